This design comes from an exercise in tuning for small area, a short achievable clock period and few clock cycles on the open sky130 flow, not from production work. At most, simulation tests tie the RTL to the original design; equivalence was not proved. Runs are listed by start time; runs that overlapped did not see each other's results, and the first one shown may already differ from the original design. Some runs may be left out. An edit can pass the tests and still lose a function that they never use. Function not checked in runs 5, 7, 12 and 24 to 26: the RTL went through the layout flow alone. Power and IR drop assume default switching activity.

==> flow/design.v <==
package tkcl_pkg;
    localparam int LIST_DEPTH = 8;
    localparam int IDX_W      = (LIST_DEPTH > 1) ? $clog2(LIST_DEPTH) : 1;
    localparam int CNT_W      = $clog2(LIST_DEPTH + 1);
    localparam int ID_W       = 16;
    localparam int SCORE_W    = 16;
    localparam int STATUS_W   = 3;
    localparam int RANK_W     = 3;
    localparam int COUNT_W    = 4;
    localparam int S_TDATA_W  = 32;
    localparam int S_TUSER_W  = 2;
    localparam int M_PAYLOAD_W = RANK_W + ID_W + SCORE_W + COUNT_W;
    localparam int M_TDATA_W  = 40;
    localparam int M_PAD_W    = M_TDATA_W - M_PAYLOAD_W;
    localparam int M_TUSER_W  = STATUS_W;
    localparam logic ACT_CLEAR = 1'b0;
    localparam logic ACT_OFFER = 1'b1;
    typedef enum logic [STATUS_W-1:0] {
        STAT_CLEARED    = 3'd0,
        STAT_INSERTED   = 3'd1,
        STAT_NO_CHANCE  = 3'd2,
        STAT_DUPLICATE  = 3'd3,
        STAT_FULL_WORSE = 3'd4
    } status_t;
    typedef enum logic [1:0] {
        S_IDLE,
        S_DECIDE,
        S_LIST
    } ctrl_state_t;
    typedef struct packed {
        logic req_load;
        logic cnt_clear;
        logic insert;
        logic out_load_status;
        logic out_load_entry;
        logic idx_clr;
        logic idx_inc;
    } dp_cmd_t;
    typedef struct packed {
        status_t verdict;
        logic    idx_last;
    } dp_stat_t;
endpackage
import tkcl_pkg::*;
module tkcl_ctrl
(
    input  logic     aclk,
    input  logic     aresetn,
    input  logic     s_tvalid,
    output logic     s_tready,
    output logic     m_tvalid,
    input  logic     m_tready,
    output tkcl_pkg::dp_cmd_t  cmd,
    input  tkcl_pkg::dp_stat_t stat
);
    tkcl_pkg::ctrl_state_t state_reg;
    tkcl_pkg::ctrl_state_t state_next;
    logic        m_tvalid_reg;
    logic        m_tvalid_next;
    logic        out_free;
    assign out_free = !m_tvalid_reg || m_tready;
    always_ff @(posedge aclk) begin
        if (!aresetn) begin
            state_reg    <= S_IDLE;
            m_tvalid_reg <= 1'b0;
        end else begin
            state_reg    <= state_next;
            m_tvalid_reg <= m_tvalid_next;
        end
    end
    always_comb begin
        state_next = state_reg;
        cmd        = '0;
        s_tready   = 1'b0;
        unique case (state_reg)
            S_IDLE: begin
                s_tready = 1'b1;
                if (s_tvalid) begin
                    cmd.req_load = 1'b1;
                    state_next   = S_DECIDE;
                end
            end
            S_DECIDE: begin
                if (stat.verdict == STAT_INSERTED) begin
                    cmd.insert  = 1'b1;
                    cmd.idx_clr = 1'b1;
                    state_next  = S_LIST;
                end else if (out_free) begin
                    cmd.out_load_status = 1'b1;
                    cmd.cnt_clear       = (stat.verdict == STAT_CLEARED);
                    state_next          = S_IDLE;
                end
            end
            S_LIST: begin
                if (out_free) begin
                    cmd.out_load_entry = 1'b1;
                    cmd.idx_inc        = 1'b1;
                    if (stat.idx_last) begin
                        state_next = S_IDLE;
                    end
                end
            end
            default: begin
                state_next = S_IDLE;
            end
        endcase
    end
    always_comb begin
        if (cmd.out_load_status || cmd.out_load_entry) begin
            m_tvalid_next = 1'b1;
        end else if (m_tready) begin
            m_tvalid_next = 1'b0;
        end else begin
            m_tvalid_next = m_tvalid_reg;
        end
    end
    assign m_tvalid = m_tvalid_reg;
endmodule
import tkcl_pkg::*;
module tkcl_datapath
(
    input  logic                 aclk,
    input  logic                 aresetn,
    input  tkcl_pkg::dp_cmd_t              cmd,
    output tkcl_pkg::dp_stat_t             stat,
    input  logic [S_TDATA_W-1:0] s_tdata,    
    input  logic [S_TUSER_W-1:0] s_tuser,    
    output logic [M_TDATA_W-1:0] m_tdata,    
    output logic [M_TUSER_W-1:0] m_tuser,    
    output logic                 m_tlast
);
    logic               req_action_reg;
    logic               req_no_chance_reg;
    logic [ID_W-1:0]    req_id_reg;
    logic [SCORE_W-1:0] req_score_reg;
    logic [ID_W-1:0]    held_id_reg    [LIST_DEPTH];
    logic [SCORE_W-1:0] held_score_reg [LIST_DEPTH];
    logic [CNT_W-1:0]   held_count_reg;
    logic [CNT_W-1:0]   held_count_next;
    logic [IDX_W-1:0]   idx_reg;
    logic [IDX_W-1:0]   idx_next;
    tkcl_pkg::status_t            out_status_reg;
    logic [RANK_W-1:0]  out_rank_reg;
    logic [ID_W-1:0]    out_id_reg;
    logic [SCORE_W-1:0] out_score_reg;
    logic [COUNT_W-1:0] out_count_reg;
    logic               out_last_reg;
    logic [LIST_DEPTH-1:0] id_match;
    logic [LIST_DEPTH-1:0] score_le;
    logic [CNT_W-1:0]      ins_pos;
    logic                  pos_full;
    tkcl_pkg::status_t               verdict;
    always_ff @(posedge aclk) begin
        if (cmd.req_load) begin
            req_id_reg        <= s_tdata[ID_W-1:0];
            req_score_reg     <= s_tdata[ID_W +: SCORE_W];
            req_action_reg    <= s_tuser[0];
            req_no_chance_reg <= s_tuser[1];
        end
    end
    always_comb begin
        for (int k = 0; k < LIST_DEPTH; k++) begin
            id_match[k] = (CNT_W'(k) < held_count_reg) && (held_id_reg[k] == req_id_reg);
            score_le[k] = (CNT_W'(k) < held_count_reg) &&
                          (held_score_reg[k] <= req_score_reg);
        end
    end
    assign ins_pos  = CNT_W'($countones(score_le));
    assign pos_full = (ins_pos == CNT_W'(LIST_DEPTH));
    always_comb begin
        priority if (req_action_reg == ACT_CLEAR) begin
            verdict = STAT_CLEARED;
        end else if (req_no_chance_reg) begin
            verdict = STAT_NO_CHANCE;
        end else if (|id_match) begin
            verdict = STAT_DUPLICATE;
        end else if (pos_full) begin
            verdict = STAT_FULL_WORSE;
        end else begin
            verdict = STAT_INSERTED;
        end
    end
    assign stat.verdict  = verdict;
    assign stat.idx_last = ((CNT_W'(idx_reg) + CNT_W'(1)) == held_count_reg);
    for (genvar k = 0; k < LIST_DEPTH; k++) begin : g_cell
        logic [ID_W-1:0]    cell_id;
        logic [SCORE_W-1:0] cell_score;
        if (k == 0) begin : g_head
            assign cell_id    = req_id_reg;
            assign cell_score = req_score_reg;
        end else begin : g_body
            assign cell_id    = (CNT_W'(k) > ins_pos) ? held_id_reg[k-1] : req_id_reg;
            assign cell_score = (CNT_W'(k) > ins_pos) ? held_score_reg[k-1] : req_score_reg;
        end
        always_ff @(posedge aclk) begin
            if (cmd.insert && (CNT_W'(k) >= ins_pos)) begin
                held_id_reg[k]    <= cell_id;
                held_score_reg[k] <= cell_score;
            end
        end
    end
    always_comb begin
        held_count_next = held_count_reg;
        if (cmd.cnt_clear) begin
            held_count_next = '0;
        end else if (cmd.insert && (held_count_reg < CNT_W'(LIST_DEPTH))) begin
            held_count_next = held_count_reg + CNT_W'(1);
        end
    end
    always_comb begin
        idx_next = idx_reg;
        if (cmd.idx_clr) begin
            idx_next = '0;
        end else if (cmd.idx_inc && !stat.idx_last) begin
            idx_next = idx_reg + IDX_W'(1);
        end
    end
    always_ff @(posedge aclk) begin
        if (!aresetn) begin
            held_count_reg <= '0;
            idx_reg        <= '0;
        end else begin
            held_count_reg <= held_count_next;
            idx_reg        <= idx_next;
        end
    end
    always_ff @(posedge aclk) begin
        if (cmd.out_load_status) begin
            out_status_reg <= verdict;
            out_rank_reg   <= '0;
            out_id_reg     <= '0;
            out_score_reg  <= '0;
            out_count_reg  <= (verdict == STAT_CLEARED) ? '0 : COUNT_W'(held_count_reg);
            out_last_reg   <= 1'b1;
        end else if (cmd.out_load_entry) begin
            out_status_reg <= STAT_INSERTED;
            out_rank_reg   <= RANK_W'(idx_reg);
            out_id_reg     <= held_id_reg[idx_reg];
            out_score_reg  <= held_score_reg[idx_reg];
            out_count_reg  <= COUNT_W'(held_count_reg);
            out_last_reg   <= stat.idx_last;
        end
    end
    assign m_tdata = {{M_PAD_W{1'b0}}, out_count_reg, out_score_reg, out_id_reg, out_rank_reg};
    assign m_tuser = out_status_reg;
    assign m_tlast = out_last_reg;
endmodule
import tkcl_pkg::*;
module top_k_candidate_list_unit
(
    input  logic                 aclk,
    input  logic                 aresetn,
    input  logic                 s_tvalid,
    output logic                 s_tready,
    input  logic [S_TDATA_W-1:0] s_tdata,    
    input  logic [S_TUSER_W-1:0] s_tuser,    
    output logic                 m_tvalid,
    input  logic                 m_tready,
    output logic [M_TDATA_W-1:0] m_tdata,    
    output logic [M_TUSER_W-1:0] m_tuser,    
    output logic                 m_tlast
);
    tkcl_pkg::dp_cmd_t  cmd;
    tkcl_pkg::dp_stat_t stat;
    tkcl_ctrl u_ctrl (
        .aclk     (aclk),
        .aresetn  (aresetn),
        .s_tvalid (s_tvalid),
        .s_tready (s_tready),
        .m_tvalid (m_tvalid),
        .m_tready (m_tready),
        .cmd      (cmd),
        .stat     (stat)
    );
    tkcl_datapath u_datapath (
        .aclk    (aclk),
        .aresetn (aresetn),
        .cmd     (cmd),
        .stat    (stat),
        .s_tdata (s_tdata),
        .s_tuser (s_tuser),
        .m_tdata (m_tdata),
        .m_tuser (m_tuser),
        .m_tlast (m_tlast)
    );
endmodule
==> flow/run.sh <==
#!/bin/bash
# synth_recipe.tcl (not shown) runs the flow's synth.tcl, then flattens the netlist and writes it again
# the make line also repeats each setting of config.mk as NAME=value (left out here)
make -C /OpenROAD-flow-scripts/flow DESIGN_CONFIG=/design/flow/config.mk WORK_HOME=/design/flow/orfs CLKGATE_MAP_FILE= SYNTH_SCRIPT=/design/flow/synth_recipe.tcl finish
==> flow/config.mk <==
export PLATFORM = sky130hd
export DESIGN_NAME = top_k_candidate_list_unit
export DESIGN_NICKNAME = top_k_candidate_list_unit
export VERILOG_FILES = /design/flow/design.v
export SDC_FILE = /design/flow/constraint.sdc
export NUM_CORES = 4
export LEC_CHECK = 0
export CAP_MARGIN = 20
export CORE_MARGIN = 2
export CORE_UTILIZATION = 40
export SLEW_MARGIN = 20
==> flow/constraint.sdc <==
create_clock -name core_clock -period 7.0 [get_ports {aclk}]
set_input_delay 1.4000 -clock core_clock [delete_from_list [all_inputs] [get_ports {aclk}]]
set_output_delay 1.4000 -clock core_clock [all_outputs]
set_load 0.01 [all_outputs]
==> results.py, run 1 <==
metrics = {
    "yosys": {
        "ys_seq_area_share_pct": 49.63,
        "ys_ff_latch": 343,
        "syn_inst": 1650,
        "syn_area_per_cell_um2": 12.01,
        "synth_area_leaders": "edfxtp_1 45%, mux2_2 12%, ha_1 8.8%, dfxtp_1 4.6%, nand2_1 3.1%",
        "yosysWarnings": 4,
        "synth_top_area_share_pct": 44.99,
        "synth_top_cell_by_area": "edfxtp_1",
        "syn-cell-area_um2": 19820,
        "synth-edff-count": 297,
        "ys.flop_type": "edfxtp_1",
        "syn-num-nets": 1831,
        "synth_cell_type_count": 62,
        "ys_async_sr_fraction_pct": 0,
    },
    "critical_path": {
        "critical_path.cell_chain": "inv_1 -> ha_1 -> nor2b_1 -> o21a_1 -> o21a_1 -> o21ai_0 -> nand2b_1 -> a21oi_1 -> o211a_1 -> o21ai_0 -> fa_1 -> fa_1 -> fa_1 -> fa_1 -> and2_1 -> nand2_1 -> nor2_1 -> nor3_1 -> nand3_1 -> buf_12 -> nor2_4 -> buf_4",
        "cpPeakStageDelay_ns": 0.82,
        "r2r_end": "u_datapath.held_score_reg[3][4]",
        "start_kind": "flop",
        "ff2ff_setup_slack_ns": 0.39,
        "r2r-start": "u_datapath.req_score_reg[1]",
        "cpMostUsedCell": "fa_1",
        "reg2regPathDepth": 22,
        "end_kind": "flop",
        "path_max_fanout": 25,
        "path_class": "flop to flop",
        "cp_slowest_cell": "nor2_4",
        "cp.arrival_ns": 6.88,
        "critPathRequiredTime_ns": 7.27,
    },
    "power": {
        "p_comb_share_pct": 11.2,
        "switchingPower_mw": 1.284,
        "p_int_mw": 3.802,
        "clockPowerShare_pct": 41.7,
        "ir_drop_v": 0.0001472,
        "leakagePower_nw": 8.350,
        "powerDensity_nw_per_um2": 222.2,
        "swShare_pct": 25.24,
        "p_seq_share_pct": 47.1,
    },
    "timing": {
        "hold_viol": 0,
        "worstMarginPinSlew_ns": 1.106,
        "slew_headroom_pct": 26.10,
        "finalCriticalPeriod_ns": 6.610,
        "fin_skew_ns": 0.02570,
        "setup_violations": 0,
        "rsz0062_at_grt": "no",
        "slew_violations": 0,
        "timing.fmax_mhz": 151.3,
        "period_share_pct": 94.43,
        "tns_ns": 0,
    },
    "die": {
        "rows": 81,
        "die_area_um2": 51360,
        "fp.dieH_um": 226.6,
        "pin_count": 84,
        "core_area_um2": 48950,
        "start_util_pct": 40.50,
        "die_w_um": 226.6,
    },
    "detailed_routing": {
        "via_count": 14600,
        "wl_met2_mm": 29.78,
        "wl_per_cell_um": 27.79,
        "vias_per_cell": 5.998,
        "drt_first_pass_iters": 6,
        "ant_nets": 0,
        "drc": 0,
        "m1WireLength_mm": 29.74,
        "drtIter0Drc": 1649,
        "top_layer_used": "met4",
        "route.met3.wl_mm": 5.877,
        "wl_mm": 67.67,
    },
    "clock_tree": {
        "clock_latency_ns": 0.58,
        "post_cts_buffers": 0,
        "hold_buffers": 0,
        "cts_buffer_depth": 3,
        "cts_sinks": 343,
        "ctsResizeCount": 0,
        "cts_buffers": 41,
        "cts_root_buffer": "clkbuf_16",
        "cts-htree-levels": 2,
        "cts_tree": "built",
        "clk_pin_slew_worst_paths_ns": 0.06,
    },
    "min_path": {
        "holdPathEnd": "u_datapath.out_rank_reg[1]",
        "min_path_cells": 2,
        "hp-start": "u_datapath.out_rank_reg[1]",
        "hp-class": "flop to flop",
    },
    "cells_and_area": {
        "multi_input_area_um2": 9361,
        "finalNetCount": 1921,
        "area_delta_synth_final_pct": 15.43,
        "design_area_um2": 22880,
        "antenna_cells": 0,
        "fillers": 4480,
        "drive_gt1_share_pct": 21.12,
        "utilization_pct": 46.74,
        "seqCellArea_um2": 9841,
    },
    "global_route": {
        "antenna_found_initial": 1,
        "global_route.usage.total_pct": 26.50,
        "grt_pass1_wl_mm": 97.73,
        "overflow": 0,
        "grt_pass1_vias": 14200,
        "grt_max_degree": 49,
    },
    "placement": {
        "dpl-instance-area_um2": 21570,
        "port_buffers": 82,
        "post-dp-hpwl_mm": 45.84,
        "gp_congestion": 0.9538,
    },
    "status": {
        "status": "timing/DRC/antenna clean",
    },
    "run": {
        "drv_cap": 0,
    },
}
-- per-stage QoR --
| stage | total power, mW | hold slack (ns) | std cells | setup slack (ns) |
|---|---|---|---|---|
| finish | 5.085 | 0.4652 | 2435 | 0.3900 |
| global route | 5.237 | 0.4874 | 2435 | 0.03753 |
| CTS | 5.116 | 0.4673 | 2435 | 0.3903 |
| detailed placement | 2.999 | 0.4579 | 2361 | 0.3860 |
| global placement | 2.993 | 0.4637 | 2360 | 0.4762 |
| floorplan | 2.732 | 0.4206 | 1650 | 0.4010 |
-- cell usage in the layout, fill, tap and decap left out, types with 5 or more instances in the layout --
master | synthesis | routed
ha_1 | 139 | 139
nor2b_1 | 20 | 19
nor2_4 | 0 | 8
clkbuf_1 | 57 | 6
a22oi_1 | 10 | 10
nand3_1 | 23 | 23
a211oi_2 | 13 | 13
nor2_1 | 67 | 59
nand2_1 | 166 | 164
a222oi_1 | 39 | 39
a21o_1 | 24 | 24
buf_4 | 21 | 63
nor4_1 | 22 | 22
nand4_1 | 44 | 44
o21a_1 | 17 | 16
buf_12 | 0 | 5
clkbuf_16 | 0 | 41
clkbuf_8 | 0 | 5
clkdlybuf4s50_1 | 0 | 82
nor3_1 | 13 | 13
inv_1 | 37 | 37
clkinv_1 | 0 | 6
edfxtp_1 | 297 | 297
mux2_2 | 203 | 203
clkinv_2 | 0 | 7
a221oi_1 | 23 | 23
a2111oi_0 | 6 | 6
a21oi_1 | 49 | 49
xor2_1 | 65 | 65
nand2b_1 | 12 | 12
dfxtp_1 | 46 | 45
o21ai_0 | 70 | 70
a31oi_1 | 7 | 7
a211oi_1 | 9 | 9
xnor2_1 | 67 | 67
-- critical path: cells and delay by family (launching register included) --
| kind | cells | cell delay [ns] |
|---|---|---|
| AOI/OAI and AO/OA | 6 | 0.99 |
| DFF | 1 | 0.38 |
| and+or+nand+nor | 8 | 1.82 |
| buffers and inverters | 3 | 0.80 |
| adders and majority gates | 5 | 2.31 |
-- power groups by stage --
stage / registers, mW / logic, mW / clock network, mW
finish: 2.40 / 0.568 / 2.12
global route: 2.41 / 0.616 / 2.22
CTS: 2.39 / 0.567 / 2.15
detailed placement: 2.44 / 0.562 / 0
global placement: 2.44 / 0.558 / 0
floorplan: 2.41 / 0.325 / 0
-- per-layer routing --
layer	GRT usage, %	vias up
met2	40.46	743
met5	0	-
li1	-	6438
met1	37.35	7285
met4	9.550	0
met3	5.170	138
-- cell type report --
cell class                      count  area share (%)
Sequential cell                   343           43.01
Timing Repair Buffer              150           6.091
Clock inverter                     22          0.8530
Clock buffer                       52           4.883
Tap cell                          664           3.631
Inverter                           38          0.6234
Multi-Input combinational cell   1166           40.91
-- how the worst max path moves through the flow --
stage | startpoint | endpoint | slack [ns] | cells past startpoint
floorplan | u_datapath.req_score_reg[1] | u_datapath.held_id_reg[2][0] | 0.40 | 20
finish | u_datapath.req_score_reg[1] | u_datapath.held_score_reg[3][4] | 0.39 | 22
global route | u_datapath.req_score_reg[1] | u_datapath.held_id_reg[1][10] | 0.04 | 22
detailed placement | u_datapath.req_score_reg[1] | u_datapath.held_score_reg[3][3] | 0.39 | 22
CTS | u_datapath.req_score_reg[1] | u_datapath.held_score_reg[3][3] | 0.39 | 22
global placement | u_datapath.req_score_reg[1] | u_datapath.held_score_reg[3][3] | 0.48 | 22
-- cells by family (layout without fill, tap and decap cells) --
kind of cell | Yosys count | after routing | share of synthesized area, %
mux | 206 | 206 | 11.68
flops | 343 | 343 | 49.63
simple gates | 387 | 387 | 9.127
fa+ha+maj | 143 | 143 | 9.177
compound gates | 297 | 297 | 10.80
buf+inv | 141 | 262 | 3.730
other cells | 1 | 1 | 0.01892
xor+xnor | 132 | 132 | 5.832
-- synthesized netlist by cell type (37+ instances only) --
cell type    n
a21oi_1     49
a222oi_1    39
clkbuf_1    57
dfxtp_1     46
edfxtp_1   297
ha_1       139
inv_1       37
mux2_2     203
nand2_1    166
nand4_1     44
nor2_1      67
o21ai_0     70
xnor2_1     67
xor2_1      65
Testbench counts, summed over its fixed seeds: cycles 19,657.
==> run 2: changes to the inputs <==
==> flow/design.v (replaced) <==
package tkcl_pkg;
    localparam int LIST_DEPTH = 8;
    localparam int IDX_W      = (LIST_DEPTH > 1) ? $clog2(LIST_DEPTH) : 1;
    localparam int CNT_W      = $clog2(LIST_DEPTH + 1);
    localparam int ID_W       = 16;
    localparam int SCORE_W    = 16;
    localparam int STATUS_W   = 3;
    localparam int RANK_W     = 3;
    localparam int COUNT_W    = 4;
    localparam int S_TDATA_W  = 32;
    localparam int S_TUSER_W  = 2;
    localparam int M_PAYLOAD_W = RANK_W + ID_W + SCORE_W + COUNT_W;
    localparam int M_TDATA_W  = 40;
    localparam int M_PAD_W    = M_TDATA_W - M_PAYLOAD_W;
    localparam int M_TUSER_W  = STATUS_W;
    localparam logic ACT_CLEAR = 1'b0;
    localparam logic ACT_OFFER = 1'b1;
    typedef enum logic [STATUS_W-1:0] {
        STAT_CLEARED    = 3'd0,
        STAT_INSERTED   = 3'd1,
        STAT_NO_CHANCE  = 3'd2,
        STAT_DUPLICATE  = 3'd3,
        STAT_FULL_WORSE = 3'd4
    } status_t;
    typedef enum logic [1:0] {
        S_IDLE,
        S_DECIDE,
        S_LIST
    } ctrl_state_t;
    typedef struct packed {
        logic req_load;
        logic cnt_clear;
        logic insert;
        logic out_load_status;
        logic out_load_entry;
        logic idx_clr;
        logic idx_inc;
    } dp_cmd_t;
    typedef struct packed {
        status_t verdict;
        logic    idx_last;
    } dp_stat_t;
endpackage
import tkcl_pkg::*;
module tkcl_ctrl
(
    input  logic              aclk,
    input  logic              aresetn,
    input  logic              s_tvalid,
    output logic              s_tready,
    output logic              m_tvalid,
    input  logic              m_tready,
    output logic [M_TUSER_W-1:0] m_tuser,
    output logic              m_tlast,
    output logic              take,
    input  tkcl_pkg::status_t verdict,
    input  logic [CNT_W-1:0]  held_count,    
    output logic [RANK_W-1:0] idx,
    output logic              out_entry
);
    logic              valid_reg;
    logic              last_reg;
    tkcl_pkg::status_t status_reg;
    logic [RANK_W-1:0] idx_reg;
    logic [CNT_W-1:0]  count_reg;    
    logic              beat_done;
    assign beat_done = valid_reg && m_tready;
    assign s_tready  = !valid_reg || (m_tready && last_reg);
    assign take      = s_tvalid && s_tready;
    always_ff @(posedge aclk) begin
        if (!aresetn) begin
            valid_reg <= 1'b0;
        end else if (take) begin
            valid_reg <= 1'b1;
        end else if (beat_done && last_reg) begin
            valid_reg <= 1'b0;
        end
    end
    always_ff @(posedge aclk) begin
        if (take) begin
            status_reg <= verdict;
            idx_reg    <= '0;
            last_reg   <= (verdict != STAT_INSERTED) || (held_count == CNT_W'(1));
            count_reg  <= held_count;
        end else if (beat_done && !last_reg) begin
            idx_reg  <= idx_reg + RANK_W'(1);
            last_reg <= (CNT_W'(idx_reg) + CNT_W'(2)) == count_reg;
        end
    end
    assign m_tvalid  = valid_reg;
    assign m_tuser   = status_reg;
    assign m_tlast   = last_reg;
    assign idx       = idx_reg;
    assign out_entry = (status_reg == STAT_INSERTED);
endmodule
import tkcl_pkg::*;
module tkcl_datapath
(
    input  logic                 aclk,
    input  logic                 aresetn,
    input  logic                 take,
    input  logic [S_TDATA_W-1:0] s_tdata,    
    input  logic [S_TUSER_W-1:0] s_tuser,    
    output tkcl_pkg::status_t    verdict,
    output logic [CNT_W-1:0]     held_count,
    input  logic [RANK_W-1:0]    idx,
    input  logic                 out_entry,
    output logic [M_TDATA_W-1:0] m_tdata     
);
    logic [ID_W-1:0]    slot_id    [LIST_DEPTH];
    logic [SCORE_W-1:0] slot_score [LIST_DEPTH];
    logic [IDX_W-1:0]   slot_rank  [LIST_DEPTH];
    logic [CNT_W-1:0]   count_reg;
    logic [ID_W-1:0]       req_id;
    logic [SCORE_W-1:0]    req_score;
    logic [LIST_DEPTH-1:0] held;
    logic [LIST_DEPTH-1:0] id_match;
    logic [LIST_DEPTH-1:0] score_le;
    logic [LIST_DEPTH-1:0] last_rank;
    logic [LIST_DEPTH-1:0] target;
    logic [IDX_W-1:0]      ins_rank;
    logic                  full;
    logic                  insert;
    logic                  clear;
    assign req_id    = s_tdata[ID_W-1:0];
    assign req_score = s_tdata[ID_W +: SCORE_W];
    assign full      = count_reg[CNT_W-1];
    always_comb begin
        for (int k = 0; k < LIST_DEPTH; k++) begin
            held[k]      = (CNT_W'(k) < count_reg);
            id_match[k]  = held[k] && (slot_id[k] == req_id);
            score_le[k]  = held[k] && (slot_score[k] <= req_score);
            last_rank[k] = (slot_rank[k] == IDX_W'(LIST_DEPTH - 1));
            target[k]    = full ? last_rank[k] : (count_reg == CNT_W'(k));
        end
    end
    always_comb begin
        ins_rank = '0;
        for (int k = 0; k < LIST_DEPTH; k++) begin
            ins_rank = ins_rank + IDX_W'(score_le[k]);
        end
    end
    always_comb begin
        if (s_tuser[0] == ACT_CLEAR) begin
            verdict = STAT_CLEARED;
        end else if (s_tuser[1]) begin
            verdict = STAT_NO_CHANCE;
        end else if (|id_match) begin
            verdict = STAT_DUPLICATE;
        end else if (full && (&score_le)) begin
            verdict = STAT_FULL_WORSE;
        end else begin
            verdict = STAT_INSERTED;
        end
    end
    assign clear  = take && (s_tuser[0] == ACT_CLEAR);
    assign insert = take && (verdict == STAT_INSERTED);
    for (genvar k = 0; k < LIST_DEPTH; k++) begin : g_slot
        always_ff @(posedge aclk) begin
            if (insert && target[k]) begin
                slot_id[k]    <= req_id;
                slot_score[k] <= req_score;
            end
        end
        always_ff @(posedge aclk) begin
            if (insert) begin
                if (target[k]) begin
                    slot_rank[k] <= ins_rank;
                end else if (!score_le[k]) begin
                    slot_rank[k] <= slot_rank[k] + IDX_W'(1);
                end
            end
        end
    end
    always_ff @(posedge aclk) begin
        if (!aresetn || clear) begin
            count_reg <= '0;
        end else if (insert && !full) begin
            count_reg <= count_reg + CNT_W'(1);
        end
    end
    assign held_count = clear ? '0 : (count_reg + CNT_W'(insert && !full));
    logic [ID_W-1:0]    out_id;
    logic [SCORE_W-1:0] out_score;
    always_comb begin
        out_id    = '0;
        out_score = '0;
        for (int k = 0; k < LIST_DEPTH; k++) begin
            if (out_entry && held[k] && (slot_rank[k] == idx)) begin
                out_id    = out_id    | slot_id[k];
                out_score = out_score | slot_score[k];
            end
        end
    end
    assign m_tdata = {{M_PAD_W{1'b0}}, COUNT_W'(count_reg), out_score, out_id, idx};
endmodule
import tkcl_pkg::*;
module top_k_candidate_list_unit
(
    input  logic                 aclk,
    input  logic                 aresetn,
    input  logic                 s_tvalid,
    output logic                 s_tready,
    input  logic [S_TDATA_W-1:0] s_tdata,    
    input  logic [S_TUSER_W-1:0] s_tuser,    
    output logic                 m_tvalid,
    input  logic                 m_tready,
    output logic [M_TDATA_W-1:0] m_tdata,    
    output logic [M_TUSER_W-1:0] m_tuser,    
    output logic                 m_tlast
);
    logic                take;
    tkcl_pkg::status_t   verdict;
    logic [CNT_W-1:0]    held_count;
    logic [RANK_W-1:0]   idx;
    logic                out_entry;
    tkcl_ctrl u_ctrl (
        .aclk       (aclk),
        .aresetn    (aresetn),
        .s_tvalid   (s_tvalid),
        .s_tready   (s_tready),
        .m_tvalid   (m_tvalid),
        .m_tready   (m_tready),
        .m_tuser    (m_tuser),
        .m_tlast    (m_tlast),
        .take       (take),
        .verdict    (verdict),
        .held_count (held_count),
        .idx        (idx),
        .out_entry  (out_entry)
    );
    tkcl_datapath u_datapath (
        .aclk       (aclk),
        .aresetn    (aresetn),
        .take       (take),
        .s_tdata    (s_tdata),
        .s_tuser    (s_tuser),
        .verdict    (verdict),
        .held_count (held_count),
        .idx        (idx),
        .out_entry  (out_entry),
        .m_tdata    (m_tdata)
    );
endmodule
==> run 2 against run 1 <==
Against the previous run:
- wire length down 27%
- still clean
- largest power group unchanged
- clock-buffer cell count down 16
- non-clock buffer count down 20
- hold slack better by 0.16 ns
==> results.py, run 2 <==
metrics = {
    "global_route": {
        "antenna_found_initial": 0,
        "grtUsageMet1_pct": 34.39,
        "grt_max_degree": 33,
        "grtUsageMet3_pct": 4.260,
        "global_route.usage.total_pct": 23.72,
        "grt_pass1_vias": 11290,
        "met2_usage_pct": 36.34,
        "grt_pass1_wl_mm": 73.37,
        "top_usage_layer": "met2",
        "overflow": 0,
    },
    "power": {
        "leakagePower_nw": 6.816,
        "ir_drop_v": 0.0001395,
        "fin_total_pwr_mw": 4.018,
        "powerDensity_nw_per_um2": 211.1,
    },
    "clock_tree": {
        "ctsResizeCount": 0,
        "cts_buffers": 34,
        "hold_buffers": 0,
        "cts-htree-levels": 2,
        "cts_root_buffer": "clkbuf_16",
        "cts_sinks": 296,
        "post_cts_buffers": 0,
        "cts_tree": "built",
        "clock_latency_ns": 0.54,
        "cts_buffer_depth": 3,
        "clk_pin_slew_worst_paths_ns": 0.06,
    },
    "cells_and_area": {
        "seqCellArea_um2": 8808,
        "multi_input_area_um2": 7087,
        "fillers": 3511,
        "drive_gt1_share_pct": 10.80,
        "area_delta_synth_final_pct": 17.35,
        "layout_common_cells": "288 x edfxtp_1, 153 x ha_1, 122 x a22oi_1",
        "layout.cells.most_common": "edfxtp_1",
        "antenna_cells": 0,
        "finalNetCount": 1552,
    },
    "yosys": {
        "synth_cell_type_count": 63,
        "synth_area_leaders": "edfxtp_1 53%, ha_1 12%, a22oi_1 5.6%, xor2_1 5.5%, xnor2_1 3.2%",
        "synth-edff-count": 288,
        "yosysWarnings": 5,
        "synth_top_area_share_pct": 53.33,
        "syn-cell-area_um2": 16220,
        "yosysMostFrequentCell": "edfxtp_1",
        "ys_async_sr_fraction_pct": 0,
        "ys_ff_latch": 296,
        "yosys-top-cells-count": "288 x edfxtp_1, 153 x ha_1, 122 x a22oi_1, 102 x xor2_1, 68 x nand4_1",
        "ys.flop_type": "edfxtp_1",
        "syn_inst": 1243,
        "ys_seq_area_share_pct": 54.32,
        "syn-num-nets": 1438,
        "synth_top_cell_by_area": "edfxtp_1",
        "syn_area_per_cell_um2": 13.05,
    },
    "detailed_routing": {
        "drtIter0Drc": 1173,
        "drt_first_pass_iters": 5,
        "wl_per_cell_um": 25.99,
        "drc": 0,
        "vias_per_cell": 5.922,
        "ant_nets": 0,
        "wl_mm": 49.52,
        "via_count": 11280,
    },
    "critical_path": {
        "cpPeakStageDelay_ns": 0.67,
        "cpMostUsedCell": "fa_1",
        "cp_top_family": "adder cells",
        "reg2regPathDepth": 14,
        "r2r-start": "u_datapath.slot_score[1][11]",
        "end_kind": "flop",
        "critical_path.cell_chain": "clkdlybuf4s50_1 -> inv_1 -> ha_1 -> nor2b_1 -> o21a_1 -> o21ai_0 -> nand2b_1 -> a211oi_1 -> o21ai_0 -> a221oi_1 -> ha_1 -> fa_1 -> inv_1 -> fa_1 -> fa_1 -> inv_1 -> fa_1 -> xor2_1 -> mux2_2",
        "r2r_end": "u_datapath.slot_rank[0][2]",
        "start_kind": "primary input",
        "crit_buf_inv": 4,
        "cp_slowest_cell": "clkdlybuf4s50_1",
        "path_max_fanout": 9,
        "cp.arrival_ns": 6.87,
        "critPathRequiredTime_ns": 7.39,
        "path_class": "primary input to flop",
        "ff2ff_setup_slack_ns": 1.72,
    },
    "placement": {
        "post-dp-hpwl_mm": 34.08,
        "port_buffers": 82,
        "gp_congestion": 0.8826,
    },
    "timing": {
        "fin_skew_ns": 0.02363,
        "slew_headroom_pct": 26.22,
        "finalCriticalPeriod_ns": 6.473,
        "slew_violations": 0,
        "setup_violations": 0,
        "hold_viol": 0,
        "timing.fmax_mhz": 154.5,
        "rsz0062_at_grt": "no",
        "worstMarginPinSlew_ns": 1.104,
        "period_share_pct": 92.48,
        "tns_ns": 0,
    },
    "min_path": {
        "hp-class": "flop to flop",
        "holdPathEnd": "u_ctrl.valid_reg",
        "hp-start": "u_ctrl.valid_reg",
        "min_path_cells": 2,
    },
    "die": {
        "pin_count": 84,
        "start_util_pct": 40.63,
        "core_area_um2": 39910,
        "die_area_um2": 42160,
        "fp.dieH_um": 205.3,
        "die_w_um": 205.3,
        "rows": 73,
    },
    "run": {
        "drv_cap": 0,
    },
    "status": {
        "status": "timing/DRC/antenna clean",
    },
}
[run 2: cell count changes after synthesis, sizes merged, moves of 25 or more]
cell and delta:
a222oi -39, a22oi +112, clkbuf -38, dfxtp -38, mux2 -186, nand2 -134
nand4 +25, nor2 -37, o21ai -60, xor2 +37
[run 2: per-layer routing]
layer | wire length, µm | up-vias
li1 | - | 5096
met4 | 1137 | 0
met3 | 3943 | 79
met5 | 0 | -
met2 | 22110 | 474
met1 | 22330 | 5632
[run 2: per-stage QoR]
stage / instance area [µm²] / worst slack, ns / utilization (%) / instances / hold WS [ns]
2_1_floorplan: 16220 / 1.275 / - / 1243 / 0.5968
3_3_place_gp: 17940 / 0.1394 / 44.95 / 1846 / 0.6066
3_5_place_dp: 17940 / 0.06432 / 44.95 / 1846 / 0.6063
4_1_cts: 19030 / 0.6010 / 47.67 / 1905 / 0.6146
5_1_grt: 19030 / 0.2291 / 47.67 / 1905 / 0.6453
6_report: 19030 / 0.5265 / 47.67 / 1905 / 0.6246
[run 2: worst max-delay path by stage]
stage,from,endpoint,slack (ns),cells after the start
final,s_tdata[17],u_datapath.slot_rank[0][2],0.53,19
after global routing,s_tdata[24],u_datapath.slot_rank[0][2],0.23,16
after CTS,s_tdata[17],u_datapath.slot_rank[0][2],0.60,19
after detailed placement,s_tdata[17],u_datapath.slot_rank[7][2],0.06,19
after global placement,s_tdata[24],u_datapath.slot_rank[3][1],0.14,15
after floorplan,s_tdata[25],u_datapath.slot_rank[3][1],1.27,14
[run 2: cells by family (layout without fill, tap and decap cells)]
family | Yosys count | after routing | synth area share (%)
compound gates | 262 | 262 | 11.50
simple gates | 252 | 252 | 8.835
fa+ha+maj | 157 | 157 | 12.30
other cells | 1 | 1 | 0.02313
buf+inv | 88 | 225 | 2.585
mux | 26 | 26 | 1.736
xor+xnor | 161 | 161 | 8.696
flops | 296 | 296 | 54.32
[run 2: where the power goes]
group	switching [mW]	internal, mW	total, mW	leakage [nW]
registers	0.0179	1.96	1.98	2.67
logic	0.167	0.119	0.285	3.62
clock network	0.731	1.02	1.75	0.528
[run 2: worst reg2reg max path, cell delays in order (launching register included)]
cell and delay, ns:
edfxtp_1 0.41, ha_1 0.35, nand4_1 0.24, or4_2 0.74
nor3b_1 0.16, a221oi_1 0.43, ha_1 0.33, fa_1 0.48
inv_1 0.05, fa_1 0.49, fa_1 0.16, inv_1 0.05
fa_1 0.37, xor2_1 0.62, mux2_2 0.28
[run 2: layout make-up]
type	instances	share of cell area [%]
clock buffers	36	4.623
clock inverters	23	1.078
repair buffers	130	6.602
inverters	36	0.7102
multi-input cells	859	37.24
flip-flops and latches	296	46.29
well taps	525	3.452
Testbench counts for the RTL of run 2, summed over its fixed seeds: cycles 13,733.
==> run 3: changes to the inputs <==
==> flow/design.v (replaced) <==
package tkcl_pkg;
    localparam int LIST_DEPTH = 8;
    localparam int IDX_W      = (LIST_DEPTH > 1) ? $clog2(LIST_DEPTH) : 1;
    localparam int CNT_W      = $clog2(LIST_DEPTH + 1);
    localparam int ID_W       = 16;
    localparam int SCORE_W    = 16;
    localparam int STATUS_W   = 3;
    localparam int RANK_W     = 3;
    localparam int COUNT_W    = 4;
    localparam int S_TDATA_W  = 32;
    localparam int S_TUSER_W  = 2;
    localparam int M_PAYLOAD_W = RANK_W + ID_W + SCORE_W + COUNT_W;
    localparam int M_TDATA_W  = 40;
    localparam int M_PAD_W    = M_TDATA_W - M_PAYLOAD_W;
    localparam int M_TUSER_W  = STATUS_W;
    localparam logic ACT_CLEAR = 1'b0;
    localparam logic ACT_OFFER = 1'b1;
    typedef enum logic [STATUS_W-1:0] {
        STAT_CLEARED    = 3'd0,
        STAT_INSERTED   = 3'd1,
        STAT_NO_CHANCE  = 3'd2,
        STAT_DUPLICATE  = 3'd3,
        STAT_FULL_WORSE = 3'd4
    } status_t;
    typedef enum logic [1:0] {
        S_IDLE,
        S_DECIDE,
        S_LIST
    } ctrl_state_t;
    typedef struct packed {
        logic req_load;
        logic cnt_clear;
        logic insert;
        logic out_load_status;
        logic out_load_entry;
        logic idx_clr;
        logic idx_inc;
    } dp_cmd_t;
    typedef struct packed {
        status_t verdict;
        logic    idx_last;
    } dp_stat_t;
endpackage
import tkcl_pkg::*;
module tkcl_ctrl
(
    input  logic                 aclk,
    input  logic                 aresetn,
    input  logic                 s_tvalid,
    output logic                 s_tready,
    input  logic [S_TDATA_W-1:0] s_tdata,
    input  logic [S_TUSER_W-1:0] s_tuser,
    output logic                 m_tvalid,
    input  logic                 m_tready,
    output logic [M_TDATA_W-1:0] m_tdata,
    output logic [M_TUSER_W-1:0] m_tuser,
    output logic                 m_tlast,
    output logic [ID_W-1:0]      req_id,
    output logic [SCORE_W-1:0]   req_score,
    output logic                 req_action,
    output logic                 req_no_chance,
    output logic                 pop,           
    output logic [RANK_W-1:0]    rd_idx,
    input  tkcl_pkg::status_t    verdict,       
    input  logic                 new_first,     
    input  logic [CNT_W-1:0]     held_count,
    input  logic [ID_W-1:0]      rd_id,
    input  logic [SCORE_W-1:0]   rd_score
);
    localparam int Q_W = S_TUSER_W + S_TDATA_W;
    logic [Q_W-1:0] q0_reg, q1_reg;
    logic           q0_valid, q1_valid;
    logic           push;
    logic              list_reg;      
    logic [RANK_W-1:0] idx_reg;       
    logic               out_valid_reg;
    tkcl_pkg::status_t  out_status_reg;
    logic [RANK_W-1:0]  out_rank_reg;
    logic [ID_W-1:0]    out_id_reg;
    logic [SCORE_W-1:0] out_score_reg;
    logic [COUNT_W-1:0] out_count_reg;
    logic               out_last_reg;
    logic out_free;
    logic list_last;
    logic head_insert;
    assign s_tready = !q1_valid;
    assign push     = s_tvalid && !q1_valid;
    assign {req_no_chance, req_action, req_score, req_id} = q0_reg;
    assign out_free    = !out_valid_reg || m_tready;
    assign list_last   = (CNT_W'(idx_reg) + CNT_W'(1)) == held_count;
    assign head_insert = (verdict == STAT_INSERTED);
    assign pop = q0_valid && out_free && (!list_reg || (list_last && head_insert));
    always_ff @(posedge aclk) begin
        if (!aresetn) begin
            q0_valid <= 1'b0;
            q1_valid <= 1'b0;
        end else begin
            if (!q0_valid || pop) begin
                q0_valid <= q1_valid || push;
            end
            if (q1_valid) begin
                q1_valid <= !pop;
            end else begin
                q1_valid <= push && q0_valid && !pop;
            end
        end
    end
    always_ff @(posedge aclk) begin
        if (!q0_valid || pop) begin
            q0_reg <= q1_valid ? q1_reg : {s_tuser, s_tdata};
        end
        if (!q1_valid) begin
            q1_reg <= {s_tuser, s_tdata};
        end
    end
    assign rd_idx = idx_reg;
    always_ff @(posedge aclk) begin
        if (!aresetn) begin
            out_valid_reg <= 1'b0;
            list_reg      <= 1'b0;
            idx_reg       <= '0;
        end else if (out_free) begin
            if (list_reg) begin
                out_valid_reg <= 1'b1;
                if (list_last) begin
                    list_reg <= pop;         
                    idx_reg  <= '0;
                end else begin
                    idx_reg  <= idx_reg + RANK_W'(1);
                end
            end else if (q0_valid) begin
                out_valid_reg <= 1'b1;
                if (head_insert) begin
                    list_reg <= (held_count != '0);
                    idx_reg  <= RANK_W'(held_count != '0);
                end
            end else begin
                out_valid_reg <= 1'b0;
            end
        end
    end
    always_ff @(posedge aclk) begin
        if (out_free) begin
            if (list_reg) begin
                out_status_reg <= STAT_INSERTED;
                out_rank_reg   <= idx_reg;
                out_id_reg     <= rd_id;
                out_score_reg  <= rd_score;
                out_count_reg  <= COUNT_W'(held_count);
                out_last_reg   <= list_last;
            end else if (head_insert) begin
                out_status_reg <= STAT_INSERTED;
                out_rank_reg   <= '0;
                out_id_reg     <= new_first ? req_id    : rd_id;
                out_score_reg  <= new_first ? req_score : rd_score;
                out_count_reg  <= held_count[CNT_W-1] ? COUNT_W'(LIST_DEPTH)
                                                      : COUNT_W'(held_count) + COUNT_W'(1);
                out_last_reg   <= (held_count == '0);
            end else begin
                out_status_reg <= verdict;
                out_rank_reg   <= '0;
                out_id_reg     <= '0;
                out_score_reg  <= '0;
                out_count_reg  <= (verdict == STAT_CLEARED) ? '0 : COUNT_W'(held_count);
                out_last_reg   <= 1'b1;
            end
        end
    end
    assign m_tvalid = out_valid_reg;
    assign m_tdata  = {{M_PAD_W{1'b0}}, out_count_reg, out_score_reg, out_id_reg, out_rank_reg};
    assign m_tuser  = out_status_reg;
    assign m_tlast  = out_last_reg;
endmodule
import tkcl_pkg::*;
module tkcl_datapath
(
    input  logic                 aclk,
    input  logic                 aresetn,
    input  logic [ID_W-1:0]      req_id,
    input  logic [SCORE_W-1:0]   req_score,
    input  logic                 req_action,
    input  logic                 req_no_chance,
    input  logic                 pop,
    input  logic [RANK_W-1:0]    rd_idx,
    output tkcl_pkg::status_t    verdict,
    output logic                 new_first,
    output logic [CNT_W-1:0]     held_count,
    output logic [ID_W-1:0]      rd_id,
    output logic [SCORE_W-1:0]   rd_score
);
    function automatic logic le16(input logic [15:0] a, input logic [15:0] b);
        logic [15:0] gt, eq;
        logic [7:0]  gt2, eq2;
        logic [3:0]  gt4, eq4;
        logic [1:0]  gt8, eq8;
        gt = a & ~b;
        eq = ~(a ^ b);
        for (int i = 0; i < 8; i++) begin
            gt2[i] = gt[2*i+1] | (eq[2*i+1] & gt[2*i]);
            eq2[i] = eq[2*i+1] & eq[2*i];
        end
        for (int i = 0; i < 4; i++) begin
            gt4[i] = gt2[2*i+1] | (eq2[2*i+1] & gt2[2*i]);
            eq4[i] = eq2[2*i+1] & eq2[2*i];
        end
        for (int i = 0; i < 2; i++) begin
            gt8[i] = gt4[2*i+1] | (eq4[2*i+1] & gt4[2*i]);
            eq8[i] = eq4[2*i+1] & eq4[2*i];
        end
        le16 = ~(gt8[1] | (eq8[1] & gt8[0]));
    endfunction
    function automatic logic [2:0] ones8(input logic [7:0] v);
        logic s0, c0, s1, c1, s2, c2, s3, c3, s4, c4;
        s0 = v[0] ^ v[1] ^ v[2];
        c0 = (v[0] & v[1]) | (v[0] & v[2]) | (v[1] & v[2]);
        s1 = v[3] ^ v[4] ^ v[5];
        c1 = (v[3] & v[4]) | (v[3] & v[5]) | (v[4] & v[5]);
        s2 = s0 ^ s1 ^ v[6];
        c2 = (s0 & s1) | (s0 & v[6]) | (s1 & v[6]);
        s3 = s2 ^ v[7];
        c3 = s2 & v[7];
        s4 = c0 ^ c1 ^ c2 ^ c3;
        c4 = (c0 & c1) ^ (c2 & c3) ^ ((c0 ^ c1) & (c2 ^ c3));
        ones8 = {c4, s4, s3};
    endfunction
    logic [ID_W-1:0]    slot_id    [LIST_DEPTH];
    logic [SCORE_W-1:0] slot_score [LIST_DEPTH];
    logic [IDX_W-1:0]   slot_rank  [LIST_DEPTH];
    logic [CNT_W-1:0]   count_reg;
    logic [LIST_DEPTH-1:0] held;
    logic [LIST_DEPTH-1:0] id_match;
    logic [LIST_DEPTH-1:0] score_le;
    logic [LIST_DEPTH-1:0] target;
    logic [LIST_DEPTH-1:0] rd_sel;
    logic [IDX_W-1:0]      ins_rank;
    logic                  full;
    logic                  insert;
    logic                  clear;
    assign full = count_reg[CNT_W-1];
    always_comb begin
        for (int k = 0; k < LIST_DEPTH; k++) begin
            held[k]     = (CNT_W'(k) < count_reg);
            id_match[k] = held[k] && (slot_id[k] == req_id);
            score_le[k] = held[k] && le16(slot_score[k], req_score);
            target[k]   = full ? (slot_rank[k] == IDX_W'(LIST_DEPTH - 1))
                               : (count_reg == CNT_W'(k));
            rd_sel[k]   = held[k] && (slot_rank[k] == rd_idx);
        end
    end
    assign ins_rank  = ones8(score_le);
    assign new_first = !(|score_le);
    always_comb begin
        if (req_action == ACT_CLEAR) begin
            verdict = STAT_CLEARED;
        end else if (req_no_chance) begin
            verdict = STAT_NO_CHANCE;
        end else if (|id_match) begin
            verdict = STAT_DUPLICATE;
        end else if (full && (&score_le)) begin
            verdict = STAT_FULL_WORSE;
        end else begin
            verdict = STAT_INSERTED;
        end
    end
    assign clear  = pop && (req_action == ACT_CLEAR);
    assign insert = pop && (verdict == STAT_INSERTED);
    for (genvar k = 0; k < LIST_DEPTH; k++) begin : g_slot
        always_ff @(posedge aclk) begin
            if (insert && target[k]) begin
                slot_id[k]    <= req_id;
                slot_score[k] <= req_score;
            end
        end
        always_ff @(posedge aclk) begin
            if (insert) begin
                if (target[k]) begin
                    slot_rank[k] <= ins_rank;
                end else if (!score_le[k]) begin
                    slot_rank[k] <= {slot_rank[k][2] ^ (slot_rank[k][1] & slot_rank[k][0]),
                                     slot_rank[k][1] ^ slot_rank[k][0],
                                     !slot_rank[k][0]};
                end
            end
        end
    end
    always_ff @(posedge aclk) begin
        if (!aresetn || clear) begin
            count_reg <= '0;
        end else if (insert && !full) begin
            count_reg <= count_reg + CNT_W'(1);
        end
    end
    assign held_count = count_reg;
    always_comb begin
        rd_id    = '0;
        rd_score = '0;
        for (int k = 0; k < LIST_DEPTH; k++) begin
            rd_id    = rd_id    | ({ID_W{rd_sel[k]}}    & slot_id[k]);
            rd_score = rd_score | ({SCORE_W{rd_sel[k]}} & slot_score[k]);
        end
    end
endmodule
import tkcl_pkg::*;
module top_k_candidate_list_unit
(
    input  logic                 aclk,
    input  logic                 aresetn,
    input  logic                 s_tvalid,
    output logic                 s_tready,
    input  logic [S_TDATA_W-1:0] s_tdata,    
    input  logic [S_TUSER_W-1:0] s_tuser,    
    output logic                 m_tvalid,
    input  logic                 m_tready,
    output logic [M_TDATA_W-1:0] m_tdata,    
    output logic [M_TUSER_W-1:0] m_tuser,    
    output logic                 m_tlast
);
    logic [ID_W-1:0]    req_id;
    logic [SCORE_W-1:0] req_score;
    logic               req_action;
    logic               req_no_chance;
    logic               pop;
    logic [RANK_W-1:0]  rd_idx;
    tkcl_pkg::status_t  verdict;
    logic               new_first;
    logic [CNT_W-1:0]   held_count;
    logic [ID_W-1:0]    rd_id;
    logic [SCORE_W-1:0] rd_score;
    tkcl_ctrl u_ctrl (
        .aclk          (aclk),
        .aresetn       (aresetn),
        .s_tvalid      (s_tvalid),
        .s_tready      (s_tready),
        .s_tdata       (s_tdata),
        .s_tuser       (s_tuser),
        .m_tvalid      (m_tvalid),
        .m_tready      (m_tready),
        .m_tdata       (m_tdata),
        .m_tuser       (m_tuser),
        .m_tlast       (m_tlast),
        .req_id        (req_id),
        .req_score     (req_score),
        .req_action    (req_action),
        .req_no_chance (req_no_chance),
        .pop           (pop),
        .rd_idx        (rd_idx),
        .verdict       (verdict),
        .new_first     (new_first),
        .held_count    (held_count),
        .rd_id         (rd_id),
        .rd_score      (rd_score)
    );
    tkcl_datapath u_datapath (
        .aclk          (aclk),
        .aresetn       (aresetn),
        .req_id        (req_id),
        .req_score     (req_score),
        .req_action    (req_action),
        .req_no_chance (req_no_chance),
        .pop           (pop),
        .rd_idx        (rd_idx),
        .verdict       (verdict),
        .new_first     (new_first),
        .held_count    (held_count),
        .rd_id         (rd_id),
        .rd_score      (rd_score)
    );
endmodule
--- a/flow/config.mk
+++ b/flow/config.mk
@@ -7,2 +7,3 @@
 export LEC_CHECK = 0
+export ABC_CLOCK_PERIOD_IN_PS = 2500
 export CAP_MARGIN = 20
@@ -10,2 +11,3 @@
 export CORE_UTILIZATION = 40
+export SETUP_SLACK_MARGIN = 4.3
 export SLEW_MARGIN = 20
==> run 3 against run 2 <==
Against the previous run:
- cell area grew 39%
- highest routed layer unchanged
- combinational power grew 150%
- critical path type is now flop to flop
- setup slack gained 2.3 ns
- synthesized cell count grew 18%
- sequential share of layout area shrank 2.2 points
==> results.py, run 3 <==
metrics = {
    "global_route": {
        "antenna_found_initial": 0,
        "global_route.usage.total_pct": 26.09,
        "grt_pass1_vias": 14170,
        "grt_pass1_wl_mm": 96.38,
        "grt_max_degree": 49,
        "overflow": 0,
    },
    "critical_path": {
        "end_kind": "flop",
        "cp.arrival_ns": 4.53,
        "cp_slowest_cell": "fa_1",
        "reg2regPathDepth": 14,
        "critical_path.cell_chain": "inv_4 -> ha_4 -> nand4b_1 -> a211oi_2 -> o21ai_1 -> o211ai_1 -> inv_2 -> fa_1 -> fa_1 -> ha_4 -> ha_4 -> xor2_4 -> xnor2_4 -> mux2_4",
        "critPathRequiredTime_ns": 7.33,
        "r2r_end": "u_datapath.slot_rank[5][2]",
        "ff2ff_setup_slack_ns": 2.80,
        "r2r-start": "u_ctrl.q0_reg[18]",
        "cpMostUsedCell": "ha_4",
        "cpPeakStageDelay_ns": 0.57,
        "path_max_fanout": 8,
        "start_kind": "flop",
        "path_class": "flop to flop",
    },
    "die": {
        "die_w_um": 227.7,
        "fp.dieH_um": 227.7,
        "die_area_um2": 51830,
        "start_util_pct": 40.71,
        "core_area_um2": 49150,
        "pin_count": 84,
        "rows": 81,
    },
    "timing": {
        "worstMarginPinSlew_ns": 1.186,
        "fin_skew_ns": 0.02250,
        "finalCriticalPeriod_ns": 4.202,
        "rsz0062_at_grt": "yes",
        "timing.fmax_mhz": 238.0,
        "slew_violations": 0,
        "period_share_pct": 60.03,
        "setup_violations": 0,
        "slew_headroom_pct": 20.91,
        "hold_viol": 0,
        "tns_ns": 0,
    },
    "min_path": {
        "hp-start": "u_ctrl.q1_reg[1]",
        "holdPathEnd": "u_ctrl.q1_reg[1]",
        "min_path_cells": 1,
        "hp-class": "flop to flop",
    },
    "detailed_routing": {
        "ant_nets": 0,
        "drc": 0,
        "wl_per_cell_um": 27.63,
        "vias_per_cell": 5.924,
        "wl_mm": 67.24,
        "via_count": 14420,
        "drtIter0Drc": 1481,
        "drt_first_pass_iters": 5,
    },
    "yosys": {
        "ys.flop_type": "edfxtp_1",
        "yosysMostFrequentCell": "edfxtp_1",
        "ys_seq_area_share_pct": 58.08,
        "ys_ff_latch": 402,
        "syn_inst": 1468,
        "yosysWarnings": 5,
        "synth-edff-count": 357,
        "synth_top_cell_by_area": "edfxtp_1",
        "yosys-top-cells-count": "357 x edfxtp_1, 146 x ha_1, 138 x xor2_1, 85 x nor2_1, 65 x a221oi_1",
        "syn-cell-area_um2": 20010,
        "ys_async_sr_fraction_pct": 0,
        "synth_top_area_share_pct": 53.58,
        "syn-num-nets": 1655,
        "synth_cell_type_count": 67,
        "synth_area_leaders": "edfxtp_1 54%, ha_1 9.1%, xor2_1 6.0%, dfxtp_1 4.5%, a221oi_1 2.8%",
        "syn_area_per_cell_um2": 13.63,
    },
    "placement": {
        "dpl-instance-area_um2": 21950,
        "post-dp-hpwl_mm": 39.54,
        "place_inst": 2168,
        "gp_congestion": 0.8981,
        "port_buffers": 82,
    },
    "cells_and_area": {
        "finalNetCount": 1920,
        "layout_common_cells": "357 x edfxtp_1, 138 x ha_1, 137 x xor2_1",
        "fillers": 4100,
        "multi_input_area_um2": 9089,
        "antenna_cells": 0,
        "layout.cells.most_common": "edfxtp_1",
        "stdcell_count": 2434,
        "design_area_um2": 26390,
        "seqCellArea_um2": 11630,
        "drive_gt1_share_pct": 31.02,
        "area_delta_synth_final_pct": 31.88,
    },
    "run": {
        "drv_cap": 0,
    },
    "clock_tree": {
        "cts_sinks": 402,
        "cts_tree": "built",
        "cts_root_buffer": "clkbuf_16",
        "hold_buffers": 0,
        "cts_buffers": 45,
        "clock_latency_ns": 0.60,
        "clk_pin_slew_worst_paths_ns": 0.06,
        "cts-htree-levels": 2,
        "cts_buffer_depth": 3,
    },
    "power": {
        "leakagePower_nw": 9.770,
        "powerDensity_nw_per_um2": 223.3,
        "ir_drop_v": 0.0001511,
    },
    "status": {
        "status": "timing/DRC/antenna clean",
    },
}
==> run 3: final cells by class <==
cell class                      instances  share of cell area [%]
Clock buffer                           55                   4.523
Sequential cell                       402                   44.08
Inverter                               41                  0.6543
Tap cell                              664                   3.148
Timing Repair Buffer                  283                   11.93
Clock inverter                         29                   1.228
Multi-Input combinational cell        960                   34.44
==> run 3: layer usage <==
metal	GRT usage, %	part of all wire (%)
met4	9.994	3.4
met3	5.373	9.1
met1	36.64	43
met5	0	0
met2	39.80	45
==> run 3: critical path, delay by kind of cell, from the launching register on <==
family | cells | cell delay, ns
AO/OA/AOI/OAI | 3 | 0.76
XOR/XNOR | 2 | 0.36
adder cells (fa/ha/maj) | 5 | 1.69
buffers and inverters | 2 | 0.24
flip-flops | 1 | 0.46
multiplexers | 1 | 0.29
AND/OR/NAND/NOR | 1 | 0.14
==> run 3: kinds of logic after synthesis <==
kind of cell	Yosys count	share of synthesized area (%)
flops	402	58.08
simple gates	294	8.204
compound gates	293	11.44
xor+xnor	160	7.003
fa+ha+maj	149	9.430
buf+inv	114	2.764
mux	55	3.064
other cells	1	0.01874
==> run 3: report_power, final <==
group | switching, mW | leakage (nW) | total (mW) | internal (mW)
logic | 0.392 | 5.30 | 0.705 | 0.314
clock network | 1.03 | 0.717 | 2.44 | 1.41
registers | 0.0411 | 3.76 | 2.74 | 2.70
total | 1.46 | 9.77 | 5.89 | 4.43
==> run 3: metrics by stage <==
stage          total power [mW]  utilization [%]  hold WS, ns  worst slack, ns
6_report                  5.892            53.69       0.4702            2.798
5_1_grt                   6.073            53.69       0.4829            2.695
4_1_cts                   5.900            52.91       0.4756            2.829
3_5_place_dp              3.319            44.66       0.4601            1.997
3_3_place_gp              3.318            44.66       0.4542            2.001
2_1_floorplan             3.116                -       0.4461            3.110
==> run 3: repair_timing <==
item	CTS	global route
setup endpoints to repair	433	392
setup buffers	143	16
gates resized for setup	231	48
cloned	22	0
pin swaps	48	20
==> run 3: worst max path at each step <==
stage,from,end,slack [ns],cells past startpoint
finish,u_ctrl.q0_reg[18],u_datapath.slot_rank[5][2],2.80,14
global route,u_ctrl.q0_reg[17],u_datapath.slot_rank[1][2],2.69,17
CTS,u_ctrl.q0_reg[17],u_datapath.slot_rank[1][2],2.83,18
detailed placement,u_ctrl.q0_reg[17],u_datapath.slot_rank[1][1],2.00,16
global placement,u_ctrl.q0_reg[17],u_datapath.slot_rank[1][1],2.00,16
floorplan,u_ctrl.q0_reg[17],u_datapath.slot_rank[0][2],3.11,18
Testbench counts for the RTL of run 3, summed over its fixed seeds: cycles 13,741.
==> run 4: changes to the inputs <==
--- a/flow/config.mk
+++ b/flow/config.mk
@@ -7,3 +7,3 @@
 export LEC_CHECK = 0
-export ABC_CLOCK_PERIOD_IN_PS = 2500
+export ABC_CLOCK_PERIOD_IN_PS = 3000
 export CAP_MARGIN = 20
@@ -11,3 +11,3 @@
 export CORE_UTILIZATION = 40
-export SETUP_SLACK_MARGIN = 4.3
+export SETUP_SLACK_MARGIN = 3.8
 export SLEW_MARGIN = 20
==> run 4 against run 3 <==
Against the previous run:
- setup slack got worse by 0.075 ns
- highest routed layer is now met5
- clock skew increased by 0.0024 ns
- still clean on timing, DRC and antenna
- global-route usage decreased by 1.1 points
- register-to-register slack worse by 0.07 ns
- via count shrank 0.13%
- wire length down 1.6%
- flip-flop and latch count stayed put
- clock power about the same
==> results.py, run 4 <==
metrics = {
    "detailed_routing": {
        "via_count": 14400,
        "drt_first_pass_iters": 5,
        "vias_per_cell": 6.025,
        "ant_nets": 0,
        "wl_per_cell_um": 27.68,
        "wl_mm": 66.16,
        "drc": 0,
        "drtIter0Drc": 1819,
    },
    "cells_and_area": {
        "area_delta_synth_final_pct": 28.55,
        "finalNetCount": 1877,
        "layout_common_cells": "357 x edfxtp_1, 141 x ha_1, 137 x xor2_1",
        "fillers": 4072,
        "drive_gt1_share_pct": 26.07,
        "stdcell_count": 2390,
        "design_area_um2": 25720,
        "layout.cells.most_common": "edfxtp_1",
        "antenna_cells": 0,
    },
    "timing": {
        "setup_violations": 0,
        "tns_ns": 0,
        "worstMarginPinSlew_ns": 1.357,
        "timing.fmax_mhz": 233.8,
        "hold_viol": 0,
        "period_share_pct": 61.10,
        "fin_skew_ns": 0.02489,
        "finalCriticalPeriod_ns": 4.277,
        "slew_violations": 0,
        "slew_headroom_pct": 9.506,
        "rsz0062_at_grt": "yes",
        "fin_ws_ns": 2.723,
    },
    "yosys": {
        "syn-num-nets": 1655,
        "synth-edff-count": 357,
        "synth_top_cell_by_area": "edfxtp_1",
        "syn_inst": 1468,
        "ys_seq_area_share_pct": 58.08,
        "synth_top_area_share_pct": 53.58,
        "ys.flop_type": "edfxtp_1",
        "syn-cell-area_um2": 20010,
        "synth_area_leaders": "edfxtp_1 54%, ha_1 9.1%, xor2_1 6.0%, dfxtp_1 4.5%, a221oi_1 2.8%",
        "yosys-top-cells-count": "357 x edfxtp_1, 146 x ha_1, 138 x xor2_1, 85 x nor2_1, 65 x a221oi_1",
        "yosysWarnings": 5,
        "syn_area_per_cell_um2": 13.63,
        "ys_ff_latch": 402,
        "yosysMostFrequentCell": "edfxtp_1",
        "synth_cell_type_count": 67,
        "ys_async_sr_fraction_pct": 0,
    },
    "global_route": {
        "overflow": 0,
        "antenna_found_initial": 3,
        "grt_pass1_wl_mm": 93.41,
        "global_route.usage.total_pct": 24.99,
        "grt_pass1_vias": 13890,
        "grt_max_degree": 49,
    },
    "die": {
        "die_area_um2": 51830,
        "rows": 81,
        "pin_count": 84,
        "fp.dieH_um": 227.7,
        "core_area_um2": 49150,
        "start_util_pct": 40.71,
        "die_w_um": 227.7,
    },
    "critical_path": {
        "end_kind": "flop",
        "cpPeakStageDelay_ns": 0.53,
        "start_kind": "flop",
        "ff2ff_setup_slack_ns": 2.72,
        "path_max_fanout": 8,
        "cp.arrival_ns": 4.59,
        "critical_path.cell_chain": "clkinvlp_4 -> buf_6 -> buf_6 -> ha_1 -> nand4_1 -> o21ai_2 -> nor3_2 -> o21ai_1 -> a21oi_2 -> inv_1 -> fa_1 -> inv_2 -> fa_1 -> ha_4 -> ha_4 -> nand2_4 -> xnor2_4 -> mux2_4",
        "cp_slowest_cell": "fa_1",
        "path_class": "flop to flop",
        "cp_top_family": "adder cells",
        "crit_buf_inv": 5,
        "critPathRequiredTime_ns": 7.31,
    },
    "clock_tree": {
        "clk_pin_slew_worst_paths_ns": 0.06,
        "cts_buffer_depth": 3,
        "cts_sinks": 402,
        "cts-htree-levels": 2,
        "clock_latency_ns": 0.59,
        "cts_root_buffer": "clkbuf_16",
        "hold_buffers": 0,
        "cts_buffers": 45,
        "cts_tree": "built",
    },
    "placement": {
        "place_ws_ns": 1.874,
        "post-dp-hpwl_mm": 39.15,
        "port_buffers": 82,
        "gp_congestion": 0.8934,
        "dpl-instance-area_um2": 21710,
        "place_inst": 2166,
    },
    "min_path": {
        "hp-class": "flop to flop",
    },
    "power": {
        "powerDensity_nw_per_um2": 225.7,
        "leakagePower_nw": 9.423,
        "ir_drop_v": 0.0001321,
    },
    "status": {
        "status": "timing/DRC/antenna clean",
    },
    "run": {
        "drv_cap": 0,
    },
}
[run 4: cell types whose count changed in the layout (fill, tap and decap cells not counted), sizes merged, moves of 4 or more]
cell	previous run	this run
clkdlybuf4s15	8	0
clkdlybuf4s50	37	82
clkbuf	55	71
buf	197	155
clkinvlp	10	4
clkinv	14	10
dlygate4sd2	37	0
[run 4: metrics by stage]
| step | util (%) | hold slack [ns] | power [mW] |
|---|---|---|---|
| after floorplan | - | 0.4461 | 3.096 |
| after global placement | 44.16 | 0.4543 | 3.292 |
| after detailed placement | 44.16 | 0.4577 | 3.298 |
| after CTS | 51.13 | 0.4739 | 5.799 |
| after global routing | 52.33 | 0.4876 | 5.981 |
| final | 52.33 | 0.4694 | 5.806 |
[run 4: cell type report]
class	instances	area [µm²]	area share (%)
timing repair buffer	245	2977	11.57
clock buffer	65	1284	4.991
tap	664	830.8	3.230
clock inverter	18	201.4	0.7832
multi-input combinational	955	8631	33.56
sequential	402	11630	45.21
inverter	41	168.9	0.6567
[run 4: final timing paths]
check,endpoint,depth (start not counted),start
max,u_datapath.slot_rank[6][2],18,u_ctrl.q0_reg[28]
min,u_ctrl.q1_reg[33],1,u_ctrl.q1_reg[33]
min reg2reg,u_ctrl.q1_reg[33],1,u_ctrl.q1_reg[33]
max reg2reg,u_datapath.slot_rank[6][2],18,u_ctrl.q0_reg[28]
[run 4: repair_timing]
item / CTS / global route
setup endpoints to repair: 387 / 387
endpoints found under the hold margin: 0 / 0
gates resized for setup: 174 / 56
cloned: 17 / 6
pin swaps: 33 / 19
setup buffers: 88 / 30
[run 4: metal layers]
layer / wire, µm / vias to the layer above / track usage [%]
met2: 29470 / 800 / 37.78
met4: 2525 / 4 / 9.825
li1: - / 6196 / -
met3: 6255 / 155 / 4.499
met1: 27880 / 7245 / 35.70
met5: 26 / - / 0
[run 4: cell families (layout without fill, tap and decap cells)]
logic type	count (synthesis)	count (layout)	synth area share, %
multiplexers	55	55	3.064
AND/OR/NAND/NOR	294	297	8.204
buffers and inverters	114	369	2.764
AO/OA/AOI/OAI	293	293	11.44
XOR/XNOR	160	160	7.003
adder cells (fa/ha/maj)	149	149	9.430
flip-flops	402	402	58.08
other	1	1	0.01874
[run 4: where the power goes]
part	internal [mW]	leakage [nW]	switching, mW
Clock	1.42	0.727	0.999
Sequential	2.70	3.76	0.0670
Combinational	0.275	4.94	0.338
Total	4.40	9.42	1.40
==> run 5: changes to the inputs <==
==> flow/design.v (replaced) <==
package tkcl_pkg;
    localparam int LIST_DEPTH = 8;
    localparam int IDX_W      = (LIST_DEPTH > 1) ? $clog2(LIST_DEPTH) : 1;
    localparam int CNT_W      = $clog2(LIST_DEPTH + 1);
    localparam int ID_W       = 16;
    localparam int SCORE_W    = 16;
    localparam int STATUS_W   = 3;
    localparam int RANK_W     = 3;
    localparam int COUNT_W    = 4;
    localparam int S_TDATA_W  = 32;
    localparam int S_TUSER_W  = 2;
    localparam int M_PAYLOAD_W = RANK_W + ID_W + SCORE_W + COUNT_W;
    localparam int M_TDATA_W  = 40;
    localparam int M_PAD_W    = M_TDATA_W - M_PAYLOAD_W;
    localparam int M_TUSER_W  = STATUS_W;
    localparam logic ACT_CLEAR = 1'b0;
    localparam logic ACT_OFFER = 1'b1;
    typedef enum logic [STATUS_W-1:0] {
        STAT_CLEARED    = 3'd0,
        STAT_INSERTED   = 3'd1,
        STAT_NO_CHANCE  = 3'd2,
        STAT_DUPLICATE  = 3'd3,
        STAT_FULL_WORSE = 3'd4
    } status_t;
    typedef enum logic [1:0] {
        S_IDLE,
        S_DECIDE,
        S_LIST
    } ctrl_state_t;
    typedef struct packed {
        logic req_load;
        logic cnt_clear;
        logic insert;
        logic out_load_status;
        logic out_load_entry;
        logic idx_clr;
        logic idx_inc;
    } dp_cmd_t;
    typedef struct packed {
        status_t verdict;
        logic    idx_last;
    } dp_stat_t;
endpackage
import tkcl_pkg::*;
module tkcl_ctrl
(
    input  logic                  aclk,
    input  logic                  aresetn,
    input  logic                  s_tvalid,
    output logic                  s_tready,
    input  logic [S_TDATA_W-1:0]  s_tdata,
    input  logic [S_TUSER_W-1:0]  s_tuser,
    output logic                  m_tvalid,
    input  logic                  m_tready,
    output logic [M_TUSER_W-1:0]  m_tuser,
    output logic                  m_tlast,
    output logic [ID_W-1:0]       req_id,
    output logic [SCORE_W-1:0]    req_score,
    output logic                  req_action,
    output logic                  req_no_chance,
    output logic                  pop,           
    output logic [RANK_W-1:0]     idx,
    output logic [LIST_DEPTH-1:0] sel,
    input  tkcl_pkg::status_t     verdict,       
    input  logic [LIST_DEPTH-1:0] first_sel,     
    input  logic [LIST_DEPTH-1:0] next_sel,      
    input  logic [CNT_W-1:0]      held_count
);
    logic                  valid_reg;
    logic                  last_reg;
    tkcl_pkg::status_t     status_reg;
    logic [RANK_W-1:0]     idx_reg;
    logic [LIST_DEPTH-1:0] sel_reg;
    logic advance;    
    assign {req_no_chance, req_action, req_score, req_id} = {s_tuser, s_tdata};
    assign advance  = !valid_reg || m_tready;
    assign s_tready = !valid_reg || (m_tready && last_reg);
    assign pop      = s_tvalid && s_tready;
    always_ff @(posedge aclk) begin
        if (!aresetn) begin
            valid_reg <= 1'b0;
        end else if (advance) begin
            valid_reg <= (valid_reg && !last_reg) || s_tvalid;
        end
    end
    always_ff @(posedge aclk) begin
        if (advance) begin
            if (valid_reg && !last_reg) begin
                idx_reg  <= idx_reg + RANK_W'(1);
                sel_reg  <= next_sel;
                last_reg <= (CNT_W'(idx_reg) + CNT_W'(2)) == held_count;
            end else begin
                idx_reg <= '0;
                if (verdict == STAT_INSERTED) begin
                    status_reg <= STAT_INSERTED;
                    sel_reg    <= first_sel;
                    last_reg   <= (held_count == '0);
                end else begin
                    status_reg <= verdict;
                    sel_reg    <= '0;
                    last_reg   <= 1'b1;
                end
            end
        end
    end
    assign m_tvalid = valid_reg;
    assign m_tuser  = status_reg;
    assign m_tlast  = last_reg;
    assign idx      = idx_reg;
    assign sel      = sel_reg;
endmodule
import tkcl_pkg::*;
module tkcl_datapath
(
    input  logic                  aclk,
    input  logic                  aresetn,
    input  logic [ID_W-1:0]       req_id,
    input  logic [SCORE_W-1:0]    req_score,
    input  logic                  req_action,
    input  logic                  req_no_chance,
    input  logic                  pop,
    input  logic [RANK_W-1:0]     idx,
    input  logic [LIST_DEPTH-1:0] sel,
    output tkcl_pkg::status_t     verdict,
    output logic [LIST_DEPTH-1:0] first_sel,
    output logic [LIST_DEPTH-1:0] next_sel,
    output logic [CNT_W-1:0]      held_count,
    output logic [ID_W-1:0]       rd_id,
    output logic [SCORE_W-1:0]    rd_score
);
    function automatic logic le16(input logic [15:0] a, input logic [15:0] b);
        logic [15:0] gt, eq;
        logic [7:0]  gt2, eq2;
        logic [3:0]  gt4, eq4;
        logic [1:0]  gt8, eq8;
        gt = a & ~b;
        eq = ~(a ^ b);
        for (int i = 0; i < 8; i++) begin
            gt2[i] = gt[2*i+1] | (eq[2*i+1] & gt[2*i]);
            eq2[i] = eq[2*i+1] & eq[2*i];
        end
        for (int i = 0; i < 4; i++) begin
            gt4[i] = gt2[2*i+1] | (eq2[2*i+1] & gt2[2*i]);
            eq4[i] = eq2[2*i+1] & eq2[2*i];
        end
        for (int i = 0; i < 2; i++) begin
            gt8[i] = gt4[2*i+1] | (eq4[2*i+1] & gt4[2*i]);
            eq8[i] = eq4[2*i+1] & eq4[2*i];
        end
        le16 = ~(gt8[1] | (eq8[1] & gt8[0]));
    endfunction
    logic [ID_W-1:0]    slot_id    [LIST_DEPTH];
    logic [SCORE_W-1:0] slot_score [LIST_DEPTH];
    logic [IDX_W-1:0]   slot_rank  [LIST_DEPTH];
    logic [CNT_W-1:0]   count_reg;
    logic [LIST_DEPTH-1:0] held;
    logic [LIST_DEPTH-1:0] id_match;
    logic [LIST_DEPTH-1:0] score_le;
    logic [LIST_DEPTH-1:0] target;
    logic [LIST_DEPTH-1:0] rank_first;
    logic [LIST_DEPTH-1:0] rank_le;     
    logic [IDX_W-1:0]      ins_rank;
    logic [IDX_W-1:0]      idx_inc;
    logic                  new_first;
    logic                  full;
    logic                  insert;
    logic                  clear;
    assign full    = count_reg[CNT_W-1];
    assign idx_inc = idx + IDX_W'(1);
    always_comb begin
        for (int k = 0; k < LIST_DEPTH; k++) begin
            held[k]       = (CNT_W'(k) < count_reg);
            id_match[k]   = held[k] && (slot_id[k] == req_id);
            score_le[k]   = held[k] && le16(slot_score[k], req_score);
            target[k]     = full ? (slot_rank[k] == IDX_W'(LIST_DEPTH - 1))
                                 : (count_reg == CNT_W'(k));
            rank_first[k] = held[k] && (slot_rank[k] == '0);
            next_sel[k]   = held[k] && (slot_rank[k] == idx_inc);
        end
    end
    always_comb begin
        for (int r = 0; r < LIST_DEPTH; r++) begin
            rank_le[r] = 1'b0;
            for (int k = 0; k < LIST_DEPTH; k++) begin
                rank_le[r] = rank_le[r] | (score_le[k] && (slot_rank[k] == IDX_W'(r)));
            end
        end
    end
    assign ins_rank[2] = rank_le[3];
    assign ins_rank[1] = (rank_le[1] & ~rank_le[3]) | rank_le[5];
    assign ins_rank[0] = (rank_le[0] & ~rank_le[1]) | (rank_le[2] & ~rank_le[3]) |
                         (rank_le[4] & ~rank_le[5]) | (rank_le[6] & ~rank_le[7]);
    assign new_first = !rank_le[0];
    assign first_sel = new_first ? target : rank_first;
    always_comb begin
        if (req_action == ACT_CLEAR) begin
            verdict = STAT_CLEARED;
        end else if (req_no_chance) begin
            verdict = STAT_NO_CHANCE;
        end else if (|id_match) begin
            verdict = STAT_DUPLICATE;
        end else if (full && rank_le[LIST_DEPTH-1]) begin
            verdict = STAT_FULL_WORSE;
        end else begin
            verdict = STAT_INSERTED;
        end
    end
    assign clear  = pop && (req_action == ACT_CLEAR);
    assign insert = pop && (verdict == STAT_INSERTED);
    for (genvar k = 0; k < LIST_DEPTH; k++) begin : g_slot
        always_ff @(posedge aclk) begin
            if (insert && target[k]) begin
                slot_id[k]    <= req_id;
                slot_score[k] <= req_score;
            end
        end
        always_ff @(posedge aclk) begin
            if (insert) begin
                if (target[k]) begin
                    slot_rank[k] <= ins_rank;
                end else if (!score_le[k]) begin
                    slot_rank[k] <= {slot_rank[k][2] ^ (slot_rank[k][1] & slot_rank[k][0]),
                                     slot_rank[k][1] ^ slot_rank[k][0],
                                     !slot_rank[k][0]};
                end
            end
        end
    end
    always_ff @(posedge aclk) begin
        if (!aresetn || clear) begin
            count_reg <= '0;
        end else if (insert && !full) begin
            count_reg <= count_reg + CNT_W'(1);
        end
    end
    assign held_count = count_reg;
    always_comb begin
        rd_id    = '0;
        rd_score = '0;
        for (int k = 0; k < LIST_DEPTH; k++) begin
            rd_id    = rd_id    | ({ID_W{sel[k]}}    & slot_id[k]);
            rd_score = rd_score | ({SCORE_W{sel[k]}} & slot_score[k]);
        end
    end
endmodule
import tkcl_pkg::*;
module top_k_candidate_list_unit
(
    input  logic                 aclk,
    input  logic                 aresetn,
    input  logic                 s_tvalid,
    output logic                 s_tready,
    input  logic [S_TDATA_W-1:0] s_tdata,    
    input  logic [S_TUSER_W-1:0] s_tuser,    
    output logic                 m_tvalid,
    input  logic                 m_tready,
    output logic [M_TDATA_W-1:0] m_tdata,    
    output logic [M_TUSER_W-1:0] m_tuser,    
    output logic                 m_tlast
);
    logic [ID_W-1:0]       req_id;
    logic [SCORE_W-1:0]    req_score;
    logic                  req_action;
    logic                  req_no_chance;
    logic                  pop;
    logic [RANK_W-1:0]     idx;
    logic [LIST_DEPTH-1:0] sel;
    tkcl_pkg::status_t     verdict;
    logic [LIST_DEPTH-1:0] first_sel;
    logic [LIST_DEPTH-1:0] next_sel;
    logic [CNT_W-1:0]      held_count;
    logic [ID_W-1:0]       rd_id;
    logic [SCORE_W-1:0]    rd_score;
    tkcl_ctrl u_ctrl (
        .aclk          (aclk),
        .aresetn       (aresetn),
        .s_tvalid      (s_tvalid),
        .s_tready      (s_tready),
        .s_tdata       (s_tdata),
        .s_tuser       (s_tuser),
        .m_tvalid      (m_tvalid),
        .m_tready      (m_tready),
        .m_tuser       (m_tuser),
        .m_tlast       (m_tlast),
        .req_id        (req_id),
        .req_score     (req_score),
        .req_action    (req_action),
        .req_no_chance (req_no_chance),
        .pop           (pop),
        .idx           (idx),
        .sel           (sel),
        .verdict       (verdict),
        .first_sel     (first_sel),
        .next_sel      (next_sel),
        .held_count    (held_count)
    );
    tkcl_datapath u_datapath (
        .aclk          (aclk),
        .aresetn       (aresetn),
        .req_id        (req_id),
        .req_score     (req_score),
        .req_action    (req_action),
        .req_no_chance (req_no_chance),
        .pop           (pop),
        .idx           (idx),
        .sel           (sel),
        .verdict       (verdict),
        .first_sel     (first_sel),
        .next_sel      (next_sel),
        .held_count    (held_count),
        .rd_id         (rd_id),
        .rd_score      (rd_score)
    );
    assign m_tdata = {{M_PAD_W{1'b0}}, COUNT_W'(held_count), rd_score, rd_id, idx};
endmodule
--- a/flow/config.mk
+++ b/flow/config.mk
@@ -7,3 +7,2 @@
 export LEC_CHECK = 0
-export ABC_CLOCK_PERIOD_IN_PS = 3000
 export CAP_MARGIN = 20
@@ -11,3 +10,2 @@
 export CORE_UTILIZATION = 40
-export SETUP_SLACK_MARGIN = 3.8
 export SLEW_MARGIN = 20
==> run 5 against run 4 <==
Against the previous run:
- still clean
- synthesized cell count is 5.9% lower
- sequential share of layout area is 0.33 points lower
- via count is 12% lower
- clock-buffer cell count is 23 lower
- first-iteration DRC count is 24% lower
- clock power is 29% lower
- cell count is 13% lower
- critical path type is now primary input to flop
- largest power group unchanged
==> results.py, run 5 <==
metrics = {
    "power": {
        "leakagePower_nw": 7.064,
        "ir_drop_v": 0.0001445,
        "powerDensity_nw_per_um2": 209.0,
    },
    "global_route": {
        "grt_pass1_vias": 12510,
        "grt_max_degree": 38,
        "overflow": 0,
        "global_route.usage.total_pct": 24.89,
        "grt_pass1_wl_mm": 81.19,
        "antenna_found_initial": 2,
    },
    "timing": {
        "fin_skew_ns": 0.01558,
        "slew_violations": 0,
        "hold_viol": 0,
        "period_share_pct": 88.58,
        "worstMarginPinSlew_ns": 1.058,
        "rsz0062_at_grt": "no",
        "hold_ws_ns": 0.7719,
        "finalCriticalPeriod_ns": 6.201,
        "setup_violations": 0,
        "tns_ns": 0,
        "timing.fmax_mhz": 161.3,
        "slew_headroom_pct": 29.26,
    },
    "cells_and_area": {
        "design_area_um2": 19960,
        "layout_common_cells": "295 x edfxtp_1, 173 x ha_1, 139 x a22oi_1",
        "area_delta_synth_final_pct": 15.59,
        "finalNetCount": 1683,
        "layout.cells.most_common": "edfxtp_1",
        "stdcell_count": 2081,
        "antenna_cells": 0,
        "drive_gt1_share_pct": 8.489,
    },
    "yosys": {
        "ys_ff_latch": 300,
        "synthXorXnorAreaFrac_pct": 8.013,
        "yosysMostFrequentCell": "edfxtp_1",
        "synth-edff-count": 295,
        "synth_top_cell_by_area": "edfxtp_1",
        "syn-cell-area_um2": 17270,
        "ys_seq_area_share_pct": 51.87,
        "synth_comb_area_leader": "compound AO/OA/AOI/OAI gates",
        "ys.flop_type": "edfxtp_1",
        "yosys-top-cells-count": "295 x edfxtp_1, 173 x ha_1, 139 x a22oi_1, 100 x xnor2_1, 79 x nand4_1",
        "syn_inst": 1381,
        "synth_area_leaders": "edfxtp_1 51%, ha_1 13%, a22oi_1 6.0%, xnor2_1 5.1%, xor2_1 2.9%",
        "syn-num-nets": 1592,
        "yosys.area_share.simple_pct": 10.58,
        "ys_async_sr_fraction_pct": 0,
        "synth_top_area_share_pct": 51.29,
        "yosysWarnings": 5,
        "synth_fa_ha_area_share_pct": 12.53,
        "syn_area_per_cell_um2": 12.51,
        "synth_cell_type_count": 83,
        "synthMuxAreaShare_pct": 1.072,
        "synth_compound_area_share_pct": 13.29,
    },
    "clock_tree": {
        "clk_pin_slew_worst_paths_ns": 0.06,
        "post_cts_buffers": 0,
        "clock_latency_ns": 0.56,
        "cts_sinks": 300,
        "ctsResizeCount": 0,
        "cts_buffer_depth": 3,
        "hold_buffers": 0,
        "cts_buffers": 34,
        "cts-htree-levels": 2,
        "cts_tree": "built",
        "cts_root_buffer": "clkbuf_16",
    },
    "critical_path": {
        "end_kind": "flop",
        "r2r_end": "u_datapath.slot_score[4][6]",
        "reg2regPathDepth": 10,
        "path_class": "primary input to flop",
        "start_kind": "primary input",
        "path_max_fanout": 32,
        "critPathRequiredTime_ns": 7.19,
        "r2r-start": "u_datapath.slot_score[0][15]",
        "cp-endpoint": "u_datapath.slot_score[4][6]",
        "startpoint": "s_tdata[31]",
        "cp.arrival_ns": 6.39,
        "ff2ff_setup_slack_ns": 2.16,
    },
    "detailed_routing": {
        "via_count": 12600,
        "wl_per_cell_um": 26.78,
        "vias_per_cell": 6.056,
        "drtIter0Drc": 1388,
        "wl_mm": 55.73,
        "ant_nets": 0,
        "drc": 0,
        "drt_first_pass_iters": 6,
    },
    "placement": {
        "place_inst": 2021,
        "port_buffers": 82,
        "post-dp-hpwl_mm": 38.50,
        "dpl-instance-area_um2": 18900,
        "gp_congestion": 0.9483,
    },
    "run": {
        "drv_cap": 0,
    },
    "die": {
        "pin_count": 84,
        "start_util_pct": 40.27,
        "core_area_um2": 42890,
        "fp.dieH_um": 211.8,
        "rows": 76,
        "die_w_um": 211.8,
        "die_area_um2": 44850,
    },
    "status": {
        "status": "timing/DRC/antenna clean",
    },
    "min_path": {
        "hp-class": "flop to flop",
        "min_path_cells": 2,
    },
}
## run 5: cell count changes in the layout (fill, tap and decap cells not counted), moves of 33 or more
| cell | delta |
|---|---|
| edfxtp_1 | -62 |
| xnor2_1 | +80 |
| xor2_1 | -79 |
| a22o_1 | -58 |
| mux2_2 | -34 |
| nand4_1 | +52 |
| a221oi_1 | -65 |
| a22oi_1 | +135 |
| buf_12 | -33 |
| buf_4 | -60 |
| dfxtp_1 | -36 |
## run 5: worst max-delay path, stage by stage
cell             delay [ns]
clkdlybuf4s50_1        0.66
inv_1                  0.26
ha_1                   0.40
nand4_1                0.15
nor3_1                 0.61
o2111ai_1              0.55
and4_1                 0.38
a311o_1                0.34
o41ai_4                0.50
nand4_4                0.44
nor2_4                 0.17
buf_4                  0.51
## run 5: worst min path at each step
stage	start	endpoint	slack, ns
3_3_place_gp	u_datapath.count_reg[2]	u_datapath.count_reg[2]	0.76
3_5_place_dp	u_datapath.count_reg[1]	u_datapath.count_reg[1]	0.76
6_report	u_datapath.count_reg[1]	u_datapath.count_reg[1]	0.77
2_1_floorplan	u_datapath.count_reg[0]	u_datapath.count_reg[3]	0.63
4_1_cts	u_datapath.count_reg[1]	u_datapath.count_reg[1]	0.77
5_1_grt	u_datapath.slot_rank[5][2]	u_ctrl.sel_reg[5]	0.82
## run 5: power breakdown
group / switching [mW] / internal, mW
Combinational: 0.263 / 0.173
Clock: 0.751 / 0.980
Sequential: 0.0160 / 1.99
## run 5: cell families after synthesis
family / count (synthesis)
AND/OR/NAND/NOR: 311
buffers and inverters: 108
other: 1
multiplexers: 17
adder cells (fa/ha/maj): 173
AO/OA/AOI/OAI: 313
flip-flops: 300
XOR/XNOR: 158
## run 5: through the flow
step | total power [mW] | setup slack (ns) | utilization [%]
final | 4.173 | 0.7995 | 46.55
after global routing | 4.297 | 0.6267 | 46.55
after CTS | 4.195 | 0.8794 | 46.55
after detailed placement | 2.472 | 0.3075 | 44.07
after global placement | 2.469 | 0.4695 | 44.07
after floorplan | 2.270 | 1.623 | -
## run 5: final cells by class
| class | instances | area [µm²] |
|---|---|---|
| well taps | 585 | 732.0 |
| inverters | 53 | 198.9 |
| repair buffers | 110 | 1094 |
| clock inverters | 18 | 183.9 |
| flip-flops and latches | 300 | 8959 |
| multi-input cells | 973 | 7915 |
| clock buffers | 42 | 880.8 |
| fillers | 3836 | 22920 |
## run 5: per-layer routing
layer,share of wire (%),wire [µm],vias to the layer above,track usage (%)
li1,-,-,5614,-
met2,45,25090,634,38.45
met3,8.9,4941,98,6.290
met5,0.048,27,-,0
met4,2.6,1464,4,7.431
met1,43,24200,6253,34.51
==> run 6: changes to the inputs <==
--- a/flow/design.v
+++ b/flow/design.v
@@ -46,58 +46,115 @@
 (
-    input  logic                  aclk,
-    input  logic                  aresetn,
-    input  logic                  s_tvalid,
-    output logic                  s_tready,
-    input  logic [S_TDATA_W-1:0]  s_tdata,
-    input  logic [S_TUSER_W-1:0]  s_tuser,
-    output logic                  m_tvalid,
-    input  logic                  m_tready,
-    output logic [M_TUSER_W-1:0]  m_tuser,
-    output logic                  m_tlast,
-    output logic [ID_W-1:0]       req_id,
-    output logic [SCORE_W-1:0]    req_score,
-    output logic                  req_action,
-    output logic                  req_no_chance,
-    output logic                  pop,           
-    output logic [RANK_W-1:0]     idx,
-    output logic [LIST_DEPTH-1:0] sel,
-    input  tkcl_pkg::status_t     verdict,       
-    input  logic [LIST_DEPTH-1:0] first_sel,     
-    input  logic [LIST_DEPTH-1:0] next_sel,      
-    input  logic [CNT_W-1:0]      held_count
+    input  logic                 aclk,
+    input  logic                 aresetn,
+    input  logic                 s_tvalid,
+    output logic                 s_tready,
+    input  logic [S_TDATA_W-1:0] s_tdata,
+    input  logic [S_TUSER_W-1:0] s_tuser,
+    output logic                 m_tvalid,
+    input  logic                 m_tready,
+    output logic [M_TDATA_W-1:0] m_tdata,
+    output logic [M_TUSER_W-1:0] m_tuser,
+    output logic                 m_tlast,
+    output logic [ID_W-1:0]      req_id,
+    output logic [SCORE_W-1:0]   req_score,
+    output logic                 req_action,
+    output logic                 req_no_chance,
+    output logic                 pop,           
+    output logic [RANK_W-1:0]    rd_idx,
+    input  tkcl_pkg::status_t    verdict,       
+    input  logic [CNT_W-1:0]     held_count,
+    input  logic [ID_W-1:0]      rd_id,
+    input  logic [SCORE_W-1:0]   rd_score
 );
-    logic                  valid_reg;
-    logic                  last_reg;
-    tkcl_pkg::status_t     status_reg;
-    logic [RANK_W-1:0]     idx_reg;
-    logic [LIST_DEPTH-1:0] sel_reg;
-    logic advance;    
-    assign {req_no_chance, req_action, req_score, req_id} = {s_tuser, s_tdata};
-    assign advance  = !valid_reg || m_tready;
-    assign s_tready = !valid_reg || (m_tready && last_reg);
-    assign pop      = s_tvalid && s_tready;
+    localparam int Q_W = S_TUSER_W + S_TDATA_W;
+    logic [Q_W-1:0] q0_reg, q1_reg;
+    logic           q0_valid, q1_valid;
+    logic           push;
+    logic              gen_status_reg;    
+    logic              gen_list_reg;      
+    tkcl_pkg::status_t gen_code_reg;
+    logic [RANK_W-1:0] idx_reg;
+    logic               out_valid_reg;
+    tkcl_pkg::status_t  out_status_reg;
+    logic [RANK_W-1:0]  out_rank_reg;
+    logic [ID_W-1:0]    out_id_reg;
+    logic [SCORE_W-1:0] out_score_reg;
+    logic [COUNT_W-1:0] out_count_reg;
+    logic               out_last_reg;
+    logic out_free;
+    logic gen;
+    logic list_last;
+    logic gen_last;
+    assign s_tready = !q1_valid;
+    assign push     = s_tvalid && !q1_valid;
+    assign {req_no_chance, req_action, req_score, req_id} = q0_reg;
+    assign out_free  = !out_valid_reg || m_tready;
+    assign list_last = (CNT_W'(idx_reg) + CNT_W'(1)) == held_count;
+    assign gen       = out_free && (gen_status_reg || gen_list_reg);
+    assign gen_last  = gen_status_reg || list_last;
+    assign pop = q0_valid && (!(gen_status_reg || gen_list_reg) || (out_free && gen_last));
     always_ff @(posedge aclk) begin
         if (!aresetn) begin
-            valid_reg <= 1'b0;
-        end else if (advance) begin
-            valid_reg <= (valid_reg && !last_reg) || s_tvalid;
+            q0_valid <= 1'b0;
+            q1_valid <= 1'b0;
+        end else begin
+            if (!q0_valid || pop) begin
+                q0_valid <= q1_valid || push;
+            end
+            if (q1_valid) begin
+                q1_valid <= !pop;
+            end else begin
+                q1_valid <= push && q0_valid && !pop;
+            end
+        end
+    end
+    always_ff @(posedge aclk) begin
+        if (!q0_valid || pop) begin
+            q0_reg <= q1_valid ? q1_reg : {s_tuser, s_tdata};
+        end
+        if (!q1_valid) begin
+            q1_reg <= {s_tuser, s_tdata};
         end
     end
+    assign rd_idx = idx_reg;
     always_ff @(posedge aclk) begin
-        if (advance) begin
-            if (valid_reg && !last_reg) begin
-                idx_reg  <= idx_reg + RANK_W'(1);
-                sel_reg  <= next_sel;
-                last_reg <= (CNT_W'(idx_reg) + CNT_W'(2)) == held_count;
+        if (!aresetn) begin
+            gen_status_reg <= 1'b0;
+            gen_list_reg   <= 1'b0;
+        end else if (pop) begin
+            gen_status_reg <= (verdict != STAT_INSERTED);
+            gen_list_reg   <= (verdict == STAT_INSERTED);
+        end else if (gen && gen_last) begin
+            gen_status_reg <= 1'b0;
+            gen_list_reg   <= 1'b0;
+        end
+    end
+    always_ff @(posedge aclk) begin
+        if (pop) begin
+            gen_code_reg <= verdict;
+            idx_reg      <= '0;
+        end else if (gen) begin
+            idx_reg      <= idx_reg + RANK_W'(1);
+        end
+    end
+    always_ff @(posedge aclk) begin
+        if (!aresetn) begin
+            out_valid_reg <= 1'b0;
+        end else if (out_free) begin
+            out_valid_reg <= gen_status_reg || gen_list_reg;
+        end
+    end
+    always_ff @(posedge aclk) begin
+        if (out_free) begin
+            out_status_reg <= gen_code_reg;
+            out_count_reg  <= COUNT_W'(held_count);
+            out_last_reg   <= gen_last;
+            if (gen_list_reg) begin
+                out_rank_reg  <= idx_reg;
+                out_id_reg    <= rd_id;
+                out_score_reg <= rd_score;
             end else begin
-                idx_reg <= '0;
-                if (verdict == STAT_INSERTED) begin
-                    status_reg <= STAT_INSERTED;
-                    sel_reg    <= first_sel;
-                    last_reg   <= (held_count == '0);
-                end else begin
-                    status_reg <= verdict;
-                    sel_reg    <= '0;
-                    last_reg   <= 1'b1;
-                end
+                out_rank_reg  <= '0;
+                out_id_reg    <= '0;
+                out_score_reg <= '0;
             end
@@ -105,7 +162,6 @@
     end
-    assign m_tvalid = valid_reg;
-    assign m_tuser  = status_reg;
-    assign m_tlast  = last_reg;
-    assign idx      = idx_reg;
-    assign sel      = sel_reg;
+    assign m_tvalid = out_valid_reg;
+    assign m_tdata  = {{M_PAD_W{1'b0}}, out_count_reg, out_score_reg, out_id_reg, out_rank_reg};
+    assign m_tuser  = out_status_reg;
+    assign m_tlast  = out_last_reg;
 endmodule
@@ -114,17 +170,14 @@
 (
-    input  logic                  aclk,
-    input  logic                  aresetn,
-    input  logic [ID_W-1:0]       req_id,
-    input  logic [SCORE_W-1:0]    req_score,
-    input  logic                  req_action,
-    input  logic                  req_no_chance,
-    input  logic                  pop,
-    input  logic [RANK_W-1:0]     idx,
-    input  logic [LIST_DEPTH-1:0] sel,
-    output tkcl_pkg::status_t     verdict,
-    output logic [LIST_DEPTH-1:0] first_sel,
-    output logic [LIST_DEPTH-1:0] next_sel,
-    output logic [CNT_W-1:0]      held_count,
-    output logic [ID_W-1:0]       rd_id,
-    output logic [SCORE_W-1:0]    rd_score
+    input  logic                 aclk,
+    input  logic                 aresetn,
+    input  logic [ID_W-1:0]      req_id,
+    input  logic [SCORE_W-1:0]   req_score,
+    input  logic                 req_action,
+    input  logic                 req_no_chance,
+    input  logic                 pop,
+    input  logic [RANK_W-1:0]    rd_idx,
+    output tkcl_pkg::status_t    verdict,
+    output logic [CNT_W-1:0]     held_count,
+    output logic [ID_W-1:0]      rd_id,
+    output logic [SCORE_W-1:0]   rd_score
 );
@@ -159,7 +212,5 @@
     logic [LIST_DEPTH-1:0] target;
-    logic [LIST_DEPTH-1:0] rank_first;
+    logic [LIST_DEPTH-1:0] rd_sel;
     logic [LIST_DEPTH-1:0] rank_le;     
     logic [IDX_W-1:0]      ins_rank;
-    logic [IDX_W-1:0]      idx_inc;
-    logic                  new_first;
     logic                  full;
@@ -167,13 +218,11 @@
     logic                  clear;
-    assign full    = count_reg[CNT_W-1];
-    assign idx_inc = idx + IDX_W'(1);
+    assign full = count_reg[CNT_W-1];
     always_comb begin
         for (int k = 0; k < LIST_DEPTH; k++) begin
-            held[k]       = (CNT_W'(k) < count_reg);
-            id_match[k]   = held[k] && (slot_id[k] == req_id);
-            score_le[k]   = held[k] && le16(slot_score[k], req_score);
-            target[k]     = full ? (slot_rank[k] == IDX_W'(LIST_DEPTH - 1))
-                                 : (count_reg == CNT_W'(k));
-            rank_first[k] = held[k] && (slot_rank[k] == '0);
-            next_sel[k]   = held[k] && (slot_rank[k] == idx_inc);
+            held[k]     = (CNT_W'(k) < count_reg);
+            id_match[k] = held[k] && (slot_id[k] == req_id);
+            score_le[k] = held[k] && le16(slot_score[k], req_score);
+            target[k]   = full ? (slot_rank[k] == IDX_W'(LIST_DEPTH - 1))
+                               : (count_reg == CNT_W'(k));
+            rd_sel[k]   = held[k] && (slot_rank[k] == rd_idx);
         end
@@ -192,4 +241,2 @@
                          (rank_le[4] & ~rank_le[5]) | (rank_le[6] & ~rank_le[7]);
-    assign new_first = !rank_le[0];
-    assign first_sel = new_first ? target : rank_first;
     always_comb begin
@@ -240,4 +287,4 @@
         for (int k = 0; k < LIST_DEPTH; k++) begin
-            rd_id    = rd_id    | ({ID_W{sel[k]}}    & slot_id[k]);
-            rd_score = rd_score | ({SCORE_W{sel[k]}} & slot_score[k]);
+            rd_id    = rd_id    | ({ID_W{rd_sel[k]}}    & slot_id[k]);
+            rd_score = rd_score | ({SCORE_W{rd_sel[k]}} & slot_score[k]);
         end
@@ -260,15 +307,12 @@
 );
-    logic [ID_W-1:0]       req_id;
-    logic [SCORE_W-1:0]    req_score;
-    logic                  req_action;
-    logic                  req_no_chance;
-    logic                  pop;
-    logic [RANK_W-1:0]     idx;
-    logic [LIST_DEPTH-1:0] sel;
-    tkcl_pkg::status_t     verdict;
-    logic [LIST_DEPTH-1:0] first_sel;
-    logic [LIST_DEPTH-1:0] next_sel;
-    logic [CNT_W-1:0]      held_count;
-    logic [ID_W-1:0]       rd_id;
-    logic [SCORE_W-1:0]    rd_score;
+    logic [ID_W-1:0]    req_id;
+    logic [SCORE_W-1:0] req_score;
+    logic               req_action;
+    logic               req_no_chance;
+    logic               pop;
+    logic [RANK_W-1:0]  rd_idx;
+    tkcl_pkg::status_t  verdict;
+    logic [CNT_W-1:0]   held_count;
+    logic [ID_W-1:0]    rd_id;
+    logic [SCORE_W-1:0] rd_score;
     tkcl_ctrl u_ctrl (
@@ -282,2 +326,3 @@
         .m_tready      (m_tready),
+        .m_tdata       (m_tdata),
         .m_tuser       (m_tuser),
@@ -289,8 +334,7 @@
         .pop           (pop),
-        .idx           (idx),
-        .sel           (sel),
+        .rd_idx        (rd_idx),
         .verdict       (verdict),
-        .first_sel     (first_sel),
-        .next_sel      (next_sel),
-        .held_count    (held_count)
+        .held_count    (held_count),
+        .rd_id         (rd_id),
+        .rd_score      (rd_score)
     );
@@ -304,7 +348,4 @@
         .pop           (pop),
-        .idx           (idx),
-        .sel           (sel),
+        .rd_idx        (rd_idx),
         .verdict       (verdict),
-        .first_sel     (first_sel),
-        .next_sel      (next_sel),
         .held_count    (held_count),
@@ -313,3 +354,2 @@
     );
-    assign m_tdata = {{M_PAD_W{1'b0}}, COUNT_W'(held_count), rd_score, rd_id, idx};
 endmodule
==> run 6 against run 5 <==
Against the previous run:
- non-clock buffer count fell by 3
- clock-buffer cell count increased by 23
- first-iteration DRC count is 4.2% higher
- setup slack improved by 0.98 ns
- critical path type is now flop to flop
==> results.py, run 6 <==
metrics = {
    "timing": {
        "slew_headroom_pct": 27.19,
        "finalCriticalPeriod_ns": 5.220,
        "worstMarginPinSlew_ns": 1.082,
        "tns_ns": 0,
        "period_share_pct": 74.58,
        "rsz0062_at_grt": "no",
        "fin_skew_ns": 0.02853,
        "slew_violations": 0,
        "fin_ws_ns": 1.780,
        "hold_viol": 0,
        "timing.fmax_mhz": 191.6,
        "hold_ws_ns": 0.4233,
        "setup_violations": 0,
    },
    "status": {
        "status": "timing/DRC/antenna clean",
    },
    "clock_tree": {
        "hold_buffers": 0,
        "cts_buffers": 44,
        "cts_sinks": 406,
        "post_cts_buffers": 0,
        "ctsResizeCount": 0,
        "clk_pin_slew_worst_paths_ns": 0.06,
        "cts_tree": "built",
        "clock_latency_ns": 0.59,
        "cts_buffer_depth": 3,
        "cts-htree-levels": 2,
        "cts_root_buffer": "clkbuf_16",
    },
    "critical_path": {
        "start_kind": "flop",
        "crit_buf_inv": 2,
        "critical_path.cell_chain": "inv_1 -> ha_1 -> nand4b_4 -> a2111oi_4 -> o211ai_2 -> and3_1 -> a221o_1 -> o41ai_4 -> nand2_2 -> nor2_4 -> buf_4",
        "cp.arrival_ns": 5.50,
        "path_class": "flop to flop",
        "cp_slowest_cell": "nor2_4",
        "reg2regPathDepth": 11,
        "r2r-start": "u_ctrl.q0_reg[18]",
        "r2r_end": "u_datapath.slot_id[3][5]",
        "path_max_fanout": 22,
        "startpoint": "u_ctrl.q0_reg[18]",
        "path_depth": 11,
        "cp-endpoint": "u_datapath.slot_id[3][5]",
        "cp_top_family": "simple AND/OR/NAND/NOR gates",
        "critPathRequiredTime_ns": 7.28,
        "cpPeakStageDelay_ns": 0.96,
        "end_kind": "flop",
        "ff2ff_setup_slack_ns": 1.78,
    },
    "global_route": {
        "global_route.usage.total_pct": 22.35,
        "grt_pass1_vias": 13450,
        "grt_max_degree": 46,
        "antenna_found_initial": 1,
        "overflow": 0,
        "grt_pass1_wl_mm": 87.58,
    },
    "detailed_routing": {
        "route.met3.wl_mm": 4.274,
        "vias_per_cell": 5.884,
        "drt_first_pass_iters": 7,
        "ant_nets": 0,
        "wl_mm": 59.43,
        "wl_met2_mm": 26.53,
        "via_count": 13700,
        "m1WireLength_mm": 26.80,
        "drtIter0Drc": 1446,
        "top_layer_used": "met5",
        "wl_per_cell_um": 25.52,
        "drc": 0,
    },
    "yosys": {
        "synth_top_area_share_pct": 53.32,
        "synth-edff-count": 360,
        "syn-cell-area_um2": 20270,
        "synth_area_leaders": "edfxtp_1 53%, ha_1 11%, xor2_1 5.1%, dfxtp_1 4.5%, a22oi_1 3.4%",
        "ys_seq_area_share_pct": 57.86,
        "ys_async_sr_fraction_pct": 0,
        "syn_inst": 1526,
        "yosysWarnings": 5,
        "synth_cell_type_count": 84,
        "syn-num-nets": 1736,
        "ys_ff_latch": 406,
        "yosys-top-cells-count": "360 x edfxtp_1, 172 x ha_1, 118 x xor2_1, 91 x a22oi_1, 78 x inv_1",
        "ys.flop_type": "edfxtp_1",
        "syn_area_per_cell_um2": 13.29,
        "synth_top_cell_by_area": "edfxtp_1",
        "yosysMostFrequentCell": "edfxtp_1",
    },
    "die": {
        "die_area_um2": 52500,
        "pin_count": 84,
        "die_w_um": 229.1,
        "fp.dieH_um": 229.1,
        "core_area_um2": 50070,
        "start_util_pct": 40.49,
        "rows": 82,
    },
    "power": {
        "p_int_mw": 4.345,
        "leakagePower_nw": 8.341,
        "p_seq_share_pct": 50.3,
        "clockPowerShare_pct": 40.9,
        "swShare_pct": 24.45,
        "switchingPower_mw": 1.406,
        "p_comb_share_pct": 8.8,
        "powerDensity_nw_per_um2": 245.4,
        "ir_drop_v": 0.0001657,
    },
    "cells_and_area": {
        "drive_gt1_share_pct": 10.08,
        "area_delta_synth_final_pct": 15.60,
        "layout_common_cells": "360 x edfxtp_1, 172 x ha_1, 118 x xor2_1",
        "layout.cells.most_common": "edfxtp_1",
        "fillers": 4552,
        "antenna_cells": 0,
        "finalNetCount": 1832,
    },
    "placement": {
        "post-dp-hpwl_mm": 40.06,
        "place_ws_ns": 1.830,
        "port_buffers": 82,
        "gp_congestion": 0.9448,
    },
    "min_path": {
        "hp-class": "flop to flop",
    },
    "run": {
        "drv_cap": 0,
    },
}
==> run 6: cell count changes after synthesis, moves of 37 or more <==
cell,change
xor2_1,+60
xnor2_1,-61
a22oi_1,-48
edfxtp_1,+65
nand4_1,-37
dfxtp_1,+41
==> run 6: worst register-to-register path, cell delays in order (launching register included) <==
cell       delay (ns)
edfxtp_1         0.49
inv_1            0.22
ha_1             0.39
nand4b_4         0.11
a2111oi_4        0.51
o211ai_2         0.27
and3_1           0.24
a221o_1          0.32
o41ai_4          0.52
nand2_2          0.51
nor2_4           0.97
buf_4            0.37
==> run 6: worst min path at each step <==
stage | from | endpoint | slack [ns] | depth (start not counted)
floorplan | u_ctrl.gen_code_reg[0] | u_ctrl.out_status_reg[0] | 0.40 | 0
global placement | u_ctrl.gen_code_reg[0] | u_ctrl.out_status_reg[0] | 0.44 | 0
detailed placement | u_ctrl.gen_code_reg[2] | u_ctrl.out_status_reg[2] | 0.41 | 0
CTS | u_ctrl.gen_code_reg[2] | u_ctrl.out_status_reg[2] | 0.42 | 0
global route | u_ctrl.gen_code_reg[2] | u_ctrl.out_status_reg[2] | 0.43 | 0
finish | u_ctrl.gen_code_reg[2] | u_ctrl.out_status_reg[2] | 0.42 | 0
==> run 6: logic make-up (layout without fill, tap and decap cells) <==
kind of cell               count (synthesis)  after routing  synth area share [%]
and+or+nand+nor                          269            269                 7.282
other                                      1              1               0.01850
DFF                                      406            406                 57.86
adders and majority gates                172            172                 10.61
AOI/OAI and AO/OA                        342            342                 12.37
buffers and inverters                    136            267                 2.685
muxes                                     43             43                 2.382
xor gates and xnor gates                 157            157                 6.782
==> run 6: through the flow <==
stage          utilization (%)  std cells  total power, mW  area, µm²
2_1_floorplan                -       1526            3.210      20270
5_1_grt                  46.81       2329            5.957      23440
3_5_place_dp             43.89       2247            3.441      21980
4_1_cts                  46.80       2328            5.796      23430
6_report                 46.81       2329            5.751      23440
3_3_place_gp             43.89       2247            3.431      21980
==> run 6: power by group through the flow <==
stage / clock network [mW] / logic, mW / registers (mW)
2_1_floorplan: 0 / 0.361 / 2.85
3_3_place_gp: 0 / 0.496 / 2.94
3_5_place_dp: 0 / 0.501 / 2.94
4_1_cts: 2.40 / 0.505 / 2.89
5_1_grt: 2.49 / 0.558 / 2.90
6_report: 2.35 / 0.506 / 2.89
==> run 6: layout make-up <==
type / count / area, µm² / area share, %
Inverter: 79 / 296.5 / 1.265
Multi-Input combinational cell: 984 / 8105 / 34.58
Tap cell: 672 / 840.8 / 3.587
Sequential cell: 406 / 11730 / 50.06
Clock inverter: 16 / 222.7 / 0.9502
Clock buffer: 65 / 1231 / 5.253
Timing Repair Buffer: 107 / 1008 / 4.303
==> run 6: routing by layer <==
metal,up-vias,GRT usage [%]
met5,-,0
met4,2,7.610
met3,126,3.374
met2,624,34.55
met1,6814,32.14
li1,6137,-
Testbench counts for the RTL of run 6, summed over its fixed seeds: cycles 13,749.
==> run 7: changes to the inputs <==
==> flow/design.v: back to that of run 5 <==
--- a/flow/config.mk
+++ b/flow/config.mk
@@ -10,2 +10,3 @@
 export CORE_UTILIZATION = 40
+export SETUP_SLACK_MARGIN = 3.2
 export SLEW_MARGIN = 20
==> run 7 against run 6 <==
Against the previous run:
- synthesized cell count fell by 9.5%
- register-to-register slack gained 1.3 ns
- first-iteration DRC count increased by 18%
- cell area is 3.8% lower
- die area decreased by 15%
- utilization up 5.8 points
- total power down 27%
- sequential share of layout area fell by 10 points
- clock power shrank 28%
- critical endpoint is now u_datapath.slot_id[5][14]
- flip-flop and latch count down 106
- cell count down 6.0%
==> results.py, run 7 <==
metrics = {
    "detailed_routing": {
        "drc": 0,
        "via_count": 13410,
        "ant_nets": 0,
        "drtIter0Drc": 1713,
        "vias_per_cell": 6.125,
        "drt_first_pass_iters": 7,
        "wl_per_cell_um": 28.26,
        "wl_mm": 61.90,
    },
    "global_route": {
        "grt_pass1_vias": 13130,
        "antenna_found_initial": 1,
        "global_route.usage.total_pct": 26.96,
        "grt_max_degree": 38,
        "overflow": 0,
        "grt_pass1_wl_mm": 87.78,
    },
    "clock_tree": {
        "cts_root_buffer": "clkbuf_16",
        "cts_buffer_depth": 3,
        "cts_buffers": 35,
        "cts_tree": "built",
        "cts_sinks": 300,
        "clk_pin_slew_worst_paths_ns": 0.06,
        "cts-htree-levels": 2,
        "clock_latency_ns": 0.56,
        "hold_buffers": 0,
    },
    "critical_path": {
        "critPathRequiredTime_ns": 7.27,
        "startpoint": "s_tdata[20]",
        "start_kind": "primary input",
        "ff2ff_setup_slack_ns": 3.03,
        "r2r-start": "u_datapath.count_reg[0]",
        "end_kind": "flop",
        "r2r_end": "u_datapath.slot_id[5][14]",
        "reg2regPathDepth": 16,
        "path_max_fanout": 9,
        "cp.arrival_ns": 4.65,
        "path_class": "primary input to flop",
    },
    "timing": {
        "slew_headroom_pct": 34.22,
        "setup_violations": 0,
        "fin_skew_ns": 0.02409,
        "worstMarginPinSlew_ns": 0.9867,
        "period_share_pct": 62.56,
        "slew_violations": 0,
        "tns_ns": 0,
        "timing.fmax_mhz": 228.3,
        "rsz0062_at_grt": "yes",
        "finalCriticalPeriod_ns": 4.379,
        "hold_viol": 0,
        "hold_ws_ns": 0.7629,
    },
    "placement": {
        "post-dp-hpwl_mm": 38.62,
        "port_buffers": 82,
        "place_inst": 2015,
        "gp_congestion": 0.9305,
    },
    "min_path": {
        "holdPathEnd": "u_datapath.count_reg[3]",
        "min_path_cells": 2,
        "hp-start": "u_datapath.count_reg[0]",
        "hp-class": "flop to flop",
    },
    "yosys": {
        "yosys-top-cells-count": "295 x edfxtp_1, 173 x ha_1, 139 x a22oi_1, 100 x xnor2_1, 79 x nand4_1",
        "yosys.area_share.simple_pct": 10.58,
        "synth-edff-count": 295,
        "synth_fa_ha_area_share_pct": 12.53,
        "synth_area_leaders": "edfxtp_1 51%, ha_1 13%, a22oi_1 6.0%, xnor2_1 5.1%, xor2_1 2.9%",
        "yosysMostFrequentCell": "edfxtp_1",
        "ys.flop_type": "edfxtp_1",
        "ys_seq_area_share_pct": 51.87,
        "syn_area_per_cell_um2": 12.51,
        "syn-cell-area_um2": 17270,
        "syn_inst": 1381,
        "yosysWarnings": 5,
        "synth_cell_type_count": 83,
        "synthMuxAreaShare_pct": 1.072,
        "synth_top_cell_by_area": "edfxtp_1",
        "synth_compound_area_share_pct": 13.29,
        "syn-num-nets": 1592,
        "synth_top_area_share_pct": 51.29,
        "synth_comb_area_leader": "compound AO/OA/AOI/OAI gates",
        "ys_ff_latch": 300,
        "synthXorXnorAreaFrac_pct": 8.013,
        "ys_async_sr_fraction_pct": 0,
    },
    "die": {
        "rows": 76,
        "pin_count": 84,
        "die_area_um2": 44850,
        "core_area_um2": 42890,
        "start_util_pct": 40.27,
        "die_w_um": 211.8,
        "fp.dieH_um": 211.8,
    },
    "run": {
        "drv_cap": 0,
    },
    "cells_and_area": {
        "drive_gt1_share_pct": 23.55,
        "layout.cells.most_common": "edfxtp_1",
        "finalNetCount": 1793,
        "stdcell_count": 2190,
        "area_delta_synth_final_pct": 30.57,
        "antenna_cells": 0,
        "layout_common_cells": "295 x edfxtp_1, 154 x ha_1, 133 x a22oi_1",
    },
    "status": {
        "status": "timing/DRC/antenna clean",
    },
    "power": {
        "ir_drop_v": 0.0001483,
        "powerDensity_nw_per_um2": 186.3,
        "leakagePower_nw": 8.019,
    },
}
## run 7: changes by cell type after synthesis, sizes merged, moves of 31 or more
cell / before / now
a31oi: 32 / 1
xnor2: 39 / 100
xor2: 118 / 58
nand4: 43 / 82
edfxtp: 360 / 295
dfxtp: 46 / 5
a22oi: 91 / 139
## run 7: area by class of cell
class | count | area [µm²]
multi-input combinational | 973 | 8876
fill | 3619 | 20340
tap | 585 | 732.0
clock buffer | 42 | 902.1
timing repair buffer | 219 | 2703
inverter | 53 | 241.5
clock inverter | 18 | 136.4
sequential | 300 | 8959
## run 7: how the worst max path moves through the flow
stage                                   to
6_report         u_datapath.slot_id[5][14]
5_1_grt          u_datapath.slot_id[5][11]
4_1_cts          u_datapath.slot_id[5][14]
3_5_place_dp   u_datapath.slot_score[5][8]
3_3_place_gp   u_datapath.slot_score[5][8]
2_1_floorplan     u_datapath.slot_id[0][0]
## run 7: worst max-delay path, stage by stage
cell	delay, ns
buf_2	0.19
inv_4	0.09
ha_1	0.29
and4_4	0.24
o311a_4	0.23
nor4b_4	0.05
buf_4	0.16
o211a_1	0.20
a311o_1	0.35
o41ai_4	0.32
buf_4	0.20
nand4_4	0.08
buf_8	0.16
buf_12	0.15
nor2_4	0.14
buf_12	0.15
buf_12	0.10
buf_16	0.13
## run 7: cells by family (layout without fill, tap and decap cells)
family,Yosys count,count (layout)
and+or+nand+nor,311,311
AOI/OAI and AO/OA,313,313
buffers and inverters,108,332
DFF,300,300
muxes,17,17
adders and majority gates,173,173
other,1,1
xor gates and xnor gates,158,158
## run 7: repair_timing
action	4_1_cts	5_1_grt
endpoints found under the setup margin	325	325
pin swaps	57	22
hold endpoints to repair	0	0
setup buffers	71	20
gates cloned	12	12
resized for setup	285	83
## run 7: where the power goes
part           internal, mW  leakage [nW]  switching (mW)
Clock                 0.930         0.495           0.760
Combinational         0.211          4.79           0.294
Sequential             1.99          2.73          0.0170
## run 7: through the flow
stage               setup slack [ns]  power, mW  utilization, %  area, µm²
detailed placement            0.6960      2.474           44.33      19010
CTS                            2.726      4.206           50.97      21860
global route                   2.557      4.326           52.58      22550
global placement              0.7494      2.471           44.33      19010
finish                         2.621      4.201           52.58      22550
floorplan                      2.307      2.274               -      17430
## run 7: layer usage
layer / GRT usage, % / share of wire, % / up-vias
met1: 38.11 / 43 / 6706
li1: - / - / 5849
met4: 8.888 / 3.3 / 0
met5: 0 / 0 / -
met2: 41.98 / 45 / 725
met3: 4.732 / 8.7 / 133
==> run 8: changes to the inputs <==
==> flow/design.v: back to that of run 6 <==
--- a/flow/config.mk
+++ b/flow/config.mk
@@ -10,3 +10,3 @@
 export CORE_UTILIZATION = 40
-export SETUP_SLACK_MARGIN = 3.2
+export SETUP_SLACK_MARGIN = 3.8
 export SLEW_MARGIN = 20
==> run 8 against run 7 <==
Against the previous run:
- still clean
- clock power increased by 44%
- total power up 44%
- hold slack got worse by 0.34 ns
- clock-buffer cell count up 14
- maximum frequency rose by 23%
- via count increased by 10%
- synthesized area rose by 17%
- non-clock buffer count grew 91
- critical path depth is 4 lower
- wire length up 8.1%
- cell count grew 16%
- largest cell class unchanged
- largest power group unchanged
- highest routed layer unchanged
==> results.py, run 8 <==
metrics = {
    "yosys": {
        "synth_area_leaders": "edfxtp_1 53%, ha_1 11%, xor2_1 5.1%, dfxtp_1 4.5%, a22oi_1 3.4%",
        "ys_async_sr_fraction_pct": 0,
        "ys_seq_area_share_pct": 57.86,
        "ys_ff_latch": 406,
        "synth_cell_type_count": 84,
        "yosys.area_share.simple_pct": 7.282,
        "synthMuxAreaShare_pct": 2.382,
        "yosysMostFrequentCell": "edfxtp_1",
        "synthXorXnorAreaFrac_pct": 6.782,
        "synth-edff-count": 360,
        "yosys-top-cells-count": "360 x edfxtp_1, 172 x ha_1, 118 x xor2_1, 91 x a22oi_1, 78 x inv_1",
        "syn-num-nets": 1736,
        "synth_top_area_share_pct": 53.32,
        "synth_fa_ha_area_share_pct": 10.61,
        "ys.flop_type": "edfxtp_1",
        "synth_compound_area_share_pct": 12.37,
        "synth_top_cell_by_area": "edfxtp_1",
        "syn-cell-area_um2": 20270,
        "syn_inst": 1526,
        "yosysWarnings": 5,
        "synth_comb_area_leader": "compound AO/OA/AOI/OAI gates",
        "syn_area_per_cell_um2": 13.29,
    },
    "cells_and_area": {
        "utilization_pct": 54.05,
        "layout_common_cells": "360 x edfxtp_1, 154 x ha_1, 128 x buf_4",
        "finalNetCount": 2036,
        "multi_input_area_um2": 9067,
        "layout.cells.most_common": "edfxtp_1",
        "seqCellArea_um2": 11740,
        "drive_gt1_share_pct": 27.31,
        "antenna_cells": 0,
        "area_delta_synth_final_pct": 33.49,
        "stdcell_count": 2532,
        "fillers": 4183,
    },
    "global_route": {
        "grt_pass1_vias": 14510,
        "overflow": 0,
        "antenna_found_initial": 0,
        "grt_pass1_wl_mm": 95.81,
        "grt_max_degree": 46,
        "global_route.usage.total_pct": 24.68,
    },
    "detailed_routing": {
        "drc": 0,
        "via_count": 14760,
        "route.met3.wl_mm": 5.741,
        "ant_nets": 0,
        "m1WireLength_mm": 29.05,
        "wl_per_cell_um": 26.43,
        "drtIter0Drc": 1708,
        "drt_first_pass_iters": 7,
        "wl_mm": 66.92,
        "vias_per_cell": 5.828,
        "top_layer_used": "met4",
        "wl_met2_mm": 29.67,
    },
    "critical_path": {
        "path_max_fanout": 7,
        "critical_path.cell_chain": "inv_4 -> ha_1 -> nand4_1 -> nor2_2 -> nand3_4 -> o211a_4 -> a22o_4 -> o41ai_4 -> buf_6 -> nand2_8 -> nor2_4 -> buf_12 -> buf_12 -> clkbuf_16",
        "r2r-start": "u_ctrl.q0_reg[30]",
        "r2r_end": "u_datapath.slot_score[0][3]",
        "crit_buf_inv": 5,
        "reg2regPathDepth": 14,
        "cpPeakStageDelay_ns": 0.43,
        "critPathRequiredTime_ns": 7.29,
        "cp.arrival_ns": 3.85,
        "cp_top_family": "compound AO/OA/AOI/OAI gates",
        "ff2ff_setup_slack_ns": 3.45,
        "start_kind": "flop",
        "path_class": "flop to flop",
        "end_kind": "flop",
        "cpMostUsedCell": "buf_12",
        "cp_slowest_cell": "edfxtp_1",
    },
    "clock_tree": {
        "cts_root_buffer": "clkbuf_16",
        "cts_sinks": 406,
        "clock_latency_ns": 0.59,
        "cts_buffers": 43,
        "cts_buffer_depth": 3,
        "clk_pin_slew_worst_paths_ns": 0.06,
        "cts-htree-levels": 2,
        "cts_tree": "built",
        "hold_buffers": 0,
    },
    "timing": {
        "rsz0062_at_grt": "yes",
        "fin_ws_ns": 3.446,
        "fin_skew_ns": 0.02307,
        "setup_violations": 0,
        "slew_violations": 0,
        "tns_ns": 0,
        "slew_headroom_pct": 25.20,
        "period_share_pct": 50.77,
        "finalCriticalPeriod_ns": 3.554,
        "timing.fmax_mhz": 281.4,
        "hold_viol": 0,
        "worstMarginPinSlew_ns": 1.122,
    },
    "power": {
        "powerDensity_nw_per_um2": 223.3,
        "fin_total_pwr_mw": 6.042,
        "leakagePower_nw": 9.801,
        "ir_drop_v": 0.0001512,
    },
    "placement": {
        "post-dp-hpwl_mm": 41.21,
        "port_buffers": 82,
        "place_inst": 2245,
        "place_ws_ns": 2.078,
        "gp_congestion": 0.9345,
    },
    "min_path": {
        "holdPathEnd": "u_ctrl.out_status_reg[1]",
        "hp-start": "u_ctrl.gen_code_reg[1]",
        "min_path_cells": 0,
        "hp-class": "flop to flop",
    },
    "status": {
        "status": "timing/DRC/antenna clean",
    },
    "die": {
        "rows": 82,
        "pin_count": 84,
        "die_area_um2": 52500,
        "core_area_um2": 50070,
        "start_util_pct": 40.49,
        "die_w_um": 229.1,
        "fp.dieH_um": 229.1,
    },
    "run": {
        "drv_cap": 0,
    },
}
==> run 8: cells by family after synthesis <==
logic type                 Yosys count
AOI/OAI and AO/OA                  342
xor gates and xnor gates           157
adders and majority gates          172
buffers and inverters              136
DFF                                406
muxes                               43
other                                1
and+or+nand+nor                    269
==> run 8: per-stage QoR <==
| step | hold WS, ns | cell area, µm² |
|---|---|---|
| 2_1_floorplan | 0.4003 | 20390 |
| 3_3_place_gp | 0.4089 | 22000 |
| 3_5_place_dp | 0.4152 | 22000 |
| 4_1_cts | 0.4296 | 25950 |
| 5_1_grt | 0.4355 | 27060 |
| 6_report | 0.4253 | 27060 |
==> run 8: worst max-delay path by stage <==
stage | start | endpoint | slack, ns | cells after the start
5_1_grt | u_ctrl.q0_reg[3] | u_datapath.slot_id[2][11] | 3.31 | 11
2_1_floorplan | m_tready | u_datapath.slot_id[0][0] | 3.26 | 9
4_1_cts | u_ctrl.q0_reg[17] | u_datapath.slot_score[2][12] | 3.49 | 14
3_3_place_gp | u_ctrl.q0_reg[31] | u_datapath.slot_id[0][11] | 2.14 | 11
6_report | u_ctrl.q0_reg[30] | u_datapath.slot_score[0][3] | 3.45 | 14
3_5_place_dp | u_ctrl.q0_reg[31] | u_datapath.slot_score[3][0] | 2.08 | 11
==> run 8: final cells by class <==
| type | instances | share of cell area, % |
|---|---|---|
| Multi-Input combinational cell | 986 | 33.50 |
| Inverter | 79 | 1.211 |
| Sequential cell | 406 | 43.36 |
| Timing Repair Buffer | 310 | 13.20 |
| Clock buffer | 56 | 4.452 |
| Tap cell | 672 | 3.107 |
| Clock inverter | 23 | 1.165 |
==> run 8: layer usage <==
| metal | vias up | global-route usage, % |
|---|---|---|
| met5 | - | 0 |
| met4 | 0 | 9.781 |
| met3 | 137 | 5.876 |
| met2 | 712 | 37.39 |
| met1 | 7330 | 34.17 |
| li1 | 6577 | - |
==> run 8: report_power, final <==
group          total (mW)  switching [mW]  internal [mW]
combinational       0.772           0.424          0.348
clock                2.44           0.994           1.45
sequential           2.83          0.0860           2.74
==> run 8: timing repair <==
item,in CTS,in global routing
gates resized for setup,196,110
setup endpoints to repair,338,310
pin swaps,36,46
setup buffers,141,45
endpoints found under the hold margin,0,0
cloned,13,9
Testbench counts for the RTL of run 8, summed over its fixed seeds: cycles 13,749.
==> run 9: changes to the inputs <==
--- a/flow/config.mk
+++ b/flow/config.mk
@@ -10,3 +10,3 @@
 export CORE_UTILIZATION = 40
-export SETUP_SLACK_MARGIN = 3.8
+export SETUP_SLACK_MARGIN = 3.3
 export SLEW_MARGIN = 20
==> run 9 against run 8 <==
Against the previous run:
- critical path type unchanged
- still clean
- critical endpoint is now u_datapath.slot_score[1][8]
- maximum frequency decreased by 2.5%
- utilization shrank 5.4 points
- register-to-register slack worse by 0.09 ns
- die area did not move
- wire length is 6.7% lower
- cell count down 5.5%
- synthesized cell count is the same
- highest routed layer is now met5
- clock skew shrank 0.0027 ns
==> results.py, run 9 <==
metrics = {
    "status": {
        "status": "timing/DRC/antenna clean",
    },
    "cells_and_area": {
        "design_area_um2": 24380,
        "finalNetCount": 1895,
        "utilization_pct": 48.69,
        "layout.cells.most_common": "edfxtp_1",
        "layout_common_cells": "360 x edfxtp_1, 172 x ha_1, 118 x xor2_1",
        "fillers": 4468,
        "seqCellArea_um2": 11730,
        "area_delta_synth_final_pct": 20.24,
        "drive_gt1_share_pct": 16.44,
        "antenna_cells": 0,
        "multi_input_area_um2": 8366,
    },
    "global_route": {
        "grt_pass1_wl_mm": 91.68,
        "global_route.usage.total_pct": 23.62,
        "grt_max_degree": 46,
        "grt_pass1_vias": 13840,
        "overflow": 0,
        "antenna_found_initial": 1,
    },
    "placement": {
        "port_buffers": 82,
        "dpl-instance-area_um2": 22000,
        "gp_congestion": 0.9550,
        "post-dp-hpwl_mm": 40.58,
    },
    "timing": {
        "rsz0062_at_grt": "yes",
        "slew_headroom_pct": 21.68,
        "period_share_pct": 52.09,
        "hold_viol": 0,
        "worstMarginPinSlew_ns": 1.175,
        "finalCriticalPeriod_ns": 3.646,
        "timing.fmax_mhz": 274.3,
        "setup_violations": 0,
        "fin_skew_ns": 0.02041,
        "tns_ns": 0,
        "slew_violations": 0,
    },
    "yosys": {
        "synth_top_cell_by_area": "edfxtp_1",
        "yosys-top-cells-count": "360 x edfxtp_1, 172 x ha_1, 118 x xor2_1, 91 x a22oi_1, 78 x inv_1",
        "syn-num-nets": 1736,
        "synth-edff-count": 360,
        "synth_area_leaders": "edfxtp_1 53%, ha_1 11%, xor2_1 5.1%, dfxtp_1 4.5%, a22oi_1 3.4%",
        "synth_top_area_share_pct": 53.32,
        "ys_async_sr_fraction_pct": 0,
        "syn-cell-area_um2": 20270,
        "ys_ff_latch": 406,
        "yosysMostFrequentCell": "edfxtp_1",
        "ys_seq_area_share_pct": 57.86,
        "synth_cell_type_count": 84,
        "yosysWarnings": 5,
        "syn_area_per_cell_um2": 13.29,
        "ys.flop_type": "edfxtp_1",
        "syn_inst": 1526,
    },
    "min_path": {
        "min_path_cells": 0,
        "hp-class": "flop to flop",
        "hp-start": "u_ctrl.gen_code_reg[2]",
        "holdPathEnd": "u_ctrl.out_status_reg[2]",
    },
    "critical_path": {
        "cp.arrival_ns": 3.93,
        "end_kind": "flop",
        "r2r_end": "u_datapath.slot_score[1][8]",
        "critPathRequiredTime_ns": 7.28,
        "start_kind": "flop",
        "r2r-start": "u_ctrl.q0_reg[31]",
        "reg2regPathDepth": 13,
        "path_max_fanout": 10,
        "path_class": "flop to flop",
        "ff2ff_setup_slack_ns": 3.35,
    },
    "clock_tree": {
        "clock_latency_ns": 0.60,
        "cts_buffer_depth": 3,
        "cts_sinks": 406,
        "cts_buffers": 45,
        "clk_pin_slew_worst_paths_ns": 0.06,
        "cts_root_buffer": "clkbuf_16",
        "hold_buffers": 0,
        "cts_tree": "built",
        "cts-htree-levels": 2,
    },
    "power": {
        "leakagePower_nw": 8.730,
        "ir_drop_v": 0.0001384,
        "fin_total_pwr_mw": 5.830,
        "powerDensity_nw_per_um2": 239.1,
    },
    "detailed_routing": {
        "via_count": 14030,
        "drt_first_pass_iters": 6,
        "drc": 0,
        "wl_mm": 62.44,
        "vias_per_cell": 5.863,
        "ant_nets": 0,
        "drtIter0Drc": 1519,
        "wl_per_cell_um": 26.09,
    },
    "die": {
        "rows": 82,
        "pin_count": 84,
        "die_area_um2": 52500,
        "die_w_um": 229.1,
        "start_util_pct": 40.49,
        "core_area_um2": 50070,
        "fp.dieH_um": 229.1,
    },
    "run": {
        "drv_cap": 0,
    },
}
==> run 9: area by class of cell <==
class | instances | area share (%)
flip-flops and latches | 406 | 48.13
well taps | 672 | 3.449
clock buffers | 62 | 5.168
clock inverters | 21 | 0.8930
repair buffers | 164 | 6.790
multi-input cells | 989 | 34.32
inverters | 79 | 1.252
==> run 9: worst max path at each step <==
stage / startpoint / endpoint / slack (ns) / cells past startpoint
global route: u_ctrl.q0_reg[26] / u_datapath.slot_rank[5][0] / 3.27 / 12
CTS: u_ctrl.q0_reg[31] / u_datapath.slot_score[5][11] / 3.31 / 12
global placement: u_ctrl.q0_reg[31] / u_datapath.slot_score[0][12] / 2.14 / 11
finish: u_ctrl.q0_reg[31] / u_datapath.slot_score[1][8] / 3.35 / 13
detailed placement: u_ctrl.q0_reg[31] / u_datapath.slot_score[0][12] / 2.07 / 11
floorplan: m_tready / u_datapath.slot_id[0][0] / 3.26 / 9
==> run 9: what timing repair did <==
| item | in CTS | in global routing |
|---|---|---|
| resized for setup | 58 | 27 |
| setup endpoints to repair | 308 | 296 |
| gates cloned | 5 | 0 |
| pin swaps | 18 | 8 |
| setup buffers | 45 | 14 |
==> run 9: metrics by stage <==
stage	setup WS (ns)	hold slack [ns]	instances
5_1_grt	3.267	0.4267	2393
4_1_cts	3.306	0.4254	2378
3_5_place_dp	2.067	0.4108	2245
6_report	3.354	0.4242	2393
3_3_place_gp	2.141	0.4104	2245
2_1_floorplan	3.256	0.4003	1526
==> run 9: per-layer routing <==
layer,GRT usage [%],wire length (µm),up-vias
met4,6.859,1656,2
met1,33.04,27670,6963
met5,0,16,-
met3,5.192,4872,124
li1,-,-,6275
met2,36.87,28220,667
==> run 9: cells by family after synthesis <==
| family | synth area share (%) |
|---|---|
| multiplexers | 2.382 |
| adder cells (fa/ha/maj) | 10.61 |
| XOR/XNOR | 6.782 |
| other | 0.01850 |
| buffers and inverters | 2.685 |
| flip-flops | 57.86 |
| AO/OA/AOI/OAI | 12.37 |
| AND/OR/NAND/NOR | 7.282 |
==> run 9: critical path, stage by stage, from the launching register on <==
cell	delay (ns)
edfxtp_1	0.39
inv_2	0.12
ha_1	0.32
nand2_1	0.18
a2111oi_2	0.35
a22oi_2	0.15
and3_2	0.26
a221o_1	0.38
o41ai_4	0.34
buf_4	0.21
nand2_8	0.13
nor2_4	0.16
buf_12	0.15
buf_8	0.18
==> run 9: where the power goes <==
part           switching (mW)  internal, mW
Sequential              0.139          2.74
Clock                   0.994          1.38
Combinational           0.321         0.251
==> run 10: changes to the inputs <==
==> flow/design.v (replaced) <==
package tkcl_pkg;
    localparam int LIST_DEPTH = 8;
    localparam int IDX_W      = (LIST_DEPTH > 1) ? $clog2(LIST_DEPTH) : 1;
    localparam int CNT_W      = $clog2(LIST_DEPTH + 1);
    localparam int ID_W       = 16;
    localparam int SCORE_W    = 16;
    localparam int STATUS_W   = 3;
    localparam int RANK_W     = 3;
    localparam int COUNT_W    = 4;
    localparam int S_TDATA_W  = 32;
    localparam int S_TUSER_W  = 2;
    localparam int M_PAYLOAD_W = RANK_W + ID_W + SCORE_W + COUNT_W;
    localparam int M_TDATA_W  = 40;
    localparam int M_PAD_W    = M_TDATA_W - M_PAYLOAD_W;
    localparam int M_TUSER_W  = STATUS_W;
    localparam logic ACT_CLEAR = 1'b0;
    localparam logic ACT_OFFER = 1'b1;
    typedef enum logic [STATUS_W-1:0] {
        STAT_CLEARED    = 3'd0,
        STAT_INSERTED   = 3'd1,
        STAT_NO_CHANCE  = 3'd2,
        STAT_DUPLICATE  = 3'd3,
        STAT_FULL_WORSE = 3'd4
    } status_t;
    typedef enum logic [1:0] {
        S_IDLE,
        S_DECIDE,
        S_LIST
    } ctrl_state_t;
    typedef struct packed {
        logic req_load;
        logic cnt_clear;
        logic insert;
        logic out_load_status;
        logic out_load_entry;
        logic idx_clr;
        logic idx_inc;
    } dp_cmd_t;
    typedef struct packed {
        status_t verdict;
        logic    idx_last;
    } dp_stat_t;
endpackage
import tkcl_pkg::*;
module tkcl_ctrl
(
    input  logic                  aclk,
    input  logic                  aresetn,
    input  logic                  s_tvalid,
    output logic                  s_tready,
    output logic                  m_tvalid,
    input  logic                  m_tready,
    output logic [M_TUSER_W-1:0]  m_tuser,
    output logic                  m_tlast,
    output logic                  push,          
    output logic                  pop,           
    output logic [RANK_W-1:0]     idx,
    output logic [LIST_DEPTH-1:0] sel,
    input  tkcl_pkg::status_t     verdict,       
    input  logic [LIST_DEPTH-1:0] first_sel,     
    input  logic [LIST_DEPTH-1:0] next_sel,      
    input  logic [CNT_W-1:0]      held_count
);
    logic                  req_valid;
    logic                  valid_reg;
    logic                  last_reg;
    tkcl_pkg::status_t     status_reg;
    logic [RANK_W-1:0]     idx_reg;
    logic [LIST_DEPTH-1:0] sel_reg;
    logic advance;     
    logic head_free;   
    assign advance   = !valid_reg || m_tready;
    assign head_free = advance && (!valid_reg || last_reg);
    assign pop       = req_valid && head_free;
    assign s_tready  = !req_valid || head_free;
    assign push      = s_tvalid && s_tready;
    always_ff @(posedge aclk) begin
        if (!aresetn) begin
            req_valid <= 1'b0;
        end else if (push) begin
            req_valid <= 1'b1;
        end else if (pop) begin
            req_valid <= 1'b0;
        end
    end
    always_ff @(posedge aclk) begin
        if (!aresetn) begin
            valid_reg <= 1'b0;
        end else if (advance) begin
            valid_reg <= (valid_reg && !last_reg) || req_valid;
        end
    end
    always_ff @(posedge aclk) begin
        if (advance) begin
            if (valid_reg && !last_reg) begin
                idx_reg  <= idx_reg + RANK_W'(1);
                sel_reg  <= next_sel;
                last_reg <= (CNT_W'(idx_reg) + CNT_W'(2)) == held_count;
            end else begin
                idx_reg <= '0;
                if (verdict == STAT_INSERTED) begin
                    status_reg <= STAT_INSERTED;
                    sel_reg    <= first_sel;
                    last_reg   <= (held_count == '0);
                end else begin
                    status_reg <= verdict;
                    sel_reg    <= '0;
                    last_reg   <= 1'b1;
                end
            end
        end
    end
    assign m_tvalid = valid_reg;
    assign m_tuser  = status_reg;
    assign m_tlast  = last_reg;
    assign idx      = idx_reg;
    assign sel      = sel_reg;
endmodule
import tkcl_pkg::*;
module tkcl_datapath
(
    input  logic                  aclk,
    input  logic                  aresetn,
    input  logic [S_TDATA_W-1:0]  s_tdata,     
    input  logic [S_TUSER_W-1:0]  s_tuser,     
    input  logic                  push,
    input  logic                  pop,
    input  logic [RANK_W-1:0]     idx,
    input  logic [LIST_DEPTH-1:0] sel,
    output tkcl_pkg::status_t     verdict,
    output logic [LIST_DEPTH-1:0] first_sel,
    output logic [LIST_DEPTH-1:0] next_sel,
    output logic [CNT_W-1:0]      held_count,
    output logic [ID_W-1:0]       rd_id,
    output logic [SCORE_W-1:0]    rd_score
);
    function automatic logic le16(input logic [15:0] a, input logic [15:0] b);
        logic [15:0] gt, eq;
        logic [7:0]  gt2, eq2;
        logic [3:0]  gt4, eq4;
        logic [1:0]  gt8, eq8;
        gt = a & ~b;
        eq = ~(a ^ b);
        for (int i = 0; i < 8; i++) begin
            gt2[i] = gt[2*i+1] | (eq[2*i+1] & gt[2*i]);
            eq2[i] = eq[2*i+1] & eq[2*i];
        end
        for (int i = 0; i < 4; i++) begin
            gt4[i] = gt2[2*i+1] | (eq2[2*i+1] & gt2[2*i]);
            eq4[i] = eq2[2*i+1] & eq2[2*i];
        end
        for (int i = 0; i < 2; i++) begin
            gt8[i] = gt4[2*i+1] | (eq4[2*i+1] & gt4[2*i]);
            eq8[i] = eq4[2*i+1] & eq4[2*i];
        end
        le16 = ~(gt8[1] | (eq8[1] & gt8[0]));
    endfunction
    logic [ID_W-1:0]       req_id;
    logic [SCORE_W-1:0]    req_score;
    logic                  req_action;
    logic                  req_no_chance;
    logic [LIST_DEPTH-1:0] flag_le;     
    logic [LIST_DEPTH-1:0] flag_eq;     
    logic [ID_W-1:0]       in_id;
    logic [SCORE_W-1:0]    in_score;
    assign in_id    = s_tdata[ID_W-1:0];
    assign in_score = s_tdata[ID_W +: SCORE_W];
    logic [ID_W-1:0]    slot_id    [LIST_DEPTH];
    logic [SCORE_W-1:0] slot_score [LIST_DEPTH];
    logic [IDX_W-1:0]   slot_rank  [LIST_DEPTH];
    logic [CNT_W-1:0]   count_reg;
    logic [LIST_DEPTH-1:0] held;
    logic [LIST_DEPTH-1:0] id_match;
    logic [LIST_DEPTH-1:0] score_le;
    logic [LIST_DEPTH-1:0] target;
    logic [LIST_DEPTH-1:0] rank_first;
    logic [LIST_DEPTH-1:0] rank_le;     
    logic [IDX_W-1:0]      ins_rank;
    logic [IDX_W-1:0]      idx_inc;
    logic                  new_first;
    logic                  full;
    logic                  insert;
    logic                  clear;
    assign full    = count_reg[CNT_W-1];
    assign idx_inc = idx + IDX_W'(1);
    always_comb begin
        for (int k = 0; k < LIST_DEPTH; k++) begin
            held[k]       = (CNT_W'(k) < count_reg);
            id_match[k]   = held[k] && flag_eq[k];
            score_le[k]   = held[k] && flag_le[k];
            target[k]     = full ? (slot_rank[k] == IDX_W'(LIST_DEPTH - 1))
                                 : (count_reg == CNT_W'(k));
            rank_first[k] = held[k] && (slot_rank[k] == '0);
            next_sel[k]   = held[k] && (slot_rank[k] == idx_inc);
        end
    end
    always_comb begin
        for (int r = 0; r < LIST_DEPTH; r++) begin
            rank_le[r] = 1'b0;
            for (int k = 0; k < LIST_DEPTH; k++) begin
                rank_le[r] = rank_le[r] | (score_le[k] && (slot_rank[k] == IDX_W'(r)));
            end
        end
    end
    assign ins_rank[2] = rank_le[3];
    assign ins_rank[1] = (rank_le[1] & ~rank_le[3]) | rank_le[5];
    assign ins_rank[0] = (rank_le[0] & ~rank_le[1]) | (rank_le[2] & ~rank_le[3]) |
                         (rank_le[4] & ~rank_le[5]) | (rank_le[6] & ~rank_le[7]);
    assign new_first = !rank_le[0];
    assign first_sel = new_first ? target : rank_first;
    always_comb begin
        if (req_action == ACT_CLEAR) begin
            verdict = STAT_CLEARED;
        end else if (req_no_chance) begin
            verdict = STAT_NO_CHANCE;
        end else if (|id_match) begin
            verdict = STAT_DUPLICATE;
        end else if (full && rank_le[LIST_DEPTH-1]) begin
            verdict = STAT_FULL_WORSE;
        end else begin
            verdict = STAT_INSERTED;
        end
    end
    assign clear  = pop && (req_action == ACT_CLEAR);
    assign insert = pop && (verdict == STAT_INSERTED);
    always_ff @(posedge aclk) begin
        if (push) begin
            req_id        <= in_id;
            req_score     <= in_score;
            req_action    <= s_tuser[0];
            req_no_chance <= s_tuser[1];
            for (int k = 0; k < LIST_DEPTH; k++) begin
                if (insert && target[k]) begin
                    flag_le[k] <= le16(req_score, in_score);
                    flag_eq[k] <= (req_id == in_id);
                end else begin
                    flag_le[k] <= le16(slot_score[k], in_score);
                    flag_eq[k] <= (slot_id[k] == in_id);
                end
            end
        end
    end
    for (genvar k = 0; k < LIST_DEPTH; k++) begin : g_slot
        always_ff @(posedge aclk) begin
            if (insert && target[k]) begin
                slot_id[k]    <= req_id;
                slot_score[k] <= req_score;
            end
        end
        always_ff @(posedge aclk) begin
            if (insert) begin
                if (target[k]) begin
                    slot_rank[k] <= ins_rank;
                end else if (!score_le[k]) begin
                    slot_rank[k] <= {slot_rank[k][2] ^ (slot_rank[k][1] & slot_rank[k][0]),
                                     slot_rank[k][1] ^ slot_rank[k][0],
                                     !slot_rank[k][0]};
                end
            end
        end
    end
    always_ff @(posedge aclk) begin
        if (!aresetn || clear) begin
            count_reg <= '0;
        end else if (insert && !full) begin
            count_reg <= count_reg + CNT_W'(1);
        end
    end
    assign held_count = count_reg;
    always_comb begin
        rd_id    = '0;
        rd_score = '0;
        for (int k = 0; k < LIST_DEPTH; k++) begin
            rd_id    = rd_id    | ({ID_W{sel[k]}}    & slot_id[k]);
            rd_score = rd_score | ({SCORE_W{sel[k]}} & slot_score[k]);
        end
    end
endmodule
import tkcl_pkg::*;
module top_k_candidate_list_unit
(
    input  logic                 aclk,
    input  logic                 aresetn,
    input  logic                 s_tvalid,
    output logic                 s_tready,
    input  logic [S_TDATA_W-1:0] s_tdata,    
    input  logic [S_TUSER_W-1:0] s_tuser,    
    output logic                 m_tvalid,
    input  logic                 m_tready,
    output logic [M_TDATA_W-1:0] m_tdata,    
    output logic [M_TUSER_W-1:0] m_tuser,    
    output logic                 m_tlast
);
    logic                  push;
    logic                  pop;
    logic [RANK_W-1:0]     idx;
    logic [LIST_DEPTH-1:0] sel;
    tkcl_pkg::status_t     verdict;
    logic [LIST_DEPTH-1:0] first_sel;
    logic [LIST_DEPTH-1:0] next_sel;
    logic [CNT_W-1:0]      held_count;
    logic [ID_W-1:0]       rd_id;
    logic [SCORE_W-1:0]    rd_score;
    tkcl_ctrl u_ctrl (
        .aclk       (aclk),
        .aresetn    (aresetn),
        .s_tvalid   (s_tvalid),
        .s_tready   (s_tready),
        .m_tvalid   (m_tvalid),
        .m_tready   (m_tready),
        .m_tuser    (m_tuser),
        .m_tlast    (m_tlast),
        .push       (push),
        .pop        (pop),
        .idx        (idx),
        .sel        (sel),
        .verdict    (verdict),
        .first_sel  (first_sel),
        .next_sel   (next_sel),
        .held_count (held_count)
    );
    tkcl_datapath u_datapath (
        .aclk       (aclk),
        .aresetn    (aresetn),
        .s_tdata    (s_tdata),
        .s_tuser    (s_tuser),
        .push       (push),
        .pop        (pop),
        .idx        (idx),
        .sel        (sel),
        .verdict    (verdict),
        .first_sel  (first_sel),
        .next_sel   (next_sel),
        .held_count (held_count),
        .rd_id      (rd_id),
        .rd_score   (rd_score)
    );
    assign m_tdata = {{M_PAD_W{1'b0}}, COUNT_W'(held_count), rd_score, rd_id, idx};
endmodule
--- a/flow/config.mk
+++ b/flow/config.mk
@@ -10,3 +10,3 @@
 export CORE_UTILIZATION = 40
-export SETUP_SLACK_MARGIN = 3.3
+export SETUP_SLACK_MARGIN = 3.4
 export SLEW_MARGIN = 20
==> run 10 against run 9 <==
Against the previous run:
- cell count decreased by 6.6%
- global-route usage about the same
- still clean
- die area decreased by 5.0%
- cell area decreased by 7.8%
- wire length decreased by 4.8%
- register-to-register slack improved by 0.11 ns
==> results.py, run 10 <==
metrics = {
    "power": {
        "ir_drop_v": 0.0001441,
        "leakagePower_nw": 8.238,
        "powerDensity_nw_per_um2": 222.2,
    },
    "cells_and_area": {
        "area_delta_synth_final_pct": 16.74,
        "seqCellArea_um2": 10490,
        "multi_input_area_um2": 8382,
        "layout.cells.most_common": "edfxtp_1",
        "design_area_um2": 22470,
        "antenna_cells": 0,
        "layout_common_cells": "345 x edfxtp_1, 186 x ha_1, 153 x xor2_1",
        "finalNetCount": 1815,
        "fillers": 4250,
        "stdcell_count": 2236,
        "drive_gt1_share_pct": 8.637,
    },
    "yosys": {
        "syn-cell-area_um2": 19250,
        "synth-edff-count": 345,
        "ys_ff_latch": 351,
        "yosysWarnings": 5,
        "yosysMostFrequentCell": "edfxtp_1",
        "ys.flop_type": "edfxtp_1",
        "syn-num-nets": 1715,
        "ys_seq_area_share_pct": 54.44,
        "synth_top_area_share_pct": 53.82,
        "synth_top_cell_by_area": "edfxtp_1",
        "synth_area_leaders": "edfxtp_1 54%, ha_1 12%, xor2_1 7.0%, a22oi_1 5.2%, nand4_1 2.4%",
        "ys_async_sr_fraction_pct": 0,
        "syn_area_per_cell_um2": 12.93,
        "yosys-top-cells-count": "345 x edfxtp_1, 188 x ha_1, 153 x xor2_1, 133 x a22oi_1, 74 x nand4_1",
        "syn_inst": 1489,
        "synth_cell_type_count": 65,
    },
    "min_path": {
        "hp-class": "flop to flop",
        "hp-start": "u_ctrl.req_valid",
    },
    "detailed_routing": {
        "drt_first_pass_iters": 6,
        "drc": 0,
        "via_count": 13640,
        "wl_per_cell_um": 26.59,
        "ant_nets": 0,
        "drtIter0Drc": 1632,
        "vias_per_cell": 6.098,
        "wl_mm": 59.45,
    },
    "critical_path": {
        "end_kind": "output pin",
        "cp.arrival_ns": 2.16,
        "path_max_fanout": 32,
        "cpPeakStageDelay_ns": 0.52,
        "cp_top_family": "buffers and inverters",
        "startpoint": "u_ctrl.sel_reg[2]",
        "start_kind": "flop",
        "cp_slowest_cell": "clkdlybuf4s50_1",
        "path_class": "flop to output pin",
        "critPathRequiredTime_ns": 5.60,
        "critical_path.cell_chain": "buf_8 -> a22oi_1 -> nand4_1 -> clkdlybuf4s50_1",
        "crit_buf_inv": 2,
        "r2r-start": "u_datapath.count_reg[3]",
    },
    "clock_tree": {
        "clock_latency_ns": 0.59,
        "clk_pin_slew_worst_paths_ns": 0.06,
        "hold_buffers": 0,
        "cts_tree": "built",
        "cts-htree-levels": 2,
        "cts_sinks": 351,
        "cts_root_buffer": "clkbuf_16",
        "cts_buffers": 40,
        "cts_buffer_depth": 3,
    },
    "die": {
        "fp.dieH_um": 223.4,
        "pin_count": 84,
        "core_area_um2": 47650,
        "start_util_pct": 40.40,
        "die_area_um2": 49890,
        "rows": 80,
        "die_w_um": 223.4,
    },
    "placement": {
        "gp_congestion": 0.9350,
        "port_buffers": 82,
        "post-dp-hpwl_mm": 39.13,
        "place_inst": 2145,
        "dpl-instance-area_um2": 20740,
    },
    "timing": {
        "tns_ns": 0,
        "hold_viol": 0,
        "timing.fmax_mhz": 281.2,
        "slew_headroom_pct": 36.26,
        "worstMarginPinSlew_ns": 0.9515,
        "setup_violations": 0,
        "rsz0062_at_grt": "yes",
        "finalCriticalPeriod_ns": 3.557,
        "fin_skew_ns": 0.04050,
        "slew_violations": 0,
        "period_share_pct": 50.81,
    },
    "global_route": {
        "grt_pass1_wl_mm": 87.55,
        "global_route.usage.total_pct": 23.65,
        "grt_max_degree": 51,
        "antenna_found_initial": 0,
        "grt_pass1_vias": 13540,
        "overflow": 0,
    },
    "status": {
        "status": "timing/DRC/antenna clean",
    },
    "run": {
        "drv_cap": 0,
    },
}
[run 10: worst register-to-register path, delay by kind of cell, from the launching register on]
kind	cells	cell delay, ns
buf+inv	4	0.86
compound gates	2	0.78
flops	1	0.44
simple gates	3	1.14
[run 10: power by group]
group | internal [mW] | switching (mW) | leakage (nW)
clock network | 1.28 | 0.907 | 0.667
registers | 2.34 | 0.0464 | 3.24
logic | 0.168 | 0.251 | 4.34
total | 3.79 | 1.20 | 8.24
[run 10: what timing repair did]
item / 4_1_cts / 5_1_grt
pin swaps: 9 / 2
setup endpoints to repair: 316 / 157
gates cloned: 0 / 3
resized for setup: 43 / 26
setup buffers: 5 / 9
[run 10: cells by family (layout without fill, tap and decap cells)]
family	Yosys count	count (layout)	synth area share, %
compound gates	348	348	12.50
flops	351	351	54.44
other cells	1	1	0.01948
fa+ha+maj	188	188	12.22
xor+xnor	174	174	7.917
buf+inv	117	249	2.489
mux	33	33	1.794
simple gates	277	277	8.619
[run 10: cell type report]
class	count	area share, %
Sequential cell	351	46.68
Multi-Input combinational cell	1021	37.30
Timing Repair Buffer	121	5.635
Clock inverter	30	1.520
Inverter	54	0.9187
Clock buffer	44	4.521
Tap cell	615	3.424
[run 10: layer usage]
| metal | global-route usage (%) | share of wire (%) |
|---|---|---|
| met3 | 4.530 | 7.7 |
| met4 | 7.634 | 3.0 |
| met5 | 0 | 0 |
| met1 | 32.86 | 43 |
| met2 | 37.38 | 46 |
[run 10: stage by stage]
step / setup slack [ns] / hold slack [ns] / total power [mW] / util (%)
2_1_floorplan: 3.189 / 0.4855 / 2.642 / -
5_1_grt: 3.397 / 0.5707 / 5.142 / 47.16
6_report: 3.443 / 0.5312 / 4.993 / 47.16
3_3_place_gp: 2.760 / 0.5158 / 2.838 / 43.54
3_5_place_dp: 2.744 / 0.5127 / 2.841 / 43.54
4_1_cts: 3.377 / 0.5287 / 5.026 / 46.69
[run 10: path summary, 6_finish.rpt]
kind | to | slack, ns | depth (start not counted)
hold reg to reg | u_ctrl.valid_reg | 0.53 | 1
setup reg to reg | u_datapath.slot_score[4][0] | 3.46 | 9
hold / removal | u_ctrl.valid_reg | 0.53 | 1
setup / recovery | m_tdata[14] | 3.44 | 4
Testbench counts for the RTL of run 10, summed over its fixed seeds: cycles 13,741.
==> run 11: changes to the inputs <==
--- a/flow/config.mk
+++ b/flow/config.mk
@@ -10,3 +10,3 @@
 export CORE_UTILIZATION = 40
-export SETUP_SLACK_MARGIN = 3.4
+export SETUP_SLACK_MARGIN = 3.7
 export SLEW_MARGIN = 20
==> run 11 against run 10 <==
Against the previous run:
- setup slack improved by 0.17 ns
- clock power decreased by 3%
- sequential share of layout area decreased by 1.9 points
- largest cell class unchanged
==> results.py, run 11 <==
metrics = {
    "status": {
        "status": "timing/DRC/antenna clean",
    },
    "clock_tree": {
        "cts_tree": "built",
        "cts-htree-levels": 2,
        "clk_pin_slew_worst_paths_ns": 0.06,
        "cts_buffers": 40,
        "clock_latency_ns": 0.59,
        "hold_buffers": 0,
        "cts_root_buffer": "clkbuf_16",
        "cts_buffer_depth": 3,
        "cts_sinks": 351,
    },
    "timing": {
        "hold_viol": 0,
        "rsz0062_at_grt": "yes",
        "worstMarginPinSlew_ns": 0.9795,
        "slew_headroom_pct": 34.70,
        "finalCriticalPeriod_ns": 3.383,
        "slew_violations": 0,
        "setup_violations": 0,
        "period_share_pct": 48.32,
        "timing.fmax_mhz": 295.6,
        "tns_ns": 0,
        "fin_skew_ns": 0.03350,
    },
    "detailed_routing": {
        "ant_nets": 0,
        "wl_mm": 62.88,
        "vias_per_cell": 6.090,
        "via_count": 13910,
        "drc": 0,
        "drtIter0Drc": 1554,
        "wl_per_cell_um": 27.53,
        "drt_first_pass_iters": 5,
    },
    "yosys": {
        "synth_cell_type_count": 65,
        "syn_area_per_cell_um2": 12.93,
        "ys_async_sr_fraction_pct": 0,
        "synth_area_leaders": "edfxtp_1 54%, ha_1 12%, xor2_1 7.0%, a22oi_1 5.2%, nand4_1 2.4%",
        "yosys-top-cells-count": "345 x edfxtp_1, 188 x ha_1, 153 x xor2_1, 133 x a22oi_1, 74 x nand4_1",
        "syn-num-nets": 1715,
        "syn-cell-area_um2": 19250,
        "ys_seq_area_share_pct": 54.44,
        "syn_inst": 1489,
        "synth-edff-count": 345,
        "ys_ff_latch": 351,
        "synth_top_area_share_pct": 53.82,
        "synth_top_cell_by_area": "edfxtp_1",
        "yosysMostFrequentCell": "edfxtp_1",
        "yosysWarnings": 5,
        "ys.flop_type": "edfxtp_1",
    },
    "min_path": {
        "holdPathEnd": "u_ctrl.valid_reg",
        "hp-class": "flop to flop",
        "min_path_cells": 1,
        "hp-start": "u_ctrl.req_valid",
    },
    "critical_path": {
        "critPathRequiredTime_ns": 5.60,
        "path_class": "flop to output pin",
        "r2r-start": "u_datapath.count_reg[3]",
        "path_max_fanout": 8,
        "end_kind": "output pin",
        "ff2ff_setup_slack_ns": 3.74,
        "reg2regPathDepth": 8,
        "start_kind": "flop",
        "cp.arrival_ns": 1.98,
        "r2r_end": "u_datapath.slot_score[4][5]",
    },
    "global_route": {
        "grt_max_degree": 51,
        "grt_pass1_vias": 13500,
        "grt_pass1_wl_mm": 89.22,
        "antenna_found_initial": 1,
        "global_route.usage.total_pct": 24.41,
        "overflow": 0,
    },
    "cells_and_area": {
        "antenna_cells": 0,
        "fillers": 4125,
        "finalNetCount": 1865,
        "design_area_um2": 23400,
        "drive_gt1_share_pct": 17.32,
        "area_delta_synth_final_pct": 21.59,
        "utilization_pct": 49.12,
        "stdcell_count": 2284,
        "layout_common_cells": "345 x edfxtp_1, 179 x ha_1, 153 x xor2_1",
        "layout.cells.most_common": "edfxtp_1",
    },
    "die": {
        "fp.dieH_um": 223.4,
        "pin_count": 84,
        "core_area_um2": 47650,
        "rows": 80,
        "start_util_pct": 40.40,
        "die_area_um2": 49890,
        "die_w_um": 223.4,
    },
    "power": {
        "fin_total_pwr_mw": 4.958,
        "leakagePower_nw": 8.519,
        "ir_drop_v": 0.0001349,
        "powerDensity_nw_per_um2": 211.8,
    },
    "placement": {
        "gp_congestion": 0.9086,
        "dpl-instance-area_um2": 20720,
        "place_inst": 2142,
        "port_buffers": 82,
        "post-dp-hpwl_mm": 38.87,
    },
    "run": {
        "drv_cap": 0,
    },
}
## run 11: cell count changes in the layout (fill, tap and decap cells not counted), moves of 8 or more
cell             before  now
a22oi_1             127   91
inv_1                52   42
a22oi_2               6   42
clkdlybuf4s50_1      68   43
buf_12                3   19
clkbuf_1              4   12
clkbuf_2              0   10
buf_2                 1   19
buf_4                19   47
## run 11: per-layer routing
| layer | track usage, % | routed length, µm |
|---|---|---|
| met4 | 6.280 | 1204 |
| met5 | 0 | 0 |
| met3 | 5.123 | 5600 |
| met2 | 39.10 | 29260 |
| met1 | 33.83 | 26810 |
## run 11: kinds of logic (layout without fill, tap and decap cells)
group	after synthesis	in the layout	synth area share [%]
xor+xnor	174	174	7.917
simple gates	277	277	8.619
compound gates	348	349	12.50
fa+ha+maj	188	188	12.22
flops	351	351	54.44
buf+inv	117	296	2.489
other cells	1	1	0.01948
mux	33	33	1.794
## run 11: report_power, final
group	internal, mW	switching, mW	total (mW)
sequential	2.34	0.0472	2.39
clock	1.23	0.885	2.12
combinational	0.180	0.275	0.455
total	3.75	1.21	4.96
## run 11: worst max path at each step
stage / startpoint / to / cells past startpoint
2_1_floorplan: u_datapath.count_reg[1] / u_datapath.flag_eq[1] / 9
3_3_place_gp: m_tready / u_datapath.flag_le[3] / 6
5_1_grt: u_ctrl.sel_reg[0] / m_tdata[13] / 5
6_report: u_ctrl.sel_reg[0] / m_tdata[31] / 5
3_5_place_dp: m_tready / u_datapath.flag_le[3] / 6
4_1_cts: u_ctrl.sel_reg[0] / m_tdata[15] / 5
## run 11: layout make-up
| class | count | area, µm² | share of cell area [%] |
|---|---|---|---|
| clock buffer | 53 | 1071 | 4.576 |
| inverter | 54 | 237.7 | 1.016 |
| tap | 615 | 769.5 | 3.288 |
| multi-input combinational | 1022 | 8790 | 37.55 |
| sequential | 351 | 10490 | 44.83 |
| clock inverter | 19 | 226.5 | 0.9676 |
| timing repair buffer | 168 | 1805 | 7.714 |
| timing repair inverter | 2 | 12.51 | 0.05346 |
## run 11: repair_timing
| action | CTS | global route |
|---|---|---|
| resized for setup | 166 | 137 |
| gates cloned | 7 | 7 |
| pin swaps | 20 | 29 |
| setup buffers | 30 | 26 |
| setup endpoints to repair | 359 | 203 |
## run 11: stage by stage
stage                     hold slack (ns)  setup slack [ns]
after floorplan                    0.4855             3.189
after global placement             0.5132             2.634
after detailed placement           0.5102             2.469
after CTS                          0.5295             3.498
after global routing               0.5574             3.595
final                              0.5282             3.617
## run 11: worst max-delay path, stage by stage (launching register included)
cell and delay (ns):
edfxtp_1 0.46, buf_6 0.18, buf_16 0.15, a22oi_1 0.16, nand4_1 0.24, buf_2 0.22
==> run 12: changes to the inputs <==
--- a/flow/design.v
+++ b/flow/design.v
@@ -57,3 +57,4 @@
     output logic [RANK_W-1:0]     idx,
-    output logic [LIST_DEPTH-1:0] sel,
+    output logic [LIST_DEPTH-1:0] sel_id,
+    output logic [LIST_DEPTH-1:0] sel_score,
     input  tkcl_pkg::status_t     verdict,       
@@ -68,3 +69,6 @@
     logic [RANK_W-1:0]     idx_reg;
-    logic [LIST_DEPTH-1:0] sel_reg;
+    logic [LIST_DEPTH-1:0] sel_reg;         
+    logic [LIST_DEPTH-1:0] sel_score_reg;   
+    logic                  free_reg;        
+    logic [LIST_DEPTH-1:0] sel_next;
     logic advance;     
@@ -74,3 +78,3 @@
     assign pop       = req_valid && head_free;
-    assign s_tready  = !req_valid || head_free;
+    assign s_tready  = free_reg || (m_tready && last_reg);
     assign push      = s_tvalid && s_tready;
@@ -93,2 +97,10 @@
     always_ff @(posedge aclk) begin
+        if (!aresetn) begin
+            free_reg <= 1'b1;
+        end else begin
+            free_reg <= !(push || (req_valid && !pop)) ||
+                        !(advance ? ((valid_reg && !last_reg) || req_valid) : valid_reg);
+        end
+    end
+    always_ff @(posedge aclk) begin
         if (advance) begin
@@ -96,3 +108,2 @@
                 idx_reg  <= idx_reg + RANK_W'(1);
-                sel_reg  <= next_sel;
                 last_reg <= (CNT_W'(idx_reg) + CNT_W'(2)) == held_count;
@@ -102,3 +113,2 @@
                     status_reg <= STAT_INSERTED;
-                    sel_reg    <= first_sel;
                     last_reg   <= (held_count == '0);
@@ -106,3 +116,2 @@
                     status_reg <= verdict;
-                    sel_reg    <= '0;
                     last_reg   <= 1'b1;
@@ -112,2 +121,23 @@
     end
+    always_comb begin
+        if (valid_reg && !last_reg) begin
+            sel_next = next_sel;
+        end else if (verdict == STAT_INSERTED) begin
+            sel_next = first_sel;
+        end else begin
+            sel_next = '0;
+        end
+    end
+    always_ff @(posedge aclk) begin
+        if (advance) begin
+            sel_reg <= sel_next;
+        end
+    end
+    always_ff @(posedge aclk) begin
+        if (!aresetn) begin
+            sel_score_reg <= '0;
+        end else if (advance) begin
+            sel_score_reg <= sel_next;
+        end
+    end
     assign m_tvalid = valid_reg;
@@ -116,3 +146,4 @@
     assign idx      = idx_reg;
-    assign sel      = sel_reg;
+    assign sel_id    = sel_reg;
+    assign sel_score = sel_score_reg;
 endmodule
@@ -128,3 +159,4 @@
     input  logic [RANK_W-1:0]     idx,
-    input  logic [LIST_DEPTH-1:0] sel,
+    input  logic [LIST_DEPTH-1:0] sel_id,      
+    input  logic [LIST_DEPTH-1:0] sel_score,   
     output tkcl_pkg::status_t     verdict,
@@ -188,4 +220,4 @@
             held[k]       = (CNT_W'(k) < count_reg);
-            id_match[k]   = held[k] && flag_eq[k];
-            score_le[k]   = held[k] && flag_le[k];
+            id_match[k]   = flag_eq[k];
+            score_le[k]   = flag_le[k];
             target[k]     = full ? (slot_rank[k] == IDX_W'(LIST_DEPTH - 1))
@@ -217,3 +249,3 @@
             verdict = STAT_DUPLICATE;
-        end else if (full && rank_le[LIST_DEPTH-1]) begin
+        end else if (full && (&score_le)) begin
             verdict = STAT_FULL_WORSE;
@@ -233,7 +265,7 @@
                 if (insert && target[k]) begin
-                    flag_le[k] <= le16(req_score, in_score);
-                    flag_eq[k] <= (req_id == in_id);
+                    flag_le[k] <= !clear && le16(req_score, in_score);
+                    flag_eq[k] <= !clear && (req_id == in_id);
                 end else begin
-                    flag_le[k] <= le16(slot_score[k], in_score);
-                    flag_eq[k] <= (slot_id[k] == in_id);
+                    flag_le[k] <= !clear && held[k] && le16(slot_score[k], in_score);
+                    flag_eq[k] <= !clear && held[k] && (slot_id[k] == in_id);
                 end
@@ -273,4 +305,4 @@
         for (int k = 0; k < LIST_DEPTH; k++) begin
-            rd_id    = rd_id    | ({ID_W{sel[k]}}    & slot_id[k]);
-            rd_score = rd_score | ({SCORE_W{sel[k]}} & slot_score[k]);
+            rd_id    = rd_id    | ({ID_W{sel_id[k]}}       & slot_id[k]);
+            rd_score = rd_score | ({SCORE_W{sel_score[k]}} & slot_score[k]);
         end
@@ -296,3 +328,4 @@
     logic [RANK_W-1:0]     idx;
-    logic [LIST_DEPTH-1:0] sel;
+    logic [LIST_DEPTH-1:0] sel_id;
+    logic [LIST_DEPTH-1:0] sel_score;
     tkcl_pkg::status_t     verdict;
@@ -315,3 +348,4 @@
         .idx        (idx),
-        .sel        (sel),
+        .sel_id     (sel_id),
+        .sel_score  (sel_score),
         .verdict    (verdict),
@@ -329,3 +363,4 @@
         .idx        (idx),
-        .sel        (sel),
+        .sel_id     (sel_id),
+        .sel_score  (sel_score),
         .verdict    (verdict),
--- a/flow/config.mk
+++ b/flow/config.mk
@@ -10,3 +10,3 @@
 export CORE_UTILIZATION = 40
-export SETUP_SLACK_MARGIN = 3.7
+export SETUP_SLACK_MARGIN = 3.9
 export SLEW_MARGIN = 20
==> run 12 against run 11 <==
Against the previous run:
- synthesized cell count grew 4.2%
- synthesized area grew 1.8%
- global-route usage grew 0.65 points
- total power grew 1.1%
- maximum frequency grew 2.3%
- critical path type unchanged
- cell count grew 3.9%
- clock skew shrank 0.0014 ns
- clock power grew 3%
==> results.py, run 12 <==
metrics = {
    "global_route": {
        "antenna_found_initial": 0,
        "grt_pass1_wl_mm": 92.87,
        "overflow": 0,
        "grt_pass1_vias": 14220,
        "grt_max_degree": 53,
        "global_route.usage.total_pct": 25.06,
    },
    "yosys": {
        "syn-num-nets": 1778,
        "synth_top_area_share_pct": 52.87,
        "yosysWarnings": 5,
        "synth-edff-count": 345,
        "syn_inst": 1552,
        "synth_cell_type_count": 63,
        "yosysMostFrequentCell": "edfxtp_1",
        "synth_area_leaders": "edfxtp_1 53%, ha_1 12%, a22oi_1 5.3%, xnor2_1 4.5%, xor2_1 3.3%",
        "syn_area_per_cell_um2": 12.63,
        "synth_top_cell_by_area": "edfxtp_1",
        "ys.flop_type": "edfxtp_1",
        "ys_seq_area_share_pct": 54.40,
        "syn-cell-area_um2": 19600,
        "yosys-top-cells-count": "345 x edfxtp_1, 188 x ha_1, 138 x a22oi_1, 101 x xnor2_1, 87 x nand4_1",
        "ys_async_sr_fraction_pct": 0,
        "ys_ff_latch": 360,
    },
    "cells_and_area": {
        "fillers": 4235,
        "utilization_pct": 49.30,
        "finalNetCount": 1948,
        "drive_gt1_share_pct": 19.76,
        "area_delta_synth_final_pct": 22.39,
        "layout.cells.most_common": "edfxtp_1",
        "layout_common_cells": "345 x edfxtp_1, 186 x ha_1, 98 x xnor2_1",
        "antenna_cells": 0,
    },
    "critical_path": {
        "cpPeakStageDelay_ns": 0.46,
        "critical_path.cell_chain": "buf_6 -> buf_6 -> a22oi_1 -> nand4_1 -> buf_2",
        "end_kind": "output pin",
        "cp_slowest_cell": "edfxtp_1",
        "cp.arrival_ns": 1.91,
        "path_class": "flop to output pin",
        "cpMostUsedCell": "buf_6",
        "start_kind": "flop",
        "path_max_fanout": 4,
        "critPathRequiredTime_ns": 5.60,
    },
    "detailed_routing": {
        "vias_per_cell": 6.078,
        "drt_first_pass_iters": 5,
        "ant_nets": 0,
        "via_count": 14420,
        "wl_mm": 64.72,
        "wl_per_cell_um": 27.27,
        "drc": 0,
        "drtIter0Drc": 1507,
    },
    "clock_tree": {
        "cts_root_buffer": "clkbuf_16",
        "clock_latency_ns": 0.60,
        "clk_pin_slew_worst_paths_ns": 0.06,
        "cts-htree-levels": 2,
        "hold_buffers": 0,
        "cts_tree": "built",
        "cts_buffers": 41,
        "cts_buffer_depth": 3,
        "cts_sinks": 360,
    },
    "power": {
        "leakagePower_nw": 8.693,
        "swShare_pct": 23.91,
        "switchingPower_mw": 1.198,
        "ir_drop_v": 0.0001462,
        "p_int_mw": 3.813,
        "p_comb_share_pct": 7.9,
        "powerDensity_nw_per_um2": 209.0,
        "clockPowerShare_pct": 43.7,
        "p_seq_share_pct": 48.4,
    },
    "die": {
        "die_w_um": 225.3,
        "die_area_um2": 50780,
        "pin_count": 84,
        "fp.dieH_um": 225.3,
        "core_area_um2": 48650,
        "rows": 81,
        "start_util_pct": 40.28,
    },
    "timing": {
        "finalCriticalPeriod_ns": 3.306,
        "rsz0062_at_grt": "yes",
        "period_share_pct": 47.22,
        "slew_violations": 0,
        "slew_headroom_pct": 39.74,
        "timing.fmax_mhz": 302.5,
        "worstMarginPinSlew_ns": 0.8812,
        "fin_skew_ns": 0.03211,
        "setup_violations": 0,
        "hold_viol": 0,
        "tns_ns": 0,
    },
    "placement": {
        "post-dp-hpwl_mm": 42.79,
        "gp_congestion": 0.9291,
        "port_buffers": 82,
    },
    "min_path": {
        "hp-class": "flop to flop",
    },
    "status": {
        "status": "timing/DRC/antenna clean",
    },
    "run": {
        "drv_cap": 0,
    },
}
-- run 12: repair_timing --
action	CTS	global route
endpoints found under the setup margin	289	117
setup buffers	67	35
cloned	2	2
pin swaps	30	42
gates resized for setup	209	107
-- run 12: cells by family (layout without fill, tap and decap cells) --
family | Yosys count | in the layout | share of synthesized area [%]
xor gates and xnor gates | 175 | 175 | 7.917
and+or+nand+nor | 334 | 334 | 9.635
buffers and inverters | 133 | 332 | 2.867
DFF | 360 | 360 | 54.40
muxes | 26 | 26 | 1.379
adders and majority gates | 189 | 189 | 12.05
AOI/OAI and AO/OA | 334 | 334 | 11.73
other | 1 | 1 | 0.01914
-- run 12: path summary, 6_finish.rpt --
check,from,endpoint,slack (ns),cells past startpoint
max reg2reg,u_datapath.slot_rank[3][0],u_datapath.slot_rank[6][1],4.07,7
min,u_ctrl.req_valid,u_ctrl.valid_reg,0.54,1
min reg2reg,u_ctrl.req_valid,u_ctrl.valid_reg,0.54,1
max,u_ctrl.sel_reg[2],m_tdata[16],3.69,5
-- run 12: area by class of cell --
| class | count | area [µm²] | share of cell area (%) |
|---|---|---|---|
| Sequential cell | 360 | 10700 | 44.61 |
| Clock inverter | 21 | 264.0 | 1.101 |
| Timing Repair Buffer | 200 | 1994 | 8.315 |
| Clock buffer | 51 | 1094 | 4.559 |
| Tap cell | 622 | 778.2 | 3.245 |
| Timing Repair inverter | 2 | 15.01 | 0.06260 |
| Multi-Input combinational cell | 1059 | 8884 | 37.04 |
| Inverter | 58 | 255.2 | 1.064 |
-- run 12: worst max-delay path: cells and delay by family (launching register included) --
family | cells | cell delay (ns)
buf+inv | 3 | 0.50
flops | 1 | 0.46
simple gates | 1 | 0.20
compound gates | 1 | 0.16
-- run 12: metrics by stage --
| stage | hold slack, ns | total power [mW] | setup slack, ns | instance area [µm²] | instances |
|---|---|---|---|---|---|
| 2_1_floorplan | 0.4923 | 2.655 | 3.909 | 19680 | 1552 |
| 3_3_place_gp | 0.5196 | 2.815 | 2.804 | 21020 | 2193 |
| 3_5_place_dp | 0.5279 | 2.818 | 2.735 | 21030 | 2194 |
| 4_1_cts | 0.5463 | 5.017 | 3.479 | 23250 | 2335 |
| 5_1_grt | 0.5829 | 5.153 | 3.644 | 23980 | 2373 |
| 6_report | 0.5444 | 5.012 | 3.694 | 23980 | 2373 |
-- run 12: layer usage --
metal / vias up / global-route usage (%) / wire length, µm
met3: 126 / 5.228 / 5705
met4: 0 / 8.417 / 2137
li1: 6398 / - / -
met2: 708 / 39.22 / 29550
met5: - / 0 / 0
met1: 7191 / 34.67 / 27330
-- run 12: power groups by stage --
stage	combinational [mW]	clock [mW]	sequential, mW
floorplan	0.209	0	2.45
global placement	0.327	0	2.49
detailed placement	0.330	0	2.49
CTS	0.371	2.22	2.42
global route	0.428	2.30	2.43
finish	0.397	2.19	2.42
==> run 13: changes to the inputs <==
--- a/flow/design.v
+++ b/flow/design.v
@@ -131,12 +131,4 @@
     always_ff @(posedge aclk) begin
-        if (advance) begin
-            sel_reg <= sel_next;
-        end
-    end
-    always_ff @(posedge aclk) begin
-        if (!aresetn) begin
-            sel_score_reg <= '0;
-        end else if (advance) begin
-            sel_score_reg <= sel_next;
-        end
+        sel_reg       <= advance ? sel_next : sel_score_reg;
+        sel_score_reg <= advance ? sel_next : sel_reg;
     end
==> run 13 against run 12 <==
Against the previous run:
- wire length rose by 4.1%
- utilization grew 0.33 points
- clock-buffer cell count shrank 3
- highest routed layer unchanged
- cell area rose by 1.1%
- die area rose by 0.68%
- clock skew is 0.019 ns higher
- critical endpoint is now m_tdata[30]
- maximum frequency up 3.1%
- non-clock buffer count is 9 lower
- sequential power is essentially flat
==> results.py, run 13 <==
metrics = {
    "power": {
        "ir_drop_v": 0.0001421,
        "powerDensity_nw_per_um2": 207.0,
        "leakagePower_nw": 8.682,
    },
    "global_route": {
        "antenna_found_initial": 1,
        "grt_pass1_wl_mm": 97.22,
        "global_route.usage.total_pct": 26.18,
        "overflow": 0,
        "grt_max_degree": 53,
        "grt_pass1_vias": 14630,
    },
    "critical_path": {
        "cp_slowest_cell": "dfxtp_4",
        "critPathRequiredTime_ns": 5.60,
        "crit_buf_inv": 2,
        "end_kind": "output pin",
        "ff2ff_setup_slack_ns": 3.94,
        "cp_top_family": "buffers and inverters",
        "cpPeakStageDelay_ns": 0.36,
        "reg2regPathDepth": 7,
        "path_class": "flop to output pin",
        "cp.arrival_ns": 1.81,
        "r2r-start": "u_datapath.slot_rank[2][0]",
        "r2r_end": "u_datapath.slot_rank[6][1]",
        "path_max_fanout": 8,
        "start_kind": "flop",
        "critical_path.cell_chain": "buf_12 -> a22oi_2 -> nand4_1 -> buf_2",
    },
    "cells_and_area": {
        "utilization_pct": 49.63,
        "area_delta_synth_final_pct": 22.87,
        "antenna_cells": 0,
        "layout_common_cells": "337 x edfxtp_1, 177 x ha_1, 132 x xnor2_1",
        "layout.cells.most_common": "edfxtp_1",
        "drive_gt1_share_pct": 22.47,
        "finalNetCount": 1954,
    },
    "yosys": {
        "yosys-top-cells-count": "337 x edfxtp_1, 188 x ha_1, 140 x xnor2_1, 137 x a22oi_1, 100 x nand4_1",
        "ys.flop_type": "edfxtp_1",
        "syn_area_per_cell_um2": 12.60,
        "yosysWarnings": 5,
        "synth_cell_type_count": 73,
        "synth_area_leaders": "edfxtp_1 51%, ha_1 12%, xnor2_1 6.2%, a22oi_1 5.2%, nand4_1 3.2%",
        "ys_seq_area_share_pct": 53.62,
        "syn-num-nets": 1792,
        "synth_top_cell_by_area": "edfxtp_1",
        "yosysMostFrequentCell": "edfxtp_1",
        "ys_async_sr_fraction_pct": 0,
        "ys_ff_latch": 360,
        "syn-cell-area_um2": 19730,
        "syn_inst": 1566,
        "synth_top_area_share_pct": 51.28,
        "synth-edff-count": 337,
    },
    "detailed_routing": {
        "drt_first_pass_iters": 6,
        "ant_nets": 0,
        "wl_per_cell_um": 27.78,
        "via_count": 14700,
        "drc": 0,
        "vias_per_cell": 6.059,
        "drtIter0Drc": 1613,
        "wl_mm": 67.39,
    },
    "placement": {
        "post-dp-hpwl_mm": 43.64,
        "port_buffers": 82,
        "gp_congestion": 0.9298,
    },
    "timing": {
        "worstMarginPinSlew_ns": 1.061,
        "slew_headroom_pct": 29.25,
        "setup_violations": 0,
        "finalCriticalPeriod_ns": 3.207,
        "slew_violations": 0,
        "period_share_pct": 45.82,
        "fin_skew_ns": 0.05075,
        "rsz0062_at_grt": "yes",
        "hold_viol": 0,
        "timing.fmax_mhz": 311.8,
        "tns_ns": 0,
    },
    "clock_tree": {
        "clk_pin_slew_worst_paths_ns": 0.06,
        "cts_tree": "built",
        "hold_buffers": 0,
        "cts-htree-levels": 2,
        "cts_sinks": 360,
        "clock_latency_ns": 0.61,
        "cts_root_buffer": "clkbuf_16",
        "cts_buffers": 42,
        "cts_buffer_depth": 3,
    },
    "min_path": {
        "holdPathEnd": "u_ctrl.sel_reg[6]",
        "hp-class": "flop to flop",
        "hp-start": "u_ctrl.sel_score_reg[6]",
        "min_path_cells": 2,
    },
    "die": {
        "fp.dieH_um": 226.1,
        "start_util_pct": 40.39,
        "core_area_um2": 48850,
        "pin_count": 84,
        "die_area_um2": 51120,
        "rows": 81,
        "die_w_um": 226.1,
    },
    "run": {
        "drv_cap": 0,
    },
    "status": {
        "status": "timing/DRC/antenna clean",
    },
}
-- run 13: cell types whose count changed after synthesis, sizes merged, moves of 9 or more --
cell | before | now
a21oi | 61 | 82
mux2i | 18 | 9
nand2 | 47 | 36
nand3 | 37 | 21
nand4 | 87 | 100
nor2 | 48 | 62
o21ai | 40 | 28
xnor2 | 102 | 140
xor2 | 73 | 35
-- run 13: worst max path at each step --
stage	from	to	slack [ns]	cells after the start
2_1_floorplan	m_tready	u_datapath.flag_le[5]	3.61	5
3_3_place_gp	m_tready	u_datapath.slot_id[3][14]	2.70	5
3_5_place_dp	m_tready	u_datapath.slot_id[3][4]	2.55	5
4_1_cts	u_ctrl.sel_reg[7]	m_tdata[14]	3.56	4
5_1_grt	u_ctrl.sel_score_reg[1]	m_tdata[30]	3.77	4
6_report	u_ctrl.sel_score_reg[1]	m_tdata[30]	3.79	4
-- run 13: power by group --
part	switching, mW	internal (mW)
registers	0.0517	2.37
clock network	0.943	1.21
logic	0.257	0.183
total	1.25	3.77
-- run 13: worst register-to-register path: stages (launching register included) --
cell and delay [ns]:
edfxtp_1 0.45, ha_1 0.26, ha_1 0.21, a22oi_1 0.28, and4_1 0.33, inv_1 0.24
o21ai_1 0.85, mux2_2 0.30
-- run 13: cell families after synthesis --
| kind of cell | synth area share (%) |
|---|---|
| adder cells (fa/ha/maj) | 11.97 |
| AO/OA/AOI/OAI | 12.92 |
| AND/OR/NAND/NOR | 9.663 |
| other | 0.01900 |
| XOR/XNOR | 7.806 |
| buffers and inverters | 3.088 |
| multiplexers | 0.9131 |
| flip-flops | 53.62 |
-- run 13: final cells by class --
type                       count  area [µm²]
clock buffer                  48        1094
clock inverter                30       269.0
fill                        4314       24600
inverter                      67       314.1
multi-input combinational   1062        9230
sequential                   360       10650
tap                          664       830.8
timing repair buffer         191        1832
timing repair inverter         4       30.03
-- run 13: routing by layer --
| layer | up-vias | wire length, µm | track usage [%] |
|---|---|---|---|
| li1 | 6450 | - | - |
| met1 | 7339 | 28040 | 35.47 |
| met2 | 761 | 31330 | 42.11 |
| met3 | 148 | 5559 | 4.020 |
| met4 | 0 | 2462 | 10.53 |
| met5 | - | 0 | 0 |
-- run 13: per-stage QoR --
step / power [mW] / hold slack, ns / cells / setup slack, ns / instance area, µm²
3_5_place_dp: 2.855 / 0.6040 / 2243 / 2.555 / 21170
6_report: 5.020 / 0.5924 / 2426 / 3.793 / 24250
5_1_grt: 5.166 / 0.6205 / 2426 / 3.769 / 24250
3_3_place_gp: 2.851 / 0.5983 / 2243 / 2.703 / 21170
4_1_cts: 5.014 / 0.5935 / 2387 / 3.559 / 23430
2_1_floorplan: 2.670 / 0.5493 / 1566 / 3.612 / 19810
-- run 13: what timing repair did --
item | in CTS | in global routing
pin swaps | 26 | 45
setup endpoints to repair | 183 | 79
gates resized for setup | 235 | 121
setup buffers | 62 | 38
cloned | 4 | 0
Testbench counts for the RTL of run 13, summed over its fixed seeds: cycles 13,741.
==> run 14: changes to the inputs <==
--- a/flow/config.mk
+++ b/flow/config.mk
@@ -10,2 +10,4 @@
 export CORE_UTILIZATION = 40
+export CTS_CLUSTER_DIAMETER = 100
+export CTS_CLUSTER_SIZE = 18
 export SETUP_SLACK_MARGIN = 3.9
==> run 14 against run 13 <==
Against the previous run:
- cell count decreased by 1.5%
- clock power fell by 34%
- sequential power about the same
- clock-buffer cell count down 7
- cell area is 3.0% lower
- total power decreased by 15%
- critical path depth did not move
- flip-flop and latch count is the same
- critical path type unchanged
- critical endpoint unchanged
- highest routed layer unchanged
==> results.py, run 14 <==
metrics = {
    "status": {
        "status": "timing/DRC/antenna clean",
    },
    "placement": {
        "gp_congestion": 0.9298,
        "port_buffers": 82,
        "place_ws_ns": 2.555,
        "post-dp-hpwl_mm": 43.64,
    },
    "cells_and_area": {
        "antenna_cells": 0,
        "area_delta_synth_final_pct": 19.18,
        "drive_gt1_share_pct": 20.22,
        "layout_common_cells": "337 x edfxtp_1, 183 x ha_1, 135 x xnor2_1",
        "utilization_pct": 48.14,
        "finalNetCount": 1935,
        "layout.cells.most_common": "edfxtp_1",
    },
    "yosys": {
        "synth-edff-count": 337,
        "synth_cell_type_count": 73,
        "synth_top_cell_by_area": "edfxtp_1",
        "syn_area_per_cell_um2": 12.60,
        "synth_area_leaders": "edfxtp_1 51%, ha_1 12%, xnor2_1 6.2%, a22oi_1 5.2%, nand4_1 3.2%",
        "ys_ff_latch": 360,
        "yosysWarnings": 5,
        "syn-num-nets": 1792,
        "yosys-top-cells-count": "337 x edfxtp_1, 188 x ha_1, 140 x xnor2_1, 137 x a22oi_1, 100 x nand4_1",
        "yosysMostFrequentCell": "edfxtp_1",
        "syn_inst": 1566,
        "ys_seq_area_share_pct": 53.62,
        "syn-cell-area_um2": 19730,
        "ys_async_sr_fraction_pct": 0,
        "synth_top_area_share_pct": 51.28,
        "ys.flop_type": "edfxtp_1",
    },
    "critical_path": {
        "path_max_fanout": 4,
        "startpoint": "u_ctrl.sel_score_reg[1]",
        "r2r-start": "u_datapath.count_reg[0]",
        "path_class": "flop to output pin",
        "start_kind": "flop",
        "cp_slowest_cell": "dfxtp_4",
        "cpPeakStageDelay_ns": 0.39,
        "cp_top_family": "buffers and inverters",
        "crit_buf_inv": 2,
        "critPathRequiredTime_ns": 5.60,
        "cp.arrival_ns": 1.85,
        "end_kind": "output pin",
        "critical_path.cell_chain": "buf_12 -> a22oi_2 -> nand4_1 -> buf_2",
    },
    "detailed_routing": {
        "drtIter0Drc": 1707,
        "drt_first_pass_iters": 5,
        "drc": 0,
        "ant_nets": 0,
        "wl_per_cell_um": 27.91,
        "via_count": 14500,
        "vias_per_cell": 6.068,
        "wl_mm": 66.70,
    },
    "timing": {
        "fin_skew_ns": 0.03689,
        "tns_ns": 0,
        "finalCriticalPeriod_ns": 3.246,
        "rsz0062_at_grt": "yes",
        "hold_ws_ns": 0.6107,
        "setup_violations": 0,
        "fin_ws_ns": 3.754,
        "worstMarginPinSlew_ns": 1.085,
        "timing.fmax_mhz": 308.1,
        "period_share_pct": 46.36,
        "slew_headroom_pct": 27.64,
        "slew_violations": 0,
        "hold_viol": 0,
    },
    "power": {
        "powerDensity_nw_per_um2": 182.1,
        "leakagePower_nw": 8.313,
        "ir_drop_v": 0.0001825,
    },
    "die": {
        "fp.dieH_um": 226.1,
        "core_area_um2": 48850,
        "pin_count": 84,
        "start_util_pct": 40.39,
        "die_area_um2": 51120,
        "die_w_um": 226.1,
        "rows": 81,
    },
    "global_route": {
        "grt_max_degree": 53,
        "grt_pass1_vias": 14430,
        "antenna_found_initial": 2,
        "global_route.usage.total_pct": 25.88,
        "overflow": 0,
        "grt_pass1_wl_mm": 96.14,
    },
    "min_path": {
        "hp-class": "flop to flop",
        "hp-start": "u_ctrl.req_valid",
    },
    "clock_tree": {
        "clk_pin_slew_worst_paths_ns": 0.09,
        "clock_latency_ns": 0.57,
        "cts-htree-levels": 1,
        "cts_root_buffer": "clkbuf_16",
        "cts_buffers": 24,
        "cts_sinks": 360,
        "hold_buffers": 0,
        "cts_buffer_depth": 3,
        "cts_tree": "built",
    },
    "run": {
        "drv_cap": 0,
    },
}
-- run 14: cell counts after synthesis --
Identical to the previous run, type by type.
-- run 14: cells by family (layout without fill, tap and decap cells) --
logic type                 Yosys count  count (layout)  share of synthesized area [%]
AOI/OAI and AO/OA                  360             360                          12.92
xor gates and xnor gates           175             175                          7.806
adders and majority gates          189             189                          11.97
buffers and inverters              144             304                          3.088
DFF                                360             360                          53.62
muxes                               17              17                         0.9131
other                                1               1                        0.01900
and+or+nand+nor                    320             320                          9.663
-- run 14: area by class of cell --
class	count	area, µm²
Timing Repair Buffer	190	1839
Clock buffer	41	685.7
Sequential cell	360	10650
Multi-Input combinational cell	1062	9156
Clock inverter	2	21.27
Tap cell	664	830.8
Fill cell	4382	25330
Inverter	67	307.8
Timing Repair inverter	4	30.03
-- run 14: final timing paths --
check,cells past startpoint,slack [ns],end
worst max-delay path,4,3.75,m_tdata[30]
worst min register to register,2,0.61,u_ctrl.req_valid
worst min-delay path,2,0.61,u_ctrl.req_valid
worst max register to register,7,4.07,u_datapath.slot_score[0][5]
-- run 14: power breakdown --
group / switching, mW / internal (mW) / leakage (nW) / total (mW)
Sequential: 0.0557 / 2.37 / 3.29 / 2.42
Combinational: 0.252 / 0.183 / 4.69 / 0.436
Clock: 0.749 / 0.674 / 0.338 / 1.42
Total: 1.06 / 3.22 / 8.31 / 4.28
-- run 14: layer usage --
layer  GRT usage (%)  part of all wire [%]
met1           34.79                    42
met5               0                     0
met4           9.041                   3.5
met2           41.87                    46
met3           4.892                   8.3
-- run 14: repair_timing --
item / CTS / global route
setup buffers: 71 / 28
pin swaps: 29 / 40
endpoints found under the hold margin: 0 / 0
cloned: 4 / 0
resized for setup: 251 / 96
endpoints found under the setup margin: 185 / 64
-- run 14: stage by stage --
stage               std cells  cell area [µm²]  power (mW)
floorplan                1566            19810       2.670
global placement         2243            21170       2.851
detailed placement       2243            21170       2.855
CTS                      2361            22840       4.268
global route             2390            23520       4.405
finish                   2390            23520       4.282
-- run 14: tightest hold or removal path: cells and delay by family, from the launching register on --
family	cells	cell delay [ns]
DFF	1	0.38
AOI/OAI and AO/OA	1	0.14
and+or+nand+nor	1	0.05
==> run 15: changes to the inputs <==
--- a/flow/config.mk
+++ b/flow/config.mk
@@ -10,5 +10,5 @@
 export CORE_UTILIZATION = 40
-export CTS_CLUSTER_DIAMETER = 100
-export CTS_CLUSTER_SIZE = 18
-export SETUP_SLACK_MARGIN = 3.9
+export CTS_CLUSTER_DIAMETER = 120
+export CTS_CLUSTER_SIZE = 24
+export SETUP_SLACK_MARGIN = 3.7
 export SLEW_MARGIN = 20
==> run 15 against run 14 <==
Against the previous run:
- first-iteration DRC count down 6.2%
- synthesized cell count unchanged
- clock skew down 0.014 ns
- via count down 1.7%
- flip-flop and latch count unchanged
- critical path type is now primary input to flop
- critical endpoint is now u_datapath.flag_le[3]
- highest routed layer unchanged
==> results.py, run 15 <==
metrics = {
    "global_route": {
        "antenna_found_initial": 1,
        "grt_pass1_wl_mm": 93.85,
        "grt_pass1_vias": 14040,
        "grt_max_degree": 53,
        "overflow": 0,
        "global_route.usage.total_pct": 25.09,
    },
    "timing": {
        "worstMarginPinSlew_ns": 1.047,
        "setup_violations": 0,
        "timing.fmax_mhz": 298.4,
        "hold_viol": 0,
        "slew_violations": 0,
        "fin_skew_ns": 0.02287,
        "fin_ws_ns": 3.649,
        "finalCriticalPeriod_ns": 3.351,
        "slew_headroom_pct": 30.20,
        "hold_ws_ns": 0.5817,
        "period_share_pct": 47.87,
        "tns_ns": 0,
        "rsz0062_at_grt": "yes",
    },
    "power": {
        "ir_drop_v": 0.0001483,
        "powerDensity_nw_per_um2": 182.0,
        "fin_total_pwr_mw": 4.068,
        "leakagePower_nw": 7.881,
    },
    "die": {
        "core_area_um2": 48850,
        "die_area_um2": 51120,
        "pin_count": 84,
        "fp.dieH_um": 226.1,
        "rows": 81,
        "die_w_um": 226.1,
        "start_util_pct": 40.39,
    },
    "cells_and_area": {
        "area_delta_synth_final_pct": 13.25,
        "design_area_um2": 22350,
        "antenna_cells": 0,
        "utilization_pct": 45.75,
        "fillers": 4479,
        "layout.cells.most_common": "edfxtp_1",
        "layout_common_cells": "337 x edfxtp_1, 186 x ha_1, 140 x xnor2_1",
        "stdcell_count": 2328,
        "drive_gt1_share_pct": 10.82,
        "finalNetCount": 1877,
    },
    "critical_path": {
        "end_kind": "flop",
        "critical_path.cell_chain": "clkdlybuf4s50_1 -> clkinvlp_4 -> buf_4 -> buf_6 -> ha_1 -> a21oi_1 -> o211ai_1 -> o21ai_0 -> nand4_1 -> o31ai_2",
        "start_kind": "primary input",
        "critPathRequiredTime_ns": 7.38,
        "path_class": "primary input to flop",
        "cp_slowest_cell": "clkdlybuf4s50_1",
        "path_max_fanout": 5,
        "cpPeakStageDelay_ns": 0.53,
        "cp.arrival_ns": 3.73,
        "crit_buf_inv": 4,
        "cp_top_family": "buffers and inverters",
    },
    "yosys": {
        "synth-edff-count": 337,
        "synth_area_leaders": "edfxtp_1 51%, ha_1 12%, xnor2_1 6.2%, a22oi_1 5.2%, nand4_1 3.2%",
        "synth_top_cell_by_area": "edfxtp_1",
        "ys_ff_latch": 360,
        "yosysMostFrequentCell": "edfxtp_1",
        "ys.flop_type": "edfxtp_1",
        "syn-num-nets": 1792,
        "syn_inst": 1566,
        "syn_area_per_cell_um2": 12.60,
        "yosys-top-cells-count": "337 x edfxtp_1, 188 x ha_1, 140 x xnor2_1, 137 x a22oi_1, 100 x nand4_1",
        "synth_cell_type_count": 73,
        "ys_async_sr_fraction_pct": 0,
        "syn-cell-area_um2": 19730,
        "ys_seq_area_share_pct": 53.62,
        "yosysWarnings": 5,
        "synth_top_area_share_pct": 51.28,
    },
    "placement": {
        "place_ws_ns": 2.713,
        "port_buffers": 82,
        "place_inst": 2249,
        "gp_congestion": 0.9326,
        "dpl-instance-area_um2": 21160,
        "post-dp-hpwl_mm": 43.94,
    },
    "run": {
        "drv_cap": 0,
    },
    "clock_tree": {
        "clock_latency_ns": 0.55,
        "clk_pin_slew_worst_paths_ns": 0.10,
        "cts_buffer_depth": 3,
        "cts_tree": "built",
        "cts_root_buffer": "clkbuf_16",
        "cts_buffers": 19,
        "cts-htree-levels": 1,
        "cts_sinks": 360,
    },
    "status": {
        "status": "timing/DRC/antenna clean",
    },
    "detailed_routing": {
        "wl_mm": 64.64,
        "drc": 0,
        "drt_first_pass_iters": 7,
        "via_count": 14260,
        "drtIter0Drc": 1601,
        "ant_nets": 0,
        "wl_per_cell_um": 27.77,
        "vias_per_cell": 6.126,
    },
    "min_path": {
        "hp-class": "flop to flop",
    },
}
[run 15: cell counts after synthesis]
Identical to the previous run, type by type.
[run 15: per-layer routing]
metal	vias to the layer above	routed length [µm]	global-route usage, %
met5	-	0	0
met4	0	1851	7.534
met3	94	5283	4.294
met2	685	30310	41.19
met1	7211	27190	33.99
li1	6271	-	-
[run 15: power breakdown]
part | switching [mW] | internal (mW) | leakage, nW
logic | 0.239 | 0.162 | 4.33
clock network | 0.720 | 0.526 | 0.267
registers | 0.0519 | 2.37 | 3.29
[run 15: worst paths after layout]
check,from,end,slack [ns],cells after the start
max,s_tdata[21],u_datapath.flag_le[3],3.65,10
min reg2reg,u_ctrl.sel_score_reg[2],u_ctrl.sel_reg[2],0.58,2
min,u_ctrl.sel_score_reg[2],u_ctrl.sel_reg[2],0.58,2
max reg2reg,u_datapath.slot_rank[2][0],u_datapath.slot_rank[4][1],3.84,7
[run 15: cell families (layout without fill, tap and decap cells)]
| kind of cell | after synthesis | count (layout) | share of synthesized area, % |
|---|---|---|---|
| other cells | 1 | 1 | 0.01900 |
| xor+xnor | 175 | 175 | 7.806 |
| fa+ha+maj | 189 | 189 | 11.97 |
| buf+inv | 144 | 242 | 3.088 |
| flops | 360 | 360 | 53.62 |
| compound gates | 360 | 360 | 12.92 |
| mux | 17 | 17 | 0.9131 |
| simple gates | 320 | 320 | 9.663 |
[run 15: what timing repair did]
item	in CTS	in global routing
gates resized for setup	97	46
setup buffers	34	11
setup endpoints to repair	185	53
hold buffers	0	0
pin swaps	2	7
[run 15: final cells by class]
| type | count | area (µm²) | area share [%] |
|---|---|---|---|
| clock buffer | 30 | 516.7 | 2.312 |
| clock inverter | 4 | 37.54 | 0.1680 |
| inverter | 67 | 267.8 | 1.198 |
| multi-input combinational | 1062 | 8713 | 38.99 |
| sequential | 360 | 10640 | 47.62 |
| tap | 664 | 830.8 | 3.718 |
| timing repair buffer | 141 | 1339 | 5.991 |
[run 15: tightest hold or removal path: cells and delay by family, from the launching register on]
kind	cells	cell delay (ns)
and+or+nand+nor	1	0.12
AOI/OAI and AO/OA	1	0.05
DFF	1	0.39
==> run 16: changes to the inputs <==
==> flow/flow/run.sh (new file) <==
#!/bin/bash
# The standard layout, with plain buffers (buf_1) on the ports in place of the
# delay buffers buffer_ports picks by default; timing repair resizes them where
# needed. Each tool's output goes to a log of its own under orfs/logs, and
# the make output to standard.log.
set -euo pipefail
export BUFFER_PORTS_ARGS="-buffer_cell sky130_fd_sc_hd__buf_1"
bash standard.sh > standard.log 2>&1
==> flow/standard.sh (new file) <==
#!/bin/bash
# synth_recipe.tcl (not shown) runs the flow's synth.tcl, then flattens the netlist and writes it again
# the make line also repeats each setting of config.mk as NAME=value (left out here)
make -C /OpenROAD-flow-scripts/flow DESIGN_CONFIG=/design/flow/config.mk WORK_HOME=/design/flow/orfs CLKGATE_MAP_FILE= SYNTH_SCRIPT=/design/flow/synth_recipe.tcl "${@:-finish}"
--- a/flow/config.mk
+++ b/flow/config.mk
@@ -10,5 +10,5 @@
 export CORE_UTILIZATION = 40
-export CTS_CLUSTER_DIAMETER = 120
-export CTS_CLUSTER_SIZE = 24
-export SETUP_SLACK_MARGIN = 3.7
+export CTS_CLUSTER_DIAMETER = 100
+export CTS_CLUSTER_SIZE = 18
+export SETUP_SLACK_MARGIN = 3.8
 export SLEW_MARGIN = 20
removed: flow/run.sh
==> run 16 against run 15 <==
Against the previous run:
- global-route usage shrank 0.57 points
- wire length fell by 2.4%
- total power increased by 3.6%
- synthesized area unchanged
- sequential share of layout area up 1.9 points
- critical endpoint is now s_tready
- die area did not move
- maximum frequency grew 4.1%
- highest routed layer unchanged
- register-to-register slack hardly changed
==> results.py, run 16 <==
metrics = {
    "global_route": {
        "global_route.usage.total_pct": 24.52,
        "antenna_found_initial": 0,
        "grt_max_degree": 53,
        "grt_pass1_vias": 13710,
        "grt_pass1_wl_mm": 91.47,
        "overflow": 0,
    },
    "detailed_routing": {
        "drtIter0Drc": 1650,
        "wl_mm": 63.11,
        "wl_per_cell_um": 27.54,
        "drc": 0,
        "vias_per_cell": 6.058,
        "ant_nets": 0,
        "drt_first_pass_iters": 6,
        "via_count": 13890,
    },
    "yosys": {
        "ys_async_sr_fraction_pct": 0,
        "syn_inst": 1566,
        "syn-cell-area_um2": 19730,
        "synth_area_leaders": "edfxtp_1 51%, ha_1 12%, xnor2_1 6.2%, a22oi_1 5.2%, nand4_1 3.2%",
        "ys.flop_type": "edfxtp_1",
        "yosys-top-cells-count": "337 x edfxtp_1, 188 x ha_1, 140 x xnor2_1, 137 x a22oi_1, 100 x nand4_1",
        "syn-num-nets": 1792,
        "synth_top_area_share_pct": 51.28,
        "yosysMostFrequentCell": "edfxtp_1",
        "ys_seq_area_share_pct": 53.62,
        "synth_top_cell_by_area": "edfxtp_1",
        "synth-edff-count": 337,
        "yosysWarnings": 5,
        "ys_ff_latch": 360,
        "synth_cell_type_count": 73,
        "syn_area_per_cell_um2": 12.60,
    },
    "critical_path": {
        "r2r_end": "u_datapath.slot_rank[4][1]",
        "r2r-start": "u_datapath.slot_rank[2][0]",
        "end_kind": "output pin",
        "path_class": "primary input to output pin",
        "cp_slowest_cell": "a21o_1",
        "critPathRequiredTime_ns": 5.60,
        "critical_path.cell_chain": "buf_8 -> a21o_1 -> buf_2",
        "cpPeakStageDelay_ns": 0.17,
        "path_max_fanout": 3,
        "reg2regPathDepth": 7,
        "cp.arrival_ns": 1.82,
        "ff2ff_setup_slack_ns": 3.83,
        "start_kind": "primary input",
    },
    "timing": {
        "slew_headroom_pct": 21.29,
        "period_share_pct": 46.00,
        "timing.fmax_mhz": 310.6,
        "slew_violations": 0,
        "tns_ns": 0,
        "fin_skew_ns": 0.01973,
        "finalCriticalPeriod_ns": 3.220,
        "worstMarginPinSlew_ns": 1.181,
        "setup_violations": 0,
        "rsz0062_at_grt": "yes",
        "hold_viol": 0,
    },
    "cells_and_area": {
        "layout.cells.most_common": "edfxtp_1",
        "drive_gt1_share_pct": 6.695,
        "antenna_cells": 0,
        "area_delta_synth_final_pct": 8.795,
        "stdcell_count": 2292,
        "seqCellArea_um2": 10640,
        "layout_common_cells": "337 x edfxtp_1, 188 x ha_1, 140 x xnor2_1",
        "finalNetCount": 1836,
        "fillers": 4572,
        "multi_input_area_um2": 8591,
    },
    "run": {
        "drv_cap": 0,
    },
    "clock_tree": {
        "cts_sinks": 360,
        "cts_root_buffer": "clkbuf_16",
        "clk_pin_slew_worst_paths_ns": 0.08,
        "cts_buffer_depth": 3,
        "cts-htree-levels": 1,
        "cts_buffers": 24,
        "clock_latency_ns": 0.58,
        "cts_tree": "built",
    },
    "die": {
        "start_util_pct": 40.39,
        "fp.dieH_um": 226.1,
        "die_w_um": 226.1,
        "rows": 81,
        "core_area_um2": 48850,
        "die_area_um2": 51120,
        "pin_count": 84,
    },
    "min_path": {
        "hp-start": "u_ctrl.sel_reg[0]",
        "min_path_cells": 2,
        "holdPathEnd": "u_ctrl.sel_score_reg[0]",
        "hp-class": "flop to flop",
    },
    "placement": {
        "port_buffers": 82,
        "gp_congestion": 0.9123,
        "place_inst": 2248,
        "post-dp-hpwl_mm": 43.52,
    },
    "power": {
        "p_seq_share_pct": 57.9,
        "clockPowerShare_pct": 34.4,
        "swShare_pct": 24.51,
        "p_int_mw": 3.180,
        "powerDensity_nw_per_um2": 196.2,
        "leakagePower_nw": 7.369,
        "p_comb_share_pct": 7.7,
        "ir_drop_v": 0.0001650,
        "switchingPower_mw": 1.032,
    },
    "status": {
        "status": "timing/DRC/antenna clean",
    },
}
==> run 16: cell type report <==
type,count,area share (%)
Clock buffer,42,3.310
Sequential cell,360,49.56
Clock inverter,2,0.08159
Multi-Input combinational cell,1062,40.02
Timing Repair Buffer,95,1.958
Inverter,67,1.201
Tap cell,664,3.870
==> run 16: cell families (layout without fill, tap and decap cells) <==
| kind of cell | count (synthesis) | after routing | share of synthesized area [%] |
|---|---|---|---|
| xor+xnor | 175 | 175 | 7.806 |
| flops | 360 | 360 | 53.62 |
| other cells | 1 | 1 | 0.01900 |
| fa+ha+maj | 189 | 189 | 11.97 |
| mux | 17 | 17 | 0.9131 |
| buf+inv | 144 | 206 | 3.088 |
| simple gates | 320 | 320 | 9.663 |
| compound gates | 360 | 360 | 12.92 |
==> run 16: critical path, delay by kind of cell <==
| family | cells | cell delay (ns) |
|---|---|---|
| buffers and inverters | 2 | 0.24 |
| AO/OA/AOI/OAI | 1 | 0.17 |
==> run 16: worst max path at each step <==
stage | from | endpoint | cells after the start
after floorplan | m_tready | u_datapath.flag_le[5] | 5
after global placement | s_tdata[26] | u_datapath.flag_le[5] | 7
after detailed placement | s_tdata[26] | u_datapath.flag_le[5] | 7
after CTS | m_tready | s_tready | 3
after global routing | m_tready | s_tready | 3
final | m_tready | s_tready | 3
==> run 16: what timing repair did <==
action | 4_1_cts | 5_1_grt
gates cloned | 0 | 0
gates resized for setup | 32 | 12
setup endpoints to repair | 33 | 109
hold buffers | 0 | 0
pin swaps | 0 | 1
setup buffers | 0 | 0
==> run 16: power by group through the flow <==
stage / clock network [mW] / logic (mW) / registers, mW
after floorplan: 0 / 0.226 / 2.44
after global placement: 0 / 0.315 / 2.49
after detailed placement: 0 / 0.318 / 2.49
after CTS: 1.47 / 0.320 / 2.44
after global routing: 1.53 / 0.353 / 2.44
final: 1.45 / 0.323 / 2.44
==> run 16: metrics by stage <==
step	cell area [µm²]	worst slack (ns)	util, %	hold slack (ns)	power, mW
2_1_floorplan	19760	3.612	-	0.5493	2.668
3_3_place_gp	20630	3.248	42.24	0.6039	2.805
3_5_place_dp	20640	3.232	42.26	0.6114	2.809
4_1_cts	21430	3.764	43.88	0.6254	4.227
5_1_grt	21470	3.754	43.95	0.6439	4.330
6_report	21470	3.780	43.95	0.6323	4.213
==> run 16: metal layers <==
layer / vias to the layer above / track usage (%) / share of wire (%)
met5: - / 0 / 0
li1: 6205 / - / -
met1: 6959 / 34.45 / 43
met4: 0 / 8.404 / 3.3
met3: 102 / 3.799 / 7.6
met2: 620 / 38.65 / 46
==> run 17: changes to the inputs <==
--- a/flow/config.mk
+++ b/flow/config.mk
@@ -12,3 +12,3 @@
 export CTS_CLUSTER_SIZE = 18
-export SETUP_SLACK_MARGIN = 3.8
+export SETUP_SLACK_MARGIN = 3.7
 export SLEW_MARGIN = 20
==> run 17 against run 16 <==
Against the previous run:
- still clean on timing, DRC and antenna
- wire length shrank 0.39%
- first-iteration DRC count is 1.5% lower
- sequential share of layout area increased by 0.13 points
- synthesized cell count unchanged
- maximum frequency decreased by 2.2%
- sequential power hardly changed
- total power decreased by 1.7%
- combinational power about the same
- cell area decreased by 0.31%
- critical path type is now primary input to flop
- critical endpoint is now u_datapath.flag_le[5]
==> results.py, run 17 <==
metrics = {
    "yosys": {
        "syn-num-nets": 1792,
        "synth_cell_type_count": 73,
        "synth-edff-count": 337,
        "syn-cell-area_um2": 19730,
        "syn_area_per_cell_um2": 12.60,
        "ys_async_sr_fraction_pct": 0,
        "ys.flop_type": "edfxtp_1",
        "syn_inst": 1566,
        "synth_top_cell_by_area": "edfxtp_1",
        "ys_ff_latch": 360,
        "yosysMostFrequentCell": "edfxtp_1",
        "ys_seq_area_share_pct": 53.62,
        "synth_area_leaders": "edfxtp_1 51%, ha_1 12%, xnor2_1 6.2%, a22oi_1 5.2%, nand4_1 3.2%",
        "yosys-top-cells-count": "337 x edfxtp_1, 188 x ha_1, 140 x xnor2_1, 137 x a22oi_1, 100 x nand4_1",
        "yosysWarnings": 5,
        "synth_top_area_share_pct": 51.28,
    },
    "clock_tree": {
        "clock_latency_ns": 0.59,
        "cts_tree": "built",
        "cts_buffer_depth": 3,
        "hold_buffers": 0,
        "cts_sinks": 360,
        "cts_root_buffer": "clkbuf_16",
        "clk_pin_slew_worst_paths_ns": 0.10,
        "cts-htree-levels": 1,
        "cts_buffers": 23,
    },
    "detailed_routing": {
        "drt_first_pass_iters": 5,
        "drc": 0,
        "ant_nets": 0,
        "via_count": 14030,
        "drtIter0Drc": 1625,
        "wl_mm": 62.86,
        "vias_per_cell": 6.113,
        "wl_per_cell_um": 27.39,
    },
    "timing": {
        "slew_headroom_pct": 22.82,
        "rsz0062_at_grt": "no",
        "setup_violations": 0,
        "fin_skew_ns": 0.04032,
        "finalCriticalPeriod_ns": 3.291,
        "worstMarginPinSlew_ns": 1.158,
        "period_share_pct": 47.02,
        "timing.fmax_mhz": 303.8,
        "hold_viol": 0,
        "slew_violations": 0,
        "fin_ws_ns": 3.709,
        "tns_ns": 0,
    },
    "power": {
        "fin_total_pwr_mw": 4.142,
        "powerDensity_nw_per_um2": 193.5,
        "ir_drop_v": 0.0001770,
        "leakagePower_nw": 7.347,
    },
    "global_route": {
        "grt_pass1_vias": 13840,
        "grt_max_degree": 53,
        "overflow": 0,
        "global_route.usage.total_pct": 24.43,
        "antenna_found_initial": 1,
        "grt_pass1_wl_mm": 91.46,
    },
    "cells_and_area": {
        "antenna_cells": 0,
        "design_area_um2": 21400,
        "area_delta_synth_final_pct": 8.452,
        "layout_common_cells": "337 x edfxtp_1, 188 x ha_1, 140 x xnor2_1",
        "finalNetCount": 1840,
        "layout.cells.most_common": "edfxtp_1",
        "drive_gt1_share_pct": 6.315,
        "fillers": 4625,
    },
    "critical_path": {
        "end_kind": "flop",
        "cp.arrival_ns": 3.69,
        "critPathRequiredTime_ns": 7.39,
        "path_max_fanout": 9,
        "path_class": "primary input to flop",
        "start_kind": "primary input",
    },
    "die": {
        "core_area_um2": 48850,
        "rows": 81,
        "pin_count": 84,
        "die_area_um2": 51120,
        "die_w_um": 226.1,
        "fp.dieH_um": 226.1,
        "start_util_pct": 40.39,
    },
    "placement": {
        "port_buffers": 82,
        "gp_congestion": 0.9135,
        "place_ws_ns": 3.208,
        "dpl-instance-area_um2": 20630,
        "post-dp-hpwl_mm": 43.72,
    },
    "min_path": {
        "hp-class": "flop to flop",
    },
    "run": {
        "drv_cap": 0,
    },
    "status": {
        "status": "timing/DRC/antenna clean",
    },
}
## run 17: routing by layer
metal | track usage, % | wire (µm)
met3 | 3.123 | 4579
met5 | 0 | 0
met1 | 34.50 | 27590
met2 | 38.99 | 28640
met4 | 7.958 | 2052
## run 17: path summary, 6_finish.rpt
kind | startpoint | end | slack, ns | cells past startpoint
worst min-delay path | u_datapath.req_score[7] | u_datapath.slot_score[3][7] | 0.64 | 0
worst max-delay path | s_tdata[26] | u_datapath.flag_le[5] | 3.71 | 7
worst min register to register | u_datapath.req_score[7] | u_datapath.slot_score[3][7] | 0.64 | 0
worst max register to register | u_datapath.slot_rank[2][0] | u_datapath.slot_rank[4][1] | 3.90 | 7
## run 17: final cells by class
type	instances	area, µm²	area share [%]
Inverter	67	255.2	1.193
Tap cell	664	830.8	3.882
Clock inverter	1	20.02	0.09355
Sequential cell	360	10630	49.69
Timing Repair Buffer	100	442.9	2.070
Clock buffer	41	643.1	3.005
Multi-Input combinational cell	1062	8574	40.07
## run 17: cells by family after synthesis
logic type	after synthesis	share of synthesized area, %
AOI/OAI and AO/OA	360	12.92
xor gates and xnor gates	175	7.806
adders and majority gates	189	11.97
buffers and inverters	144	3.088
DFF	360	53.62
muxes	17	0.9131
other	1	0.01900
and+or+nand+nor	320	9.663
## run 17: repair_timing
action / 4_1_cts / 5_1_grt
pin swaps: 2 / 2
hold endpoints to repair: 0 / 0
endpoints found under the setup margin: 58 / 70
setup buffers: 0 / 6
gates resized for setup: 22 / 9
## run 17: per-stage QoR
step	hold WS, ns	instances	util (%)
after floorplan	0.5493	1566	-
after global placement	0.6149	2246	42.23
after detailed placement	0.6372	2247	42.24
after CTS	0.6508	2289	43.67
after global routing	0.6665	2295	43.81
final	0.6419	2295	43.81
## run 17: worst max-delay path, cell delays in order
cell and delay [ns]:
buf_1 0.26, inv_1 0.28, ha_1 0.37, and3_1 0.19
a221o_1 0.38, a221o_1 0.46, o41ai_1 0.34
## run 17: power by group
part	switching [mW]	internal, mW	leakage, nW
logic	0.206	0.116	3.74
clock network	0.749	0.630	0.314
registers	0.0723	2.37	3.29
==> run 18: changes to the inputs <==
--- a/flow/config.mk
+++ b/flow/config.mk
@@ -9,6 +9,6 @@
 export CORE_MARGIN = 2
-export CORE_UTILIZATION = 40
+export CORE_UTILIZATION = 55
 export CTS_CLUSTER_DIAMETER = 100
 export CTS_CLUSTER_SIZE = 18
-export SETUP_SLACK_MARGIN = 3.7
+export SETUP_SLACK_MARGIN = 3.8
 export SLEW_MARGIN = 20
==> run 18 against run 17 <==
Against the previous run:
- maximum frequency is 2.7% higher
- cell area is 1.4% lower
- global-route usage is 7.6 points higher
- clock power is 4% lower
- die area is 27% lower
- critical endpoint is now m_tdata[8]
- largest power group unchanged
==> results.py, run 18 <==
metrics = {
    "status": {
        "status": "timing/DRC/antenna clean",
    },
    "timing": {
        "period_share_pct": 45.78,
        "tns_ns": 0,
        "rsz0062_at_grt": "yes",
        "setup_violations": 0,
        "hold_viol": 0,
        "fin_ws_ns": 3.795,
        "timing.fmax_mhz": 312.1,
        "fin_skew_ns": 0.01439,
        "worstMarginPinSlew_ns": 1.175,
        "finalCriticalPeriod_ns": 3.205,
        "hold_ws_ns": 0.6210,
        "slew_headroom_pct": 21.65,
        "slew_violations": 0,
    },
    "power": {
        "p_int_mw": 3.108,
        "clockPowerShare_pct": 32.5,
        "fin_total_pwr_mw": 4.088,
        "switchingPower_mw": 0.9796,
        "powerDensity_nw_per_um2": 193.8,
        "leakagePower_nw": 7.315,
        "p_seq_share_pct": 59.6,
        "swShare_pct": 23.97,
        "ir_drop_v": 0.0002756,
        "p_comb_share_pct": 7.8,
    },
    "detailed_routing": {
        "drt_first_pass_iters": 5,
        "drtIter0Drc": 1581,
        "via_count": 13960,
        "wl_mm": 60.87,
        "drc": 0,
        "ant_nets": 0,
        "wl_per_cell_um": 29.21,
        "vias_per_cell": 6.700,
    },
    "yosys": {
        "synth_top_area_share_pct": 51.28,
        "ys_async_sr_fraction_pct": 0,
        "syn_inst": 1566,
        "syn_area_per_cell_um2": 12.60,
        "syn-cell-area_um2": 19730,
        "yosys-top-cells-count": "337 x edfxtp_1, 188 x ha_1, 140 x xnor2_1, 137 x a22oi_1, 100 x nand4_1",
        "synth_area_leaders": "edfxtp_1 51%, ha_1 12%, xnor2_1 6.2%, a22oi_1 5.2%, nand4_1 3.2%",
        "synth-edff-count": 337,
        "ys_seq_area_share_pct": 53.62,
        "synth_top_cell_by_area": "edfxtp_1",
        "yosysMostFrequentCell": "edfxtp_1",
        "yosysWarnings": 5,
        "syn-num-nets": 1792,
        "ys.flop_type": "edfxtp_1",
        "synth_cell_type_count": 73,
        "ys_ff_latch": 360,
    },
    "placement": {
        "place_inst": 2040,
        "port_buffers": 82,
        "dpl-instance-area_um2": 20360,
        "post-dp-hpwl_mm": 42.74,
        "place_ws_ns": 3.262,
        "gp_congestion": 0.9574,
    },
    "clock_tree": {
        "cts_root_buffer": "clkbuf_16",
        "cts_buffer_depth": 3,
        "cts_sinks": 360,
        "clk_pin_slew_worst_paths_ns": 0.08,
        "cts_tree": "built",
        "cts-htree-levels": 1,
        "cts_buffers": 23,
        "clock_latency_ns": 0.54,
    },
    "critical_path": {
        "path_class": "flop to output pin",
        "start_kind": "flop",
        "end_kind": "output pin",
        "critical_path.cell_chain": "buf_4 -> a22oi_1 -> nand4_1 -> buf_1",
        "cpPeakStageDelay_ns": 0.32,
        "path_max_fanout": 17,
        "cp_slowest_cell": "a22oi_1",
        "cp.arrival_ns": 1.80,
        "critPathRequiredTime_ns": 5.60,
    },
    "cells_and_area": {
        "design_area_um2": 21090,
        "stdcell_count": 2084,
        "finalNetCount": 1832,
        "layout.cells.most_common": "edfxtp_1",
        "layout_common_cells": "337 x edfxtp_1, 188 x ha_1, 140 x xnor2_1",
        "utilization_pct": 59.45,
        "area_delta_synth_final_pct": 6.892,
        "drive_gt1_share_pct": 6.042,
    },
    "die": {
        "die_w_um": 193.4,
        "pin_count": 84,
        "core_area_um2": 35480,
        "rows": 69,
        "die_area_um2": 37410,
        "start_util_pct": 55.61,
        "fp.dieH_um": 193.4,
    },
    "global_route": {
        "antenna_found_initial": 1,
        "grt_pass1_vias": 13880,
        "global_route.usage.total_pct": 32.06,
        "grt_pass1_wl_mm": 90.69,
        "grt_max_degree": 53,
        "overflow": 0,
    },
    "run": {
        "drv_cap": 0,
    },
    "min_path": {
        "hp-class": "flop to flop",
    },
}
-- run 18: cell counts after synthesis --
Identical to the previous run, type by type.
-- run 18: logic make-up after synthesis --
| family | Yosys count | synth area share [%] |
|---|---|---|
| XOR/XNOR | 175 | 7.806 |
| adder cells (fa/ha/maj) | 189 | 11.97 |
| other | 1 | 0.01900 |
| buffers and inverters | 144 | 3.088 |
| AO/OA/AOI/OAI | 360 | 12.92 |
| flip-flops | 360 | 53.62 |
| AND/OR/NAND/NOR | 320 | 9.663 |
| multiplexers | 17 | 0.9131 |
-- run 18: metal layers --
layer,track usage [%],wire (µm),up-vias
li1,-,-,6189
met1,45.64,26210,7007
met2,51.27,28120,654
met3,4.306,4499,112
met4,10.04,2039,0
met5,0,0,-
-- run 18: layout make-up --
| class | instances | area (µm²) |
|---|---|---|
| Multi-Input combinational cell | 1062 | 8581 |
| Clock buffer | 41 | 643.1 |
| Timing Repair Buffer | 92 | 391.6 |
| Inverter | 67 | 261.5 |
| Antenna cell | 1 | 2.502 |
| Tap cell | 461 | 576.8 |
| Fill cell | 2906 | 14390 |
| Sequential cell | 360 | 10640 |
-- run 18: power groups by stage --
stage / Sequential, mW / Combinational, mW / Clock, mW
final: 2.44 / 0.320 / 1.33
after global routing: 2.44 / 0.351 / 1.43
after CTS: 2.44 / 0.317 / 1.36
after detailed placement: 2.49 / 0.314 / 0
after global placement: 2.49 / 0.312 / 0
after floorplan: 2.44 / 0.226 / 0
-- run 18: path summary, 6_finish.rpt --
check,start,to,slack [ns],cells after the start
max,u_ctrl.sel_reg[7],m_tdata[8],3.80,4
min,u_ctrl.req_valid,u_ctrl.valid_reg,0.62,1
max reg2reg,u_datapath.slot_rank[0][0],u_datapath.slot_rank[6][1],3.87,7
min reg2reg,u_ctrl.req_valid,u_ctrl.valid_reg,0.62,1
-- run 18: what timing repair did --
item	4_1_cts	5_1_grt
endpoints found under the setup margin	33	146
resized for setup	22	21
pin swaps	1	1
setup buffers	2	0
endpoints found under the hold margin	0	0
hold buffers	0	0
-- run 18: critical path, delay by kind of cell, from the launching register on --
family                 cells  cell delay (ns)
flip-flops                 1             0.30
AND/OR/NAND/NOR            1             0.24
AO/OA/AOI/OAI              1             0.32
buffers and inverters      2             0.39
==> run 19: changes to the inputs <==
--- a/flow/config.mk
+++ b/flow/config.mk
@@ -9,6 +9,6 @@
 export CORE_MARGIN = 2
-export CORE_UTILIZATION = 55
+export CORE_UTILIZATION = 40
 export CTS_CLUSTER_DIAMETER = 100
 export CTS_CLUSTER_SIZE = 18
-export SETUP_SLACK_MARGIN = 3.8
+export SETUP_SLACK_MARGIN = 3.9
 export SLEW_MARGIN = 20
==> run 19 against run 18 <==
Against the previous run:
- setup slack got worse by 0.018 ns
- maximum frequency down 0.55%
- highest routed layer unchanged
- first-iteration DRC count up 10%
- clock skew increased by 0.022 ns
- die area up 37%
- critical path type unchanged
- non-clock buffer count rose by 91
- hold slack lost 0.012 ns
- via count grew 5.1%
==> results.py, run 19 <==
metrics = {
    "status": {
        "status": "timing/DRC/antenna clean",
    },
    "detailed_routing": {
        "wl_mm": 67.75,
        "ant_nets": 0,
        "wl_per_cell_um": 28.43,
        "via_count": 14670,
        "drtIter0Drc": 1746,
        "drt_first_pass_iters": 5,
        "drc": 0,
        "vias_per_cell": 6.157,
    },
    "cells_and_area": {
        "finalNetCount": 1928,
        "area_delta_synth_final_pct": 15.39,
        "multi_input_area_um2": 8905,
        "antenna_cells": 0,
        "seqCellArea_um2": 10640,
        "fillers": 4426,
        "stdcell_count": 2383,
        "layout_common_cells": "337 x edfxtp_1, 186 x ha_1, 140 x xnor2_1",
        "drive_gt1_share_pct": 16.58,
        "layout.cells.most_common": "edfxtp_1",
    },
    "timing": {
        "period_share_pct": 46.03,
        "finalCriticalPeriod_ns": 3.222,
        "slew_violations": 0,
        "hold_viol": 0,
        "slew_headroom_pct": 31.03,
        "tns_ns": 0,
        "timing.fmax_mhz": 310.3,
        "fin_skew_ns": 0.03642,
        "rsz0062_at_grt": "yes",
        "setup_violations": 0,
        "worstMarginPinSlew_ns": 1.008,
        "fin_ws_ns": 3.778,
    },
    "power": {
        "p_comb_share_pct": 9.6,
        "p_int_mw": 3.156,
        "ir_drop_v": 0.0002069,
        "swShare_pct": 25.02,
        "switchingPower_mw": 1.053,
        "clockPowerShare_pct": 32.8,
        "leakagePower_nw": 7.939,
        "powerDensity_nw_per_um2": 184.9,
        "fin_total_pwr_mw": 4.209,
        "p_seq_share_pct": 57.5,
    },
    "yosys": {
        "syn_inst": 1566,
        "syn-num-nets": 1792,
        "synth_top_cell_by_area": "edfxtp_1",
        "yosys.area_share.simple_pct": 9.663,
        "ys_async_sr_fraction_pct": 0,
        "ys_ff_latch": 360,
        "yosysMostFrequentCell": "edfxtp_1",
        "synth_compound_area_share_pct": 12.92,
        "synth_top_area_share_pct": 51.28,
        "ys.flop_type": "edfxtp_1",
        "synth_comb_area_leader": "compound AO/OA/AOI/OAI gates",
        "ys_seq_area_share_pct": 53.62,
        "yosys-top-cells-count": "337 x edfxtp_1, 188 x ha_1, 140 x xnor2_1, 137 x a22oi_1, 100 x nand4_1",
        "synth_cell_type_count": 73,
        "synth_fa_ha_area_share_pct": 11.97,
        "synth_area_leaders": "edfxtp_1 51%, ha_1 12%, xnor2_1 6.2%, a22oi_1 5.2%, nand4_1 3.2%",
        "syn_area_per_cell_um2": 12.60,
        "synth-edff-count": 337,
        "yosysWarnings": 5,
        "synthXorXnorAreaFrac_pct": 7.805,
        "synthMuxAreaShare_pct": 0.9131,
        "syn-cell-area_um2": 19730,
    },
    "clock_tree": {
        "cts_buffer_depth": 3,
        "cts-htree-levels": 1,
        "hold_buffers": 0,
        "cts_buffers": 23,
        "cts_sinks": 360,
        "cts_root_buffer": "clkbuf_16",
        "cts_tree": "built",
        "clock_latency_ns": 0.59,
        "clk_pin_slew_worst_paths_ns": 0.09,
    },
    "critical_path": {
        "path_max_fanout": 8,
        "r2r-start": "u_datapath.count_reg[0]",
        "critPathRequiredTime_ns": 5.60,
        "r2r_end": "u_datapath.flag_le[6]",
        "end_kind": "output pin",
        "ff2ff_setup_slack_ns": 4.08,
        "path_class": "flop to output pin",
        "reg2regPathDepth": 7,
        "cp.arrival_ns": 1.82,
        "cp_slowest_cell": "dfxtp_4",
        "path_depth": 4,
        "crit_buf_inv": 2,
        "critical_path.cell_chain": "buf_12 -> a22oi_2 -> nand4_1 -> buf_2",
        "start_kind": "flop",
        "cpPeakStageDelay_ns": 0.43,
        "cp_top_family": "flip-flops",
    },
    "die": {
        "rows": 81,
        "fp.dieH_um": 226.1,
        "start_util_pct": 40.39,
        "core_area_um2": 48850,
        "pin_count": 84,
        "die_w_um": 226.1,
        "die_area_um2": 51120,
    },
    "global_route": {
        "antenna_found_initial": 0,
        "grt_pass1_vias": 13990,
        "global_route.usage.total_pct": 25.40,
        "grt_pass1_wl_mm": 94.71,
        "grt_max_degree": 53,
        "overflow": 0,
    },
    "run": {
        "drv_cap": 0,
    },
    "min_path": {
        "holdPathEnd": "u_ctrl.req_valid",
        "hp-class": "flop to flop",
        "hp-start": "u_ctrl.req_valid",
        "min_path_cells": 2,
    },
    "placement": {
        "gp_congestion": 0.9375,
        "place_inst": 2244,
        "post-dp-hpwl_mm": 43.65,
        "port_buffers": 82,
        "place_ws_ns": 2.994,
    },
}
run 19: worst max path at each step:
stage | startpoint | endpoint
2_1_floorplan | m_tready | u_datapath.flag_le[5]
3_3_place_gp | m_tready | u_datapath.slot_id[3][14]
3_5_place_dp | m_tready | u_datapath.slot_id[3][14]
4_1_cts | u_datapath.count_reg[0] | u_datapath.slot_score[0][0]
5_1_grt | m_tready | s_tready
6_report | u_ctrl.sel_score_reg[1] | m_tdata[28]
run 19: power groups by stage:
stage               Sequential, mW  Clock, mW  Combinational [mW]
floorplan                     2.44          0               0.228
global placement              2.49          0               0.317
detailed placement            2.49          0               0.321
CTS                           2.43       1.39               0.357
global route                  2.43       1.47               0.433
finish                        2.42       1.38               0.405
run 19: final cells by class:
type	count	area share, %
tap	664	3.649
timing repair inverter	5	0.1539
multi-input combinational	1062	39.11
sequential	360	46.73
inverter	67	1.220
timing repair buffer	183	6.226
clock inverter	1	0.08792
clock buffer	41	2.824
run 19: worst min-delay path, delay by kind of cell (launching register included):
family / cells / cell delay, ns
AND/OR/NAND/NOR: 1 / 0.05
AO/OA/AOI/OAI: 1 / 0.14
flip-flops: 1 / 0.38
run 19: what timing repair did:
item / in CTS / in global routing
gates cloned: 4 / 1
setup buffers: 36 / 56
gates resized for setup: 79 / 70
endpoints found under the setup margin: 163 / 104
pin swaps: 15 / 31
run 19: cell families after synthesis:
| group | Yosys count |
|---|---|
| AO/OA/AOI/OAI | 360 |
| other | 1 |
| adder cells (fa/ha/maj) | 189 |
| multiplexers | 17 |
| AND/OR/NAND/NOR | 320 |
| XOR/XNOR | 175 |
| flip-flops | 360 |
| buffers and inverters | 144 |
run 19: through the flow:
step	utilization [%]	hold WS [ns]	area, µm²
6_report	46.61	0.6094	22770
5_1_grt	46.61	0.6262	22770
4_1_cts	45.04	0.5937	22000
3_5_place_dp	42.31	0.5997	20670
3_3_place_gp	42.28	0.5910	20650
2_1_floorplan	-	0.5493	19810
run 19: routing by layer:
| metal | wire (µm) | up-vias | share of wire, % | global-route usage [%] |
|---|---|---|---|---|
| li1 | - | 6384 | - | - |
| met5 | 0 | - | 0 | 0 |
| met2 | 30590 | 787 | 45 | 40.51 |
| met3 | 5919 | 139 | 8.7 | 3.435 |
| met4 | 2520 | 0 | 3.7 | 7.916 |
| met1 | 28720 | 7361 | 42 | 35.91 |
==> run 20: changes to the inputs <==
--- a/flow/design.v
+++ b/flow/design.v
@@ -186,3 +186,4 @@
     logic [LIST_DEPTH-1:0] flag_le;     
-    logic [LIST_DEPTH-1:0] flag_eq;     
+    logic                  flag_dup;    
+    logic [LIST_DEPTH-1:0] in_eq;
     logic [ID_W-1:0]       in_id;
@@ -196,3 +197,2 @@
     logic [LIST_DEPTH-1:0] held;
-    logic [LIST_DEPTH-1:0] id_match;
     logic [LIST_DEPTH-1:0] score_le;
@@ -212,3 +212,2 @@
             held[k]       = (CNT_W'(k) < count_reg);
-            id_match[k]   = flag_eq[k];
             score_le[k]   = flag_le[k];
@@ -239,3 +238,3 @@
             verdict = STAT_NO_CHANCE;
-        end else if (|id_match) begin
+        end else if (flag_dup) begin
             verdict = STAT_DUPLICATE;
@@ -249,4 +248,14 @@
     assign insert = pop && (verdict == STAT_INSERTED);
+    always_comb begin
+        for (int k = 0; k < LIST_DEPTH; k++) begin
+            if (insert && target[k]) begin
+                in_eq[k] = !clear && (req_id == in_id);
+            end else begin
+                in_eq[k] = !clear && held[k] && (slot_id[k] == in_id);
+            end
+        end
+    end
     always_ff @(posedge aclk) begin
         if (push) begin
+            flag_dup      <= |in_eq;
             req_id        <= in_id;
@@ -258,6 +267,4 @@
                     flag_le[k] <= !clear && le16(req_score, in_score);
-                    flag_eq[k] <= !clear && (req_id == in_id);
                 end else begin
                     flag_le[k] <= !clear && held[k] && le16(slot_score[k], in_score);
-                    flag_eq[k] <= !clear && held[k] && (slot_id[k] == in_id);
                 end
--- a/flow/config.mk
+++ b/flow/config.mk
@@ -12,3 +12,3 @@
 export CTS_CLUSTER_SIZE = 18
-export SETUP_SLACK_MARGIN = 3.9
+export SETUP_SLACK_MARGIN = 3.75
 export SLEW_MARGIN = 20
==> run 20 against run 19 <==
Against the previous run:
- critical endpoint is now m_tdata[16]
- still clean on timing, DRC and antenna
- utilization decreased by 2.5 points
- first-iteration DRC count decreased by 9.3%
- register-to-register slack worse by 0.14 ns
- cell area is 8.0% lower
- clock skew down 0.0045 ns
- sequential power is essentially flat
- critical path depth is 1 lower
- die area shrank 3.2%
- wire length is 12% lower
- cell count down 9.4%
- critical path type unchanged
- clock-buffer cell count shrank 8
==> results.py, run 20 <==
metrics = {
    "critical_path": {
        "cp.arrival_ns": 1.82,
        "r2r_end": "u_datapath.flag_le[2]",
        "cp-endpoint": "m_tdata[16]",
        "start_kind": "flop",
        "path_max_fanout": 17,
        "path_class": "flop to output pin",
        "r2r-start": "u_datapath.flag_le[3]",
        "cpPeakStageDelay_ns": 0.66,
        "critical_path.cell_chain": "a22oi_1 -> nand4_1 -> buf_1",
        "end_kind": "output pin",
        "reg2regPathDepth": 7,
        "startpoint": "u_ctrl.sel_reg[5]",
        "critPathRequiredTime_ns": 5.60,
        "cp_slowest_cell": "dfxtp_2",
        "ff2ff_setup_slack_ns": 3.94,
    },
    "yosys": {
        "ys.flop_type": "edfxtp_1",
        "ys_seq_area_share_pct": 54.32,
        "synth_fa_ha_area_share_pct": 12.32,
        "ys_async_sr_fraction_pct": 0,
        "yosysMostFrequentCell": "edfxtp_1",
        "syn_inst": 1471,
        "yosys-top-cells-count": "330 x edfxtp_1, 188 x ha_1, 135 x a22oi_1, 106 x xor2_1, 78 x nand4_1",
        "synthXorXnorAreaFrac_pct": 8.028,
        "ys_ff_latch": 353,
        "synthMuxAreaShare_pct": 1.769,
        "synth_top_area_share_pct": 51.90,
        "syn_area_per_cell_um2": 12.98,
        "synth_compound_area_share_pct": 13.22,
        "yosysWarnings": 5,
        "yosys.area_share.simple_pct": 7.523,
        "syn-num-nets": 1697,
        "synth_area_leaders": "edfxtp_1 52%, ha_1 12%, a22oi_1 5.3%, xor2_1 4.9%, xnor2_1 3.2%",
        "syn-cell-area_um2": 19090,
        "synth_comb_area_leader": "compound AO/OA/AOI/OAI gates",
        "synth_top_cell_by_area": "edfxtp_1",
        "synth_cell_type_count": 68,
        "synth-edff-count": 330,
    },
    "timing": {
        "hold_ws_ns": 0.5573,
        "slew_violations": 0,
        "timing.fmax_mhz": 310.7,
        "setup_violations": 0,
        "fin_ws_ns": 3.781,
        "hold_viol": 0,
        "slew_headroom_pct": 16.15,
        "fin_skew_ns": 0.03193,
        "period_share_pct": 45.98,
        "worstMarginPinSlew_ns": 1.245,
        "finalCriticalPeriod_ns": 3.219,
        "tns_ns": 0,
        "rsz0062_at_grt": "no",
    },
    "clock_tree": {
        "cts_root_buffer": "clkbuf_16",
        "cts-htree-levels": 1,
        "cts_buffer_depth": 3,
        "cts_sinks": 353,
        "cts_tree": "built",
        "clock_latency_ns": 0.58,
        "clk_pin_slew_worst_paths_ns": 0.08,
        "cts_buffers": 24,
    },
    "die": {
        "fp.dieH_um": 222.5,
        "core_area_um2": 47450,
        "die_area_um2": 49490,
        "rows": 80,
        "pin_count": 84,
        "start_util_pct": 40.24,
        "die_w_um": 222.5,
    },
    "detailed_routing": {
        "drt_first_pass_iters": 5,
        "vias_per_cell": 6.172,
        "drc": 0,
        "wl_per_cell_um": 27.71,
        "wl_mm": 59.83,
        "drtIter0Drc": 1583,
        "ant_nets": 0,
        "via_count": 13330,
    },
    "global_route": {
        "antenna_found_initial": 1,
        "grt_pass1_wl_mm": 86.64,
        "global_route.usage.total_pct": 23.54,
        "grt_max_degree": 45,
        "overflow": 0,
        "grt_pass1_vias": 13160,
    },
    "cells_and_area": {
        "area_delta_synth_final_pct": 9.699,
        "layout.cells.most_common": "edfxtp_1",
        "drive_gt1_share_pct": 7.712,
        "finalNetCount": 1759,
        "layout_common_cells": "330 x edfxtp_1, 188 x ha_1, 134 x a22oi_1",
        "stdcell_count": 2159,
        "utilization_pct": 44.14,
        "design_area_um2": 20940,
    },
    "placement": {
        "dpl-instance-area_um2": 20040,
        "place_inst": 2113,
        "place_ws_ns": 3.001,
        "gp_congestion": 0.9430,
        "port_buffers": 82,
        "post-dp-hpwl_mm": 40.93,
    },
    "run": {
        "drv_cap": 0,
    },
    "power": {
        "ir_drop_v": 0.0001842,
        "powerDensity_nw_per_um2": 198.2,
        "leakagePower_nw": 7.424,
        "fin_total_pwr_mw": 4.151,
    },
    "status": {
        "status": "timing/DRC/antenna clean",
    },
    "min_path": {
        "hp-class": "flop to flop",
    },
}
run 20: worst min path at each step:
stage,to,slack (ns),startpoint,cells after the start
global placement,u_ctrl.free_reg,0.54,u_ctrl.req_valid,1
detailed placement,u_ctrl.free_reg,0.54,u_ctrl.req_valid,1
CTS,u_ctrl.free_reg,0.56,u_ctrl.req_valid,1
finish,u_ctrl.free_reg,0.56,u_ctrl.req_valid,1
global route,u_ctrl.free_reg,0.60,u_ctrl.req_valid,1
floorplan,u_ctrl.free_reg,0.49,u_ctrl.req_valid,1
run 20: logic make-up (layout without fill, tap and decap cells):
family / Yosys count / count (layout)
other cells: 1 / 2
fa+ha+maj: 188 / 188
flops: 353 / 353
buf+inv: 126 / 198
compound gates: 346 / 346
mux: 32 / 32
xor+xnor: 175 / 175
simple gates: 250 / 250
run 20: critical path, delay by kind of cell (launching register included):
family | cells | cell delay [ns]
buf+inv | 1 | 0.18
compound gates | 1 | 0.17
flops | 1 | 0.66
simple gates | 1 | 0.23
run 20: cell type report:
cell class / instances / area (µm²)
inverters: 55 / 210.2
multi-input cells: 992 / 8310
fillers: 4442 / 26500
repair buffers: 106 / 523.0
flip-flops and latches: 353 / 10430
well taps: 615 / 769.5
clock buffers: 33 / 665.6
repair inverters: 1 / 7.507
diodes: 1 / 2.502
clock inverters: 3 / 30.03
run 20: layer usage:
metal  wire (µm)  vias to the layer above  track usage, %
met5           0                        -               0
met4        2035                        0           8.270
met3        4097                      117           3.055
met2       27550                      596           37.31
met1       26150                     6719           33.26
li1            -                     5893               -
run 20: timing repair:
action / 4_1_cts / 5_1_grt
gates cloned: 1 / 0
endpoints found under the setup margin: 144 / 54
gates resized for setup: 30 / 24
setup buffers: 2 / 6
hold buffers: 0 / 0
endpoints found under the hold margin: 0 / 0
pin swaps: 2 / 1
run 20: where the power goes:
group | switching [mW] | internal (mW) | total [mW] | leakage [nW]
registers | 0.0760 | 2.33 | 2.40 | 3.22
logic | 0.219 | 0.126 | 0.344 | 3.87
clock network | 0.736 | 0.667 | 1.40 | 0.339
total | 1.03 | 3.12 | 4.15 | 7.42
Testbench counts for the RTL of run 20, summed over its fixed seeds: cycles 13,741.
==> run 21: changes to the inputs <==
--- a/flow/config.mk
+++ b/flow/config.mk
@@ -12,3 +12,3 @@
 export CTS_CLUSTER_SIZE = 18
-export SETUP_SLACK_MARGIN = 3.75
+export SETUP_SLACK_MARGIN = 3.8
 export SLEW_MARGIN = 20
==> run 21 against run 20 <==
Against the previous run:
- combinational power is 1% higher
- non-clock buffer count up 7
- total power hardly changed
- wire length fell by 0.22%
- synthesized area unchanged
- sequential share of layout area down 0.17 points
- first-iteration DRC count decreased by 2.5%
- die area unchanged
- critical endpoint is now s_tready
- largest power group unchanged
==> results.py, run 21 <==
metrics = {
    "timing": {
        "timing.fmax_mhz": 314.2,
        "period_share_pct": 45.46,
        "tns_ns": 0,
        "hold_viol": 0,
        "worstMarginPinSlew_ns": 1.274,
        "rsz0062_at_grt": "yes",
        "hold_ws_ns": 0.5574,
        "setup_violations": 0,
        "fin_skew_ns": 0.02928,
        "fin_ws_ns": 3.818,
        "slew_violations": 0,
        "slew_headroom_pct": 14.20,
        "finalCriticalPeriod_ns": 3.182,
    },
    "power": {
        "p_comb_share_pct": 8.4,
        "clockPowerShare_pct": 33.8,
        "p_seq_share_pct": 57.8,
        "p_int_mw": 3.124,
        "switchingPower_mw": 1.030,
        "ir_drop_v": 0.0001842,
        "swShare_pct": 24.80,
        "leakagePower_nw": 7.463,
        "powerDensity_nw_per_um2": 197.6,
    },
    "yosys": {
        "syn_area_per_cell_um2": 12.98,
        "ys_ff_latch": 353,
        "synth_area_leaders": "edfxtp_1 52%, ha_1 12%, a22oi_1 5.3%, xor2_1 4.9%, xnor2_1 3.2%",
        "synth_top_cell_by_area": "edfxtp_1",
        "yosysMostFrequentCell": "edfxtp_1",
        "yosys-top-cells-count": "330 x edfxtp_1, 188 x ha_1, 135 x a22oi_1, 106 x xor2_1, 78 x nand4_1",
        "ys.flop_type": "edfxtp_1",
        "syn-cell-area_um2": 19090,
        "syn-num-nets": 1697,
        "syn_inst": 1471,
        "yosysWarnings": 5,
        "ys_seq_area_share_pct": 54.32,
        "synth_cell_type_count": 68,
        "ys_async_sr_fraction_pct": 0,
        "synth-edff-count": 330,
        "synth_top_area_share_pct": 51.90,
    },
    "cells_and_area": {
        "drive_gt1_share_pct": 8.645,
        "layout.cells.most_common": "edfxtp_1",
        "area_delta_synth_final_pct": 10.12,
        "finalNetCount": 1766,
        "stdcell_count": 2166,
        "layout_common_cells": "330 x edfxtp_1, 188 x ha_1, 134 x a22oi_1",
    },
    "critical_path": {
        "end_kind": "output pin",
        "r2r_end": "u_datapath.flag_le[4]",
        "crit_buf_inv": 2,
        "critPathRequiredTime_ns": 5.60,
        "cp.arrival_ns": 1.78,
        "start_kind": "primary input",
        "critical_path.cell_chain": "buf_6 -> a21o_1 -> buf_2",
        "path_max_fanout": 3,
        "cp_slowest_cell": "a21o_1",
        "reg2regPathDepth": 8,
        "r2r-start": "u_datapath.count_reg[1]",
        "path_class": "primary input to output pin",
        "ff2ff_setup_slack_ns": 3.97,
        "cpPeakStageDelay_ns": 0.15,
        "cp_top_family": "buffers and inverters",
    },
    "run": {
        "drv_cap": 0,
    },
    "clock_tree": {
        "cts-htree-levels": 1,
        "cts_tree": "built",
        "cts_buffer_depth": 3,
        "cts_sinks": 353,
        "clock_latency_ns": 0.57,
        "hold_buffers": 0,
        "cts_buffers": 24,
        "cts_root_buffer": "clkbuf_16",
        "clk_pin_slew_worst_paths_ns": 0.08,
    },
    "global_route": {
        "grt_pass1_vias": 13190,
        "grt_max_degree": 45,
        "global_route.usage.total_pct": 23.58,
        "grt_pass1_wl_mm": 86.80,
        "overflow": 0,
        "antenna_found_initial": 1,
    },
    "status": {
        "status": "timing/DRC/antenna clean",
    },
    "detailed_routing": {
        "vias_per_cell": 6.181,
        "wl_per_cell_um": 27.56,
        "via_count": 13390,
        "drtIter0Drc": 1543,
        "drc": 0,
        "ant_nets": 0,
        "drt_first_pass_iters": 7,
        "wl_mm": 59.70,
    },
    "placement": {
        "gp_congestion": 0.9430,
        "post-dp-hpwl_mm": 40.93,
        "place_inst": 2113,
        "port_buffers": 82,
        "place_ws_ns": 3.001,
    },
    "min_path": {
        "min_path_cells": 1,
        "hp-start": "u_ctrl.req_valid",
        "hp-class": "flop to flop",
        "holdPathEnd": "u_ctrl.free_reg",
    },
    "die": {
        "start_util_pct": 40.24,
        "die_w_um": 222.5,
        "fp.dieH_um": 222.5,
        "rows": 80,
        "pin_count": 84,
        "core_area_um2": 47450,
        "die_area_um2": 49490,
    },
}
==> run 21: metal layers <==
metal / up-vias / global-route usage [%] / part of all wire [%]
li1: 5907 / - / -
met1: 6696 / 33.19 / 43
met2: 655 / 37.52 / 46
met3: 131 / 3.055 / 7.4
met4: 0 / 8.357 / 3.6
met5: - / 0 / 0
==> run 21: layout make-up <==
class,count,area (µm²)
fill,4436,26420
sequential,353,10430
multi-input combinational,992,8313
tap,615,769.5
clock buffer,33,665.6
timing repair buffer,113,588.1
inverter,55,217.7
clock inverter,3,30.03
timing repair inverter,1,7.507
antenna,1,2.502
==> run 21: logic make-up after synthesis <==
| group | share of synthesized area, % |
|---|---|
| other cells | 0.01964 |
| flops | 54.32 |
| mux | 1.769 |
| buf+inv | 2.805 |
| simple gates | 7.523 |
| compound gates | 13.22 |
| xor+xnor | 8.028 |
| fa+ha+maj | 12.32 |
==> run 21: worst max-delay path by stage <==
| stage | endpoint | from | cells past startpoint |
|---|---|---|---|
| final | s_tready | m_tready | 3 |
| after CTS | u_datapath.slot_score[4][1] | u_datapath.count_reg[1] | 6 |
| after floorplan | u_datapath.flag_dup | m_tready | 6 |
| after detailed placement | u_datapath.flag_le[0] | m_tready | 10 |
| after global routing | u_datapath.flag_le[0] | s_tdata[25] | 8 |
| after global placement | u_datapath.slot_score[2][12] | m_tready | 8 |
==> run 21: power groups by stage <==
stage	combinational [mW]	sequential [mW]	clock (mW)
2_1_floorplan	0.238	2.40	0
3_3_place_gp	0.334	2.45	0
3_5_place_dp	0.338	2.45	0
4_1_cts	0.341	2.40	1.43
5_1_grt	0.380	2.41	1.49
6_report	0.349	2.40	1.40
==> run 21: timing repair <==
action / 4_1_cts / 5_1_grt
setup buffers: 4 / 11
setup endpoints to repair: 152 / 52
pin swaps: 3 / 0
hold endpoints to repair: 0 / 0
gates resized for setup: 42 / 24
gates cloned: 1 / 0
==> run 21: stage by stage <==
step	total power, mW	util, %	cell area, µm²
2_1_floorplan	2.639	-	19170
3_3_place_gp	2.786	42.23	20040
3_5_place_dp	2.791	42.23	20040
4_1_cts	4.169	43.96	20860
5_1_grt	4.272	44.31	21020
6_report	4.154	44.31	21020
==> run 22: changes to the inputs <==
--- a/flow/config.mk
+++ b/flow/config.mk
@@ -12,2 +12,3 @@
 export CTS_CLUSTER_SIZE = 18
+export GPL_TIMING_DRIVEN = 0
 export SETUP_SLACK_MARGIN = 3.8
==> run 22 against run 21 <==
Against the previous run:
- sequential share of layout area fell by 4.3 points
- clock power fell by 3%
- combinational power rose by 38%
- non-clock buffer count rose by 127
- maximum frequency fell by 1.2%
- synthesized area did not move
- largest cell class unchanged
- highest routed layer is now met5
==> results.py, run 22 <==
metrics = {
    "run": {
        "drv_cap": 0,
    },
    "detailed_routing": {
        "via_count": 14060,
        "route.met3.wl_mm": 5.688,
        "wl_mm": 65.19,
        "drtIter0Drc": 1505,
        "drc": 0,
        "drt_first_pass_iters": 6,
        "wl_met2_mm": 29.96,
        "m1WireLength_mm": 27.00,
        "top_layer_used": "met5",
        "wl_per_cell_um": 28.38,
        "vias_per_cell": 6.121,
        "ant_nets": 0,
    },
    "global_route": {
        "antenna_found_initial": 1,
        "global_route.usage.total_pct": 25.71,
        "grt_pass1_vias": 13900,
        "grt_max_degree": 26,
        "overflow": 0,
        "grt_pass1_wl_mm": 93.15,
    },
    "yosys": {
        "synth_cell_type_count": 68,
        "ys.flop_type": "edfxtp_1",
        "syn_inst": 1471,
        "ys_async_sr_fraction_pct": 0,
        "ys_ff_latch": 353,
        "synth-edff-count": 330,
        "yosysMostFrequentCell": "edfxtp_1",
        "ys_seq_area_share_pct": 54.32,
        "synth_top_cell_by_area": "edfxtp_1",
        "syn-num-nets": 1697,
        "yosys-top-cells-count": "330 x edfxtp_1, 188 x ha_1, 135 x a22oi_1, 106 x xor2_1, 78 x nand4_1",
        "syn_area_per_cell_um2": 12.98,
        "synth_area_leaders": "edfxtp_1 52%, ha_1 12%, a22oi_1 5.3%, xor2_1 4.9%, xnor2_1 3.2%",
        "yosysWarnings": 5,
        "syn-cell-area_um2": 19090,
        "synth_top_area_share_pct": 51.90,
    },
    "cells_and_area": {
        "finalNetCount": 1892,
        "area_delta_synth_final_pct": 20.00,
        "drive_gt1_share_pct": 18.55,
        "antenna_cells": 0,
        "layout.cells.most_common": "edfxtp_1",
        "layout_common_cells": "330 x edfxtp_1, 188 x ha_1, 105 x xor2_1",
    },
    "timing": {
        "worstMarginPinSlew_ns": 1.074,
        "tns_ns": 0,
        "fin_skew_ns": 0.01375,
        "period_share_pct": 46.02,
        "timing.fmax_mhz": 310.5,
        "rsz0062_at_grt": "yes",
        "setup_violations": 0,
        "slew_violations": 0,
        "hold_viol": 0,
        "finalCriticalPeriod_ns": 3.221,
        "hold_ws_ns": 0.5542,
        "slew_headroom_pct": 27.61,
    },
    "clock_tree": {
        "cts_buffer_depth": 3,
        "cts-htree-levels": 1,
        "cts_sinks": 353,
        "clk_pin_slew_worst_paths_ns": 0.08,
        "clock_latency_ns": 0.56,
        "cts_root_buffer": "clkbuf_16",
        "cts_tree": "built",
        "cts_buffers": 23,
    },
    "critical_path": {
        "path_class": "flop to output pin",
        "reg2regPathDepth": 9,
        "ff2ff_setup_slack_ns": 3.86,
        "r2r-start": "u_datapath.count_reg[0]",
        "startpoint": "u_ctrl.sel_score_reg[0]",
        "end_kind": "output pin",
        "start_kind": "flop",
        "cp.arrival_ns": 1.82,
        "path_max_fanout": 5,
        "critPathRequiredTime_ns": 5.60,
        "r2r_end": "u_datapath.flag_le[4]",
    },
    "die": {
        "core_area_um2": 47450,
        "die_w_um": 222.5,
        "die_area_um2": 49490,
        "fp.dieH_um": 222.5,
        "start_util_pct": 40.24,
        "rows": 80,
        "pin_count": 84,
    },
    "placement": {
        "port_buffers": 82,
        "post-dp-hpwl_mm": 44.92,
        "gp_congestion": 0.9155,
    },
    "power": {
        "ir_drop_v": 0.0002258,
        "fin_total_pwr_mw": 4.207,
        "leakagePower_nw": 8.364,
        "powerDensity_nw_per_um2": 183.6,
    },
    "min_path": {
        "hp-start": "u_datapath.req_no_chance",
        "holdPathEnd": "u_ctrl.status_reg[1]",
        "min_path_cells": 1,
        "hp-class": "flop to flop",
    },
    "status": {
        "status": "timing/DRC/antenna clean",
    },
}
run 22: layout make-up:
cell class              count  area (µm²)
fillers                  4194       24530
inverters                  55       217.7
plain buffers              71       870.8
repair inverters            1       7.507
clock inverters             1       5.005
well taps                 615       769.5
repair buffers            169        1395
flip-flops and latches    353       10380
clock buffers              40       660.6
multi-input cells         992        8606
run 22: critical path, cell delays in order (launching register included):
cell and delay [ns]:
dfxtp_1 0.31, clkbuf_8 0.15, clkbuf_16 0.17, a22oi_2 0.17
nand4_1 0.24, buf_2 0.22
run 22: cells by family after synthesis:
family / synth area share (%)
XOR/XNOR: 8.028
other: 0.01964
flip-flops: 54.32
adder cells (fa/ha/maj): 12.32
AND/OR/NAND/NOR: 7.523
buffers and inverters: 2.805
AO/OA/AOI/OAI: 13.22
multiplexers: 1.769
run 22: repair_timing:
action / CTS / global route
hold buffers: 0 / 0
setup buffers: 48 / 16
endpoints found under the setup margin: 187 / 35
pin swaps: 12 / 21
cloned: 8 / 2
gates resized for setup: 160 / 85
run 22: how the worst max path moves through the flow:
| stage | end | slack, ns | depth (start not counted) |
|---|---|---|---|
| global placement | u_datapath.flag_le[6] | 2.04 | 7 |
| finish | m_tdata[25] | 3.78 | 5 |
| CTS | u_datapath.flag_le[4] | 3.68 | 9 |
| global route | u_datapath.flag_dup | 3.74 | 7 |
| detailed placement | u_datapath.slot_id[1][9] | 2.66 | 11 |
| floorplan | u_datapath.flag_dup | 3.36 | 6 |
run 22: stage by stage:
stage                     util (%)  area, µm²  cells  setup slack (ns)
final                        48.29      22910   2297             3.779
after global routing         48.29      22910   2297             3.739
after CTS                    47.38      22480   2279             3.684
after detailed placement     43.38      20580   2182             2.661
after global placement       42.68      20250   2168             2.039
after floorplan                  -      19170   1471             3.362
run 22: routing by layer:
layer / global-route usage [%] / up-vias
met5: 0 / -
met4: 9.115 / 2
met2: 40.88 / 714
li1: - / 6170
met1: 35.34 / 7033
met3: 4.668 / 141
run 22: power by group:
part           leakage (nW)  switching, mW  total [mW]  internal, mW
Clock                 0.319          0.715        1.36         0.643
Combinational          4.83          0.288       0.481         0.193
Sequential             3.21         0.0378        2.37          2.33
Total                  8.36           1.04        4.21          3.17
==> run 23: changes to the inputs <==
--- a/flow/config.mk
+++ b/flow/config.mk
@@ -10,5 +10,4 @@
 export CORE_UTILIZATION = 40
-export CTS_CLUSTER_DIAMETER = 100
-export CTS_CLUSTER_SIZE = 18
-export GPL_TIMING_DRIVEN = 0
+export CTS_CLUSTER_DIAMETER = 110
+export CTS_CLUSTER_SIZE = 22
 export SETUP_SLACK_MARGIN = 3.8
==> run 23 against run 22 <==
Against the previous run:
- sequential power is essentially flat
- flip-flop and latch count is the same
- still clean
- total power shrank 4.2%
- setup slack lost 0.050 ns
- critical path depth grew 4
- global-route usage shrank 2.3 points
==> results.py, run 23 <==
metrics = {
    "placement": {
        "port_buffers": 82,
        "post-dp-hpwl_mm": 40.93,
        "gp_congestion": 0.9430,
        "place_inst": 2113,
        "place_ws_ns": 3.001,
    },
    "clock_tree": {
        "cts_root_buffer": "clkbuf_16",
        "cts_tree": "built",
        "cts_sinks": 353,
        "cts_buffer_depth": 3,
        "hold_buffers": 0,
        "clock_latency_ns": 0.56,
        "cts_buffers": 20,
        "clk_pin_slew_worst_paths_ns": 0.09,
        "cts-htree-levels": 1,
    },
    "yosys": {
        "syn_area_per_cell_um2": 12.98,
        "ys_ff_latch": 353,
        "synth_area_leaders": "edfxtp_1 52%, ha_1 12%, a22oi_1 5.3%, xor2_1 4.9%, xnor2_1 3.2%",
        "synth_top_cell_by_area": "edfxtp_1",
        "yosysWarnings": 5,
        "syn-num-nets": 1697,
        "ys.flop_type": "edfxtp_1",
        "syn-cell-area_um2": 19090,
        "ys_async_sr_fraction_pct": 0,
        "ys_seq_area_share_pct": 54.32,
        "synth_top_area_share_pct": 51.90,
        "syn_inst": 1471,
        "synth-edff-count": 330,
        "yosys-top-cells-count": "330 x edfxtp_1, 188 x ha_1, 135 x a22oi_1, 106 x xor2_1, 78 x nand4_1",
        "yosysMostFrequentCell": "edfxtp_1",
        "synth_cell_type_count": 68,
    },
    "detailed_routing": {
        "via_count": 13400,
        "ant_nets": 0,
        "wl_per_cell_um": 27.60,
        "drc": 0,
        "vias_per_cell": 6.190,
        "drt_first_pass_iters": 5,
        "drtIter0Drc": 1573,
        "wl_mm": 59.76,
    },
    "cells_and_area": {
        "seqCellArea_um2": 10430,
        "layout_common_cells": "330 x edfxtp_1, 188 x ha_1, 134 x a22oi_1",
        "layout.cells.most_common": "edfxtp_1",
        "stdcell_count": 2165,
        "utilization_pct": 44.15,
        "drive_gt1_share_pct": 8.522,
        "area_delta_synth_final_pct": 9.725,
        "multi_input_area_um2": 8334,
        "finalNetCount": 1766,
        "fillers": 4421,
    },
    "die": {
        "start_util_pct": 40.24,
        "die_w_um": 222.5,
        "die_area_um2": 49490,
        "fp.dieH_um": 222.5,
        "core_area_um2": 47450,
        "rows": 80,
        "pin_count": 84,
    },
    "critical_path": {
        "critPathRequiredTime_ns": 7.42,
        "reg2regPathDepth": 7,
        "start_kind": "primary input",
        "path_class": "primary input to flop",
        "r2r_end": "u_datapath.flag_le[2]",
        "ff2ff_setup_slack_ns": 3.83,
        "r2r-start": "u_datapath.flag_le[4]",
        "end_kind": "flop",
        "cp.arrival_ns": 3.69,
        "path_max_fanout": 6,
    },
    "timing": {
        "fin_ws_ns": 3.729,
        "setup_violations": 0,
        "slew_violations": 0,
        "fin_skew_ns": 0.02309,
        "finalCriticalPeriod_ns": 3.271,
        "hold_ws_ns": 0.5630,
        "slew_headroom_pct": 20.00,
        "tns_ns": 0,
        "worstMarginPinSlew_ns": 1.187,
        "rsz0062_at_grt": "yes",
        "timing.fmax_mhz": 305.7,
        "period_share_pct": 46.72,
        "hold_viol": 0,
    },
    "power": {
        "ir_drop_v": 0.0001432,
        "leakagePower_nw": 7.403,
        "powerDensity_nw_per_um2": 192.4,
    },
    "global_route": {
        "grt_pass1_vias": 13160,
        "antenna_found_initial": 2,
        "overflow": 0,
        "global_route.usage.total_pct": 23.45,
        "grt_pass1_wl_mm": 86.10,
        "grt_max_degree": 45,
    },
    "min_path": {
        "holdPathEnd": "u_ctrl.free_reg",
        "min_path_cells": 1,
        "hp-start": "u_ctrl.req_valid",
        "hp-class": "flop to flop",
    },
    "status": {
        "status": "timing/DRC/antenna clean",
    },
    "run": {
        "drv_cap": 0,
    },
}
[run 23: cell counts after synthesis]
Identical to the previous run, type by type.
[run 23: repair_timing]
action | CTS | global route
endpoints found under the setup margin | 152 | 59
hold endpoints to repair | 0 | 0
pin swaps | 1 | 2
resized for setup | 41 | 23
setup buffers | 1 | 17
cloned | 1 | 0
[run 23: per-layer routing]
metal  global-route usage, %  up-vias  part of all wire [%]
met2                   37.31      666                    46
met5                       0        -                 0.030
met3                   3.822      104                   7.7
met1                   32.58     6732                    43
met4                   8.119        2                   3.3
li1                        -     5897                     -
[run 23: final cells by class]
cell class	instances	share of cell area (%)
inverter	55	1.057
timing repair buffer	117	2.921
tap	615	3.673
clock buffer	28	2.634
antenna	1	0.01195
timing repair inverter	1	0.03584
multi-input combinational	992	39.78
clock inverter	3	0.1195
sequential	353	49.76
[run 23: stage by stage]
| step | area (µm²) | power, mW |
|---|---|---|
| after floorplan | 19170 | 2.639 |
| after global placement | 20040 | 2.786 |
| after detailed placement | 20040 | 2.791 |
| after CTS | 20720 | 4.038 |
| after global routing | 20950 | 4.146 |
| final | 20950 | 4.031 |
[run 23: power breakdown]
group | switching [mW] | leakage (nW) | internal [mW] | total (mW)
Sequential | 0.0756 | 3.22 | 2.33 | 2.40
Clock | 0.717 | 0.276 | 0.559 | 1.28
Combinational | 0.221 | 3.91 | 0.130 | 0.351
Total | 1.01 | 7.40 | 3.02 | 4.03
[run 23: worst max-delay path, cell delays in order]
cell and delay, ns:
buf_1 0.14, clkinvlp_4 0.21, ha_1 0.36, a21o_1 0.19, a21o_1 0.18, a211oi_1 0.23, o21ai_0 0.16, a2111oi_0 0.62
a31o_2 0.19
[run 23: cell families after synthesis]
kind of cell	Yosys count	synth area share [%]
other	1	0.01964
xor gates and xnor gates	175	8.028
AOI/OAI and AO/OA	346	13.22
muxes	32	1.769
and+or+nand+nor	250	7.523
buffers and inverters	126	2.805
DFF	353	54.32
adders and majority gates	188	12.32
[run 23: worst max path at each step]
stage | from | endpoint | slack (ns)
floorplan | m_tready | u_datapath.flag_dup | 3.36
detailed placement | m_tready | u_datapath.flag_le[0] | 3.00
global placement | m_tready | u_datapath.slot_score[2][12] | 3.07
global route | s_tdata[18] | u_datapath.flag_le[2] | 3.68
finish | s_tdata[25] | u_datapath.flag_le[2] | 3.73
CTS | u_datapath.flag_le[3] | u_datapath.flag_le[2] | 3.64
==> run 24: changes to the inputs <==
--- a/flow/design.v
+++ b/flow/design.v
@@ -71,3 +71,2 @@
     logic [LIST_DEPTH-1:0] sel_score_reg;   
-    logic                  free_reg;        
     logic [LIST_DEPTH-1:0] sel_next;
@@ -78,3 +77,3 @@
     assign pop       = req_valid && head_free;
-    assign s_tready  = free_reg || (m_tready && last_reg);
+    assign s_tready  = !req_valid || (head_free && (verdict != STAT_INSERTED));
     assign push      = s_tvalid && s_tready;
@@ -97,10 +96,2 @@
     always_ff @(posedge aclk) begin
-        if (!aresetn) begin
-            free_reg <= 1'b1;
-        end else begin
-            free_reg <= !(push || (req_valid && !pop)) ||
-                        !(advance ? ((valid_reg && !last_reg) || req_valid) : valid_reg);
-        end
-    end
-    always_ff @(posedge aclk) begin
         if (advance) begin
@@ -250,7 +241,3 @@
         for (int k = 0; k < LIST_DEPTH; k++) begin
-            if (insert && target[k]) begin
-                in_eq[k] = !clear && (req_id == in_id);
-            end else begin
-                in_eq[k] = !clear && held[k] && (slot_id[k] == in_id);
-            end
+            in_eq[k] = !clear && held[k] && (slot_id[k] == in_id);
         end
@@ -265,7 +252,3 @@
             for (int k = 0; k < LIST_DEPTH; k++) begin
-                if (insert && target[k]) begin
-                    flag_le[k] <= !clear && le16(req_score, in_score);
-                end else begin
-                    flag_le[k] <= !clear && held[k] && le16(slot_score[k], in_score);
-                end
+                flag_le[k] <= !clear && held[k] && le16(slot_score[k], in_score);
             end
--- a/flow/config.mk
+++ b/flow/config.mk
@@ -10,4 +10,4 @@
 export CORE_UTILIZATION = 40
-export CTS_CLUSTER_DIAMETER = 110
-export CTS_CLUSTER_SIZE = 22
+export CTS_CLUSTER_DIAMETER = 100
+export CTS_CLUSTER_SIZE = 18
 export SETUP_SLACK_MARGIN = 3.8
==> run 24 against run 23 <==
Against the previous run:
- first-iteration DRC count is 11% lower
- combinational power fell by 8.5%
- global-route usage fell by 0.62 points
- wire length shrank 7.9%
- flip-flop and latch count fell by 1
- largest power group unchanged
- critical path depth down 3
- critical path type is now primary input to output pin
- setup slack worse by 0.19 ns
- cell count down 4.6%
- hold slack gained 0.045 ns
- total power grew 1.2%
- via count shrank 6.7%
==> results.py, run 24 <==
metrics = {
    "global_route": {
        "global_route.usage.total_pct": 22.83,
        "overflow": 0,
        "grtUsageMet3_pct": 3.659,
        "grtUsageMet1_pct": 32.16,
        "grt_pass1_vias": 12570,
        "met2_usage_pct": 36.26,
        "grt_max_degree": 44,
        "grt_pass1_wl_mm": 80.95,
        "top_usage_layer": "met2",
        "antenna_found_initial": 1,
    },
    "clock_tree": {
        "cts_buffer_depth": 3,
        "cts-htree-levels": 1,
        "clk_pin_slew_worst_paths_ns": 0.08,
        "hold_buffers": 0,
        "clock_latency_ns": 0.58,
        "cts_root_buffer": "clkbuf_16",
        "cts_buffers": 23,
        "cts_tree": "built",
        "cts_sinks": 352,
    },
    "run": {
        "drv_cap": 0,
    },
    "cells_and_area": {
        "utilization_pct": 44.94,
        "fillers": 4112,
        "seqCellArea_um2": 10410,
        "antenna_cells": 0,
        "area_delta_synth_final_pct": 10.51,
        "layout_common_cells": "330 x edfxtp_1, 173 x ha_1, 141 x a22oi_1",
        "layout.cells.most_common": "edfxtp_1",
        "multi_input_area_um2": 7755,
        "finalNetCount": 1671,
        "stdcell_count": 2066,
        "drive_gt1_share_pct": 8.663,
        "design_area_um2": 20440,
    },
    "critical_path": {
        "path_max_fanout": 2,
        "reg2regPathDepth": 6,
        "cp_slowest_cell": "o21ai_2",
        "cp_top_family": "buffers and inverters",
        "cpPeakStageDelay_ns": 0.15,
        "r2r-start": "u_datapath.flag_le[2]",
        "start_kind": "primary input",
        "end_kind": "output pin",
        "cp.arrival_ns": 2.06,
        "crit_buf_inv": 3,
        "r2r_end": "u_datapath.slot_rank[4][0]",
        "critical_path.cell_chain": "buf_1 -> nand2b_4 -> buf_12 -> nand2_4 -> o21ai_2 -> buf_2",
        "critPathRequiredTime_ns": 5.60,
        "path_class": "primary input to output pin",
        "ff2ff_setup_slack_ns": 4.07,
    },
    "power": {
        "clockPowerShare_pct": 33.4,
        "swShare_pct": 24.17,
        "switchingPower_mw": 0.9858,
        "leakagePower_nw": 7.441,
        "p_seq_share_pct": 58.7,
        "fin_total_pwr_mw": 4.079,
        "ir_drop_v": 0.0001987,
        "powerDensity_nw_per_um2": 199.5,
        "p_comb_share_pct": 7.9,
        "p_int_mw": 3.093,
    },
    "yosys": {
        "syn-num-nets": 1598,
        "synth_cell_type_count": 58,
        "yosysMostFrequentCell": "edfxtp_1",
        "ys.flop_type": "edfxtp_1",
        "syn_inst": 1387,
        "synth-edff-count": 330,
        "ys_seq_area_share_pct": 55.96,
        "syn_area_per_cell_um2": 13.33,
        "yosysWarnings": 5,
        "yosys-top-cells-count": "330 x edfxtp_1, 173 x ha_1, 142 x a22oi_1, 86 x xor2_1, 79 x nand4_1",
        "ys_ff_latch": 352,
        "syn-cell-area_um2": 18500,
        "ys_async_sr_fraction_pct": 0,
        "synth_top_area_share_pct": 53.58,
        "synth_area_leaders": "edfxtp_1 54%, ha_1 12%, a22oi_1 5.8%, xor2_1 4.1%, xnor2_1 3.5%",
        "synth_top_cell_by_area": "edfxtp_1",
    },
    "die": {
        "die_area_um2": 47970,
        "rows": 78,
        "core_area_um2": 45480,
        "start_util_pct": 40.67,
        "fp.dieH_um": 219.0,
        "pin_count": 84,
        "die_w_um": 219.0,
    },
    "timing": {
        "worstMarginPinSlew_ns": 0.9832,
        "fin_skew_ns": 0.02035,
        "finalCriticalPeriod_ns": 3.458,
        "rsz0062_at_grt": "yes",
        "setup_violations": 0,
        "hold_viol": 0,
        "hold_ws_ns": 0.6084,
        "slew_violations": 0,
        "period_share_pct": 49.40,
        "timing.fmax_mhz": 289.2,
        "slew_headroom_pct": 34.32,
        "fin_ws_ns": 3.542,
        "tns_ns": 0,
    },
    "detailed_routing": {
        "vias_per_cell": 6.051,
        "wl_per_cell_um": 26.65,
        "drc": 0,
        "drt_first_pass_iters": 5,
        "via_count": 12500,
        "wl_mm": 55.06,
        "ant_nets": 0,
        "drtIter0Drc": 1393,
    },
    "placement": {
        "post-dp-hpwl_mm": 37.42,
        "place_inst": 2012,
        "gp_congestion": 0.9563,
        "place_ws_ns": 3.107,
        "port_buffers": 82,
        "dpl-instance-area_um2": 19460,
    },
    "min_path": {
        "min_path_cells": 0,
        "hp-class": "flop to flop",
        "hp-start": "u_datapath.req_id[6]",
        "holdPathEnd": "u_datapath.slot_id[3][6]",
    },
    "status": {
        "status": "timing/DRC/antenna clean",
    },
}
[run 24: cell families after synthesis]
logic type,after synthesis,share of synthesized area [%]
compound gates,311,12.47
mux,32,2.002
buf+inv,114,2.584
flops,352,55.96
simple gates,245,7.732
fa+ha+maj,173,11.70
xor+xnor,159,7.529
other cells,1,0.02028
[run 24: final cells by class]
class / count / area share (%)
inverters: 43 / 0.7897
clock inverters: 1 / 0.09794
clock buffers: 30 / 3.153
repair buffers: 119 / 3.416
flip-flops and latches: 352 / 50.93
well taps: 600 / 3.673
multi-input cells: 921 / 37.94
[run 24: per-layer routing]
metal / part of all wire [%] / vias to the layer above
met5: 0.020 / -
met4: 3.1 / 2
met1: 44 / 6272
met2: 46 / 570
met3: 6.9 / 104
li1: - / 5553
[run 24: worst max-delay path by stage]
stage,start,to,cells after the start
final,m_tready,s_tready,6
after global routing,m_tready,s_tready,6
after CTS,m_tready,s_tready,6
after detailed placement,m_tready,s_tready,6
after global placement,m_tready,s_tready,6
after floorplan,m_tready,u_datapath.slot_id[0][0],6
[run 24: worst register-to-register path, stage by stage (launching register included)]
cell and delay (ns):
edfxtp_1 0.52, buf_4 0.23, nor2b_4 0.14, a22o_1 0.27
nor3_4 0.67, o2111a_1 0.65, mux2i_1 0.17
[run 24: timing repair]
action	CTS	global route
gates resized for setup	34	12
setup buffers	9	13
pin swaps	1	3
endpoints found under the setup margin	33	23
cloned	1	0
[run 24: power by group through the flow]
stage / combinational, mW / clock (mW) / sequential, mW
finish: 0.321 / 1.36 / 2.39
global route: 0.349 / 1.46 / 2.40
CTS: 0.314 / 1.40 / 2.39
detailed placement: 0.303 / 0 / 2.45
global placement: 0.299 / 0 / 2.45
floorplan: 0.216 / 0 / 2.39
==> run 25: changes to the inputs <==
--- a/flow/design.v
+++ b/flow/design.v
@@ -74,2 +74,5 @@
     logic head_free;   
+    logic head_ins;    
+    logic take_base;   
+    logic take_last;   
     assign advance   = !valid_reg || m_tready;
@@ -77,3 +80,6 @@
     assign pop       = req_valid && head_free;
-    assign s_tready  = !req_valid || (head_free && (verdict != STAT_INSERTED));
+    assign head_ins  = (verdict == STAT_INSERTED);
+    assign take_base = !req_valid || (!valid_reg && !head_ins);
+    assign take_last = last_reg && !head_ins;
+    assign s_tready  = take_base || (m_tready && take_last);
     assign push      = s_tvalid && s_tready;
==> run 25 against run 24 <==
Against the previous run:
- critical endpoint unchanged
- maximum frequency rose by 2.4%
- combinational power hardly changed
- sequential power is essentially flat
- cell area shrank 1.0%
- via count decreased by 0.99%
- still clean on timing, DRC and antenna
- clock-buffer cell count down 3
- synthesized area fell by 0.70%
- synthesized cell count up 0.22%
==> results.py, run 25 <==
metrics = {
    "critical_path": {
        "cp-endpoint": "s_tready",
        "path_max_fanout": 4,
        "ff2ff_setup_slack_ns": 3.87,
        "start_kind": "primary input",
        "cp.arrival_ns": 1.98,
        "startpoint": "m_tready",
        "path_class": "primary input to output pin",
        "r2r-start": "u_datapath.flag_le[2]",
        "critPathRequiredTime_ns": 5.60,
        "end_kind": "output pin",
        "reg2regPathDepth": 7,
        "r2r_end": "u_datapath.slot_rank[2][0]",
    },
    "status": {
        "status": "timing/DRC/antenna clean",
    },
    "clock_tree": {
        "clock_latency_ns": 0.59,
        "cts_tree": "built",
        "cts_buffer_depth": 3,
        "cts_root_buffer": "clkbuf_16",
        "cts_sinks": 352,
        "cts-htree-levels": 1,
        "cts_buffers": 24,
        "clk_pin_slew_worst_paths_ns": 0.07,
    },
    "placement": {
        "place_inst": 2014,
        "post-dp-hpwl_mm": 37.09,
        "port_buffers": 82,
        "gp_congestion": 0.9141,
    },
    "detailed_routing": {
        "vias_per_cell": 6.000,
        "via_count": 12380,
        "wl_mm": 55.02,
        "ant_nets": 0,
        "drc": 0,
        "wl_per_cell_um": 26.67,
        "drt_first_pass_iters": 6,
        "drtIter0Drc": 1309,
    },
    "run": {
        "drv_cap": 0,
    },
    "die": {
        "die_area_um2": 47640,
        "die_w_um": 218.3,
        "pin_count": 84,
        "rows": 78,
        "core_area_um2": 45380,
        "fp.dieH_um": 218.3,
        "start_util_pct": 40.47,
    },
    "yosys": {
        "yosys.area_share.simple_pct": 7.235,
        "yosys-top-cells-count": "330 x edfxtp_1, 173 x ha_1, 140 x a22oi_1, 99 x xor2_1",
        "syn-num-nets": 1601,
        "synth_compound_area_share_pct": 12.86,
        "syn_area_per_cell_um2": 13.21,
        "ys_seq_area_share_pct": 56.36,
        "synth_cell_type_count": 61,
        "yosysMostFrequentCell": "edfxtp_1",
        "synth_top_area_share_pct": 53.96,
        "synthMuxAreaShare_pct": 1.628,
        "ys.flop_type": "edfxtp_1",
        "synth_area_leaders": "edfxtp_1 54%, ha_1 12%, a22oi_1 5.7%, xor2_1 4.7%, xnor2_1 2.9%",
        "synth_comb_area_leader": "compound AO/OA/AOI/OAI gates",
        "syn_inst": 1390,
        "syn-cell-area_um2": 18370,
        "ys_ff_latch": 352,
        "ys_async_sr_fraction_pct": 0,
        "synth-edff-count": 330,
        "synth_top_cell_by_area": "edfxtp_1",
        "synthXorXnorAreaFrac_pct": 7.583,
        "synth_fa_ha_area_share_pct": 11.79,
        "yosysWarnings": 5,
    },
    "timing": {
        "slew_violations": 0,
        "worstMarginPinSlew_ns": 1.006,
        "hold_viol": 0,
        "rsz0062_at_grt": "yes",
        "slew_headroom_pct": 32.95,
        "tns_ns": 0,
        "setup_violations": 0,
        "finalCriticalPeriod_ns": 3.377,
        "timing.fmax_mhz": 296.1,
        "period_share_pct": 48.25,
        "fin_skew_ns": 0.03729,
    },
    "cells_and_area": {
        "finalNetCount": 1668,
        "antenna_cells": 0,
        "area_delta_synth_final_pct": 10.13,
        "layout.cells.most_common": "edfxtp_1",
        "drive_gt1_share_pct": 7.997,
        "layout_common_cells": "330 x edfxtp_1, 173 x ha_1, 140 x a22oi_1",
        "stdcell_count": 2063,
        "utilization_pct": 44.57,
    },
    "global_route": {
        "global_route.usage.total_pct": 23.04,
        "grt_pass1_wl_mm": 81.49,
        "grt_pass1_vias": 12360,
        "grt_max_degree": 44,
        "overflow": 0,
        "antenna_found_initial": 1,
    },
    "power": {
        "powerDensity_nw_per_um2": 201.2,
        "ir_drop_v": 0.0001537,
        "leakagePower_nw": 7.291,
    },
    "min_path": {
        "hp-class": "flop to flop",
    },
}
## run 25: stage by stage
| step | hold slack, ns | setup WS, ns | power, mW | instance area [µm²] |
|---|---|---|---|---|
| after floorplan | 0.5280 | 3.719 | 2.610 | 18460 |
| after global placement | 0.5806 | 3.170 | 2.748 | 19320 |
| after detailed placement | 0.5709 | 3.152 | 2.752 | 19320 |
| after CTS | 0.5876 | 3.516 | 4.098 | 20120 |
| after global routing | 0.6263 | 3.599 | 4.205 | 20230 |
| final | 0.5835 | 3.623 | 4.070 | 20230 |
## run 25: power by group
part           leakage (nW)  internal (mW)  total (mW)  switching (mW)
Sequential             3.21           2.32        2.39          0.0684
Clock                 0.327          0.631        1.36           0.724
Combinational          3.75          0.117       0.321           0.205
## run 25: layer usage
layer / part of all wire, % / global-route usage (%) / wire (µm)
met1: 44 / 32.69 / 24150
met2: 46 / 36.92 / 25240
met3: 7.7 / 3.535 / 4215
met4: 2.5 / 5.850 / 1402
met5: 0.024 / 0 / 13
## run 25: cell families after synthesis
group                      after synthesis
AOI/OAI and AO/OA                      320
xor gates and xnor gates               159
adders and majority gates              173
buffers and inverters                  117
DFF                                    352
muxes                                   28
other                                    1
and+or+nand+nor                        240
## run 25: area by class of cell
| cell class | instances | area [µm²] |
|---|---|---|
| timing repair buffer | 111 | 549.3 |
| tap | 600 | 750.7 |
| inverter | 46 | 172.7 |
| multi-input combinational | 922 | 7667 |
| clock buffer | 27 | 611.8 |
| sequential | 352 | 10410 |
| fill | 4139 | 25160 |
| clock inverter | 5 | 67.56 |
## run 25: what timing repair did
action,in CTS,in global routing
hold buffers,0,0
cloned,1,0
setup endpoints to repair,41,19
pin swaps,0,1
gates resized for setup,31,10
endpoints found under the hold margin,0,0
setup buffers,6,10
## run 25: worst max-delay path, cell delays in order
cell and delay, ns:
buf_8 0.07, nand2b_4 0.13, nand2_4 0.07, o21ai_4 0.18, buf_6 0.12
## run 25: how the worst min path moves through the flow
stage                     startpoint                         to  cells after the start
6_report       u_datapath.req_id[14]  u_datapath.slot_id[1][14]                      0
5_1_grt         u_datapath.req_id[3]   u_datapath.slot_id[1][3]                      0
4_1_cts        u_datapath.req_id[14]  u_datapath.slot_id[1][14]                      0
3_5_place_dp   u_datapath.req_id[14]  u_datapath.slot_id[1][14]                      0
3_3_place_gp    u_datapath.req_id[3]   u_datapath.slot_id[2][3]                      0
2_1_floorplan   u_datapath.req_id[0]   u_datapath.slot_id[0][0]                      0
==> run 26: changes to the inputs <==
--- a/flow/config.mk
+++ b/flow/config.mk
@@ -12,3 +12,3 @@
 export CTS_CLUSTER_SIZE = 18
-export SETUP_SLACK_MARGIN = 3.8
+export SETUP_SLACK_MARGIN = 3.75
 export SLEW_MARGIN = 20
==> run 26 against run 25 <==
Against the previous run:
- highest routed layer unchanged
- hold slack improved by 0.019 ns
- largest power group unchanged
- flip-flop and latch count unchanged
- sequential power hardly changed
- clock power barely moved
- via count grew 0.28%
- first-iteration DRC count decreased by 0.84%
- synthesized area unchanged
- cell count barely moved
- clock-buffer cell count did not move
- total power hardly changed
- clock skew increased by 0.0017 ns
==> results.py, run 26 <==
metrics = {
    "min_path": {
        "min_path_cells": 0,
        "hp-start": "u_datapath.req_id[14]",
        "holdPathEnd": "u_datapath.slot_id[1][14]",
        "hp-class": "flop to flop",
    },
    "global_route": {
        "grt_max_degree": 44,
        "global_route.usage.total_pct": 23.04,
        "overflow": 0,
        "antenna_found_initial": 1,
        "grt_pass1_vias": 12360,
        "grt_pass1_wl_mm": 81.48,
    },
    "clock_tree": {
        "cts_sinks": 352,
        "hold_buffers": 0,
        "clock_latency_ns": 0.59,
        "cts_buffer_depth": 3,
        "cts_buffers": 24,
        "cts_root_buffer": "clkbuf_16",
        "cts-htree-levels": 1,
        "cts_tree": "built",
        "clk_pin_slew_worst_paths_ns": 0.07,
    },
    "timing": {
        "hold_viol": 0,
        "rsz0062_at_grt": "yes",
        "setup_violations": 0,
        "worstMarginPinSlew_ns": 0.9926,
        "finalCriticalPeriod_ns": 3.377,
        "slew_headroom_pct": 33.83,
        "tns_ns": 0,
        "timing.fmax_mhz": 296.1,
        "fin_skew_ns": 0.03896,
        "fin_ws_ns": 3.623,
        "slew_violations": 0,
        "period_share_pct": 48.25,
        "hold_ws_ns": 0.6025,
    },
    "yosys": {
        "ys.flop_type": "edfxtp_1",
        "yosysWarnings": 5,
        "yosysMostFrequentCell": "edfxtp_1",
        "yosys-top-cells-count": "330 x edfxtp_1, 173 x ha_1, 140 x a22oi_1, 99 x xor2_1",
        "ys_ff_latch": 352,
        "synth_cell_type_count": 61,
        "synth-edff-count": 330,
        "synth_area_leaders": "edfxtp_1 54%, ha_1 12%, a22oi_1 5.7%, xor2_1 4.7%, xnor2_1 2.9%",
        "syn-num-nets": 1601,
        "synth_top_area_share_pct": 53.96,
        "syn-cell-area_um2": 18370,
        "ys_async_sr_fraction_pct": 0,
        "syn_inst": 1390,
        "syn_area_per_cell_um2": 13.21,
        "synth_top_cell_by_area": "edfxtp_1",
        "ys_seq_area_share_pct": 56.36,
    },
    "critical_path": {
        "path_class": "primary input to output pin",
        "critPathRequiredTime_ns": 5.60,
        "end_kind": "output pin",
        "cp.arrival_ns": 1.98,
        "path_max_fanout": 4,
        "ff2ff_setup_slack_ns": 3.88,
        "start_kind": "primary input",
        "r2r_end": "u_datapath.slot_rank[2][0]",
        "startpoint": "m_tready",
        "reg2regPathDepth": 7,
        "crit_buf_inv": 2,
        "critical_path.cell_chain": "buf_8 -> nand2b_4 -> nand2_4 -> o21ai_4 -> buf_6",
        "cp_slowest_cell": "o21ai_4",
        "cpPeakStageDelay_ns": 0.18,
        "r2r-start": "u_datapath.flag_le[2]",
        "cp_top_family": "simple AND/OR/NAND/NOR gates",
    },
    "cells_and_area": {
        "design_area_um2": 20200,
        "antenna_cells": 0,
        "stdcell_count": 2061,
        "layout_common_cells": "330 x edfxtp_1, 173 x ha_1, 140 x a22oi_1",
        "drive_gt1_share_pct": 7.871,
        "utilization_pct": 44.52,
        "area_delta_synth_final_pct": 10.01,
        "finalNetCount": 1666,
        "layout.cells.most_common": "edfxtp_1",
    },
    "die": {
        "die_w_um": 218.3,
        "die_area_um2": 47640,
        "fp.dieH_um": 218.3,
        "pin_count": 84,
        "start_util_pct": 40.47,
        "rows": 78,
        "core_area_um2": 45380,
    },
    "placement": {
        "place_inst": 2014,
        "port_buffers": 82,
        "dpl-instance-area_um2": 19320,
        "post-dp-hpwl_mm": 37.09,
        "gp_congestion": 0.9141,
        "place_ws_ns": 3.152,
    },
    "detailed_routing": {
        "wl_per_cell_um": 26.74,
        "drc": 0,
        "drt_first_pass_iters": 5,
        "wl_mm": 55.11,
        "drtIter0Drc": 1298,
        "vias_per_cell": 6.022,
        "via_count": 12410,
        "ant_nets": 0,
    },
    "status": {
        "status": "timing/DRC/antenna clean",
    },
    "power": {
        "powerDensity_nw_per_um2": 201.5,
        "ir_drop_v": 0.0001541,
        "leakagePower_nw": 7.282,
        "fin_total_pwr_mw": 4.072,
    },
    "run": {
        "drv_cap": 0,
    },
}
==> run 26: kinds of logic (layout without fill, tap and decap cells) <==
logic type / count (synthesis) / after routing / share of synthesized area, %
and+or+nand+nor: 240 / 241 / 7.235
other: 1 / 1 / 0.02042
adders and majority gates: 173 / 173 / 11.79
AOI/OAI and AO/OA: 320 / 320 / 12.86
DFF: 352 / 352 / 56.36
muxes: 28 / 28 / 1.628
buffers and inverters: 117 / 187 / 2.528
xor gates and xnor gates: 159 / 159 / 7.583
==> run 26: metal layers <==
layer | global-route usage, % | part of all wire (%)
met1 | 32.69 | 44
met2 | 36.92 | 46
met3 | 3.535 | 7.8
met4 | 5.850 | 2.6
met5 | 0 | 0.024
==> run 26: final cells by class <==
| cell class | count | area [µm²] |
|---|---|---|
| sequential | 352 | 10400 |
| clock inverter | 5 | 67.56 |
| multi-input combinational | 922 | 7667 |
| tap | 600 | 750.7 |
| clock buffer | 27 | 611.8 |
| inverter | 46 | 172.7 |
| timing repair buffer | 109 | 534.3 |
| fill | 4137 | 25180 |
==> run 26: worst reg2reg max path, stage by stage (launching register included) <==
cell and delay (ns):
edfxtp_1 0.53, buf_4 0.21, and2b_1 0.19, a32o_2 0.25, nor4_4 0.74, inv_2 0.09, a221oi_4 0.65, mux2i_1 0.18
==> run 26: worst max-delay path by stage <==
stage,to,depth (start not counted)
after CTS,s_tready,5
after detailed placement,s_tready,5
after global routing,s_tready,5
final,s_tready,5
after global placement,s_tready,5
after floorplan,s_tready,4
==> run 26: power by group <==
group          switching (mW)  leakage, nW  internal [mW]  total [mW]
logic                   0.205         3.75          0.116       0.321
clock network           0.726        0.327          0.631        1.36
registers              0.0686         3.21           2.33        2.39
==> run 26: what timing repair did <==
action                     4_1_cts  5_1_grt
setup endpoints to repair       39       17
pin swaps                        0        1
setup buffers                    6        8
cloned                           1        0
resized for setup               23       15

## static timing again, ports no longer ideal
The flow's constraints put no driver on any port. The routed layouts listed below were extracted and timed again, unchanged, in two steps.
Step 1 assumes that a clkbuf_16 drives the clock port and a buf_2 every other input.
Step 2 moves the port delays by t, midway between the first and last clock arrival at a register: inputs arrive t later, outputs are due t later. That takes back most of the time a late clock gives input paths.
a / b / c = ideal ports / drivers / drivers and shift; a / b = the first two.
run | t, ns | setup WS [ns] | hold slack, ns | worst slew at a driven data input, ns | pins driven straight from the clock port
run 1 | 0.625 | 0.390 / 0.390 / 0.390 | 0.465 / 0.465 / 0.465 | 0.04 | 1
run 2 | 0.576 | 0.527 / 0.538 / -0.038 | 0.625 / 0.625 / 0.625 | 0.07 | 1
run 3 | 0.641 | 2.798 / 2.798 / 2.798 | 0.470 / 0.470 / 0.470 | 0.04 | 1
run 4 | 0.625 | 2.723 / 2.723 / 2.723 | 0.469 / 0.469 / 0.469 | 0.04 | 1
run 5 | 0.609 | 0.799 / 0.789 / 0.180 | 0.772 / 0.772 / 0.772 | 0.06 | 1
run 6 | 0.629 | 1.780 / 1.780 / 1.780 | 0.423 / 0.423 / 0.423 | 0.06 | 1
run 7 | 0.600 | 2.621 / 2.627 / 2.027 | 0.763 / 0.763 / 0.763 | 0.08 | 1
run 8 | 0.633 | 3.446 / 3.446 / 3.254 | 0.425 / 0.425 / 0.425 | 0.05 | 1
run 9 | 0.645 | 3.354 / 3.354 / 3.310 | 0.424 / 0.424 / 0.424 | 0.05 | 1
run 10 | 0.626 | 3.443 / 3.385 / 2.972 | 0.531 / 0.531 / 0.531 | 0.04 | 1
run 11 | 0.637 | 3.617 / 3.556 / 3.126 | 0.528 / 0.528 / 0.528 | 0.04 | 1
run 12 | 0.639 | 3.694 / 3.637 / 3.317 | 0.544 / 0.544 / 0.544 | 0.05 | 1
run 13 | 0.641 | 3.793 / 3.734 / 3.240 | 0.592 / 0.592 / 0.592 | 0.05 | 1
run 14 | 0.617 | 3.754 / 3.693 / 3.339 | 0.611 / 0.611 / 0.611 | 0.05 | 1
run 15 | 0.601 | 3.649 / 3.685 / 3.084 | 0.582 / 0.582 / 0.582 | 0.06 | 1
run 16 | 0.621 | 3.780 / 3.715 / 3.259 | 0.632 / 0.632 / 0.632 | 0.09 | 1
run 17 | 0.623 | 3.709 / 3.704 / 3.110 | 0.642 / 0.642 / 0.642 | 0.06 | 1
run 18 | 0.593 | 3.795 / 3.741 / 3.255 | 0.621 / 0.621 / 0.621 | 0.06 | 1
run 19 | 0.634 | 3.778 / 3.719 / 3.327 | 0.609 / 0.609 / 0.609 | 0.10 | 1
run 20 | 0.623 | 3.781 / 3.719 / 3.273 | 0.557 / 0.557 / 0.557 | 0.08 | 1
run 21 | 0.623 | 3.818 / 3.787 / 3.273 | 0.557 / 0.557 / 0.557 | 0.08 | 1
run 22 | 0.613 | 3.779 / 3.718 / 3.238 | 0.554 / 0.554 / 0.554 | 0.05 | 1
run 23 | 0.609 | 3.729 / 3.742 / 3.158 | 0.563 / 0.563 / 0.563 | 0.07 | 1
run 24 | 0.617 | 3.542 / 3.518 / 3.256 | 0.608 / 0.608 / 0.608 | 0.07 | 1
run 25 | 0.619 | 3.623 / 3.573 / 3.433 | 0.583 / 0.583 / 0.583 | 0.06 | 1
run 26 | 0.621 | 3.623 / 3.574 / 3.316 | 0.603 / 0.603 / 0.603 | 0.06 | 1
Met with ideal ports but missed after step 2: setup timing in run 2. For run 5, which loses most, drivers alone change the setup slack by -0.010 ns; drivers and shift together by -0.619 ns.
